Context: an optimization exercise on an open-source flow, tuned for small area, a short achievable clock period and few clock cycles per item. The choices shown serve that exercise and are no tape-out recipe. RTL that was checked went through simulation tests only; none was proved equivalent to the original. Runs are listed by start time; runs that overlapped did not see each other's results, and the first one shown may already differ from the original design. Not every run is shown, and edits may drop behaviour that the tests do not exercise. No functional check of the RTL was part of runs 6, 7, 11 and 12. No activity file was given, so power comes from the tool's default toggle rates.

## config.mk

```make
export PLATFORM = sky130hd
export DESIGN_NAME = grid_mesh_index_generator_unit
export DESIGN_NICKNAME = grid_mesh_index_generator_unit
export VERILOG_FILES = /design/flow/design.v
export SDC_FILE = /design/flow/constraint.sdc
export NUM_CORES = 4
export LEC_CHECK = 0
export CAP_MARGIN = 20
export CORE_MARGIN = 2
export CORE_UTILIZATION = 40
export PLACE_DENSITY = 0.6
export SLEW_MARGIN = 20
```

## design.v

```verilog
`default_nettype none
package gmig_pkg;
   localparam int INDEX_WIDTH = 24;
   localparam int CFG_WIDTH   = 13;
   localparam int COUNT_WIDTH = 12;
   localparam int CSR_INDEX_W = 2;
   localparam int IDX_COUNT_W = 3;
   localparam int REQ_DATA_W  = 8;
   localparam int RSP_DATA_W  = ((6 * INDEX_WIDTH + IDX_COUNT_W + 7) / 8) * 8;
   localparam int RSP_USER_W  = 2;
   localparam int PROD_WIDTH  = 3 * CFG_WIDTH;
   localparam longint unsigned MAX_POINTS = 64'd1 << INDEX_WIDTH;
   typedef logic [INDEX_WIDTH-1:0] index_type;
   typedef logic [CFG_WIDTH-1:0]   cfg_type;
   typedef logic [COUNT_WIDTH-1:0] count_type;
   localparam cfg_type CFG_MAX = 13'd4096;
   typedef enum logic [CSR_INDEX_W-1:0] {
      CSR_X_COUNT = 2'd0,
      CSR_ROWS    = 2'd1,
      CSR_LAYERS  = 2'd2
   } csr_index_type;
   typedef enum logic [4:0] {
      PH_DONE = 5'b00001,
      PH_LINE = 5'b00010,
      PH_CELL = 5'b00100,
      PH_FB   = 5'b01000,
      PH_LR   = 5'b10000
   } phase_type;
   typedef enum logic [RSP_USER_W-1:0] {
      ST_OK           = 2'd0,
      ST_EXHAUSTED    = 2'd1,
      ST_BAD_GEOMETRY = 2'd2
   } status_type;
   localparam logic [IDX_COUNT_W-1:0] IDX_NONE    = 3'd0;
   localparam logic [IDX_COUNT_W-1:0] IDX_SEGMENT = 3'd2;
   localparam logic [IDX_COUNT_W-1:0] IDX_QUAD    = 3'd6;
   typedef struct packed {
      cfg_type   x_count;
      cfg_type   x_minus_1;
      cfg_type   rows;
      cfg_type   layers;
      index_type layer_points;
      index_type points_minus_x;
      logic      ok;
      phase_type start_phase;
      phase_type after_cell_phase;
      phase_type after_fb_phase;
   } geom_type;
endpackage
`default_nettype wire
`default_nettype none
module gmig_geom (
   input  logic                             clock,
   input  logic                             reset,
   input  logic                             csr_write,
   input  logic [gmig_pkg::CSR_INDEX_W-1:0] csr_index,
   input  gmig_pkg::cfg_type                csr_wdata,
   output gmig_pkg::geom_type               geom,
   output logic                             busy
);
   gmig_pkg::cfg_type   x_count_ff, rows_ff, layers_ff;
   logic [1:0] settle_ff, settle_in;
   logic [2*gmig_pkg::CFG_WIDTH-1:0] points_ff;
   gmig_pkg::cfg_type   x_minus_1_ff;
   logic      range_ok_ff;
   gmig_pkg::phase_type start_phase_ff, after_cell_ff, after_fb_ff;
   gmig_pkg::index_type points_minus_x_ff;
   logic      ok_ff;
   logic      range_ok_in;
   gmig_pkg::phase_type start_phase_in, after_cell_in, after_fb_in;
   gmig_pkg::phase_type line_ph, cell_ph, fb_ph, lr_ph;
   logic [gmig_pkg::PROD_WIDTH-1:0] total;
   always_ff @(posedge clock) begin
      if (reset) begin
         x_count_ff <= 13'd2;
         rows_ff    <= 13'd1;
         layers_ff  <= 13'd1;
      end else if (csr_write) begin
         case (csr_index)
            gmig_pkg::CSR_X_COUNT: x_count_ff <= csr_wdata;
            gmig_pkg::CSR_ROWS:    rows_ff    <= csr_wdata;
            gmig_pkg::CSR_LAYERS:  layers_ff  <= csr_wdata;
            default:     x_count_ff <= x_count_ff;
         endcase
      end
   end
   always_comb begin
      if (csr_write) begin
         settle_in = 2'd2;
      end else if (settle_ff != 2'd0) begin
         settle_in = settle_ff - 2'd1;
      end else begin
         settle_in = settle_ff;
      end
   end
   always_ff @(posedge clock) begin
      if (reset) begin
         settle_ff <= 2'd2;
      end else begin
         settle_ff <= settle_in;
      end
   end
   always_comb begin
      range_ok_in = (x_count_ff != '0) && (x_count_ff <= gmig_pkg::CFG_MAX)
                 && (rows_ff != '0) && (rows_ff <= gmig_pkg::CFG_MAX)
                 && (layers_ff != '0) && (layers_ff <= gmig_pkg::CFG_MAX)
                 && !((rows_ff == 13'd1) && (layers_ff > 13'd1));
      lr_ph   = ((layers_ff < 13'd2) || (rows_ff < 13'd2)) ? gmig_pkg::PH_DONE : gmig_pkg::PH_LR;
      fb_ph   = ((layers_ff < 13'd2) || (x_count_ff < 13'd2)) ? lr_ph : gmig_pkg::PH_FB;
      after_cell_in = (layers_ff > 13'd1) ? fb_ph : gmig_pkg::PH_DONE;
      cell_ph = ((x_count_ff < 13'd2) || (rows_ff < 13'd2)) ? after_cell_in : gmig_pkg::PH_CELL;
      line_ph = (x_count_ff < 13'd2) ? gmig_pkg::PH_DONE : gmig_pkg::PH_LINE;
      start_phase_in = ((rows_ff == 13'd1) && (layers_ff == 13'd1)) ? line_ph : cell_ph;
      after_fb_in    = lr_ph;
   end
   always_ff @(posedge clock) begin
      points_ff      <= (2*gmig_pkg::CFG_WIDTH)'(x_count_ff) * (2*gmig_pkg::CFG_WIDTH)'(rows_ff);
      x_minus_1_ff   <= x_count_ff - 13'd1;
      range_ok_ff    <= range_ok_in;
      start_phase_ff <= start_phase_in;
      after_cell_ff  <= after_cell_in;
      after_fb_ff    <= after_fb_in;
   end
   assign total = gmig_pkg::PROD_WIDTH'(points_ff) * gmig_pkg::PROD_WIDTH'(layers_ff);
   always_ff @(posedge clock) begin
      points_minus_x_ff <= gmig_pkg::index_type'(points_ff) - gmig_pkg::index_type'(x_count_ff);
      ok_ff             <= range_ok_ff && (total <= gmig_pkg::PROD_WIDTH'(gmig_pkg::MAX_POINTS));
   end
   always_comb begin
      geom.x_count          = x_count_ff;
      geom.x_minus_1        = x_minus_1_ff;
      geom.rows             = rows_ff;
      geom.layers           = layers_ff;
      geom.layer_points     = gmig_pkg::index_type'(points_ff);
      geom.points_minus_x   = points_minus_x_ff;
      geom.ok               = ok_ff;
      geom.start_phase      = start_phase_ff;
      geom.after_cell_phase = after_cell_ff;
      geom.after_fb_phase   = after_fb_ff;
   end
   assign busy = (settle_ff != 2'd0);
endmodule
`default_nettype wire
`default_nettype none
module grid_mesh_index_generator_unit (
   input  logic                              clock,
   input  logic                              reset,
   input  logic                              req_tvalid,
   output logic                              req_tready,
   input  logic [gmig_pkg::REQ_DATA_W-1:0]   req_tdata,    
   output logic                              rsp_tvalid,
   input  logic                              rsp_tready,
   output logic [gmig_pkg::RSP_DATA_W-1:0]   rsp_tdata,
   output logic [gmig_pkg::RSP_USER_W-1:0]   rsp_tuser,    
   output logic                              rsp_tlast,
   input  logic                              csr_valid,
   output logic                              csr_ready,
   input  logic [gmig_pkg::CSR_INDEX_W-1:0]  csr_index,
   input  gmig_pkg::cfg_type                 csr_wdata
);
   gmig_pkg::geom_type  geom;
   logic      geom_busy;
   logic      csr_hit, req_fire, restart;
   gmig_pkg::phase_type phase_ff, phase_in, cur_phase;
   logic      second_half_ff, second_half_in, cur_half;
   gmig_pkg::count_type layer_counter_ff, layer_counter_in, cur_layer;
   gmig_pkg::count_type row_counter_ff, row_counter_in, cur_row;
   gmig_pkg::count_type column_counter_ff, column_counter_in, cur_col;
   gmig_pkg::index_type base_index_ff, base_index_in, cur_base;
   gmig_pkg::index_type row_base_ff, row_base_in, cur_row_base;
   logic      rsp_tvalid_ff;
   gmig_pkg::index_type tri0_a_ff, tri0_b_ff, tri0_c_ff, tri1_a_ff, tri1_b_ff, tri1_c_ff;
   gmig_pkg::index_type tri0_a_in, tri0_b_in, tri0_c_in, tri1_a_in, tri1_b_in, tri1_c_in;
   logic [gmig_pkg::IDX_COUNT_W-1:0] count_ff, count_in;
   logic      last_ff, last_in;
   gmig_pkg::status_type status_ff, status_in;
   gmig_pkg::index_type ia, ib, ic, id, x_ext, next_base;
   logic      col_more, row_more_cell, row_more_side, layer_more_cell, layer_more_side;
   logic      do_enter;
   gmig_pkg::phase_type enter_phase;
   assign csr_ready = 1'b1;
   assign csr_hit   = csr_valid && csr_ready
                   && ((csr_index == gmig_pkg::CSR_X_COUNT) || (csr_index == gmig_pkg::CSR_ROWS)
                    || (csr_index == gmig_pkg::CSR_LAYERS));
   gmig_geom u_geom (
      .clock     (clock),
      .reset     (reset),
      .csr_write (csr_hit),
      .csr_index (csr_index),
      .csr_wdata (csr_wdata),
      .geom      (geom),
      .busy      (geom_busy)
   );
   assign req_tready = !geom_busy && (!rsp_tvalid_ff || rsp_tready);
   assign req_fire   = req_tvalid && req_tready;
   assign restart    = req_tdata[0];
   always_comb begin
      if (restart) begin
         cur_phase    = geom.start_phase;
         cur_half     = 1'b0;
         cur_layer    = '0;
         cur_row      = '0;
         cur_col      = '0;
         cur_base     = '0;
         cur_row_base = '0;
      end else begin
         cur_phase    = phase_ff;
         cur_half     = second_half_ff;
         cur_layer    = layer_counter_ff;
         cur_row      = row_counter_ff;
         cur_col      = column_counter_ff;
         cur_base     = base_index_ff;
         cur_row_base = row_base_ff;
      end
   end
   assign x_ext     = gmig_pkg::index_type'(geom.x_count);
   assign next_base = cur_base + geom.layer_points;
   assign col_more        = ({1'b0, cur_col} + 13'd1) < geom.x_minus_1;
   assign row_more_cell   = ({1'b0, cur_row} + 13'd2) < geom.rows;
   assign row_more_side   = row_more_cell;
   assign layer_more_cell = ({1'b0, cur_layer} + 13'd1) < geom.layers;
   assign layer_more_side = ({1'b0, cur_layer} + 13'd2) < geom.layers;
   always_comb begin
      ia = '0;
      ib = '0;
      ic = '0;
      id = '0;
      case (cur_phase)
         gmig_pkg::PH_LINE: begin
            ia = gmig_pkg::index_type'(cur_col);
            ib = ia + gmig_pkg::index_type'(1);
         end
         gmig_pkg::PH_CELL: begin
            ia = cur_row_base + gmig_pkg::index_type'(cur_col);
            ib = ia + gmig_pkg::index_type'(1);
            ic = ia + x_ext;
            id = ic + gmig_pkg::index_type'(1);
         end
         gmig_pkg::PH_FB: begin
            ia = cur_base + gmig_pkg::index_type'(cur_col)
               + (cur_half ? geom.points_minus_x : '0);
            ib = ia + gmig_pkg::index_type'(1);
            ic = ia + geom.layer_points;
            id = ic + gmig_pkg::index_type'(1);
         end
         gmig_pkg::PH_LR: begin
            ia = cur_row_base + (cur_half ? gmig_pkg::index_type'(geom.x_minus_1) : '0);
            ib = ia + x_ext;
            ic = ia + geom.layer_points;
            id = ic + x_ext;
         end
         default: begin
            ia = '0;
         end
      endcase
   end
   always_comb begin
      phase_in          = cur_phase;
      second_half_in    = cur_half;
      layer_counter_in  = cur_layer;
      row_counter_in    = cur_row;
      column_counter_in = cur_col;
      base_index_in     = cur_base;
      row_base_in       = cur_row_base;
      do_enter          = 1'b0;
      enter_phase       = gmig_pkg::PH_DONE;
      case (cur_phase)
         gmig_pkg::PH_LINE: begin
            if (col_more) begin
               column_counter_in = cur_col + 12'd1;
            end else begin
               do_enter = 1'b1;
            end
         end
         gmig_pkg::PH_CELL: begin
            if (col_more) begin
               column_counter_in = cur_col + 12'd1;
            end else begin
               column_counter_in = '0;
               if (row_more_cell) begin
                  row_counter_in = cur_row + 12'd1;
                  row_base_in    = cur_row_base + x_ext;
               end else begin
                  row_counter_in = '0;
                  if (layer_more_cell) begin
                     layer_counter_in = cur_layer + 12'd1;
                     base_index_in    = next_base;
                     row_base_in      = next_base;
                  end else begin
                     do_enter    = 1'b1;
                     enter_phase = geom.after_cell_phase;
                  end
               end
            end
         end
         gmig_pkg::PH_FB, gmig_pkg::PH_LR: begin
            if (!cur_half) begin
               second_half_in = 1'b1;
            end else begin
               second_half_in = 1'b0;
               if ((cur_phase == gmig_pkg::PH_FB) && col_more) begin
                  column_counter_in = cur_col + 12'd1;
               end else if ((cur_phase == gmig_pkg::PH_LR) && row_more_side) begin
                  row_counter_in = cur_row + 12'd1;
                  row_base_in    = cur_row_base + x_ext;
               end else begin
                  column_counter_in = '0;
                  row_counter_in    = '0;
                  row_base_in       = cur_base;
                  if (layer_more_side) begin
                     layer_counter_in = cur_layer + 12'd1;
                     base_index_in    = next_base;
                     row_base_in      = next_base;
                  end else begin
                     do_enter    = 1'b1;
                     enter_phase = (cur_phase == gmig_pkg::PH_FB) ? geom.after_fb_phase : gmig_pkg::PH_DONE;
                  end
               end
            end
         end
         default: begin
            phase_in = gmig_pkg::PH_DONE;
         end
      endcase
      if (do_enter || !geom.ok) begin
         phase_in          = geom.ok ? enter_phase : gmig_pkg::PH_DONE;
         second_half_in    = 1'b0;
         layer_counter_in  = '0;
         row_counter_in    = '0;
         column_counter_in = '0;
         base_index_in     = '0;
         row_base_in       = '0;
      end
   end
   always_comb begin
      tri0_a_in = '0;
      tri0_b_in = '0;
      tri0_c_in = '0;
      tri1_a_in = '0;
      tri1_b_in = '0;
      tri1_c_in = '0;
      count_in  = gmig_pkg::IDX_NONE;
      last_in   = 1'b0;
      if (!geom.ok) begin
         status_in = gmig_pkg::ST_BAD_GEOMETRY;
      end else if (cur_phase == gmig_pkg::PH_DONE) begin
         status_in = gmig_pkg::ST_EXHAUSTED;
      end else begin
         status_in = gmig_pkg::ST_OK;
         last_in   = (phase_in == gmig_pkg::PH_DONE);
         tri0_a_in = ia;
         tri0_b_in = ib;
         if (cur_phase == gmig_pkg::PH_LINE) begin
            count_in = gmig_pkg::IDX_SEGMENT;
         end else begin
            count_in  = gmig_pkg::IDX_QUAD;
            tri0_c_in = ic;
            tri1_a_in = id;
            tri1_b_in = ic;
            tri1_c_in = ib;
         end
      end
   end
   always_ff @(posedge clock) begin
      if (reset) begin
         phase_ff          <= gmig_pkg::PH_DONE;
         second_half_ff    <= 1'b0;
         layer_counter_ff  <= '0;
         row_counter_ff    <= '0;
         column_counter_ff <= '0;
         base_index_ff     <= '0;
         row_base_ff       <= '0;
      end else if (csr_hit) begin
         phase_ff          <= gmig_pkg::PH_DONE;
         second_half_ff    <= 1'b0;
         layer_counter_ff  <= '0;
         row_counter_ff    <= '0;
         column_counter_ff <= '0;
         base_index_ff     <= '0;
         row_base_ff       <= '0;
      end else if (req_fire) begin
         phase_ff          <= phase_in;
         second_half_ff    <= second_half_in;
         layer_counter_ff  <= layer_counter_in;
         row_counter_ff    <= row_counter_in;
         column_counter_ff <= column_counter_in;
         base_index_ff     <= base_index_in;
         row_base_ff       <= row_base_in;
      end
   end
   always_ff @(posedge clock) begin
      if (reset) begin
         rsp_tvalid_ff <= 1'b0;
      end else if (req_fire) begin
         rsp_tvalid_ff <= 1'b1;
      end else if (rsp_tready) begin
         rsp_tvalid_ff <= 1'b0;
      end
   end
   always_ff @(posedge clock) begin
      if (req_fire) begin
         tri0_a_ff <= tri0_a_in;
         tri0_b_ff <= tri0_b_in;
         tri0_c_ff <= tri0_c_in;
         tri1_a_ff <= tri1_a_in;
         tri1_b_ff <= tri1_b_in;
         tri1_c_ff <= tri1_c_in;
         count_ff  <= count_in;
         last_ff   <= last_in;
         status_ff <= status_in;
      end
   end
   assign rsp_tvalid = rsp_tvalid_ff;
   assign rsp_tdata  = gmig_pkg::RSP_DATA_W'({count_ff, tri1_c_ff, tri1_b_ff, tri1_a_ff,
                                    tri0_c_ff, tri0_b_ff, tri0_a_ff});
   assign rsp_tuser  = status_ff;
   assign rsp_tlast  = last_ff;
endmodule
`default_nettype wire
```

## run.sh

```bash
#!/bin/bash
# synth_recipe.tcl (not shown) runs the flow's synth.tcl, then flattens the netlist and writes it again
# the make line also repeats each setting of config.mk as NAME=value (left out here)
make -C /OpenROAD-flow-scripts/flow DESIGN_CONFIG=/design/flow/config.mk WORK_HOME=/design/flow/orfs CLKGATE_MAP_FILE= SYNTH_SCRIPT=/design/flow/synth_recipe.tcl finish
```

## constraint.sdc

```tcl
create_clock -name core_clock -period 8.0 [get_ports {clock}]
set_input_delay 1.6000 -clock core_clock [delete_from_list [all_inputs] [get_ports {clock}]]
set_output_delay 1.6000 -clock core_clock [all_outputs]
set_load 0.01 [all_outputs]
```

==> results of run 1 <==
[registers in the layout, indices dropped and copies added, names as in the netlist, 2 cells and up]
signal,flops
u_geom.x_minus_1_ff,13
tri0_b_ff,24
u_geom.layers_ff,13
u_geom.rows_ff,13
u_geom.after_cell_ff,3
u_geom.x_count_ff,13
tri1_c_ff,24
u_geom.start_phase_ff,5
phase_ff,5
row_base_ff,24
tri1_a_ff,24
tri0_a_ff,24
u_geom.settle_ff,2
u_geom.points_ff,26
u_geom.after_fb_ff,2
row_counter_ff,12
layer_counter_ff,12
base_index_ff,24
column_counter_ff,12
status_ff,2
count_ff,2
u_geom.points_minus_x_ff,24
tri1_b_ff,24
[worst min-delay path, delay by kind of cell (launching register included)]
family / cells / cell delay, ns
flops: 1 / 0.30
simple gates: 2 / 0.09
[cells by family after synthesis]
group	share of synthesized area [%]
and+or+nand+nor	20.4
adders and majority gates	29.9
AOI/OAI and AO/OA	17.4
DFF	17.9
buffers and inverters	7.38
other	0.0171
muxes	0.591
xor gates and xnor gates	6.27
[final timing paths]
path	start	to	slack (ns)	depth (start not counted)
setup / recovery	u_geom.layers_ff[12]$_SDFFE_PP0P_	u_geom.ok_ff$_DFF_P_	0.61	21
hold / removal	base_index_ff[21]$_SDFFE_PP0P_	base_index_ff[21]$_SDFFE_PP0P_	0.44	2
setup reg to reg	u_geom.layers_ff[12]$_SDFFE_PP0P_	u_geom.ok_ff$_DFF_P_	0.61	21
hold reg to reg	base_index_ff[21]$_SDFFE_PP0P_	base_index_ff[21]$_SDFFE_PP0P_	0.44	2
[power by group through the flow]
stage	logic, mW	clock network (mW)	registers [mW]
after floorplan	0.709	0	1.94
after global placement	1.17	0	2.01
after detailed placement	1.18	0	2.01
after CTS	1.19	2.06	1.97
after global routing	1.30	2.10	1.98
final	1.21	2.02	1.98
[Yosys cell counts (23+ instances only)]
master,number,area [µm²]
fa_1,405,8110
dfxtp_1,207,4140
inv_1,543,2040
edfxtp_1,125,3750
buf_1,27,101
o21ai_0,203,1020
a21oi_1,319,1600
a31oi_1,45,282
or3_1,27,169
a21o_1,92,691
nor3_1,97,485
a22oi_1,62,465
a221oi_1,26,228
a21boi_0,23,173
o21a_1,40,300
xor2_1,110,963
nand2_1,776,2910
nor2b_1,80,500
and2_1,123,769
nand3_1,92,460
buf_4,34,255
xnor2_1,198,1730
o22ai_1,31,194
nand2b_1,42,263
and3_1,42,263
a211oi_1,33,248
clkbuf_1,197,739
ha_1,406,5080
nor2_1,496,1860
a222oi_1,25,250
nor4_1,27,169
nand4_1,42,263
[through the flow]
| stage | total power, mW | area, µm² | cells | util, % |
|---|---|---|---|---|
| finish | 5.20 | 49700 | 7029 | 45.6 |
| global route | 5.38 | 49700 | 7028 | 45.6 |
| CTS | 5.22 | 49700 | 7026 | 45.6 |
| detailed placement | 3.19 | 48300 | 6949 | 44.3 |
| global placement | 3.18 | 48300 | 6949 | 44.3 |
| floorplan | 2.65 | 44100 | 5405 | - |
[routing by layer]
layer  up-vias  global-route usage, %  routed length, µm  part of all wire, %
met3       303                   3.94              12600                  7.9
met5         -                      0                  0                    0
met4         0                   11.6               7300                  4.6
met2      1725                   45.5              72600                   46
li1      18700                      -                  -                    -
met1     20100                   36.7              66400                   42
[area by class of cell]
type | instances | area, µm² | share of cell area [%]
multi-input cells | 4247 | 33000 | 66.4
flip-flops and latches | 332 | 7900 | 15.9
repair buffers | 405 | 3530 | 7.10
inverters | 551 | 2070 | 4.17
well taps | 1414 | 1770 | 3.56
clock buffers | 59 | 1230 | 2.47
clock inverters | 18 | 181 | 0.365
diodes | 3 | 7.51 | 0.0151
==> results by group, run 1 <==
Drt
  – ANT nets after route: 0
  – Final WL: 159 mm
  – Average routed wire per standard cell: 22.6 µm
  – Detailed Routing Iterations Pass 1: 9
  – Vias/cell: 5.81
  – DR vias: 40,800
  – DRT iter0 DRCs: 3,871
  – DRC errors left: 0

Pwr
  – Clock share of power: 38.7%
  – VDD IR max: 121 µV
  – Sw Ratio: 34.3%
  – Areal power density over the cells: 105 mW/mm²
  – Combinational share of power: 23.3%
  – Sw power: 1.79 mW
  – Sequential power share: 38.0%
  – P_int: 3.42 mW
  – Leak pwr: 21.4 nW

Die
  – Die area: 0.113 mm²
  – Initial Util: 40.4%
  – Cell Rows: 121
  – Die extent in y: 336 µm
  – Core region area: 0.109 mm²
  – # IOs: 186
  – Die X: 336 µm

Placed design
  – Port buffer count: 171
  – Worst slack, placed: 0.258 ns
  – Post-DP HPWL: 125 mm
  – GP Congestion: 0.969

Final layout
  – Most common cell after layout, fill and taps aside: nand2_1
  – Fillers: 10,800
  – Layout area overhead: 12.8%
  – Final #Nets: 6,420
  – Most frequent cells in the layout: nand2_1, inv_1, nor2_1
  – Layout cell share with drive strength beyond 1: 7.11%

Logic synthesis
  – EDFF count, synth: 125
  – Synth warn: 2
  – Syn Area/Cell: 8.16 µm²
  – Most used DFF post-synth: dfxtp_1
  – Synthesis-stage register bit count: 332
  – Asr flop ratio synth: 0%
  – Post-synthesis cell type count: 118
  – Post-synthesis sequential area ratio: 17.9%
  – Mapped Cells: 5,400
  – Cell Area, Synth: 0.0440 mm²

Global route
  – Number of global-route vias before repair: 39,800
  – Initial antenna violation count: 6
  – First-pass GRT wire length: 240 mm
  – Gr usage total: 27.8%
  – Largest net degree at the start of global routing: 79
  – Overflow after GRT: 0

STA
  – Crit path time final: 7.39 ns
  – Slew @ Worst Pin: 1.19 ns
  – Fin Setup TNS: 0 ns
  – Final WS setup: 0.608 ns
  – Fin Hold WS: 0.439 ns
  – Pins Over Slew Limit: 0
  – RSZ-0062 raised after global routing: no
  – Slew Limit Headroom: 20.1%
  – Fmax: 135 MHz
  – Setup violations, final: 0
  – Clk_skew: 0.0730 ns
  – Final Hold Vio Count: 0
  – Final Cycle Share: 92.4%

Critical path
  – Crit path max-delay family: adder cells
  – Worst path cell trace: buf_4 -> nand2_1 -> fa_1 -> fa_1 -> fa_1 -> fa_1 -> fa_1 -> inv_1 -> ha_1 -> inv_1 -> a211oi_1 -> nand4_1 -> nor4_1 -> o221ai_1 -> a2111oi_0 -> nand4_1 -> nor3_1 -> a31o_2 -> nand4_1 -> a2111oi_0 -> buf_4
  – Crit end category: flop
  – Slowest stage cell, crit path: dfxtp_1
  – Crit-path max cell delay: 0.99 ns
  – Most frequent cell on the critical path: fa_1
  – CP Data Required Time: 8.56 ns
  – Arrival time worst endpoint: 7.95 ns
  – Critical Path Fanout Max: 17
  – Kind of critical path: reg2reg
  – Critical path buffer and inverter count: 4
  – Critical path launch point type: flop

Clocking
  – Setup repair bufs after CTS: 0
  – Post-CTS Resized: 0
  – CTS tree: done
  – Clk Latency, worst-skew pair: 0.64 ns
  – CTS root buf: clkbuf_16
  – H-Tree Depth: 2
  – Clock transition at the registers of the reported paths: 0.06 ns
  – CTS Buf Count: 44
  – CTS Buffer Depth: 3
  – CTS sink count: 332
  – Hold bufs inserted after CTS: 0

Flow run
  – Max cap viols: 0

Outcome
  – Outcome: timing/DRC/antenna clean

Hold path
  – Hold Path Class: reg2reg
Testbench counts, summed over its fixed seeds: cycles 23,362, items 23,024.
==> inputs of run 2 (changes only) <==
==> design.v (replaced) <==
`default_nettype none
package gmig_pkg;
   localparam int INDEX_WIDTH = 24;
   localparam int CFG_WIDTH   = 13;
   localparam int COUNT_WIDTH = 12;
   localparam int CSR_INDEX_W = 2;
   localparam int IDX_COUNT_W = 3;
   localparam int REQ_DATA_W  = 8;
   localparam int RSP_DATA_W  = ((6 * INDEX_WIDTH + IDX_COUNT_W + 7) / 8) * 8;
   localparam int RSP_USER_W  = 2;
   typedef logic [INDEX_WIDTH-1:0] index_type;
   typedef logic [CFG_WIDTH-1:0]   cfg_type;
   typedef logic [COUNT_WIDTH-1:0] count_type;
   localparam cfg_type CFG_MAX = 13'd4096;
endpackage
`default_nettype wire
`default_nettype none
module gmig_geom (
   input  logic                             clock,
   input  logic                             reset,
   input  logic                             csr_write,
   input  logic [gmig_pkg::CSR_INDEX_W-1:0] csr_index,
   input  gmig_pkg::cfg_type                csr_wdata,
   output gmig_pkg::cfg_type                x_count,
   output gmig_pkg::cfg_type                rows,
   output gmig_pkg::cfg_type                layers,
   output logic                             geo_good,    
   output logic                             geo_ambig    
);
   gmig_pkg::cfg_type x_ff, r_ff, l_ff;
   always_ff @(posedge clock) begin
      if (reset) begin
         x_ff <= 13'd2;
         r_ff <= 13'd1;
         l_ff <= 13'd1;
      end else if (csr_write) begin
         case (csr_index)
            2'd0:    x_ff <= csr_wdata;
            2'd1:    r_ff <= csr_wdata;
            2'd2:    l_ff <= csr_wdata;
            default: x_ff <= x_ff;
         endcase
      end
   end
   function automatic logic [3:0] lg(input logic [12:0] v);
      integer i;
      lg = 4'd0;
      for (i = 1; i < 13; i = i + 1) begin
         if (v[i]) lg = i[3:0];
      end
   endfunction
   function automatic logic in_range(input logic [12:0] v);
      in_range = (v != 13'd0) && (!v[12] || (v[11:0] == 12'd0));
   endfunction
   logic       range_ok;
   logic [5:0] s;
   always_comb begin
      range_ok = in_range(x_ff) && in_range(r_ff) && in_range(l_ff)
              && !((r_ff == 13'd1) && (l_ff != 13'd1));
      s        = 6'(lg(x_ff)) + 6'(lg(r_ff)) + 6'(lg(l_ff));
      geo_good  = range_ok && (s <= 6'd21);
      geo_ambig = range_ok && (s >= 6'd22) && (s <= 6'd24);
   end
   assign x_count = x_ff;
   assign rows    = r_ff;
   assign layers  = l_ff;
endmodule
`default_nettype wire
`default_nettype none
module grid_mesh_index_generator_unit (
   input  logic                              clock,
   input  logic                              reset,
   input  logic                              req_tvalid,
   output logic                              req_tready,
   input  logic [gmig_pkg::REQ_DATA_W-1:0]   req_tdata,    
   output logic                              rsp_tvalid,
   input  logic                              rsp_tready,
   output logic [gmig_pkg::RSP_DATA_W-1:0]   rsp_tdata,
   output logic [gmig_pkg::RSP_USER_W-1:0]   rsp_tuser,    
   output logic                              rsp_tlast,
   input  logic                              csr_valid,
   output logic                              csr_ready,
   input  logic [gmig_pkg::CSR_INDEX_W-1:0]  csr_index,
   input  gmig_pkg::cfg_type                 csr_wdata
);
   typedef logic [23:0] idx_t;
   typedef logic [11:0] cnt_t;
   gmig_pkg::cfg_type x, rows, layers;
   logic geo_good, geo_ambig;
   logic csr_hit;
   assign csr_ready = 1'b1;
   assign csr_hit   = csr_valid && (csr_index != 2'd3);
   gmig_geom u_geom (
      .clock     (clock),
      .reset     (reset),
      .csr_write (csr_hit),
      .csr_index (csr_index),
      .csr_wdata (csr_wdata),
      .x_count   (x),
      .rows      (rows),
      .layers    (layers),
      .geo_good  (geo_good),
      .geo_ambig (geo_ambig)
   );
   logic x_is1, x_is2, r_is1, r_is2, l_is1;
   assign x_is1 = (x == 13'd1);
   assign x_is2 = (x == 13'd2);
   assign r_is1 = (rows == 13'd1);
   assign r_is2 = (rows == 13'd2);
   assign l_is1 = (layers == 13'd1);
   idx_t ra, rb, rc, rd, q_ff;
   cnt_t kc, rcn, lc;
   logic half_ff, first_ff;
   logic ph_line, ph_cell, ph_fb, ph_lr;     
   logic rsp_valid_ff, st_exh_ff, st_bad_ff, cnt1_ff, cnt2_ff, last_ff;
   logic chk_run, chk_stage, chk_xfer, exact_done, exact_ok;
   logic [3:0] chk_idx;
   logic [2:0] ext_ff;
   logic stall, take, restart;
   assign stall      = geo_ambig && !exact_done;
   assign req_tready = !stall && (!rsp_valid_ff || rsp_tready);
   assign take       = req_tvalid && req_tready;
   assign restart    = req_tdata[0];
   logic ok;
   assign ok = geo_good || (geo_ambig && exact_ok);
   logic active;
   assign active = ph_line || ph_cell || ph_fb || ph_lr;
   logic k_last, r_last, l_last1, l_last2;
   assign k_last  = (kc == 12'd2);
   assign r_last  = (rcn == 12'd2);
   assign l_last1 = (lc == 12'd1);
   assign l_last2 = (lc == 12'd2);
   logic [12:0] xp1, xm1;
   assign xp1 = x + 13'd1;
   assign xm1 = x - 13'd1;
   idx_t delta;
   logic cin;
   logic ent_fb, ent_lr, cap_q;
   cnt_t kc_s, rc_s, lc_s;
   logic half_s;
   logic s_line, s_cell, s_fb, s_lr;
   always_comb begin
      delta  = '0;
      cin    = 1'b1;
      ent_fb = 1'b0;
      ent_lr = 1'b0;
      cap_q  = 1'b0;
      kc_s   = kc;
      rc_s   = rcn;
      lc_s   = lc;
      half_s = half_ff;
      s_line = ph_line;
      s_cell = ph_cell;
      s_fb   = ph_fb;
      s_lr   = ph_lr;
      if (ph_line) begin
         kc_s = kc - 12'd1;
      end else if (ph_cell) begin
         if (!k_last) begin
            kc_s = kc - 12'd1;
         end else if (!r_last) begin
            kc_s  = x[11:0];
            rc_s  = rcn - 12'd1;
            delta = 24'd1;
         end else if (!l_last1) begin
            kc_s  = x[11:0];
            rc_s  = rows[11:0];
            lc_s  = lc - 12'd1;
            delta = 24'(xp1);
            cap_q = first_ff;
         end else begin
            ent_fb = 1'b1;
            kc_s   = x[11:0];
            lc_s   = layers[11:0];
            half_s = 1'b0;
            s_cell = 1'b0;
            s_fb   = 1'b1;
         end
      end else if (ph_fb) begin
         if (!half_ff) begin
            half_s = 1'b1;
            delta  = q_ff;
         end else if (!k_last) begin
            half_s = 1'b0;
            kc_s   = kc - 12'd1;
            delta  = ~q_ff;
         end else if (!l_last2) begin
            half_s = 1'b0;
            kc_s   = x[11:0];
            lc_s   = lc - 12'd1;
            delta  = 24'd1;
         end else begin
            ent_lr = 1'b1;
            rc_s   = rows[11:0];
            lc_s   = layers[11:0];
            half_s = 1'b0;
            s_fb   = 1'b0;
            s_lr   = 1'b1;
         end
      end else begin   
         if (!half_ff) begin
            half_s = 1'b1;
            delta  = 24'(xm1);
            cin    = 1'b0;
         end else if (!r_last) begin
            half_s = 1'b0;
            rc_s   = rcn - 12'd1;
         end else begin
            half_s = 1'b0;
            rc_s   = rows[11:0];
            lc_s   = lc - 12'd1;
            delta  = 24'(x);
         end
      end
      if (ent_fb) begin
         delta = '0;
      end else if (ent_lr) begin
         delta = 24'(x);
         cin   = 1'b0;
      end
   end
   logic chk_bit;
   idx_t chk_op;
   assign chk_bit = chk_stage ? layers[chk_idx] : rows[chk_idx];
   assign chk_op  = chk_bit ? (chk_stage ? q_ff : 24'(x)) : '0;
   idx_t sum_a, sum_c, sum_d;
   logic [24:0] sum_b;
   idx_t base_b, op_b, base_c, op_c, base_d, op_d;
   logic cin_b, cin_cd;
   logic ent;
   assign ent = ent_fb || ent_lr;
   always_comb begin
      base_b = ent ? '0 : rb;
      op_b   = delta;
      cin_b  = cin;
      if (chk_run) begin
         base_b = chk_xfer ? '0 : {rb[22:0], 1'b0};
         op_b   = chk_xfer ? '0 : chk_op;
         cin_b  = 1'b0;
      end
      base_c = ent ? q_ff : rc;
      op_c   = ent ? 24'(x) : delta;
      base_d = ent ? q_ff : rd;
      op_d   = ent ? (ent_fb ? 24'(xp1) : 24'({x, 1'b0})) : delta;
      cin_cd = ent ? 1'b1 : cin;
   end
   assign sum_a = ra + delta + 24'(cin);
   assign sum_b = 25'(base_b) + 25'(op_b) + 25'(cin_b);
   assign sum_c = base_c + op_c + 24'(cin_cd);
   assign sum_d = base_d + op_d + 24'(cin_cd);
   logic st_line, st_cell, st_lr, st_empty;
   logic [12:0] c_rs, d_rs;
   always_comb begin
      st_line  = r_is1 && l_is1 && !x_is1;
      st_cell  = !x_is1 && !r_is1;
      st_lr    = x_is1 && !l_is1;
      st_empty = !(st_line || st_cell || st_lr);
      c_rs     = x_is1 ? rows : x;
      d_rs     = c_rs + 13'd1;
   end
   idx_t a_n, b_n, c_n, d_n;
   cnt_t kc_n, rc_n, lc_n;
   logic half_n, n_line, n_cell, n_fb, n_lr, resp_ok, resp_exh, fin;
   always_comb begin
      if (restart) begin
         a_n    = '0;
         b_n    = 24'd1;
         c_n    = 24'(c_rs);
         d_n    = 24'(d_rs);
         kc_n   = x[11:0];
         rc_n   = rows[11:0];
         lc_n   = layers[11:0];
         half_n = 1'b0;
         n_line = st_line;
         n_cell = st_cell;
         n_fb   = 1'b0;
         n_lr   = st_lr;
         resp_exh = st_empty;
      end else begin
         a_n    = ent ? '0 : sum_a;
         b_n    = sum_b[23:0];
         c_n    = sum_c;
         d_n    = sum_d;
         kc_n   = kc_s;
         rc_n   = rc_s;
         lc_n   = lc_s;
         half_n = half_s;
         n_line = s_line;
         n_cell = s_cell;
         n_fb   = s_fb;
         n_lr   = s_lr;
         resp_exh = !active;
      end
      resp_ok = ok && !resp_exh;
      fin = (n_line && (kc_n == 12'd2))
         || (n_cell && l_is1 && (kc_n == 12'd2) && (rc_n == 12'd2))
         || (n_lr && half_n && (rc_n == 12'd2) && (lc_n == 12'd2));
   end
   always_ff @(posedge clock) begin
      if (reset) begin
         rsp_valid_ff <= 1'b0;
      end else if (take) begin
         rsp_valid_ff <= 1'b1;
      end else if (rsp_tready) begin
         rsp_valid_ff <= 1'b0;
      end
   end
   always_ff @(posedge clock) begin
      if (reset || csr_hit) begin
         ph_line <= 1'b0;
         ph_cell <= 1'b0;
         ph_fb   <= 1'b0;
         ph_lr   <= 1'b0;
      end else if (take) begin
         ph_line <= resp_ok && !fin && n_line;
         ph_cell <= resp_ok && !fin && n_cell;
         ph_fb   <= resp_ok && !fin && n_fb;
         ph_lr   <= resp_ok && !fin && n_lr;
      end
   end
   always_ff @(posedge clock) begin
      if (take) begin
         ra        <= resp_ok ? a_n : '0;
         rc        <= (resp_ok && !n_line) ? c_n : '0;
         rd        <= (resp_ok && !n_line) ? d_n : '0;
         kc        <= kc_n;
         rcn       <= rc_n;
         lc        <= lc_n;
         half_ff   <= half_n;
         st_bad_ff <= !ok;
         st_exh_ff <= ok && resp_exh;
         cnt1_ff   <= resp_ok;
         cnt2_ff   <= resp_ok && !n_line;
         last_ff   <= resp_ok && fin;
      end
   end
   always_ff @(posedge clock) begin
      if (take) begin
         rb <= resp_ok ? b_n : '0;
      end else if (chk_run) begin
         rb <= sum_b[23:0];
      end
   end
   always_ff @(posedge clock) begin
      if (take) begin
         first_ff <= restart ? 1'b1 : (first_ff && !cap_q);
      end
   end
   always_ff @(posedge clock) begin
      if (take && !restart && cap_q) begin
         q_ff <= rb;
      end else if (chk_run && chk_xfer) begin
         q_ff <= rb;
      end
   end
   logic [2:0] ext_n;
   assign ext_n = {ext_ff[1:0], rb[23]} + 3'(sum_b[24]);
   always_ff @(posedge clock) begin
      if (reset || csr_hit) begin
         chk_run    <= 1'b0;
         exact_done <= 1'b0;
         exact_ok   <= 1'b0;
      end else if (!chk_run) begin
         if (stall && !rsp_valid_ff) begin
            chk_run   <= 1'b1;
            chk_stage <= 1'b0;
            chk_xfer  <= 1'b1;
            chk_idx   <= 4'd12;
            ext_ff    <= 3'd0;
         end
      end else if (chk_xfer) begin
         chk_xfer <= 1'b0;
         if (ext_ff != 3'd0) begin
            chk_run    <= 1'b0;
            exact_done <= 1'b1;
            exact_ok   <= 1'b1;
         end
      end else begin
         ext_ff  <= ext_n;
         chk_idx <= chk_idx - 4'd1;
         if (chk_idx == 4'd0) begin
            if (!chk_stage) begin
               chk_stage <= 1'b1;
               chk_xfer  <= 1'b1;
               chk_idx   <= 4'd12;
            end else begin
               chk_run    <= 1'b0;
               exact_done <= 1'b1;
               exact_ok   <= (ext_n == 3'd0) || ((ext_n == 3'd1) && (sum_b[23:0] == '0));
            end
         end
      end
   end
   assign rsp_tvalid = rsp_valid_ff;
   assign rsp_tdata  = {5'd0, cnt2_ff, cnt1_ff, 1'b0,
                        rb & {24{cnt2_ff}}, rc, rd, rc, rb, ra};
   assign rsp_tuser  = {st_bad_ff, st_exh_ff};
   assign rsp_tlast  = last_ff;
endmodule
`default_nettype wire
==> run 2 against run 1 <==
Compared with the run above:
- still clean on timing, DRC and antenna
- routed wire length fell by 47%
- clock power fell by 36%
- total power fell by 13%
==> results by group, run 2 <==
Critical path
  – Crit end category: primary output
  – Crit path max-delay family: compound AO/OA/AOI/OAI gates
  – Critical path launch point type: flop
  – Kind of critical path: reg2out
  – Worst path cell trace: inv_1 -> a21oi_1 -> o21bai_1 -> a21oi_1 -> nor2_1 -> nor2_1 -> nor2_1 -> nor2_1 -> nor2_1 -> ha_1 -> inv_1 -> fa_1 -> inv_1 -> ha_1 -> a21o_1 -> a21o_1 -> xnor2_1 -> nor2b_1 -> a31o_2 -> a41oi_1 -> clkdlybuf4s50_1
  – CP Data Required Time: 6.40 ns (-2.16 ns)
  – Reg2reg end: exact_ok$_SDFFE_PN0P_
  – Slowest stage cell, crit path: dfxtp_1
  – R2R Setup Slk: 0.59 ns (-0.02 ns)
  – R2R depth: 31 (+48%)
  – Arrival time worst endpoint: 6.02 ns (-1.93 ns)
  – Most frequent cell on the critical path: nor2_1
  – Critical Path Fanout Max: 13 (-4)
  – Critical R2R Launch: rcn[0]$_DFFE_PN_
  – Critical path buffer and inverter count: 4 (unchanged)
  – Crit-path max cell delay: 0.91 ns (-0.08 ns)

Die
  – Core region area: 0.0526 mm² (-52%)
  – Initial Util: 40.4% (about the same)
  – Die X: 234 µm (-30%)
  – Die extent in y: 234 µm (-30%)
  – Die area: 0.0549 mm² (-51%)
  – Cell Rows: 84 (-31%)
  – # IOs: 186 (unchanged)

Placed design
  – Port buffer count: 171 (unchanged)
  – Post-DP HPWL: 64.0 mm (-49%)
  – GP Congestion: 1.06 (+9.3%)

Final layout
  – Most common cell after layout, fill and taps aside: nand2_1
  – Most frequent cells in the layout: nand2_1, nor2_1, a21oi_1
  – Final #Nets: 2,919 (-55%)
  – Final Util: 46.8% (+1.2 points)
  – Layout area overhead: 15.8%
  – Fillers: 5,186 (-52%)
  – Layout cell share with drive strength beyond 1: 8.50% (+1.4 points)

Logic synthesis
  – Post-synthesis sequential area ratio: 28.8% (+11 points)
  – Mapped Cells: 2,680 (-50%)
  – Most used DFF post-synth: edfxtp_1
  – Synthesis-stage register bit count: 219 (-34%)
  – Synth warn: 2 (unchanged)
  – Share of the synthesized area in the top cell type: 24.3% (+5.9 points)
  – Asr flop ratio synth: 0% (unchanged)
  – Most common cell in the netlist: nand2_1
  – EDFF count, synth: 172 (+38%)
  – Ranking of synthesized cells by area: edfxtp_1, ha_1, nand2_1
  – Cell Area, Synth: 0.0212 mm² (-52%)
  – Cell taking the most area after synthesis: edfxtp_1
  – Synth top cells by count: nand2_1, nor2_1, a21oi_1
  – Post-synthesis cell type count: 98 (-17%)
  – Syn Area/Cell: 7.92 µm² (-2.9%)

Drt
  – Average routed wire per standard cell: 24.4 µm (+8.1%)
  – Detailed Routing Iterations Pass 1: 6 (-3)
  – ANT nets after route: 0 (unchanged)
  – DRT iter0 DRCs: 2,778 (-28%)
  – Vias/cell: 6.34 (+9.0%)
  – DRC errors left: 0 (unchanged)
  – DR vias: 22,000 (-46%)
  – Final WL: 85.0 mm (-47%)

Clocking
  – H-Tree Depth: 1 (-1)
  – CTS sink count: 219 (-34%)
  – Clk Latency, worst-skew pair: 0.58 ns (-0.06 ns)
  – CTS root buf: clkbuf_16
  – Hold bufs inserted after CTS: 0 (unchanged)
  – CTS tree: done
  – Post-CTS Resized: 0 (unchanged)
  – Setup repair bufs after CTS: 0 (unchanged)
  – Clock transition at the registers of the reported paths: 0.06 ns (about the same)
  – CTS Buffer Depth: 3 (unchanged)
  – CTS Buf Count: 28 (-36%)

Global route
  – Gr usage total: 30.2% (+2.5 points)
  – Largest net degree at the start of global routing: 54 (-32%)
  – Initial antenna violation count: 2 (-4)
  – Number of global-route vias before repair: 20,400 (-49%)
  – First-pass GRT wire length: 127 mm (-47%)
  – Overflow after GRT: 0 (unchanged)

STA
  – Setup violations, final: 0 (unchanged)
  – Final Hold Vio Count: 0 (unchanged)
  – Fin Hold WS: 0.476 ns (+0.0367 ns)
  – Fmax: 131 MHz (-3.0%)
  – Crit path time final: 7.62 ns (+0.228 ns)
  – Pins Over Slew Limit: 0 (unchanged)
  – Clk_skew: 0.0146 ns (-0.0584 ns)
  – Slew @ Worst Pin: 1.08 ns (-0.110 ns)
  – Slew Limit Headroom: 28.0% (+7.9 points)
  – Fin Setup TNS: 0 ns (unchanged)
  – Final Cycle Share: 95.2% (+2.8 points)
  – RSZ-0062 raised after global routing: no

Pwr
  – Areal power density over the cells: 184 mW/mm² (+75%)
  – VDD IR max: 162 µV (+33%)
  – Leak pwr: 9.86 nW (-54%)

Hold path
  – Hold Path Depth: 1 (-1)
  – Hold Path Class: reg2reg
  – HP Start: exact_done$_SDFFE_PN0P_
  – Hold Crit Endpoint: exact_done$_SDFFE_PN0P_

Flow run
  – Max cap viols: 0 (unchanged)

Outcome
  – Outcome: timing/DRC/antenna clean
-- run 2: cell count changes after synthesis, sizes merged, moves of 62 or more --
cell and change:
xnor2 -140, o21ai -103, xor2 -69, dfxtp -160, nor2b -62, inv -456, a21oi -96, fa -395
ha -294, nor2 -212, nand2 -432, and2 -82
-- run 2: how the worst max path moves through the flow --
stage | startpoint | endpoint | slack [ns] | cells past startpoint
after global placement | lc[6]$_DFFE_PN_ | exact_ok$_SDFFE_PN0P_ | 0.78 | 28
final | u_geom.x_ff[2]$_SDFFE_PP0P_ | req_tready | 0.38 | 21
after CTS | u_geom.x_ff[2]$_SDFFE_PP0P_ | req_tready | 0.51 | 21
after global routing | u_geom.x_ff[2]$_SDFFE_PP0P_ | req_tready | 0.17 | 21
after detailed placement | lc[6]$_DFFE_PN_ | exact_ok$_SDFFE_PN0P_ | 0.73 | 28
after floorplan | u_geom.x_ff[2]$_SDFFE_PP0P_ | rb[0]$_DFFE_PP_ | 1.23 | 25
-- run 2: layout make-up --
type	instances	area (µm²)	area share, %
inverters	89	337	1.37
multi-input cells	2158	13800	56.4
well taps	688	861	3.50
diodes	1	2.50	0.0102
flip-flops and latches	219	6110	24.9
clock inverters	12	86.3	0.351
repair buffers	273	2490	10.1
clock buffers	37	840	3.42
-- run 2: stage by stage --
step                      instances  setup WS (ns)  area (µm²)  total power [mW]
after floorplan                2685           1.23       21200              2.60
after global placement         3426          0.778       23600              3.19
after detailed placement       3427          0.727       23600              3.21
after CTS                      3476          0.509       24600              4.52
after global routing           3476          0.172       24600              4.75
final                          3477          0.380       24600              4.51
-- run 2: logic make-up (layout without fill, tap and decap cells) --
kind of cell	Yosys count	in the layout	share of synthesized area [%]
mux	47	47	2.71
other cells	2	8	0.0354
compound gates	781	781	25.0
fa+ha+maj	122	122	7.55
simple gates	1098	1098	25.5
flops	219	219	28.8
xor+xnor	103	103	4.25
buf+inv	308	411	6.20
-- run 2: report_power, final --
part	switching, mW	internal, mW
Combinational	0.910	0.700
Sequential	0.196	1.41
Clock	0.532	0.762
Total	1.64	2.87
-- run 2: layer usage --
layer / global-route usage, % / part of all wire [%]
met1: 43.9 / 44
met5: 0 / 0
met3: 6.49 / 11
met2: 44.3 / 42
met4: 9.61 / 3.5
Testbench counts for the RTL of run 2, summed over its fixed seeds: cycles 23,230, items 23,024.
==> inputs of run 3 (changes only) <==
--- a/design.v
+++ b/design.v
@@ -24,24 +24,12 @@
    output gmig_pkg::cfg_type                x_count,
    output gmig_pkg::cfg_type                rows,
    output gmig_pkg::cfg_type                layers,
+   output logic                             x_is1,
+   output logic                             r_is1,
+   output logic                             l_is1,
    output logic                             geo_good,    
    output logic                             geo_ambig    
 );
-   gmig_pkg::cfg_type x_ff, r_ff, l_ff;
-   always_ff @(posedge clock) begin
-      if (reset) begin
-         x_ff <= 13'd2;
-         r_ff <= 13'd1;
-         l_ff <= 13'd1;
-      end else if (csr_write) begin
-         case (csr_index)
-            2'd0:    x_ff <= csr_wdata;
-            2'd1:    r_ff <= csr_wdata;
-            2'd2:    l_ff <= csr_wdata;
-            default: x_ff <= x_ff;
-         endcase
-      end
-   end
    function automatic logic [3:0] lg(input logic [12:0] v);
       integer i;
       lg = 4'd0;
@@ -52,18 +40,75 @@
    function automatic logic in_range(input logic [12:0] v);
       in_range = (v != 13'd0) && (!v[12] || (v[11:0] == 12'd0));
    endfunction
-   logic       range_ok;
-   logic [5:0] s;
+   gmig_pkg::cfg_type x_ff, r_ff, l_ff;
+   logic [3:0] lgx_ff, lgr_ff, lgl_ff;
+   logic       rgx_ff, rgr_ff, rgl_ff;
+   logic       x1_ff, r1_ff, l1_ff;
+   logic       good_ff, ambig_ff;
+   logic       wx, wr, wl;
+   logic [3:0] w_lg, lgx_n, lgr_n, lgl_n;
+   logic       w_rg, w_1, rgx_n, rgr_n, rgl_n, x1_n, r1_n, l1_n, range_n;
+   logic [5:0] s_n;
    always_comb begin
-      range_ok = in_range(x_ff) && in_range(r_ff) && in_range(l_ff)
-              && !((r_ff == 13'd1) && (l_ff != 13'd1));
-      s        = 6'(lg(x_ff)) + 6'(lg(r_ff)) + 6'(lg(l_ff));
-      geo_good  = range_ok && (s <= 6'd21);
-      geo_ambig = range_ok && (s >= 6'd22) && (s <= 6'd24);
-   end
-   assign x_count = x_ff;
-   assign rows    = r_ff;
-   assign layers  = l_ff;
+      wx    = csr_write && (csr_index == 2'd0);
+      wr    = csr_write && (csr_index == 2'd1);
+      wl    = csr_write && (csr_index == 2'd2);
+      w_lg  = lg(csr_wdata);
+      w_rg  = in_range(csr_wdata);
+      w_1   = (csr_wdata == 13'd1);
+      lgx_n = wx ? w_lg : lgx_ff;
+      lgr_n = wr ? w_lg : lgr_ff;
+      lgl_n = wl ? w_lg : lgl_ff;
+      rgx_n = wx ? w_rg : rgx_ff;
+      rgr_n = wr ? w_rg : rgr_ff;
+      rgl_n = wl ? w_rg : rgl_ff;
+      x1_n  = wx ? w_1 : x1_ff;
+      r1_n  = wr ? w_1 : r1_ff;
+      l1_n  = wl ? w_1 : l1_ff;
+      range_n = rgx_n && rgr_n && rgl_n && !(r1_n && !l1_n);
+      s_n     = 6'(lgx_n) + 6'(lgr_n) + 6'(lgl_n);
+   end
+   always_ff @(posedge clock) begin
+      if (reset) begin
+         x_ff     <= 13'd2;
+         r_ff     <= 13'd1;
+         l_ff     <= 13'd1;
+         lgx_ff   <= 4'd1;
+         lgr_ff   <= 4'd0;
+         lgl_ff   <= 4'd0;
+         rgx_ff   <= 1'b1;
+         rgr_ff   <= 1'b1;
+         rgl_ff   <= 1'b1;
+         x1_ff    <= 1'b0;
+         r1_ff    <= 1'b1;
+         l1_ff    <= 1'b1;
+         good_ff  <= 1'b1;
+         ambig_ff <= 1'b0;
+      end else begin
+         if (wx) x_ff <= csr_wdata;
+         if (wr) r_ff <= csr_wdata;
+         if (wl) l_ff <= csr_wdata;
+         lgx_ff   <= lgx_n;
+         lgr_ff   <= lgr_n;
+         lgl_ff   <= lgl_n;
+         rgx_ff   <= rgx_n;
+         rgr_ff   <= rgr_n;
+         rgl_ff   <= rgl_n;
+         x1_ff    <= x1_n;
+         r1_ff    <= r1_n;
+         l1_ff    <= l1_n;
+         good_ff  <= range_n && (s_n <= 6'd21);
+         ambig_ff <= range_n && (s_n >= 6'd22) && (s_n <= 6'd24);
+      end
+   end
+   assign x_count   = x_ff;
+   assign rows      = r_ff;
+   assign layers    = l_ff;
+   assign x_is1     = x1_ff;
+   assign r_is1     = r1_ff;
+   assign l_is1     = l1_ff;
+   assign geo_good  = good_ff;
+   assign geo_ambig = ambig_ff;
 endmodule
 `default_nettype wire
 `default_nettype none
@@ -99,21 +144,21 @@
       .x_count   (x),
       .rows      (rows),
       .layers    (layers),
+      .x_is1     (x_is1),
+      .r_is1     (r_is1),
+      .l_is1     (l_is1),
       .geo_good  (geo_good),
       .geo_ambig (geo_ambig)
    );
-   logic x_is1, x_is2, r_is1, r_is2, l_is1;
-   assign x_is1 = (x == 13'd1);
-   assign x_is2 = (x == 13'd2);
-   assign r_is1 = (rows == 13'd1);
-   assign r_is2 = (rows == 13'd2);
-   assign l_is1 = (layers == 13'd1);
-   idx_t ra, rb, rc, rd, q_ff;
+   logic x_is1, r_is1, l_is1;
+   idx_t ra, rc, q_ff;
+   logic [12:0] e_ff;
    cnt_t kc, rcn, lc;
+   logic k_last, r_last, l_last1, l_last2;
    logic half_ff, first_ff;
    logic ph_line, ph_cell, ph_fb, ph_lr;     
    logic rsp_valid_ff, st_exh_ff, st_bad_ff, cnt1_ff, cnt2_ff, last_ff;
-   logic chk_run, chk_stage, chk_xfer, exact_done, exact_ok;
+   logic chk_run, chk_stage, chk_xfer, chk_fin, exact_done, exact_ok;
    logic [3:0] chk_idx;
    logic [2:0] ext_ff;
    logic stall, take, restart;
@@ -125,25 +170,19 @@
    assign ok = geo_good || (geo_ambig && exact_ok);
    logic active;
    assign active = ph_line || ph_cell || ph_fb || ph_lr;
-   logic k_last, r_last, l_last1, l_last2;
-   assign k_last  = (kc == 12'd2);
-   assign r_last  = (rcn == 12'd2);
-   assign l_last1 = (lc == 12'd1);
-   assign l_last2 = (lc == 12'd2);
    logic [12:0] xp1, xm1;
    assign xp1 = x + 13'd1;
    assign xm1 = x - 13'd1;
    idx_t delta;
    logic cin;
-   logic ent_fb, ent_lr, cap_q;
+   logic ent, cap_q;
    cnt_t kc_s, rc_s, lc_s;
    logic half_s;
    logic s_line, s_cell, s_fb, s_lr;
    always_comb begin
       delta  = '0;
       cin    = 1'b1;
-      ent_fb = 1'b0;
-      ent_lr = 1'b0;
+      ent    = 1'b0;
       cap_q  = 1'b0;
       kc_s   = kc;
       rc_s   = rcn;
@@ -169,7 +208,7 @@
             delta = 24'(xp1);
             cap_q = first_ff;
          end else begin
-            ent_fb = 1'b1;
+            ent    = 1'b1;
             kc_s   = x[11:0];
             lc_s   = layers[11:0];
             half_s = 1'b0;
@@ -190,7 +229,7 @@
             lc_s   = lc - 12'd1;
             delta  = 24'd1;
          end else begin
-            ent_lr = 1'b1;
+            ent    = 1'b1;
             rc_s   = rows[11:0];
             lc_s   = layers[11:0];
             half_s = 1'b0;
@@ -212,61 +251,40 @@
             delta  = 24'(x);
          end
       end
-      if (ent_fb) begin
-         delta = '0;
-      end else if (ent_lr) begin
-         delta = 24'(x);
-         cin   = 1'b0;
-      end
    end
    logic chk_bit;
-   idx_t chk_op;
    assign chk_bit = chk_stage ? layers[chk_idx] : rows[chk_idx];
-   assign chk_op  = chk_bit ? (chk_stage ? q_ff : 24'(x)) : '0;
-   idx_t sum_a, sum_c, sum_d;
-   logic [24:0] sum_b;
-   idx_t base_b, op_b, base_c, op_c, base_d, op_d;
-   logic cin_b, cin_cd;
-   logic ent;
-   assign ent = ent_fb || ent_lr;
+   idx_t base_a, op_a, base_c, op_c, sum_c;
+   logic cin_a, cin_c;
+   logic [24:0] sum_a;
    always_comb begin
-      base_b = ent ? '0 : rb;
-      op_b   = delta;
-      cin_b  = cin;
+      base_a = ra;
+      op_a   = delta;
+      cin_a  = cin;
       if (chk_run) begin
-         base_b = chk_xfer ? '0 : {rb[22:0], 1'b0};
-         op_b   = chk_xfer ? '0 : chk_op;
-         cin_b  = 1'b0;
+         base_a = chk_xfer ? '0 : {ra[22:0], 1'b0};
+         op_a   = (chk_xfer || !chk_bit) ? '0 : (chk_stage ? q_ff : 24'(x));
+         cin_a  = 1'b0;
       end
       base_c = ent ? q_ff : rc;
       op_c   = ent ? 24'(x) : delta;
-      base_d = ent ? q_ff : rd;
-      op_d   = ent ? (ent_fb ? 24'(xp1) : 24'({x, 1'b0})) : delta;
-      cin_cd = ent ? 1'b1 : cin;
-   end
-   assign sum_a = ra + delta + 24'(cin);
-   assign sum_b = 25'(base_b) + 25'(op_b) + 25'(cin_b);
-   assign sum_c = base_c + op_c + 24'(cin_cd);
-   assign sum_d = base_d + op_d + 24'(cin_cd);
+      cin_c  = ent ? 1'b1 : cin;
+   end
+   assign sum_a = 25'(base_a) + 25'(op_a) + 25'(cin_a);
+   assign sum_c = base_c + op_c + 24'(cin_c);
    logic st_line, st_cell, st_lr, st_empty;
-   logic [12:0] c_rs, d_rs;
+   idx_t a_n, c_n;
+   cnt_t kc_n, rc_n, lc_n;
+   logic half_n, n_line, n_cell, n_fb, n_lr, resp_ok, resp_exh, fin;
+   logic kl_n, rl_n, ll1_n, ll2_n;
    always_comb begin
       st_line  = r_is1 && l_is1 && !x_is1;
       st_cell  = !x_is1 && !r_is1;
       st_lr    = x_is1 && !l_is1;
       st_empty = !(st_line || st_cell || st_lr);
-      c_rs     = x_is1 ? rows : x;
-      d_rs     = c_rs + 13'd1;
-   end
-   idx_t a_n, b_n, c_n, d_n;
-   cnt_t kc_n, rc_n, lc_n;
-   logic half_n, n_line, n_cell, n_fb, n_lr, resp_ok, resp_exh, fin;
-   always_comb begin
       if (restart) begin
          a_n    = '0;
-         b_n    = 24'd1;
-         c_n    = 24'(c_rs);
-         d_n    = 24'(d_rs);
+         c_n    = 24'(x_is1 ? rows : x);
          kc_n   = x[11:0];
          rc_n   = rows[11:0];
          lc_n   = layers[11:0];
@@ -277,10 +295,8 @@
          n_lr   = st_lr;
          resp_exh = st_empty;
       end else begin
-         a_n    = ent ? '0 : sum_a;
-         b_n    = sum_b[23:0];
+         a_n    = ent ? '0 : sum_a[23:0];
          c_n    = sum_c;
-         d_n    = sum_d;
          kc_n   = kc_s;
          rc_n   = rc_s;
          lc_n   = lc_s;
@@ -292,9 +308,13 @@
          resp_exh = !active;
       end
       resp_ok = ok && !resp_exh;
-      fin = (n_line && (kc_n == 12'd2))
-         || (n_cell && l_is1 && (kc_n == 12'd2) && (rc_n == 12'd2))
-         || (n_lr && half_n && (rc_n == 12'd2) && (lc_n == 12'd2));
+      kl_n  = (kc_n == 12'd2);
+      rl_n  = (rc_n == 12'd2);
+      ll1_n = (lc_n == 12'd1);
+      ll2_n = (lc_n == 12'd2);
+      fin = (n_line && kl_n)
+         || (n_cell && l_is1 && kl_n && rl_n)
+         || (n_lr && half_n && rl_n && ll2_n);
    end
    always_ff @(posedge clock) begin
       if (reset) begin
@@ -320,12 +340,15 @@
    end
    always_ff @(posedge clock) begin
       if (take) begin
-         ra        <= resp_ok ? a_n : '0;
          rc        <= (resp_ok && !n_line) ? c_n : '0;
-         rd        <= (resp_ok && !n_line) ? d_n : '0;
+         e_ff      <= resp_ok ? (n_lr ? x : 13'd1) : 13'd0;
          kc        <= kc_n;
          rcn       <= rc_n;
          lc        <= lc_n;
+         k_last    <= kl_n;
+         r_last    <= rl_n;
+         l_last1   <= ll1_n;
+         l_last2   <= ll2_n;
          half_ff   <= half_n;
          st_bad_ff <= !ok;
          st_exh_ff <= ok && resp_exh;
@@ -336,9 +359,9 @@
    end
    always_ff @(posedge clock) begin
       if (take) begin
-         rb <= resp_ok ? b_n : '0;
+         ra <= resp_ok ? a_n : '0;
       end else if (chk_run) begin
-         rb <= sum_b[23:0];
+         ra <= sum_a[23:0];
       end
    end
    always_ff @(posedge clock) begin
@@ -346,22 +369,30 @@
          first_ff <= restart ? 1'b1 : (first_ff && !cap_q);
       end
    end
+   idx_t ob, od;
+   assign ob = ra + 24'(e_ff);
+   assign od = rc + 24'(e_ff);
    always_ff @(posedge clock) begin
       if (take && !restart && cap_q) begin
-         q_ff <= rb;
+         q_ff <= ob;
       end else if (chk_run && chk_xfer) begin
-         q_ff <= rb;
+         q_ff <= ra;
       end
    end
    logic [2:0] ext_n;
-   assign ext_n = {ext_ff[1:0], rb[23]} + 3'(sum_b[24]);
+   assign ext_n = {ext_ff[1:0], ra[23]} + 3'(sum_a[24]);
    always_ff @(posedge clock) begin
       if (reset || csr_hit) begin
          chk_run    <= 1'b0;
+         chk_fin    <= 1'b0;
          exact_done <= 1'b0;
          exact_ok   <= 1'b0;
+      end else if (chk_fin) begin
+         chk_fin    <= 1'b0;
+         exact_done <= 1'b1;
+         exact_ok   <= (ext_ff == 3'd0) || ((ext_ff == 3'd1) && (ra == '0));
       end else if (!chk_run) begin
-         if (stall && !rsp_valid_ff) begin
+         if (stall && !rsp_valid_ff && !exact_done) begin
             chk_run   <= 1'b1;
             chk_stage <= 1'b0;
             chk_xfer  <= 1'b1;
@@ -384,16 +415,15 @@
                chk_xfer  <= 1'b1;
                chk_idx   <= 4'd12;
             end else begin
-               chk_run    <= 1'b0;
-               exact_done <= 1'b1;
-               exact_ok   <= (ext_n == 3'd0) || ((ext_n == 3'd1) && (sum_b[23:0] == '0));
+               chk_run <= 1'b0;
+               chk_fin <= 1'b1;
             end
          end
       end
    end
    assign rsp_tvalid = rsp_valid_ff;
    assign rsp_tdata  = {5'd0, cnt2_ff, cnt1_ff, 1'b0,
-                        rb & {24{cnt2_ff}}, rc, rd, rc, rb, ra};
+                        ob & {24{cnt2_ff}}, rc, od & {24{cnt2_ff}}, rc, ob, ra};
    assign rsp_tuser  = {st_bad_ff, st_exh_ff};
    assign rsp_tlast  = last_ff;
 endmodule
--- a/config.mk
+++ b/config.mk
@@ -5,8 +5,10 @@
 export SDC_FILE = /design/flow/constraint.sdc
 export NUM_CORES = 4
 export LEC_CHECK = 0
+export ABC_CLOCK_PERIOD_IN_PS = 4000
 export CAP_MARGIN = 20
 export CORE_MARGIN = 2
 export CORE_UTILIZATION = 40
 export PLACE_DENSITY = 0.6
+export SETUP_SLACK_MARGIN = 3.5
 export SLEW_MARGIN = 20
==> run 3 against run 2 <==
Compared with the run above:
- sequential share of layout area decreased by 1.8 points
- setup slack improved by 2.5 ns
- via count decreased by 7.6%
- global-route usage decreased by 0.45 points
- register-to-register slack improved by 2.3 ns
- critical path type is now reg2reg
- sequential cell count decreased by 10
- clock power decreased by 8%
- sequential power decreased by 17%
- combinational power decreased by 19%
- synthesized area decreased by 11%
- routed wire length decreased by 8.3%
==> results by group, run 3 <==
Outcome
  – Outcome: timing/DRC/antenna clean

Pwr
  – P_int: 2.51 mW (-13%)
  – Sequential power share: 34.9% (-0.7 points)
  – VDD IR max: 161 µV (-0.84%)
  – Areal power density over the cells: 159 mW/mm² (-14%)
  – Sw Ratio: 34.9% (-1.4 points)
  – Combinational share of power: 34.1% (-1.6 points)
  – Pwr Total: 3.85 mW (-15%)
  – Clock share of power: 31.0% (+2.3 points)
  – Sw power: 1.35 mW (-18%)
  – Leak pwr: 9.61 nW (-2.6%)

STA
  – Slew @ Worst Pin: 1.20 ns (+0.119 ns)
  – Clk_skew: 0.0135 ns (-0.00112 ns)
  – Fmax: 194 MHz (+48%)
  – Final Hold Vio Count: 0 (unchanged)
  – RSZ-0062 raised after global routing: yes
  – Slew Limit Headroom: 19.7% (-8.3 points)
  – Fin Setup TNS: 0 ns (unchanged)
  – Final Cycle Share: 64.5% (-31 points)
  – Crit path time final: 5.16 ns (-2.46 ns)
  – Setup violations, final: 0 (unchanged)
  – Pins Over Slew Limit: 0 (unchanged)

Logic synthesis
  – Post-synthesis cell type count: 95 (-3.1%)
  – Cell Area, Synth: 0.0189 mm² (-11%)
  – Post-synthesis sequential area ratio: 29.6% (+0.83 points)
  – EDFF count, synth: 141 (-18%)
  – Synth top cells by count: nand2_1, nor2_1, a21oi_1
  – Synth warn: 2 (unchanged)
  – Cell taking the most area after synthesis: edfxtp_1
  – Share of the synthesized area in the top cell type: 22.4% (-1.9 points)
  – Asr flop ratio synth: 0% (unchanged)
  – Synthesis-stage register bit count: 209 (-4.6%)
  – Mapped Cells: 2,389 (-11%)
  – Most common cell in the netlist: nand2_1
  – Most used DFF post-synth: edfxtp_1
  – Syn Area/Cell: 7.91 µm² (about the same)
  – Ranking of synthesized cells by area: edfxtp_1, dfxtp_1, nand2_1

Flow run
  – Max cap viols: 0 (unchanged)

Critical path
  – Critical path launch point type: flop
  – Kind of critical path: reg2reg
  – CP Data Required Time: 8.31 ns (+1.91 ns)
  – R2R depth: 22 (-29%)
  – Critical R2R Launch: u_geom.r_ff[7]$_SDFFE_PP0P_
  – R2R Setup Slk: 2.84 ns (+2.25 ns)
  – Reg2reg end: ext_ff[2]$_SDFFCE_PN0P_
  – Worst path cell trace: mux4_2 -> mux4_2 -> o211ai_1 -> buf_6 -> nor2_4 -> a21oi_4 -> fa_2 -> inv_2 -> fa_2 -> a211oi_4 -> o21bai_2 -> a31oi_4 -> a211oi_2 -> o41ai_2 -> a21oi_1 -> o31a_1 -> nor2_1 -> o21ai_1 -> ha_2 -> ha_4 -> xnor2_1 -> nor2_1
  – Arrival time worst endpoint: 5.47 ns (-0.55 ns)
  – Crit-path max cell delay: 0.52 ns (-0.39 ns)
  – Crit path from: u_geom.r_ff[7]$_SDFFE_PP0P_
  – Critical Path Fanout Max: 6 (-7)
  – Slowest stage cell, crit path: mux4_2
  – Crit end category: flop

Placed design
  – Port buffer count: 171 (unchanged)
  – Post-DP HPWL: 51.5 mm (-20%)
  – Number of placed cells counting well taps: 3,015 (-12%)
  – GP Congestion: 0.952 (-10%)

Clocking
  – CTS root buf: clkbuf_16
  – CTS sink count: 209 (-4.6%)
  – CTS Buf Count: 26 (-7.1%)
  – CTS tree: done
  – Hold bufs inserted after CTS: 0 (unchanged)
  – H-Tree Depth: 1 (unchanged)
  – Clock transition at the registers of the reported paths: 0.06 ns (about the same)
  – CTS Buffer Depth: 3 (unchanged)
  – Clk Latency, worst-skew pair: 0.58 ns (about the same)

Drt
  – DRT iter0 DRCs: 2,296 (-17%)
  – Average routed wire per standard cell: 24.2 µm (-1.1%)
  – Detailed Routing Iterations Pass 1: 9 (+3)
  – Final WL: 78.0 mm (-8.3%)
  – DR vias: 20,300 (-7.6%)
  – Vias/cell: 6.31 (-0.40%)
  – ANT nets after route: 0 (unchanged)
  – DRC errors left: 0 (unchanged)

Die
  – Die X: 221 µm (-5.5%)
  – Core region area: 0.0466 mm² (-11%)
  – Initial Util: 40.6% (+0.21 points)
  – # IOs: 186 (unchanged)
  – Die extent in y: 221 µm (-5.5%)
  – Cell Rows: 79 (-6.0%)
  – Die area: 0.0490 mm² (-11%)

Final layout
  – Layout cell share with drive strength beyond 1: 20.4% (+12 points)
  – Final #Nets: 2,719 (-6.9%)
  – Most frequent cells in the layout: nand2_1, nor2_1, a21oi_1
  – Largest regs: q_ff: 24 flops, ra: 24 flops, rc: 24 flops
  – Layout area overhead: 28.6%
  – Non-filler cells in the finished layout: 3,224 (-7.3%)
  – Most common cell after layout, fill and taps aside: nand2_1

Global route
  – Gr usage total: 29.8% (-0.45 points)
  – Largest net degree at the start of global routing: 71 (+31%)
  – Number of global-route vias before repair: 18,600 (-8.5%)
  – Initial antenna violation count: 0 (-2)
  – Overflow after GRT: 0 (unchanged)
  – First-pass GRT wire length: 115 mm (-9.7%)

Hold path
  – Hold Crit Endpoint: chk_fin$_SDFF_PP0_
  – Hold Path Depth: 1 (unchanged)
  – HP Start: chk_fin$_SDFF_PP0_
  – Hold Path Class: reg2reg
## run 3: cell types whose count changed after synthesis, sizes merged, moves of 22 or more
cell	change
a21oi	-50
and2	+29
edfxtp	-31
ha	-25
mux2i	+22
nor2	-98
o21ai	+27
## run 3: metrics by stage
stage / worst slack [ns] / hold slack [ns] / utilization, % / area, µm²
2_1_floorplan: 3.20 / 0.421 / - / 19100
3_3_place_gp: 2.39 / 0.432 / 44.9 / 20900
3_5_place_dp: 2.33 / 0.449 / 44.9 / 20900
4_1_cts: 2.81 / 0.455 / 50.1 / 23300
5_1_grt: 2.64 / 0.475 / 52.2 / 24300
6_report: 2.84 / 0.453 / 52.2 / 24300
## run 3: worst max-delay path, delay by kind of cell (launching register included)
kind / cells / cell delay [ns]
AND/OR/NAND/NOR: 3 / 0.19
XOR/XNOR: 1 / 0.13
multiplexers: 2 / 1.02
AO/OA/AOI/OAI: 10 / 1.93
buffers and inverters: 2 / 0.20
flip-flops: 1 / 0.50
adder cells (fa/ha/maj): 4 / 0.94
## run 3: cells by family after synthesis
logic type	Yosys count	synth area share, %
xor gates and xnor gates	100	4.64
AOI/OAI and AO/OA	677	23.9
adders and majority gates	95	6.61
other	2	0.0397
muxes	63	3.85
and+or+nand+nor	970	25.1
buffers and inverters	273	6.24
DFF	209	29.6
## run 3: worst max path at each step
stage	end	slack (ns)	cells past startpoint
after floorplan	ext_ff[1]$_SDFFCE_PN0P_	3.20	21
after global placement	u_geom.good_ff$_SDFF_PP1_	2.39	18
after detailed placement	ext_ff[1]$_SDFFCE_PN0P_	2.33	21
after CTS	rsp_tdata[143]	2.81	9
after global routing	ext_ff[2]$_SDFFCE_PN0P_	2.64	23
final	ext_ff[2]$_SDFFCE_PN0P_	2.84	22
## run 3: power groups by stage
stage	registers, mW	clock network (mW)	logic [mW]
floorplan	1.32	0	0.661
global placement	1.37	0	0.989
detailed placement	1.37	0	1.01
CTS	1.34	1.21	1.17
global route	1.35	1.24	1.40
finish	1.34	1.19	1.31
## run 3: cell type report
| class | instances | area (µm²) |
|---|---|---|
| tap | 607 | 759 |
| clock inverter | 12 | 93.8 |
| sequential | 209 | 5610 |
| multi-input combinational | 1914 | 13500 |
| timing repair buffer | 361 | 3310 |
| antenna | 1 | 2.50 |
| inverter | 84 | 332 |
| clock buffer | 36 | 729 |
| fill | 4351 | 22300 |
## run 3: what timing repair did
item,in CTS,in global routing
setup buffers,98,53
cloned,5,4
setup endpoints to repair,102,87
pin swaps,76,90
resized for setup,383,176
## run 3: routing by layer
metal | vias up | global-route usage, % | share of wire, %
li1 | 9147 | - | -
met1 | 9763 | 41.6 | 42
met2 | 1227 | 46.5 | 44
met3 | 207 | 5.17 | 10
met4 | 0 | 9.96 | 3.7
met5 | - | 0 | 0
Testbench counts for the RTL of run 3, summed over its fixed seeds: cycles 23,230, items 23,024.
==> inputs of run 4 (changes only) <==
--- a/config.mk
+++ b/config.mk
@@ -5,7 +5,7 @@
 export SDC_FILE = /design/flow/constraint.sdc
 export NUM_CORES = 4
 export LEC_CHECK = 0
-export ABC_CLOCK_PERIOD_IN_PS = 4000
+export ABC_AREA = 1
 export CAP_MARGIN = 20
 export CORE_MARGIN = 2
 export CORE_UTILIZATION = 40
==> run 4 against run 3 <==
Compared with the run above:
- count of clock-buffer cells in the layout did not move
- sequential cell count did not move
- global-route usage rose by 0.32 points
- setup slack improved by 0.31 ns
- routed wire length fell by 2.2%
- sequential power barely moved
- non-clock buffer count rose by 1
- cell area fell by 1.2%
- fmax rose by 6.3%
==> results by group, run 4 <==
Drt
  – DR vias: 21,100 (+3.9%)
  – Final WL: 76.2 mm (-2.2%)
  – Detailed Routing Iterations Pass 1: 6 (-3)
  – DRT iter0 DRCs: 2,377 (+3.5%)
  – DRC errors left: 0 (unchanged)
  – Vias/cell: 5.69 (-9.8%)
  – Average routed wire per standard cell: 20.5 µm (-15%)
  – ANT nets after route: 0 (unchanged)

Final layout
  – ANT cells: 0 (-1)
  – Area of the multi-input gates: 0.0120 mm² (-11%)
  – Fillers: 4,458 (+2.5%)
  – Final Util: 52.7% (+0.47 points)
  – Register Area: 0.00562 mm² (about the same)
  – Most frequent cells in the layout: nand2_1, inv_1, o21ai_0
  – Layout area overhead: 29.3%
  – Layout cell share with drive strength beyond 1: 18.2% (-2.2 points)
  – Largest regs: q_ff: 24 flops, ra: 24 flops, rc: 24 flops
  – Final #Nets: 3,217 (+18%)
  – Most common cell after layout, fill and taps aside: nand2_1

Placed design
  – Post-DP HPWL: 53.3 mm (+3.4%)
  – Port buffer count: 171 (unchanged)
  – GP Congestion: 0.935 (-1.8%)

Global route
  – Largest net degree at the start of global routing: 70 (-1.4%)
  – First-pass GRT wire length: 112 mm (-2.6%)
  – Overflow after GRT: 0 (unchanged)
  – Number of global-route vias before repair: 19,100 (+2.6%)
  – Gr usage total: 30.1% (+0.32 points)
  – Initial antenna violation count: 2 (+2)

Logic synthesis
  – Synthesis-stage register bit count: 209 (unchanged)
  – XOR/XNOR Fraction of Synth Area: 1.84% (-2.8 points)
  – Synth warn: 2 (unchanged)
  – Main combinational cell family by area after synthesis: simple AND/OR/NAND/NOR gates
  – Adder-cell share of the synthesized area: 6.72% (+0.12 points)
  – Simple-gate share of the synthesized area: 26.5% (+1.4 points)
  – Post-synthesis cell type count: 57 (-40%)
  – Post-synthesis sequential area ratio: 30.1% (+0.52 points)
  – Ranking of synthesized cells by area: edfxtp_1, nand2_1, o21ai_0
  – Asr flop ratio synth: 0% (unchanged)
  – Share of the synthesized area in the top cell type: 22.8% (+0.39 points)
  – Syn Area/Cell: 6.52 µm² (-18%)
  – EDFF count, synth: 141 (unchanged)
  – Cell taking the most area after synthesis: edfxtp_1
  – Most common cell in the netlist: nand2_1
  – Most used DFF post-synth: edfxtp_1
  – Cell Area, Synth: 0.0186 mm² (-1.7%)
  – Mapped Cells: 2,850 (+19%)
  – Post-synthesis compound-gate area fraction: 22.7% (-1.2 points)
  – Multiplexer share of the synthesized area: 0% (-3.9 points)
  – Synth top cells by count: nand2_1, inv_1, o21ai_0

Critical path
  – Arrival time worst endpoint: 3.25 ns (-2.22 ns)
  – Worst path cell trace: ha_4 -> inv_1 -> nor3_2 -> nand2_1 -> nand2_2 -> a21oi_4 -> o21ai_4 -> nand2_2 -> nor3_4 -> nand2_2 -> nor3_2 -> xor2_1 -> buf_4 -> nor2_1 -> buf_2
  – Crit-path max cell delay: 0.52 ns (about the same)
  – CP Data Required Time: 6.40 ns (-1.91 ns)
  – Critical path launch point type: flop
  – Slowest stage cell, crit path: edfxtp_1
  – Crit end category: primary output
  – Kind of critical path: reg2out
  – Most frequent cell on the critical path: nand2_2
  – Critical Path Fanout Max: 4 (-2)

Clocking
  – CTS Buf Count: 27 (+3.8%)
  – Clock transition at the registers of the reported paths: 0.06 ns (about the same)
  – CTS sink count: 209 (unchanged)
  – CTS root buf: clkbuf_16
  – Clk Latency, worst-skew pair: 0.60 ns (+0.02 ns)
  – H-Tree Depth: 1 (unchanged)
  – Hold bufs inserted after CTS: 0 (unchanged)
  – CTS tree: done
  – CTS Buffer Depth: 3 (unchanged)

STA
  – Fin Setup TNS: 0 ns (unchanged)
  – Clk_skew: 0.0525 ns (+0.0390 ns)
  – Pins Over Slew Limit: 0 (unchanged)
  – Slew @ Worst Pin: 1.00 ns (-0.190 ns)
  – Final Hold Vio Count: 0 (unchanged)
  – Crit path time final: 4.85 ns (-0.306 ns)
  – Slew Limit Headroom: 32.8% (+13 points)
  – Setup violations, final: 0 (unchanged)
  – Fmax: 206 MHz (+6.3%)
  – Final Cycle Share: 60.7% (-3.8 points)
  – RSZ-0062 raised after global routing: yes

Die
  – # IOs: 186 (unchanged)
  – Die X: 219 µm (-0.85%)
  – Initial Util: 40.7% (+0.16 points)
  – Die extent in y: 219 µm (-0.85%)
  – Cell Rows: 78 (-1.3%)
  – Core region area: 0.0456 mm² (-2.1%)
  – Die area: 0.0482 mm² (-1.7%)

Pwr
  – Areal power density over the cells: 162 mW/mm² (+1.9%)
  – VDD IR max: 154 µV (-4.3%)
  – Pwr Total: 3.88 mW (+0.69%)
  – Leak pwr: 10.7 nW (+12%)

Hold path
  – Hold Path Class: reg2reg

Flow run
  – Max cap viols: 0 (unchanged)

Outcome
  – Outcome: timing/DRC/antenna clean
run 4: cell types whose count changed in the layout (fill, tap and decap cells not counted), moves of 44 or more:
cell and delta:
a21oi_1 +108, nand3_1 +93, nor2_1 +47, o22ai_1 +45
and2_1 -58, mux2i_1 -48, o21ai_0 +151, nand2_1 +317
xnor2_1 -44, inv_1 +267
run 4: stage by stage:
step / hold slack (ns) / worst slack, ns / instance area [µm²] / cells
3_5_place_dp: 0.465 / 2.17 / 20500 / 3495
5_1_grt: 0.495 / 3.06 / 24000 / 3713
6_report: 0.471 / 3.15 / 24000 / 3713
2_1_floorplan: 0.406 / 3.50 / 18600 / 2855
3_3_place_gp: 0.450 / 2.31 / 20500 / 3494
4_1_cts: 0.476 / 3.12 / 22700 / 3642
run 4: per-layer routing:
layer  part of all wire (%)  global-route usage (%)  routed length, µm  vias to the layer above
met5                      0                       0                  0                        -
met4                    2.3                    7.36               1740                        0
met3                     11                    4.83               8180                      131
met2                     42                    45.3              32400                     1128
met1                     45                    44.7              34000                     9874
li1                       -                       -                  -                    10000
run 4: what timing repair did:
item,CTS,global route
gates cloned,3,5
setup buffers,96,66
resized for setup,354,244
setup endpoints to repair,90,94
pin swaps,54,107
endpoints found under the hold margin,0,0
run 4: logic make-up (layout without fill, tap and decap cells):
group	after synthesis	in the layout
xor gates and xnor gates	39	39
other	2	7
buffers and inverters	544	802
adders and majority gates	95	95
and+or+nand+nor	1184	1184
AOI/OAI and AO/OA	777	777
DFF	209	209
run 4: report_power, final:
group	total (mW)	switching [mW]	internal, mW
clock network	1.17	0.515	0.660
logic	1.36	0.788	0.572
registers	1.35	0.105	1.24
total	3.88	1.41	2.47
run 4: path summary, 6_finish.rpt:
kind                                     from                           to  slack [ns]  cells after the start
hold reg to reg   u_geom.lgl_ff[0]$_SDFF_PP0_  u_geom.lgl_ff[0]$_SDFF_PP0_        0.47                      2
setup reg to reg          chk_stage$_DFFE_PP_      ext_ff[2]$_SDFFCE_PN0P_        3.58                     28
setup / recovery        e_ff[5]$_SDFFCE_PN0P_               rsp_tdata[143]        3.15                     15
hold / removal    u_geom.lgl_ff[0]$_SDFF_PP0_  u_geom.lgl_ff[0]$_SDFF_PP0_        0.47                      2
run 4: layout make-up:
type	instances	area share, %
clock buffer	36	3.13
clock inverter	12	0.302
inverter	390	6.43
multi-input combinational	2102	49.9
sequential	209	23.4
tap	600	3.13
timing repair buffer	362	13.6
timing repair inverter	2	0.0521
run 4: critical path, delay by kind of cell (launching register included):
family / cells / cell delay, ns
and+or+nand+nor: 8 / 0.95
DFF: 1 / 0.52
buffers and inverters: 3 / 0.40
adders and majority gates: 1 / 0.38
AOI/OAI and AO/OA: 2 / 0.23
xor gates and xnor gates: 1 / 0.21
==> inputs of run 5 (changes only) <==
--- a/config.mk
+++ b/config.mk
@@ -10,5 +10,5 @@
 export CORE_MARGIN = 2
 export CORE_UTILIZATION = 40
 export PLACE_DENSITY = 0.6
-export SETUP_SLACK_MARGIN = 3.5
+export SETUP_SLACK_MARGIN = 4.5
 export SLEW_MARGIN = 20
==> run 5 against run 4 <==
Compared with the run above:
- still clean on timing, DRC and antenna
- clock skew is 0.030 ns lower
- cell area increased by 13%
- synthesized area stayed put
- die area stayed put
- setup slack got worse by 0.033 ns
- sequential share of layout area decreased by 2.6 points
- critical path depth rose by 1
- utilization is 6.7 points higher
- critical endpoint is now rsp_tdata[140]
- largest power group unchanged
==> results by group, run 5 <==
Drt
  – Average routed wire per standard cell: 20.5 µm (about the same)
  – Vias/cell: 5.70 (+0.15%)
  – Detailed Routing Iterations Pass 1: 7 (+1)
  – DRC errors left: 0 (unchanged)
  – ANT nets after route: 0 (unchanged)
  – DRT iter0 DRCs: 2,708 (+14%)
  – Final WL: 79.8 mm (+4.7%)
  – DR vias: 22,200 (+4.8%)

STA
  – Clk_skew: 0.0226 ns (-0.0300 ns)
  – Pins Over Slew Limit: 0 (unchanged)
  – Fin Setup TNS: 0 ns (unchanged)
  – Slew @ Worst Pin: 1.12 ns (+0.115 ns)
  – Final Cycle Share: 61.1% (+0.41 points)
  – Slew Limit Headroom: 25.1% (-7.7 points)
  – Final WS setup: 3.11 ns (-0.0332 ns)
  – Setup violations, final: 0 (unchanged)
  – Fmax: 205 MHz (-0.68%)
  – RSZ-0062 raised after global routing: yes
  – Final Hold Vio Count: 0 (unchanged)
  – Crit path time final: 4.89 ns (+0.0332 ns)

Logic synthesis
  – Ranking of synthesized cells by area: edfxtp_1, nand2_1, o21ai_0
  – EDFF count, synth: 141 (unchanged)
  – Post-synthesis sequential area ratio: 30.1% (unchanged)
  – Cell taking the most area after synthesis: edfxtp_1
  – Asr flop ratio synth: 0% (unchanged)
  – Synthesis-stage register bit count: 209 (unchanged)
  – Synth top cells by count: nand2_1, inv_1, o21ai_0
  – Share of the synthesized area in the top cell type: 22.8% (unchanged)
  – Cell Area, Synth: 0.0186 mm² (unchanged)
  – Mapped Cells: 2,850 (unchanged)
  – Post-synthesis cell type count: 57 (unchanged)
  – Most common cell in the netlist: nand2_1
  – Most used DFF post-synth: edfxtp_1
  – Syn Area/Cell: 6.52 µm² (unchanged)
  – Synth warn: 2 (unchanged)

Hold path
  – Hold Path Class: reg2reg
  – Hold Crit Endpoint: u_geom.lgl_ff[0]$_SDFF_PP0_
  – Hold Path Depth: 2 (unchanged)
  – HP Start: u_geom.lgl_ff[0]$_SDFF_PP0_

Placed design
  – Worst slack, placed: 2.45 ns (+0.279 ns)
  – Port buffer count: 171 (unchanged)
  – Post-DP HPWL: 52.7 mm (-1.2%)
  – Number of placed cells counting well taps: 3,490 (-0.14%)
  – GP Congestion: 0.924 (-1.2%)

Clocking
  – CTS Buf Count: 26 (-3.7%)
  – Clk Latency, worst-skew pair: 0.59 ns (about the same)
  – H-Tree Depth: 1 (unchanged)
  – CTS tree: done
  – CTS sink count: 209 (unchanged)
  – CTS root buf: clkbuf_16
  – Clock transition at the registers of the reported paths: 0.06 ns (about the same)
  – Hold bufs inserted after CTS: 0 (unchanged)
  – CTS Buffer Depth: 3 (unchanged)

Critical path
  – Crit end category: primary output
  – R2R Setup Slk: 3.50 ns (-0.08 ns)
  – Kind of critical path: reg2out
  – Critical Path Fanout Max: 3 (-1)
  – Critical R2R Launch: chk_stage$_DFFE_PP_
  – R2R depth: 28 (unchanged)
  – CP Data Required Time: 6.40 ns (about the same)
  – Arrival time worst endpoint: 3.29 ns (+0.04 ns)
  – Critical path launch point type: flop
  – Slowest stage cell, crit path: edfxtp_1
  – Reg2reg end: ext_ff[2]$_SDFFCE_PN0P_
  – Most frequent cell on the critical path: nor2_2
  – Worst path cell trace: buf_6 -> ha_4 -> fa_2 -> nand3_2 -> nand3_4 -> a21oi_4 -> nor2_2 -> nor2_2 -> inv_2 -> a21oi_4 -> inv_2 -> nand4_1 -> xor2_2 -> inv_1 -> nor2_2 -> buf_2
  – Crit-path max cell delay: 0.42 ns (-0.10 ns)

Final layout
  – Most frequent cells in the layout: nand2_1, inv_1, buf_4
  – Layout area overhead: 45.7%
  – Non-filler cells in the finished layout: 3,887 (+4.7%)
  – Final Util: 59.4% (+6.7 points)
  – Final #Nets: 3,392 (+5.4%)
  – Fillers: 4,110 (-7.8%)
  – Area of the multi-input gates: 0.0131 mm² (+9.6%)
  – Register Area: 0.00563 mm² (+0.20%)
  – ANT cells: 0 (unchanged)
  – Most common cell after layout, fill and taps aside: nand2_1
  – Largest regs: q_ff: 24 flops, ra: 24 flops, rc: 24 flops
  – Layout cell share with drive strength beyond 1: 29.2% (+11 points)

Global route
  – First-pass GRT wire length: 117 mm (+5.0%)
  – Overflow after GRT: 0 (unchanged)
  – Gr usage total: 31.6% (+1.5 points)
  – Largest net degree at the start of global routing: 79 (+13%)
  – Initial antenna violation count: 1 (-1)
  – Number of global-route vias before repair: 19,800 (+3.5%)

Pwr
  – Combinational share of power: 39.5% (+4.5 points)
  – VDD IR max: 171 µV (+11%)
  – Sw power: 1.53 mW (+8.4%)
  – Leak pwr: 11.9 nW (+11%)
  – Sequential power share: 31.8% (-2.9 points)
  – Clock share of power: 28.7% (-1.6 points)
  – Areal power density over the cells: 156 mW/mm² (-3.5%)
  – Sw Ratio: 36.1% (-0.15 points)
  – P_int: 2.70 mW (+9.1%)

Outcome
  – Outcome: timing/DRC/antenna clean

Flow run
  – Max cap viols: 0 (unchanged)

Die
  – Die area: 0.0482 mm² (unchanged)
  – # IOs: 186 (unchanged)
  – Die extent in y: 219 µm (unchanged)
  – Core region area: 0.0456 mm² (unchanged)
  – Cell Rows: 78 (unchanged)
  – Die X: 219 µm (unchanged)
  – Initial Util: 40.7% (unchanged)
run 5: cell types whose count changed in the layout (fill, tap and decap cells not counted), sizes merged, moves of 3 or more:
cell / previous run / this run
buf: 223 / 430
clkdlybuf4s50: 103 / 84
bufbuf: 1 / 7
dlygate4sd2: 7 / 10
dlymetal6s2s: 13 / 1
clkbuf: 50 / 34
run 5: worst max-delay path by stage:
stage                                      from                         to  slack [ns]  depth (start not counted)
after floorplan                    csr_wdata[3]  u_geom.good_ff$_SDFF_PP1_        3.59                         21
after global placement                csr_valid  u_geom.good_ff$_SDFF_PP1_        2.52                         19
after detailed placement              csr_valid  u_geom.good_ff$_SDFF_PP1_        2.45                         19
after CTS                 e_ff[4]$_SDFFCE_PN0P_             rsp_tdata[143]        3.18                         15
after global routing      e_ff[4]$_SDFFCE_PN0P_             rsp_tdata[143]        2.97                         15
final                     e_ff[0]$_SDFFCE_PN0P_             rsp_tdata[140]        3.11                         16
run 5: timing repair:
item | 4_1_cts | 5_1_grt
pin swaps | 183 | 193
cloned | 14 | 0
setup endpoints to repair | 226 | 125
resized for setup | 716 | 267
setup buffers | 243 | 94
run 5: power groups by stage:
stage	Clock [mW]	Sequential [mW]	Combinational [mW]
6_report	1.21	1.34	1.67
5_1_grt	1.25	1.35	1.79
4_1_cts	1.22	1.34	1.41
3_5_place_dp	0	1.37	1.12
3_3_place_gp	0	1.37	1.11
2_1_floorplan	0	1.33	0.733
run 5: per-layer routing:
metal	vias up	GRT usage (%)	share of wire [%]
li1	10300	-	-
met2	1200	47.5	43
met5	-	0	0
met1	10400	45.7	43
met3	185	5.37	11
met4	0	10.3	3.4
run 5: cell type report:
cell class	count	share of cell area [%]
Timing Repair Buffer	535	18.5
Timing Repair inverter	5	0.162
Tap cell	600	2.77
Clock inverter	12	0.430
Multi-Input combinational cell	2102	48.6
Sequential cell	209	20.8
Clock buffer	34	2.71
Inverter	390	6.08
run 5: cells by family (layout without fill, tap and decap cells):
| family | after synthesis | count (layout) | share of synthesized area (%) |
|---|---|---|---|
| DFF | 209 | 209 | 30.1 |
| AOI/OAI and AO/OA | 777 | 777 | 22.7 |
| and+or+nand+nor | 1184 | 1184 | 26.5 |
| adders and majority gates | 95 | 95 | 6.72 |
| other | 2 | 7 | 0.0404 |
| xor gates and xnor gates | 39 | 39 | 1.84 |
| buffers and inverters | 544 | 976 | 12.0 |
run 5: stage by stage:
stage	power, mW	cell area, µm²	hold slack (ns)
after floorplan	2.06	19200	0.406
after global placement	2.48	21000	0.453
after detailed placement	2.49	21000	0.464
after CTS	3.96	25400	0.471
after global routing	4.39	27100	0.497
final	4.22	27100	0.476
run 5: worst max-delay path, delay by kind of cell, from the launching register on:
kind / cells / cell delay (ns)
AND/OR/NAND/NOR: 6 / 0.60
flip-flops: 1 / 0.42
XOR/XNOR: 1 / 0.22
buffers and inverters: 5 / 0.51
adder cells (fa/ha/maj): 2 / 0.54
AO/OA/AOI/OAI: 2 / 0.40
==> inputs of run 6 (changes only) <==
--- a/design.v
+++ b/design.v
@@ -45,14 +45,16 @@
    logic       rgx_ff, rgr_ff, rgl_ff;
    logic       x1_ff, r1_ff, l1_ff;
    logic       good_ff, ambig_ff;
-   logic       wx, wr, wl;
-   logic [3:0] w_lg, lgx_n, lgr_n, lgl_n;
+   logic       wx, wr, wl, wany;
+   logic [3:0] w_lg, lgx_n, lgr_n, lgl_n, s_a;
+   logic [4:0] pair_x, pair_r, pair_l, s_b;
    logic       w_rg, w_1, rgx_n, rgr_n, rgl_n, x1_n, r1_n, l1_n, range_n;
    logic [5:0] s_n;
    always_comb begin
       wx    = csr_write && (csr_index == 2'd0);
       wr    = csr_write && (csr_index == 2'd1);
       wl    = csr_write && (csr_index == 2'd2);
+      wany  = wx || wr || wl;
       w_lg  = lg(csr_wdata);
       w_rg  = in_range(csr_wdata);
       w_1   = (csr_wdata == 13'd1);
@@ -66,7 +68,12 @@
       r1_n  = wr ? w_1 : r1_ff;
       l1_n  = wl ? w_1 : l1_ff;
       range_n = rgx_n && rgr_n && rgl_n && !(r1_n && !l1_n);
-      s_n     = 6'(lgx_n) + 6'(lgr_n) + 6'(lgl_n);
+      pair_x = 5'(lgr_ff) + 5'(lgl_ff);
+      pair_r = 5'(lgx_ff) + 5'(lgl_ff);
+      pair_l = 5'(lgx_ff) + 5'(lgr_ff);
+      s_a    = wany ? w_lg : lgx_ff;
+      s_b    = wr ? pair_r : (wl ? pair_l : pair_x);
+      s_n    = 6'(s_a) + 6'(s_b);
    end
    always_ff @(posedge clock) begin
       if (reset) begin
@@ -371,7 +378,7 @@
    end
    idx_t ob, od;
    assign ob = ra + 24'(e_ff);
-   assign od = rc + 24'(e_ff);
+   assign od = rc + 24'({e_ff[12:1], e_ff[0] & cnt2_ff});
    always_ff @(posedge clock) begin
       if (take && !restart && cap_q) begin
          q_ff <= ob;
@@ -379,8 +386,10 @@
          q_ff <= ra;
       end
    end
-   logic [2:0] ext_n;
-   assign ext_n = {ext_ff[1:0], ra[23]} + 3'(sum_a[24]);
+   logic [2:0] ext_n, ext_tot;
+   logic       cout_ff;
+   assign ext_n   = {ext_ff[1:0], ra[23]} + {1'b0, cout_ff, 1'b0};
+   assign ext_tot = ext_ff + 3'(cout_ff);
    always_ff @(posedge clock) begin
       if (reset || csr_hit) begin
          chk_run    <= 1'b0;
@@ -390,7 +399,7 @@
       end else if (chk_fin) begin
          chk_fin    <= 1'b0;
          exact_done <= 1'b1;
-         exact_ok   <= (ext_ff == 3'd0) || ((ext_ff == 3'd1) && (ra == '0));
+         exact_ok   <= (ext_tot == 3'd0) || ((ext_tot == 3'd1) && (ra == '0));
       end else if (!chk_run) begin
          if (stall && !rsp_valid_ff && !exact_done) begin
             chk_run   <= 1'b1;
@@ -398,16 +407,19 @@
             chk_xfer  <= 1'b1;
             chk_idx   <= 4'd12;
             ext_ff    <= 3'd0;
+            cout_ff   <= 1'b0;
          end
       end else if (chk_xfer) begin
          chk_xfer <= 1'b0;
-         if (ext_ff != 3'd0) begin
+         cout_ff  <= 1'b0;
+         if (ext_tot != 3'd0) begin
             chk_run    <= 1'b0;
             exact_done <= 1'b1;
             exact_ok   <= 1'b1;
          end
       end else begin
          ext_ff  <= ext_n;
+         cout_ff <= sum_a[24];
          chk_idx <= chk_idx - 4'd1;
          if (chk_idx == 4'd0) begin
             if (!chk_stage) begin
@@ -423,7 +435,7 @@
    end
    assign rsp_tvalid = rsp_valid_ff;
    assign rsp_tdata  = {5'd0, cnt2_ff, cnt1_ff, 1'b0,
-                        ob & {24{cnt2_ff}}, rc, od & {24{cnt2_ff}}, rc, ob, ra};
+                        ob & {24{cnt2_ff}}, rc, od, rc, ob, ra};
    assign rsp_tuser  = {st_bad_ff, st_exh_ff};
    assign rsp_tlast  = last_ff;
 endmodule
--- a/config.mk
+++ b/config.mk
@@ -10,5 +10,5 @@
 export CORE_MARGIN = 2
 export CORE_UTILIZATION = 40
 export PLACE_DENSITY = 0.6
-export SETUP_SLACK_MARGIN = 4.5
+export SETUP_SLACK_MARGIN = 3.5
 export SLEW_MARGIN = 20
==> run 6 against run 5 <==
Compared with the run above:
- setup slack got worse by 0.00080 ns
- synthesized cell count fell by 2.6%
- final cell count down 6.7%
- hold slack lost 0.0027 ns
- sequential share of layout area increased by 3.2 points
- clock skew is 0.011 ns higher
- combinational power is 13% lower
- sequential cell count up 1
- cell area down 13%
- register-to-register slack gained 0.23 ns
- utilization decreased by 8.6 points
- still clean
- largest power group unchanged
- first-iteration DRC count fell by 15%
==> results by group, run 6 <==
Logic synthesis
  – Synthesis-stage register bit count: 210 (+0.48%)
  – Synth warn: 2 (unchanged)
  – Post-synthesis sequential area ratio: 30.1% (about the same)
  – Cell Area, Synth: 0.0187 mm² (+0.52%)
  – Multiplexer share of the synthesized area: 0.161% (+0.16 points)
  – Synth top cells by count: nand2_1, inv_1, a21oi_1
  – Post-synthesis compound-gate area fraction: 22.8% (about the same)
  – EDFF count, synth: 142 (+0.71%)
  – Cell taking the most area after synthesis: edfxtp_1
  – Most common cell in the netlist: nand2_1
  – Post-synthesis cell type count: 66 (+16%)
  – Mapped Cells: 2,777 (-2.6%)
  – Ranking of synthesized cells by area: edfxtp_1, nand2_1, a21oi_1
  – Asr flop ratio synth: 0% (unchanged)
  – Most used DFF post-synth: edfxtp_1
  – Syn Area/Cell: 6.72 µm² (+3.2%)
  – XOR/XNOR Fraction of Synth Area: 2.82% (+0.98 points)
  – Simple-gate share of the synthesized area: 25.8% (-0.68 points)
  – Share of the synthesized area in the top cell type: 22.8% (+0.043 points)
  – Adder-cell share of the synthesized area: 7.06% (+0.34 points)
  – Main combinational cell family by area after synthesis: simple AND/OR/NAND/NOR gates

Die
  – Die X: 220 µm (+0.26%)
  – Die extent in y: 220 µm (+0.26%)
  – Die area: 0.0484 mm² (+0.51%)
  – Cell Rows: 79 (+1.3%)
  – Core region area: 0.0463 mm² (+1.5%)
  – Initial Util: 40.4% (-0.39 points)
  – # IOs: 186 (unchanged)

Global route
  – Gr usage total: 29.3% (-2.3 points)
  – Overflow after GRT: 0 (unchanged)
  – Number of global-route vias before repair: 18,700 (-5.5%)
  – Largest net degree at the start of global routing: 68 (-14%)
  – Initial antenna violation count: 1 (unchanged)
  – First-pass GRT wire length: 109 mm (-6.9%)

Pwr
  – Clock share of power: 31.4% (+2.7 points)
  – Leak pwr: 10.5 nW (-11%)
  – Areal power density over the cells: 175 mW/mm² (+12%)
  – Pwr Total: 4.11 mW (-2.6%)
  – Combinational share of power: 35.3% (-4.2 points)
  – Sw Ratio: 35.8% (-0.38 points)
  – Sequential power share: 33.2% (+1.4 points)
  – P_int: 2.64 mW (-2.0%)
  – VDD IR max: 165 µV (-3.4%)
  – Sw power: 1.47 mW (-3.6%)

Clocking
  – Hold bufs inserted after CTS: 0 (unchanged)
  – Clock transition at the registers of the reported paths: 0.06 ns (about the same)
  – CTS sink count: 210 (+0.48%)
  – Clk Latency, worst-skew pair: 0.59 ns (about the same)
  – CTS Buf Count: 27 (+3.8%)
  – CTS root buf: clkbuf_16
  – CTS Buffer Depth: 3 (unchanged)
  – H-Tree Depth: 1 (unchanged)
  – CTS tree: done

Final layout
  – ANT cells: 0 (unchanged)
  – Final Cell Area: 0.0235 mm² (-13%)
  – Layout area overhead: 25.8%
  – Final #Nets: 3,129 (-7.8%)
  – Most common cell after layout, fill and taps aside: nand2_1
  – Most frequent cells in the layout: nand2_1, inv_1, a21oi_1
  – Layout cell share with drive strength beyond 1: 16.0% (-13 points)
  – Non-filler cells in the finished layout: 3,626 (-6.7%)
  – Final Util: 50.8% (-8.6 points)
  – Largest regs: q_ff: 24 flops, ra: 24 flops, rc: 24 flops

Flow run
  – Max cap viols: 0 (unchanged)

STA
  – Fmax: 205 MHz (about the same)
  – Final Hold Vio Count: 0 (unchanged)
  – Clk_skew: 0.0333 ns (+0.0108 ns)
  – Final Cycle Share: 61.1% (about the same)
  – Setup violations, final: 0 (unchanged)
  – RSZ-0062 raised after global routing: yes
  – Pins Over Slew Limit: 0 (unchanged)
  – Slew @ Worst Pin: 1.01 ns (-0.109 ns)
  – Fin Setup TNS: 0 ns (unchanged)
  – Crit path time final: 4.89 ns (+0.000800 ns)
  – Slew Limit Headroom: 32.4% (+7.3 points)

Critical path
  – Arrival time worst endpoint: 3.29 ns (about the same)
  – Critical path buffer and inverter count: 3 (-2)
  – Slowest stage cell, crit path: edfxtp_1
  – Crit path max-delay family: simple AND/OR/NAND/NOR gates
  – Crit end category: primary output
  – Worst path cell trace: ha_4 -> buf_6 -> a21o_1 -> a31oi_4 -> o21ai_2 -> a21boi_2 -> o21ai_2 -> nand2_1 -> nand2_2 -> nand2_4 -> nor2_4 -> nand2_2 -> xor2_2 -> inv_1 -> nor2_1 -> buf_2
  – Critical path launch point type: flop
  – Crit-path max cell delay: 0.56 ns (+0.14 ns)
  – Critical Path Fanout Max: 3 (unchanged)
  – Kind of critical path: reg2out
  – CP Data Required Time: 6.40 ns (about the same)

Drt
  – DR vias: 20,500 (-7.3%)
  – Average routed wire per standard cell: 20.3 µm (-1.4%)
  – ANT nets after route: 0 (unchanged)
  – DRC errors left: 0 (unchanged)
  – Vias/cell: 5.67 (-0.60%)
  – Final WL: 73.4 mm (-8.0%)
  – Detailed Routing Iterations Pass 1: 6 (-1)
  – DRT iter0 DRCs: 2,299 (-15%)

Placed design
  – Port buffer count: 171 (unchanged)
  – GP Congestion: 0.919 (-0.53%)
  – Placed inst area: 0.0206 mm² (-2.0%)
  – Post-DP HPWL: 52.9 mm (+0.40%)
  – Number of placed cells counting well taps: 3,437 (-1.5%)

Outcome
  – Outcome: timing/DRC/antenna clean

Hold path
  – Hold Path Class: reg2reg
==> run 6: logic make-up (layout without fill, tap and decap cells) <==
| group | count (synthesis) | in the layout |
|---|---|---|
| AOI/OAI and AO/OA | 765 | 765 |
| xor gates and xnor gates | 60 | 60 |
| adders and majority gates | 100 | 100 |
| buffers and inverters | 497 | 733 |
| DFF | 210 | 210 |
| muxes | 3 | 3 |
| other | 2 | 7 |
| and+or+nand+nor | 1140 | 1141 |
==> run 6: repair_timing <==
action | in CTS | in global routing
endpoints found under the setup margin | 100 | 77
gates resized for setup | 246 | 163
gates cloned | 3 | 3
setup buffers | 67 | 68
pin swaps | 42 | 50
==> run 6: metal layers <==
metal	global-route usage (%)	share of wire (%)	up-vias	wire [µm]
met5	0	0	-	0
li1	-	-	9791	-
met4	8.26	2.9	0	2110
met1	43.1	45	9612	32700
met3	5.55	11	124	7720
met2	43.2	42	1020	30900
==> run 6: worst min-delay path: cells and delay by family, from the launching register on <==
family,cells,cell delay (ns)
AND/OR/NAND/NOR,1,0.06
multiplexers,1,0.08
flip-flops,1,0.31
==> run 6: final timing paths <==
path                                                 end                      from  depth (start not counted)  slack, ns
worst max-delay path                      rsp_tdata[140]     e_ff[5]$_SDFFCE_PN0P_                         16       3.11
worst min register to register  u_geom.rgx_ff$_SDFF_PP1_  u_geom.rgx_ff$_SDFF_PP1_                          2       0.47
worst max register to register      rc[20]$_SDFFCE_PP0P_          k_last$_DFFE_PP_                         23       3.73
worst min-delay path            u_geom.rgx_ff$_SDFF_PP1_  u_geom.rgx_ff$_SDFF_PP1_                          2       0.47
==> run 6: power by group through the flow <==
stage          sequential (mW)  combinational [mW]  clock (mW)
6_report                  1.37                1.45        1.29
5_1_grt                   1.38                1.59        1.34
4_1_cts                   1.36                1.33        1.30
3_5_place_dp              1.39                1.23           0
3_3_place_gp              1.39                1.22           0
2_1_floorplan             1.35               0.764           0
==> run 6: layout make-up <==
type | instances | area, µm²
inverters | 352 | 1390
flip-flops and latches | 210 | 5640
multi-input cells | 2076 | 11800
repair inverters | 3 | 16.3
repair buffers | 331 | 3010
clock buffers | 40 | 818
well taps | 607 | 759
clock inverters | 7 | 101
fillers | 4579 | 22800
==> run 6: stage by stage <==
| stage | setup slack [ns] | hold WS, ns |
|---|---|---|
| 5_1_grt | 2.94 | 0.501 |
| 3_3_place_gp | 2.33 | 0.436 |
| 6_report | 3.11 | 0.473 |
| 3_5_place_dp | 2.26 | 0.461 |
| 4_1_cts | 3.05 | 0.474 |
| 2_1_floorplan | 3.51 | 0.406 |
==> inputs of run 7 (changes only) <==
--- a/config.mk
+++ b/config.mk
@@ -10,5 +10,5 @@
 export CORE_MARGIN = 2
 export CORE_UTILIZATION = 40
 export PLACE_DENSITY = 0.6
-export SETUP_SLACK_MARGIN = 3.5
+export SETUP_SLACK_MARGIN = 2.5
 export SLEW_MARGIN = 20
==> run 7 against run 6 <==
Compared with the run above:
- utilization is 3.5 points lower
- setup slack worse by 0.47 ns
- routed wire length is 3.4% lower
- critical path depth is 1 higher
- largest power group is now registers
==> results by group, run 7 <==
Logic synthesis
  – Post-synthesis sequential area ratio: 30.1% (unchanged)
  – Cell Area, Synth: 0.0187 mm² (unchanged)
  – Synth top cells by count: nand2_1, inv_1, a21oi_1
  – Ranking of synthesized cells by area: edfxtp_1, nand2_1, a21oi_1
  – Post-synthesis cell type count: 66 (unchanged)
  – Most used DFF post-synth: edfxtp_1
  – EDFF count, synth: 142 (unchanged)
  – Most common cell in the netlist: nand2_1
  – Cell taking the most area after synthesis: edfxtp_1
  – Mapped Cells: 2,777 (unchanged)
  – Synthesis-stage register bit count: 210 (unchanged)
  – Asr flop ratio synth: 0% (unchanged)
  – Share of the synthesized area in the top cell type: 22.8% (unchanged)
  – Synth warn: 2 (unchanged)
  – Syn Area/Cell: 6.72 µm² (unchanged)

STA
  – Final WS setup: 2.65 ns (-0.467 ns)
  – Crit path time final: 5.35 ns (+0.467 ns)
  – Fin Setup TNS: 0 ns (unchanged)
  – Pins Over Slew Limit: 0 (unchanged)
  – Setup violations, final: 0 (unchanged)
  – Fmax: 187 MHz (-8.7%)
  – Clk_skew: 0.0311 ns (-0.00224 ns)
  – RSZ-0062 raised after global routing: yes
  – Final Cycle Share: 66.9% (+5.8 points)
  – Final Hold Vio Count: 0 (unchanged)
  – Slew @ Worst Pin: 0.999 ns (-0.0115 ns)
  – Slew Limit Headroom: 33.2% (+0.77 points)

Placed design
  – Worst slack, placed: 2.32 ns (+0.0672 ns)
  – GP Congestion: 0.913 (-0.62%)
  – Post-DP HPWL: 53.1 mm (+0.36%)
  – Port buffer count: 171 (unchanged)
  – Placed inst area: 0.0206 mm² (about the same)
  – Number of placed cells counting well taps: 3,438 (+0.029%)

Clocking
  – Clk Latency, worst-skew pair: 0.59 ns (about the same)
  – H-Tree Depth: 1 (unchanged)
  – CTS Buf Count: 27 (unchanged)
  – CTS tree: done
  – CTS Buffer Depth: 3 (unchanged)
  – CTS sink count: 210 (unchanged)
  – Hold bufs inserted after CTS: 0 (unchanged)
  – CTS root buf: clkbuf_16
  – Clock transition at the registers of the reported paths: 0.06 ns (about the same)

Global route
  – Initial antenna violation count: 2 (+1)
  – First-pass GRT wire length: 107 mm (-2.3%)
  – Largest net degree at the start of global routing: 68 (unchanged)
  – Overflow after GRT: 0 (unchanged)
  – Gr usage total: 28.6% (-0.67 points)
  – Number of global-route vias before repair: 18,100 (-3.0%)

Drt
  – Detailed Routing Iterations Pass 1: 6 (unchanged)
  – Final WL: 70.9 mm (-3.4%)
  – DR vias: 19,800 (-3.4%)
  – DRC errors left: 0 (unchanged)
  – Vias/cell: 5.65 (-0.35%)
  – DRT iter0 DRCs: 2,162 (-6.0%)
  – Average routed wire per standard cell: 20.2 µm (-0.35%)
  – ANT nets after route: 0 (unchanged)

Outcome
  – Outcome: timing/DRC/antenna clean

Die
  – Cell Rows: 79 (unchanged)
  – Initial Util: 40.4% (unchanged)
  – Core region area: 0.0463 mm² (unchanged)
  – Die area: 0.0484 mm² (unchanged)
  – # IOs: 186 (unchanged)
  – Die extent in y: 220 µm (unchanged)
  – Die X: 220 µm (unchanged)

Final layout
  – Area of the multi-input gates: 0.0111 mm² (-5.3%)
  – Final #Nets: 3,016 (-3.6%)
  – Final Cell Area: 0.0219 mm² (-6.8%)
  – Non-filler cells in the finished layout: 3,515 (-3.1%)
  – ANT cells: 0 (unchanged)
  – Largest regs: q_ff: 24 flops, ra: 24 flops, rc: 24 flops
  – Layout area overhead: 17.2%
  – Register Area: 0.00563 mm² (-0.20%)
  – Most frequent cells in the layout: nand2_1, inv_1, a21oi_1
  – Fillers: 4,649 (+1.5%)
  – Most common cell after layout, fill and taps aside: nand2_1
  – Layout cell share with drive strength beyond 1: 7.15% (-8.9 points)

Pwr
  – Pwr Total: 3.93 mW (-4.4%)
  – VDD IR max: 157 µV (-4.9%)
  – Leak pwr: 9.77 nW (-7.1%)
  – Areal power density over the cells: 180 mW/mm² (+2.7%)

Hold path
  – HP Start: exact_ok$_SDFFE_PP0P_
  – Hold Path Class: reg2reg

Critical path
  – Critical path launch point type: flop
  – Kind of critical path: reg2out
  – CP Data Required Time: 6.40 ns (about the same)
  – Crit path from: e_ff[0]$_SDFFCE_PN0P_
  – Critical Path Fanout Max: 3 (unchanged)
  – Critical R2R Launch: ph_cell$_SDFFE_PP0P_
  – Arrival time worst endpoint: 3.75 ns (+0.46 ns)
  – Crit end category: primary output

Flow run
  – Max cap viols: 0 (unchanged)
## run 7: cell counts after synthesis
No cell type changed its count.
## run 7: logic make-up after synthesis
family / Yosys count / share of synthesized area [%]
compound gates: 765 / 22.8
xor+xnor: 60 / 2.82
fa+ha+maj: 100 / 7.06
buf+inv: 497 / 11.2
flops: 210 / 30.1
mux: 3 / 0.161
other cells: 2 / 0.0402
simple gates: 1140 / 25.8
## run 7: timing repair
action / 4_1_cts / 5_1_grt
endpoints found under the setup margin: 22 / 37
setup buffers: 9 / 17
cloned: 0 / 2
resized for setup: 5 / 28
pin swaps: 0 / 8
## run 7: layer usage
metal	routed length [µm]	part of all wire [%]	vias to the layer above	track usage, %
met5	13	0.018	-	0
met4	1740	2.4	2	7.36
met3	6890	9.7	99	5.27
met2	29800	42	899	42.5
met1	32500	46	9303	42.2
li1	-	-	9546	-
## run 7: critical path, stage by stage (launching register included)
cell	delay [ns]
edfxtp_1	0.39
buf_4	0.18
ha_1	0.21
fa_1	0.41
nand3_1	0.08
nand2_1	0.12
a31oi_4	0.21
o21ai_2	0.10
a21boi_2	0.17
o21ai_1	0.11
nand2_1	0.07
nand2_1	0.06
nand2_2	0.10
inv_1	0.06
nand2_1	0.09
xor2_2	0.21
nor2_1	0.07
clkdlybuf4s50_1	0.52
## run 7: metrics by stage
stage / hold WS, ns / util [%]
3_5_place_dp: 0.454 / 44.5
6_report: 0.456 / 47.3
5_1_grt: 0.494 / 47.3
3_3_place_gp: 0.440 / 44.5
4_1_cts: 0.463 / 46.7
2_1_floorplan: 0.406 / -
## run 7: area by class of cell
class                      instances  share of cell area (%)
multi-input combinational       2075                    50.9
sequential                       210                    25.7
timing repair buffer             220                    9.60
inverter                         352                    6.14
clock buffer                      35                    3.51
tap                              607                    3.47
clock inverter                    14                   0.669
timing repair inverter             2                  0.0458
## run 7: report_power, final
group          switching (mW)  internal, mW  leakage [nW]
combinational           0.770         0.519          7.38
clock                   0.530         0.745         0.453
sequential              0.112          1.26          1.94
## run 7: path summary, 6_finish.rpt
check	endpoint	slack [ns]	cells past startpoint
max	rsp_tdata[138]	2.65	17
min	exact_ok$_SDFFE_PP0P_	0.46	2
max reg2reg	rc[20]$_SDFFCE_PP0P_	2.88	21
min reg2reg	exact_ok$_SDFFE_PP0P_	0.46	2
==> inputs of run 8 (changes only) <==
--- a/design.v
+++ b/design.v
@@ -186,6 +186,8 @@
    cnt_t kc_s, rc_s, lc_s;
    logic half_s;
    logic s_line, s_cell, s_fb, s_lr;
+   logic chk_bit;
+   assign chk_bit = chk_stage ? layers[chk_idx] : rows[chk_idx];
    always_comb begin
       delta  = '0;
       cin    = 1'b1;
@@ -258,9 +260,11 @@
             delta  = 24'(x);
          end
       end
+      if (chk_run) begin
+         delta = (chk_xfer || !chk_bit) ? '0 : (chk_stage ? q_ff : 24'(x));
+         cin   = 1'b0;
+      end
    end
-   logic chk_bit;
-   assign chk_bit = chk_stage ? layers[chk_idx] : rows[chk_idx];
    idx_t base_a, op_a, base_c, op_c, sum_c;
    logic cin_a, cin_c;
    logic [24:0] sum_a;
@@ -270,8 +274,6 @@
       cin_a  = cin;
       if (chk_run) begin
          base_a = chk_xfer ? '0 : {ra[22:0], 1'b0};
-         op_a   = (chk_xfer || !chk_bit) ? '0 : (chk_stage ? q_ff : 24'(x));
-         cin_a  = 1'b0;
       end
       base_c = ent ? q_ff : rc;
       op_c   = ent ? 24'(x) : delta;
@@ -348,7 +350,6 @@
    always_ff @(posedge clock) begin
       if (take) begin
          rc        <= (resp_ok && !n_line) ? c_n : '0;
-         e_ff      <= resp_ok ? (n_lr ? x : 13'd1) : 13'd0;
          kc        <= kc_n;
          rcn       <= rc_n;
          lc        <= lc_n;
@@ -373,6 +374,13 @@
    end
    always_ff @(posedge clock) begin
       if (take) begin
+         e_ff <= resp_ok ? (n_lr ? x : 13'd1) : 13'd0;
+      end else if (chk_run) begin
+         e_ff <= 13'd0;
+      end
+   end
+   always_ff @(posedge clock) begin
+      if (take) begin
          first_ff <= restart ? 1'b1 : (first_ff && !cap_q);
       end
    end
@@ -383,7 +391,7 @@
       if (take && !restart && cap_q) begin
          q_ff <= ob;
       end else if (chk_run && chk_xfer) begin
-         q_ff <= ra;
+         q_ff <= ob;    
       end
    end
    logic [2:0] ext_n, ext_tot;
--- a/config.mk
+++ b/config.mk
@@ -9,6 +9,7 @@
 export CAP_MARGIN = 20
 export CORE_MARGIN = 2
 export CORE_UTILIZATION = 40
+export CTS_BUF_LIST = sky130_fd_sc_hd__clkbuf_4 sky130_fd_sc_hd__clkbuf_8
 export PLACE_DENSITY = 0.6
-export SETUP_SLACK_MARGIN = 2.5
+export SETUP_SLACK_MARGIN = 3.0
 export SLEW_MARGIN = 20
==> run 8 against run 7 <==
Compared with the run above:
- first-iteration DRC count up 9.5%
- critical endpoint is now rsp_tdata[90]
- clock power about the same
- sequential share of layout area shrank 0.50 points
- clock skew rose by 0.020 ns
- still clean on timing, DRC and antenna
- final cell count shrank 0.63%
- synthesized cell count down 4.1%
- combinational power barely moved
- sequential cell count did not move
- critical path depth increased by 3
- largest power group unchanged
==> results by group, run 8 <==
STA
  – Slew @ Worst Pin: 1.12 ns (+0.126 ns)
  – Fin Hold WS: 0.466 ns (+0.00949 ns)
  – Fin Setup TNS: 0 ns (unchanged)
  – Setup violations, final: 0 (unchanged)
  – Crit path time final: 5.00 ns (-0.356 ns)
  – RSZ-0062 raised after global routing: yes
  – Fmax: 200 MHz (+7.1%)
  – Final WS setup: 3.00 ns (+0.356 ns)
  – Final Cycle Share: 62.5% (-4.4 points)
  – Slew Limit Headroom: 25.0% (-8.1 points)
  – Clk_skew: 0.0510 ns (+0.0199 ns)
  – Final Hold Vio Count: 0 (unchanged)
  – Pins Over Slew Limit: 0 (unchanged)

Final layout
  – Final Util: 49.4% (+2.1 points)
  – Register Area: 0.00563 mm² (unchanged)
  – Largest regs: q_ff: 24 flops, ra: 24 flops, rc: 24 flops
  – Layout cell share with drive strength beyond 1: 12.9% (+5.7 points)
  – Non-filler cells in the finished layout: 3,493 (-0.63%)
  – Most frequent cells in the layout: nand2_1, a21oi_1, inv_1
  – ANT cells: 0 (unchanged)
  – Most common cell after layout, fill and taps aside: nand2_1
  – Fillers: 4,505 (-3.1%)
  – Area of the multi-input gates: 0.0112 mm² (+0.94%)
  – Final Cell Area: 0.0223 mm² (+2.0%)
  – Final #Nets: 2,986 (-0.99%)
  – Layout area overhead: 22.4%

Placed design
  – Worst slack, placed: 2.32 ns (-0.00728 ns)
  – Number of placed cells counting well taps: 3,319 (-3.5%)
  – Port buffer count: 171 (unchanged)
  – Post-DP HPWL: 50.5 mm (-4.8%)
  – Placed inst area: 0.0201 mm² (-2.2%)
  – GP Congestion: 0.950 (+4.0%)

Logic synthesis
  – Post-synthesis cell type count: 68 (+3.0%)
  – Cell taking the most area after synthesis: edfxtp_1
  – Synth warn: 2 (unchanged)
  – Ranking of synthesized cells by area: edfxtp_1, nand2_1, a21oi_1
  – Synthesis-stage register bit count: 210 (unchanged)
  – Asr flop ratio synth: 0% (unchanged)
  – Syn Area/Cell: 6.85 µm² (+1.9%)
  – Most common cell in the netlist: nand2_1
  – Mapped Cells: 2,662 (-4.1%)
  – Most used DFF post-synth: edfxtp_1
  – Post-synthesis sequential area ratio: 30.9% (+0.73 points)
  – Cell Area, Synth: 0.0182 mm² (-2.4%)
  – EDFF count, synth: 142 (unchanged)
  – Share of the synthesized area in the top cell type: 23.4% (+0.55 points)
  – Synth top cells by count: nand2_1, a21oi_1, inv_1

Die
  – Initial Util: 40.3% (about the same)
  – Cell Rows: 78 (-1.3%)
  – Die extent in y: 217 µm (-1.2%)
  – Die X: 217 µm (-1.2%)
  – Die area: 0.0473 mm² (-2.3%)
  – # IOs: 186 (unchanged)
  – Core region area: 0.0452 mm² (-2.3%)

Hold path
  – Hold Path Class: reg2reg

Global route
  – Number of global-route vias before repair: 18,300 (+0.67%)
  – Largest net degree at the start of global routing: 72 (+5.9%)
  – Overflow after GRT: 0 (unchanged)
  – Gr usage total: 29.1% (+0.45 points)
  – First-pass GRT wire length: 106 mm (-0.69%)
  – Initial antenna violation count: 1 (-1)

Critical path
  – CP Data Required Time: 6.40 ns (about the same)
  – Crit end category: primary output
  – Slowest stage cell, crit path: edfxtp_1
  – Arrival time worst endpoint: 3.40 ns (-0.35 ns)
  – Critical Path Fanout Max: 3 (unchanged)
  – Crit-path max cell delay: 0.36 ns (-0.16 ns)
  – Kind of critical path: reg2out
  – Worst path cell trace: buf_6 -> nand2_8 -> inv_4 -> ha_4 -> inv_2 -> fa_2 -> o21ai_4 -> a31oi_4 -> o21ai_2 -> a21boi_2 -> o21ai_2 -> nand2_1 -> nand2_1 -> nand2_2 -> nor2_4 -> nand2_4 -> buf_4 -> nor2_4 -> xor2_1 -> buf_2
  – Critical path launch point type: flop

Clocking
  – CTS tree: done
  – Hold bufs inserted after CTS: 0 (unchanged)
  – CTS sink count: 210 (unchanged)
  – Clock transition at the registers of the reported paths: 0.06 ns (about the same)
  – CTS Buf Count: 43 (+59%)
  – CTS Buffer Depth: 3 (unchanged)
  – H-Tree Depth: 2 (+1)
  – Clk Latency, worst-skew pair: 0.64 ns (+0.05 ns)
  – CTS root buf: clkbuf_8

Drt
  – ANT nets after route: 0 (unchanged)
  – Final WL: 70.8 mm (-0.16%)
  – Average routed wire per standard cell: 20.3 µm (+0.47%)
  – DRT iter0 DRCs: 2,368 (+9.5%)
  – DR vias: 20,000 (+0.59%)
  – DRC errors left: 0 (unchanged)
  – Detailed Routing Iterations Pass 1: 8 (+2)
  – Vias/cell: 5.72 (+1.2%)

Outcome
  – Outcome: timing/DRC/antenna clean

Pwr
  – Pwr Total: 3.94 mW (about the same)
  – Areal power density over the cells: 176 mW/mm² (-1.9%)
  – VDD IR max: 128 µV (-18%)
  – Leak pwr: 9.78 nW (about the same)

Flow run
  – Max cap viols: 0 (unchanged)
[run 8: cell count changes in the layout (fill, tap and decap cells not counted), sizes merged, moves of 9 or more]
cell           previous run  this run
buf                      50       120
dlygate4sd2               0        13
inv                     351       312
nand3                   153       138
clkinv                   11        20
clkdlybuf4s50           161       130
o31ai                    17         7
o211ai                   17        29
clkbuf                   35        70
nand2                   679       614
[run 8: repair_timing]
| item | CTS | global route |
|---|---|---|
| cloned | 3 | 0 |
| endpoints found under the setup margin | 60 | 67 |
| setup buffers | 43 | 48 |
| pin swaps | 27 | 33 |
| resized for setup | 128 | 87 |
[run 8: cell families after synthesis]
family | synth area share [%]
and+or+nand+nor | 24.8
AOI/OAI and AO/OA | 23.4
buffers and inverters | 10.8
DFF | 30.9
adders and majority gates | 7.24
xor gates and xnor gates | 2.88
other | 0.0412
[run 8: per-layer routing]
| layer | up-vias | part of all wire [%] | global-route usage [%] |
|---|---|---|---|
| met5 | - | 0 | 1.77 |
| met4 | 0 | 3.5 | 11.3 |
| met3 | 160 | 11 | 6.78 |
| met2 | 1102 | 41 | 41.8 |
| met1 | 9296 | 44 | 41.6 |
| li1 | 9409 | - | - |
[run 8: worst max-delay path: cells and delay by family (launching register included)]
family	cells	cell delay, ns
adders and majority gates	2	0.48
AOI/OAI and AO/OA	5	0.70
and+or+nand+nor	7	0.55
DFF	1	0.36
buffers and inverters	5	0.51
xor gates and xnor gates	1	0.13
[run 8: final timing paths]
| path | from | endpoint | slack (ns) | cells after the start |
|---|---|---|---|---|
| setup reg to reg | ph_cell$_SDFFE_PP0P_ | rc[16]$_SDFFCE_PP0P_ | 3.30 | 22 |
| hold reg to reg | ph_lr$_SDFFE_PP0P_ | ph_lr$_SDFFE_PP0P_ | 0.47 | 2 |
| setup / recovery | e_ff[0]$_SDFFCE_PN0P_ | rsp_tdata[90] | 3.00 | 20 |
| hold / removal | ph_lr$_SDFFE_PP0P_ | ph_lr$_SDFFE_PP0P_ | 0.47 | 2 |
[run 8: area by class of cell]
type | instances | share of cell area, %
clock inverter | 19 | 0.903
multi-input combinational | 1996 | 50.3
timing repair buffer | 281 | 11.1
clock buffer | 61 | 3.40
inverter | 325 | 5.69
tap | 600 | 3.37
sequential | 210 | 25.2
timing repair inverter | 1 | 0.0224
[run 8: where the power goes]
group	internal (mW)	leakage (nW)	switching, mW
registers	1.26	1.94	0.110
clock network	0.721	0.504	0.549
logic	0.528	7.33	0.767
Testbench counts for the RTL of run 8, summed over its fixed seeds: cycles 23,230, items 23,024.
==> inputs of run 9 (changes only) <==
==> flow/run.sh (new file) <==
#!/bin/bash
# The standard layout, with the port buffers that ORFS inserts made from plain
# buf_2 cells instead of its default pick (a slow delay buffer).
set -euo pipefail
export BUFFER_PORTS_ARGS="-buffer_cell sky130_fd_sc_hd__buf_2"
bash standard.sh finish > standard_flow.log 2>&1
==> standard.sh (new file) <==
#!/bin/bash
# synth_recipe.tcl (not shown) runs the flow's synth.tcl, then flattens the netlist and writes it again
# the make line also repeats each setting of config.mk as NAME=value (left out here)
make -C /OpenROAD-flow-scripts/flow DESIGN_CONFIG=/design/flow/config.mk WORK_HOME=/design/flow/orfs CLKGATE_MAP_FILE= SYNTH_SCRIPT=/design/flow/synth_recipe.tcl "${@:-finish}"
removed: run.sh
==> run 9 against run 8 <==
Compared with the run above:
- setup slack gained 0.021 ns
- first-iteration DRC count grew 6.2%
- sequential power is essentially flat
- routed wire length decreased by 1.6%
- critical endpoint is now rsp_tdata[135]
- largest cell class unchanged
==> results by group, run 9 <==
Logic synthesis
  – Simple-gate share of the synthesized area: 24.8% (unchanged)
  – Syn Area/Cell: 6.85 µm² (unchanged)
  – Main combinational cell family by area after synthesis: simple AND/OR/NAND/NOR gates
  – Multiplexer share of the synthesized area: 0% (unchanged)
  – Asr flop ratio synth: 0% (unchanged)
  – Ranking of synthesized cells by area: edfxtp_1, nand2_1, a21oi_1
  – Most common cell in the netlist: nand2_1
  – Synthesis-stage register bit count: 210 (unchanged)
  – Synth top cells by count: nand2_1, a21oi_1, inv_1
  – EDFF count, synth: 142 (unchanged)
  – Most used DFF post-synth: edfxtp_1
  – Synth warn: 2 (unchanged)
  – Mapped Cells: 2,662 (unchanged)
  – Post-synthesis cell type count: 68 (unchanged)
  – Share of the synthesized area in the top cell type: 23.4% (unchanged)
  – Cell taking the most area after synthesis: edfxtp_1
  – XOR/XNOR Fraction of Synth Area: 2.88% (unchanged)
  – Post-synthesis sequential area ratio: 30.9% (unchanged)
  – Post-synthesis compound-gate area fraction: 23.4% (unchanged)
  – Cell Area, Synth: 0.0182 mm² (unchanged)
  – Adder-cell share of the synthesized area: 7.24% (unchanged)

Critical path
  – Crit end category: primary output
  – Kind of critical path: reg2out
  – Critical Path Fanout Max: 4 (+1)
  – Arrival time worst endpoint: 3.38 ns (-0.02 ns)
  – CP Data Required Time: 6.40 ns (about the same)
  – Critical path launch point type: flop
  – R2R depth: 27 (+23%)

STA
  – Crit path time final: 4.98 ns (-0.0212 ns)
  – RSZ-0062 raised after global routing: yes
  – Slew Limit Headroom: 28.5% (+3.4 points)
  – Fin Setup TNS: 0 ns (unchanged)
  – Fin Hold WS: 0.463 ns (-0.00250 ns)
  – Clk_skew: 0.0339 ns (-0.0171 ns)
  – Slew @ Worst Pin: 1.07 ns (-0.0516 ns)
  – Fmax: 201 MHz (+0.42%)
  – Final Hold Vio Count: 0 (unchanged)
  – Final Cycle Share: 62.2% (-0.26 points)
  – Pins Over Slew Limit: 0 (unchanged)
  – Setup violations, final: 0 (unchanged)

Final layout
  – Largest regs: q_ff: 24 flops, ra: 24 flops, rc: 24 flops
  – Most frequent cells in the layout: nand2_1, a21oi_1, inv_1
  – ANT cells: 0 (unchanged)
  – Register Area: 0.00563 mm² (about the same)
  – Final #Nets: 2,949 (-1.2%)
  – Layout cell share with drive strength beyond 1: 16.5% (+3.7 points)
  – Non-filler cells in the finished layout: 3,453 (-1.1%)
  – Final Cell Area: 0.0211 mm² (-5.5%)
  – Most common cell after layout, fill and taps aside: nand2_1
  – Area of the multi-input gates: 0.0111 mm² (-1.2%)
  – Fillers: 4,562 (+1.3%)
  – Layout area overhead: 15.6%

Clocking
  – CTS root buf: clkbuf_8
  – CTS Buf Count: 40 (-7.0%)
  – CTS Buffer Depth: 3 (unchanged)
  – Clk Latency, worst-skew pair: 0.62 ns (-0.02 ns)
  – H-Tree Depth: 2 (unchanged)
  – CTS tree: done
  – CTS sink count: 210 (unchanged)
  – Clock transition at the registers of the reported paths: 0.06 ns (about the same)

Global route
  – Largest net degree at the start of global routing: 72 (unchanged)
  – Initial antenna violation count: 0 (-1)
  – First-pass GRT wire length: 104 mm (-1.8%)
  – Overflow after GRT: 0 (unchanged)
  – Gr usage total: 28.4% (-0.62 points)
  – Number of global-route vias before repair: 17,700 (-2.9%)

Hold path
  – Hold Path Class: reg2reg
  – Hold Path Depth: 2 (unchanged)

Placed design
  – Port buffer count: 171 (unchanged)
  – Post-DP HPWL: 50.0 mm (-1.1%)
  – Number of placed cells counting well taps: 3,319 (unchanged)
  – GP Congestion: 0.935 (-1.6%)
  – Placed inst area: 0.0193 mm² (-4.2%)

Drt
  – DRT iter0 DRCs: 2,515 (+6.2%)
  – Vias/cell: 5.69 (-0.50%)
  – Detailed Routing Iterations Pass 1: 6 (-2)
  – Average routed wire per standard cell: 20.2 µm (-0.48%)
  – DRC errors left: 0 (unchanged)
  – DR vias: 19,600 (-1.6%)
  – Final WL: 69.7 mm (-1.6%)
  – ANT nets after route: 0 (unchanged)

Die
  – Cell Rows: 78 (unchanged)
  – Die X: 217 µm (unchanged)
  – # IOs: 186 (unchanged)
  – Core region area: 0.0452 mm² (unchanged)
  – Die extent in y: 217 µm (unchanged)
  – Initial Util: 40.3% (unchanged)
  – Die area: 0.0473 mm² (unchanged)

Pwr
  – Pwr Total: 3.69 mW (-6.1%)
  – Areal power density over the cells: 175 mW/mm² (-0.62%)
  – Leak pwr: 9.51 nW (-2.8%)
  – VDD IR max: 116 µV (-9.5%)

Flow run
  – Max cap viols: 0 (unchanged)

Outcome
  – Outcome: timing/DRC/antenna clean
## run 9: cell counts after synthesis
No cell type changed its count.
## run 9: per-stage QoR
stage                     utilization [%]  setup WS (ns)
after global placement               42.7           2.39
final                                46.6           3.02
after floorplan                         -           3.23
after detailed placement             42.7           2.33
after global routing                 46.6           2.88
after CTS                            45.4           2.92
## run 9: final cells by class
type	instances	area share (%)
multi-input cells	1996	52.6
repair inverters	2	0.0475
clock inverters	14	0.600
flip-flops and latches	210	26.7
well taps	600	3.56
repair buffers	246	6.95
clock buffers	60	3.47
inverters	325	6.03
## run 9: report_power, final
group / total, mW / internal, mW / switching (mW)
sequential: 1.37 / 1.26 / 0.109
clock: 1.18 / 0.655 / 0.525
combinational: 1.15 / 0.405 / 0.740
## run 9: kinds of logic (layout without fill, tap and decap cells)
| kind of cell | Yosys count | count (layout) |
|---|---|---|
| other | 2 | 7 |
| xor gates and xnor gates | 60 | 60 |
| AOI/OAI and AO/OA | 772 | 773 |
| DFF | 210 | 210 |
| and+or+nand+nor | 1055 | 1056 |
| adders and majority gates | 100 | 100 |
| buffers and inverters | 463 | 647 |
## run 9: path summary, 6_finish.rpt
| path | from | end | slack [ns] |
|---|---|---|---|
| min | exact_ok$_SDFFE_PP0P_ | exact_ok$_SDFFE_PP0P_ | 0.46 |
| max | e_ff[4]$_SDFFCE_PN0P_ | rsp_tdata[135] | 3.02 |
| min reg2reg | exact_ok$_SDFFE_PP0P_ | exact_ok$_SDFFE_PP0P_ | 0.46 |
| max reg2reg | chk_stage$_DFFE_PP_ | rc[16]$_SDFFCE_PP0P_ | 3.25 |
## run 9: critical path, stage by stage, from the launching register on
cell      delay (ns)
edfxtp_1        0.56
ha_4            0.31
a21oi_2         0.14
nor2_1          0.07
a211oi_2        0.24
o31ai_2         0.12
a21boi_2        0.19
o21ai_2         0.10
a21boi_2        0.23
buf_4           0.17
nor3_1          0.05
xor2_1          0.18
nor2_1          0.21
buf_2           0.19
## run 9: metal layers
layer	share of wire [%]	up-vias	track usage (%)	routed length (µm)
met2	42	1035	41.4	29200
met4	3.1	0	9.38	2170
met1	45	9129	42.6	31600
li1	-	9323	-	-
met5	0	-	0	0
met3	9.6	152	4.34	6710
## run 9: timing repair
item                       CTS  global route
setup buffers               31            25
hold buffers                 0             0
resized for setup           31            78
gates cloned                 2             2
pin swaps                   17            22
setup endpoints to repair   42            48
==> inputs of run 10 (changes only) <==
--- a/config.mk
+++ b/config.mk
@@ -11,5 +11,5 @@
 export CORE_UTILIZATION = 40
 export CTS_BUF_LIST = sky130_fd_sc_hd__clkbuf_4 sky130_fd_sc_hd__clkbuf_8
 export PLACE_DENSITY = 0.6
-export SETUP_SLACK_MARGIN = 3.0
+export SETUP_SLACK_MARGIN = 4.0
 export SLEW_MARGIN = 20
==> run 10 against run 9 <==
Compared with the run above:
- sequential power is essentially flat
- clock skew grew 0.012 ns
- clock power is essentially flat
- highest routed layer unchanged
- hold slack lost 0.0064 ns
- sequential share of layout area shrank 3.7 points
- first-iteration DRC count grew 0.99%
- critical endpoint is now rsp_tdata[140]
==> results by group, run 10 <==
Outcome
  – Outcome: timing/DRC/antenna clean

Flow run
  – Max cap viols: 0 (unchanged)

Die
  – # IOs: 186 (unchanged)
  – Die X: 217 µm (unchanged)
  – Die extent in y: 217 µm (unchanged)
  – Die area: 0.0473 mm² (unchanged)
  – Initial Util: 40.3% (unchanged)
  – Core region area: 0.0452 mm² (unchanged)
  – Cell Rows: 78 (unchanged)

STA
  – Slew @ Worst Pin: 1.03 ns (-0.0428 ns)
  – Pins Over Slew Limit: 0 (unchanged)
  – Slew Limit Headroom: 31.3% (+2.9 points)
  – Clk_skew: 0.0460 ns (+0.0121 ns)
  – Fin Hold WS: 0.457 ns (-0.00638 ns)
  – Final Hold Vio Count: 0 (unchanged)
  – Final Cycle Share: 64.3% (+2.1 points)
  – Fin Setup TNS: 0 ns (unchanged)
  – Setup violations, final: 0 (unchanged)
  – Fmax: 194 MHz (-3.2%)
  – Crit path time final: 5.14 ns (+0.167 ns)
  – RSZ-0062 raised after global routing: yes

Global route
  – Largest net degree at the start of global routing: 72 (unchanged)
  – Overflow after GRT: 0 (unchanged)
  – Number of global-route vias before repair: 18,500 (+4.3%)
  – First-pass GRT wire length: 108 mm (+4.0%)
  – Initial antenna violation count: 1 (+1)
  – Gr usage total: 29.7% (+1.3 points)

Critical path
  – Critical Path Fanout Max: 4 (unchanged)
  – Critical path buffer and inverter count: 3 (+1)
  – Crit end category: primary output
  – Kind of critical path: reg2out
  – Crit path from: e_ff[0]$_SDFFCE_PN0P_
  – Worst path cell trace: buf_6 -> buf_6 -> ha_4 -> fa_2 -> nand3_2 -> nand2_2 -> nand3_2 -> nand2_2 -> nand2_2 -> nand2_4 -> nand2_4 -> nand2_4 -> nand3_2 -> nand2_2 -> nand2_2 -> a21oi_4 -> nand4_4 -> nor3_2 -> xor2_1 -> nor2_1 -> buf_2
  – Critical R2R Launch: half_ff$_DFFE_PP_
  – Critical path launch point type: flop
  – Crit-path max cell delay: 0.42 ns (-0.14 ns)
  – Arrival time worst endpoint: 3.54 ns (+0.16 ns)
  – Most frequent cell on the critical path: nand2_2
  – Slowest stage cell, crit path: edfxtp_1
  – Total number of cells along the worst setup path: 21 (+8)
  – R2R depth: 27 (unchanged)
  – CP Data Required Time: 6.40 ns (about the same)
  – Crit path max-delay family: simple AND/OR/NAND/NOR gates

Clocking
  – H-Tree Depth: 2 (unchanged)
  – CTS sink count: 210 (unchanged)
  – Clock transition at the registers of the reported paths: 0.06 ns (about the same)
  – Clk Latency, worst-skew pair: 0.65 ns (+0.03 ns)
  – Hold bufs inserted after CTS: 0 (unchanged)
  – CTS Buf Count: 42 (+5.0%)
  – CTS Buffer Depth: 3 (unchanged)
  – CTS tree: done
  – CTS root buf: clkbuf_8

Logic synthesis
  – Most used DFF post-synth: edfxtp_1
  – XOR/XNOR Fraction of Synth Area: 2.88% (unchanged)
  – Mapped Cells: 2,662 (unchanged)
  – Asr flop ratio synth: 0% (unchanged)
  – Synth warn: 2 (unchanged)
  – Simple-gate share of the synthesized area: 24.8% (unchanged)
  – Multiplexer share of the synthesized area: 0% (unchanged)
  – Most common cell in the netlist: nand2_1
  – Post-synthesis compound-gate area fraction: 23.4% (unchanged)
  – Synth top cells by count: nand2_1, a21oi_1, inv_1
  – EDFF count, synth: 142 (unchanged)
  – Syn Area/Cell: 6.85 µm² (unchanged)
  – Cell Area, Synth: 0.0182 mm² (unchanged)
  – Cell taking the most area after synthesis: edfxtp_1
  – Post-synthesis sequential area ratio: 30.9% (unchanged)
  – Ranking of synthesized cells by area: edfxtp_1, nand2_1, a21oi_1
  – Main combinational cell family by area after synthesis: simple AND/OR/NAND/NOR gates
  – Share of the synthesized area in the top cell type: 23.4% (unchanged)
  – Synthesis-stage register bit count: 210 (unchanged)
  – Adder-cell share of the synthesized area: 7.24% (unchanged)
  – Post-synthesis cell type count: 68 (unchanged)

Placed design
  – GP Congestion: 0.947 (+1.3%)
  – Number of placed cells counting well taps: 3,320 (+0.030%)
  – Post-DP HPWL: 50.0 mm (about the same)
  – Port buffer count: 171 (unchanged)

Final layout
  – Largest regs: q_ff: 24 flops, ra: 24 flops, rc: 24 flops
  – Final Util: 54.2% (+7.6 points)
  – Fillers: 4,215 (-7.6%)
  – Layout area overhead: 34.4%
  – Most frequent cells in the layout: nand2_1, inv_1, a21oi_1
  – ANT cells: 0 (unchanged)
  – Final #Nets: 3,135 (+6.3%)
  – Most common cell after layout, fill and taps aside: nand2_1
  – Layout cell share with drive strength beyond 1: 29.5% (+13 points)
  – Non-filler cells in the finished layout: 3,640 (+5.4%)

Drt
  – DRC errors left: 0 (unchanged)
  – DR vias: 20,800 (+6.1%)
  – DRT iter0 DRCs: 2,540 (+0.99%)
  – Average routed wire per standard cell: 20.7 µm (+2.6%)
  – Detailed Routing Iterations Pass 1: 7 (+1)
  – Final WL: 75.3 mm (+8.1%)
  – Vias/cell: 5.73 (+0.68%)
  – ANT nets after route: 0 (unchanged)

Pwr
  – P_int: 2.55 mW (+9.8%)
  – Sequential power share: 33.6% (-3.5 points)
  – Areal power density over the cells: 167 mW/mm² (-4.7%)
  – Combinational share of power: 38.3% (+7.3 points)
  – Leak pwr: 10.9 nW (+14%)
  – Pwr Total: 4.09 mW (+11%)
  – Clock share of power: 28.1% (-3.8 points)
  – Sw power: 1.55 mW (+13%)
  – VDD IR max: 131 µV (+13%)
  – Sw Ratio: 37.8% (+0.60 points)

Hold path
  – Hold Path Depth: 2 (unchanged)
  – HP Start: exact_ok$_SDFFE_PP0P_
  – Hold Path Class: reg2reg
## run 10: metrics by stage
step	setup WS, ns	cell area, µm²
after floorplan	3.68	18400
after global placement	2.76	19400
after detailed placement	2.76	19400
after CTS	2.91	22500
after global routing	2.77	24500
final	2.86	24500
## run 10: layer usage
| metal | track usage, % | wire [µm] | vias up | part of all wire [%] |
|---|---|---|---|---|
| met5 | 0 | 0 | - | 0 |
| met4 | 9.79 | 2550 | 0 | 3.4 |
| met3 | 7.06 | 8380 | 185 | 11 |
| met2 | 43.7 | 32200 | 1175 | 43 |
| met1 | 42.6 | 32200 | 9770 | 43 |
| li1 | - | - | 9713 | - |
## run 10: power by group through the flow
stage	clock network [mW]	logic [mW]	registers, mW
after floorplan	0	0.719	1.35
after global placement	0	1.02	1.38
after detailed placement	0	1.03	1.39
after CTS	1.16	1.29	1.37
after global routing	1.21	1.69	1.38
final	1.15	1.57	1.37
## run 10: worst paths after layout
check | endpoint | slack (ns)
worst max register to register | rc[10]$_SDFFCE_PN0P_ | 3.78
worst min-delay path | exact_ok$_SDFFE_PP0P_ | 0.46
worst max-delay path | rsp_tdata[140] | 2.86
worst min register to register | exact_ok$_SDFFE_PP0P_ | 0.46
## run 10: cells by family after synthesis
family,Yosys count
AOI/OAI and AO/OA,772
xor gates and xnor gates,60
adders and majority gates,100
buffers and inverters,463
DFF,210
other,2
and+or+nand+nor,1055
## run 10: worst register-to-register path: stages (launching register included)
cell and delay [ns]:
edfxtp_1 0.39, bufinv_16 0.19, buf_6 0.12, buf_6 0.12
nor2_4 0.23, clkinvlp_4 0.23, buf_6 0.16, buf_6 0.10
nand3_2 0.06, o21ai_1 0.07, a21oi_1 0.22, o32ai_2 0.10
buf_4 0.18, nand2_2 0.06, o21ai_2 0.07, ha_4 0.32
buf_6 0.10, buf_6 0.09, nand2_4 0.05, nor2_4 0.11
nand2_1 0.06, o211ai_1 0.16, a31oi_2 0.10, buf_4 0.17
buf_6 0.10, or2_4 0.24, nand3_2 0.06, a21oi_2 0.05
## run 10: layout make-up
type / instances / area (µm²) / share of cell area (%)
tap: 600 / 751 / 3.07
inverter: 325 / 1340 / 5.46
multi-input combinational: 1995 / 12600 / 51.3
timing repair buffer: 428 / 3310 / 13.5
timing repair inverter: 5 / 33.8 / 0.138
clock inverter: 18 / 135 / 0.552
sequential: 210 / 5640 / 23.0
clock buffer: 59 / 712 / 2.91
## run 10: what timing repair did
item                                   CTS  global route
endpoints found under the hold margin    0             0
gates resized for setup                281           284
pin swaps                               97           151
cloned                                   6             2
setup endpoints to repair              125           120
setup buffers                          130           105
==> inputs of run 11 (changes only) <==
--- a/design.v
+++ b/design.v
@@ -385,8 +385,14 @@
       end
    end
    idx_t ob, od;
-   assign ob = ra + 24'(e_ff);
-   assign od = rc + 24'({e_ff[12:1], e_ff[0] & cnt2_ff});
+   logic [13:0] ob_lo, od_lo;
+   logic [23:13] ra_inc, rc_inc;
+   assign ob_lo  = {1'b0, ra[12:0]} + {1'b0, e_ff};
+   assign ra_inc = ra[23:13] + 11'd1;
+   assign ob     = {ob_lo[13] ? ra_inc : ra[23:13], ob_lo[12:0]};
+   assign od_lo  = {1'b0, rc[12:0]} + {1'b0, e_ff[12:1], e_ff[0] & cnt2_ff};
+   assign rc_inc = rc[23:13] + 11'd1;
+   assign od     = {od_lo[13] ? rc_inc : rc[23:13], od_lo[12:0]};
    always_ff @(posedge clock) begin
       if (take && !restart && cap_q) begin
          q_ff <= ob;
--- a/config.mk
+++ b/config.mk
@@ -11,5 +11,5 @@
 export CORE_UTILIZATION = 40
 export CTS_BUF_LIST = sky130_fd_sc_hd__clkbuf_4 sky130_fd_sc_hd__clkbuf_8
 export PLACE_DENSITY = 0.6
-export SETUP_SLACK_MARGIN = 4.0
+export SETUP_SLACK_MARGIN = 3.0
 export SLEW_MARGIN = 20
==> run 11 against run 10 <==
Compared with the run above:
- hold slack gained 0.013 ns
- sequential share of layout area is 3.4 points higher
- via count is 3.4% lower
- routed wire length fell by 4.3%
- register-to-register slack worse by 0.45 ns
- total power fell by 6.3%
- largest cell class unchanged
==> results by group, run 11 <==
Outcome
  – Outcome: timing/DRC/antenna clean

Clocking
  – CTS Buffer Depth: 3 (unchanged)
  – CTS sink count: 210 (unchanged)
  – H-Tree Depth: 2 (unchanged)
  – CTS Buf Count: 42 (unchanged)
  – Hold bufs inserted after CTS: 0 (unchanged)
  – Clock transition at the registers of the reported paths: 0.06 ns (about the same)
  – Clk Latency, worst-skew pair: 0.64 ns (about the same)
  – CTS tree: done
  – CTS root buf: clkbuf_8

Drt
  – DRC errors left: 0 (unchanged)
  – ANT nets after route: 0 (unchanged)
  – DR vias: 20,100 (-3.4%)
  – Detailed Routing Iterations Pass 1: 6 (-1)
  – Final WL: 72.1 mm (-4.3%)
  – Vias/cell: 5.71 (-0.34%)
  – Average routed wire per standard cell: 20.4 µm (-1.3%)
  – DRT iter0 DRCs: 2,345 (-7.7%)

Critical path
  – Critical R2R Launch: u_geom.x_ff[0]$_SDFFE_PP0P_
  – Critical Path Fanout Max: 6 (+2)
  – Crit-path max cell delay: 0.48 ns (+0.06 ns)
  – Crit path from: e_ff[6]$_SDFFCE_PN0P_
  – CP Data Required Time: 6.40 ns (about the same)
  – Critical path launch point type: flop
  – Worst path cell trace: ha_4 -> nand2_4 -> nor3_4 -> nand2_2 -> nand2_2 -> nand2_2 -> nand2_1 -> nand2_1 -> nand2_2 -> nand2_4 -> o211ai_4 -> nand4_1 -> nor2_4 -> nand3_2 -> xor2_2 -> inv_1 -> buf_2
  – Kind of critical path: reg2out
  – Crit path max-delay family: simple AND/OR/NAND/NOR gates
  – Crit end category: primary output
  – Arrival time worst endpoint: 3.40 ns (-0.14 ns)
  – Most frequent cell on the critical path: nand2_2
  – Critical path buffer and inverter count: 2 (-1)
  – Slowest stage cell, crit path: edfxtp_1

STA
  – Setup violations, final: 0 (unchanged)
  – Fin Hold WS: 0.470 ns (+0.0133 ns)
  – Crit path time final: 5.00 ns (-0.140 ns)
  – Pins Over Slew Limit: 0 (unchanged)
  – Final Cycle Share: 62.6% (-1.8 points)
  – Final Hold Vio Count: 0 (unchanged)
  – Fmax: 200 MHz (+2.8%)
  – Clk_skew: 0.0561 ns (+0.0101 ns)
  – RSZ-0062 raised after global routing: yes
  – Slew @ Worst Pin: 1.14 ns (+0.109 ns)
  – Fin Setup TNS: 0 ns (unchanged)
  – Slew Limit Headroom: 23.8% (-7.6 points)

Final layout
  – Final #Nets: 3,024 (-3.5%)
  – Layout area overhead: 16.2%
  – Most frequent cells in the layout: nand2_1, inv_1, a21oi_1
  – Register Area: 0.00563 mm² (-0.18%)
  – Fillers: 4,714 (+12%)
  – Most common cell after layout, fill and taps aside: nand2_1
  – Largest regs: q_ff: 24 flops, ra: 24 flops, rc: 24 flops
  – Area of the multi-input gates: 0.0111 mm² (-12%)
  – Layout cell share with drive strength beyond 1: 15.2% (-14 points)

Global route
  – First-pass GRT wire length: 107 mm (-0.85%)
  – Largest net degree at the start of global routing: 69 (-4.2%)
  – Number of global-route vias before repair: 18,100 (-2.1%)
  – Overflow after GRT: 0 (unchanged)
  – Gr usage total: 29.5% (-0.26 points)
  – Initial antenna violation count: 1 (unchanged)

Logic synthesis
  – Syn Area/Cell: 6.70 µm² (-2.1%)
  – Post-synthesis cell type count: 62 (-8.8%)
  – Synthesis-stage register bit count: 210 (unchanged)
  – Synth warn: 2 (unchanged)
  – Post-synthesis sequential area ratio: 30.7% (-0.15 points)
  – Synth top cells by count: nand2_1, inv_1, a21oi_1
  – Most common cell in the netlist: nand2_1
  – Mapped Cells: 2,733 (+2.7%)
  – Asr flop ratio synth: 0% (unchanged)
  – Most used DFF post-synth: edfxtp_1
  – Cell Area, Synth: 0.0183 mm² (+0.49%)
  – Share of the synthesized area in the top cell type: 23.3% (-0.11 points)
  – Ranking of synthesized cells by area: edfxtp_1, nand2_1, a21oi_1
  – EDFF count, synth: 142 (unchanged)
  – Cell taking the most area after synthesis: edfxtp_1

Die
  – Die extent in y: 218 µm (+0.24%)
  – # IOs: 186 (unchanged)
  – Die area: 0.0475 mm² (+0.47%)
  – Core region area: 0.0453 mm² (+0.22%)
  – Die X: 218 µm (+0.24%)
  – Initial Util: 40.4% (+0.11 points)
  – Cell Rows: 78 (unchanged)

Pwr
  – Pwr Total: 3.83 mW (-6.3%)
  – Clock share of power: 33.2% (+5.1 points)
  – P_int: 2.41 mW (-5.3%)
  – Sw power: 1.42 mW (-8.0%)
  – VDD IR max: 123 µV (-6.2%)
  – Sequential power share: 35.5% (+1.9 points)
  – Areal power density over the cells: 180 mW/mm² (+7.8%)
  – Leak pwr: 9.85 nW (-9.5%)
  – Sw Ratio: 37.1% (-0.69 points)
  – Combinational share of power: 31.3% (-7.0 points)

Hold path
  – HP Start: exact_ok$_SDFFE_PP0P_
  – Hold Path Class: reg2reg

Placed design
  – Port buffer count: 171 (unchanged)
  – Post-DP HPWL: 52.3 mm (+4.5%)
  – GP Congestion: 0.965 (+2.0%)

Flow run
  – Max cap viols: 0 (unchanged)
run 11: cell types whose count changed after synthesis, sizes merged, moves of 5 or more:
cell    before  now
nand2      614  661
inv        318  343
a21oi      322  304
clkbuf      58   66
o22ai       47   52
nor2       223  231
o211ai      29   21
run 11: logic make-up (layout without fill, tap and decap cells):
family | after synthesis | after routing | synth area share (%)
and+or+nand+nor | 1106 | 1106 | 25.0
AOI/OAI and AO/OA | 760 | 760 | 22.9
buffers and inverters | 496 | 685 | 11.3
DFF | 210 | 210 | 30.7
adders and majority gates | 102 | 102 | 7.34
xor gates and xnor gates | 57 | 57 | 2.73
other | 2 | 8 | 0.0410
run 11: worst paths after layout:
check / end / slack (ns) / depth (start not counted)
worst min register to register: exact_ok$_SDFFE_PP0P_ / 0.47 / 2
worst max-delay path: rsp_tdata[44] / 3.00 / 17
worst min-delay path: exact_ok$_SDFFE_PP0P_ / 0.47 / 2
worst max register to register: rc[20]$_SDFFCE_PP0P_ / 3.33 / 26
run 11: tightest hold or removal path, delay by kind of cell (launching register included):
family | cells | cell delay [ns]
AOI/OAI and AO/OA | 1 | 0.06
DFF | 1 | 0.31
buffers and inverters | 1 | 0.05
run 11: through the flow:
step                      cell area, µm²  worst slack [ns]  util, %  std cells
final                              21300              3.00     47.0       3528
after detailed placement           19400              2.25     42.9       3392
after global placement             19400              2.27     42.9       3392
after floorplan                    18300              3.27        -       2738
after global routing               21300              2.82     47.0       3527
after CTS                          20800              2.97     46.0       3505
run 11: area by class of cell:
class                   count  share of cell area (%)
clock inverters            10                   0.529
inverters                 350                    6.25
multi-input cells        2032                    51.9
flip-flops and latches    210                    26.4
well taps                 600                    3.53
clock buffers              67                    3.95
repair buffers            257                    7.32
repair inverters            1                  0.0235
diodes                      1                  0.0118
run 11: what timing repair did:
action,4_1_cts,5_1_grt
gates cloned,0,1
resized for setup,47,61
pin swaps,24,37
setup buffers,36,21
setup endpoints to repair,60,54
run 11: routing by layer:
metal	track usage, %	up-vias	share of wire (%)	wire [µm]
met2	43.7	1025	42	30600
li1	-	9506	-	-
met1	43.5	9468	45	32300
met3	5.31	133	10	7410
met4	8.12	0	2.5	1810
met5	0	-	0	0
run 11: power groups by stage:
stage	Sequential, mW	Clock [mW]	Combinational, mW
floorplan	1.35	0	0.722
global placement	1.38	0	1.05
detailed placement	1.38	0	1.06
CTS	1.35	1.29	1.12
global route	1.37	1.34	1.31
finish	1.36	1.28	1.20
==> inputs of run 12 (changes only) <==
--- a/config.mk
+++ b/config.mk
@@ -13,3 +13,4 @@
 export PLACE_DENSITY = 0.6
 export SETUP_SLACK_MARGIN = 3.0
 export SLEW_MARGIN = 20
+export TNS_END_PERCENT = 5
==> run 12 against run 11 <==
Compared with the run above:
- clock power about the same
- die area unchanged
- sequential power about the same
- largest power group unchanged
- synthesized area unchanged
- cell area decreased by 1.8%
- utilization decreased by 0.82 points
==> results by group, run 12 <==
Final layout
  – Final #Nets: 2,998 (-0.86%)
  – Fillers: 4,741 (+0.57%)
  – Most common cell after layout, fill and taps aside: nand2_1
  – Most frequent cells in the layout: nand2_1, inv_1, a21oi_1
  – Largest regs: q_ff: 24 flops, ra: 24 flops, rc: 24 flops
  – Layout area overhead: 14.1%
  – Non-filler cells in the finished layout: 3,502 (-0.74%)
  – Layout cell share with drive strength beyond 1: 13.7% (-1.5 points)

Clocking
  – Hold bufs inserted after CTS: 0 (unchanged)
  – CTS Buf Count: 42 (unchanged)
  – CTS root buf: clkbuf_8
  – H-Tree Depth: 2 (unchanged)
  – CTS sink count: 210 (unchanged)
  – CTS Buffer Depth: 3 (unchanged)
  – CTS tree: done
  – Clock transition at the registers of the reported paths: 0.06 ns (about the same)
  – Clk Latency, worst-skew pair: 0.64 ns (about the same)

Pwr
  – P_int: 2.38 mW (-1.2%)
  – Sw power: 1.41 mW (-0.92%)
  – Sw Ratio: 37.2% (+0.062 points)
  – VDD IR max: 119 µV (-3.3%)
  – Leak pwr: 9.68 nW (-1.8%)
  – Clock share of power: 33.7% (+0.5 points)
  – Combinational share of power: 30.4% (-0.9 points)
  – Areal power density over the cells: 181 mW/mm² (+0.68%)
  – Sequential power share: 35.8% (+0.3 points)

Drt
  – Detailed Routing Iterations Pass 1: 6 (unchanged)
  – Final WL: 71.8 mm (-0.38%)
  – DRC errors left: 0 (unchanged)
  – DRT iter0 DRCs: 2,425 (+3.4%)
  – Vias/cell: 5.69 (-0.33%)
  – ANT nets after route: 0 (unchanged)
  – Average routed wire per standard cell: 20.5 µm (+0.36%)
  – DR vias: 19,900 (-1.1%)

STA
  – Setup violations, final: 0 (unchanged)
  – Slew @ Worst Pin: 1.14 ns (+0.00209 ns)
  – RSZ-0062 raised after global routing: yes
  – Crit path time final: 5.04 ns (+0.0403 ns)
  – Final Cycle Share: 63.1% (+0.50 points)
  – Slew Limit Headroom: 23.6% (-0.14 points)
  – Pins Over Slew Limit: 0 (unchanged)
  – Fmax: 198 MHz (-0.80%)
  – Final Hold Vio Count: 0 (unchanged)
  – Clk_skew: 0.0574 ns (+0.00133 ns)
  – Fin Hold WS: 0.470 ns (-0.000104 ns)
  – Fin Setup TNS: 0 ns (unchanged)

Logic synthesis
  – Ranking of synthesized cells by area: edfxtp_1, nand2_1, a21oi_1
  – Asr flop ratio synth: 0% (unchanged)
  – Share of the synthesized area in the top cell type: 23.3% (unchanged)
  – Post-synthesis cell type count: 62 (unchanged)
  – Most common cell in the netlist: nand2_1
  – Cell taking the most area after synthesis: edfxtp_1
  – Post-synthesis sequential area ratio: 30.7% (unchanged)
  – Synthesis-stage register bit count: 210 (unchanged)
  – Synth warn: 2 (unchanged)
  – Mapped Cells: 2,733 (unchanged)
  – Synth top cells by count: nand2_1, inv_1, a21oi_1
  – EDFF count, synth: 142 (unchanged)
  – Most used DFF post-synth: edfxtp_1
  – Cell Area, Synth: 0.0183 mm² (unchanged)
  – Syn Area/Cell: 6.70 µm² (unchanged)

Critical path
  – CP Data Required Time: 6.40 ns (about the same)
  – Crit-path max cell delay: 0.48 ns (about the same)
  – Slowest stage cell, crit path: edfxtp_1
  – Kind of critical path: reg2out
  – Most frequent cell on the critical path: nand2_2
  – Critical Path Fanout Max: 5 (-1)
  – Crit end category: primary output
  – Critical path launch point type: flop
  – Arrival time worst endpoint: 3.44 ns (+0.04 ns)
  – Worst path cell trace: ha_4 -> inv_2 -> o21ai_2 -> a31oi_1 -> nand2_2 -> nand2_2 -> nand2_1 -> nand2_1 -> nand2_2 -> nand2_4 -> o211ai_4 -> nand4_1 -> buf_4 -> buf_4 -> xor2_2 -> inv_1 -> buf_2

Placed design
  – Port buffer count: 171 (unchanged)
  – Number of placed cells counting well taps: 3,392 (unchanged)
  – GP Congestion: 0.965 (unchanged)
  – Post-DP HPWL: 52.3 mm (unchanged)

Global route
  – Largest net degree at the start of global routing: 69 (unchanged)
  – Initial antenna violation count: 1 (unchanged)
  – Overflow after GRT: 0 (unchanged)
  – Gr usage total: 29.4% (-0.089 points)
  – Number of global-route vias before repair: 18,000 (-0.59%)
  – First-pass GRT wire length: 107 mm (-0.31%)

Die
  – Initial Util: 40.4% (unchanged)
  – Core region area: 0.0453 mm² (unchanged)
  – Die X: 218 µm (unchanged)
  – Cell Rows: 78 (unchanged)
  – Die area: 0.0475 mm² (unchanged)
  – Die extent in y: 218 µm (unchanged)
  – # IOs: 186 (unchanged)

Hold path
  – Hold Path Class: reg2reg

Flow run
  – Max cap viols: 0 (unchanged)

Outcome
  – Outcome: timing/DRC/antenna clean
-- run 12: cell types whose count changed in the layout (fill, tap and decap cells not counted), sizes merged --
cell and delta:
buf -25, clkbuf -1
-- run 12: logic make-up after synthesis --
| group | share of synthesized area [%] |
|---|---|
| XOR/XNOR | 2.73 |
| adder cells (fa/ha/maj) | 7.34 |
| flip-flops | 30.7 |
| AO/OA/AOI/OAI | 22.9 |
| AND/OR/NAND/NOR | 25.0 |
| other | 0.0410 |
| buffers and inverters | 11.3 |
-- run 12: path summary, 6_finish.rpt --
kind	to	cells past startpoint	slack (ns)	start
hold / removal	exact_ok$_SDFFE_PP0P_	2	0.47	exact_ok$_SDFFE_PP0P_
setup reg to reg	rc[20]$_SDFFCE_PP0P_	22	3.15	k_last$_DFFE_PP_
setup / recovery	rsp_tdata[40]	17	2.96	e_ff[4]$_SDFFCE_PN0P_
hold reg to reg	exact_ok$_SDFFE_PP0P_	2	0.47	exact_ok$_SDFFE_PP0P_
-- run 12: area by class of cell --
type                    instances  area [µm²]  area share [%]
clock inverters                10         113           0.539
diodes                          1        2.50          0.0120
inverters                     350        1330            6.35
multi-input cells            2032       10900            52.2
clock buffers                  67         841            4.02
flip-flops and latches        210        5630            26.9
repair inverters                1        5.00          0.0239
repair buffers                231        1330            6.36
well taps                     600         751            3.59
-- run 12: power by group through the flow --
stage                     clock network [mW]  logic (mW)  registers, mW
after detailed placement                   0        1.06           1.38
after global routing                    1.34        1.27           1.37
final                                   1.28        1.15           1.36
after floorplan                            0       0.722           1.35
after global placement                     0        1.05           1.38
after CTS                               1.29        1.10           1.35
-- run 12: timing repair --
| action | CTS | global route |
|---|---|---|
| gates cloned | 0 | 1 |
| pin swaps | 17 | 17 |
| setup buffers | 21 | 10 |
| endpoints found under the setup margin | 60 | 57 |
| resized for setup | 35 | 35 |
-- run 12: critical path, delay by kind of cell, from the launching register on --
family | cells | cell delay, ns
simple gates | 7 | 0.67
buf+inv | 5 | 0.65
compound gates | 3 | 0.51
flops | 1 | 0.48
fa+ha+maj | 1 | 0.32
xor+xnor | 1 | 0.19
-- run 12: layer usage --
metal	global-route usage (%)	wire length [µm]
met5	0	0
met1	43.5	32600
met2	43.5	30300
met3	5.30	7060
met4	8.07	1840
-- run 12: metrics by stage --
| step | utilization (%) | total power [mW] | area, µm² | worst slack, ns |
|---|---|---|---|---|
| after CTS | 45.7 | 3.75 | 20700 | 2.92 |
| after floorplan | - | 2.07 | 18300 | 3.27 |
| after global placement | 42.9 | 2.43 | 19400 | 2.27 |
| after global routing | 46.2 | 3.98 | 20900 | 2.82 |
| after detailed placement | 42.9 | 2.44 | 19400 | 2.25 |
| final | 46.2 | 3.79 | 20900 | 2.96 |
==> inputs of run 13 (changes only) <==
--- a/design.v
+++ b/design.v
@@ -385,14 +385,8 @@
       end
    end
    idx_t ob, od;
-   logic [13:0] ob_lo, od_lo;
-   logic [23:13] ra_inc, rc_inc;
-   assign ob_lo  = {1'b0, ra[12:0]} + {1'b0, e_ff};
-   assign ra_inc = ra[23:13] + 11'd1;
-   assign ob     = {ob_lo[13] ? ra_inc : ra[23:13], ob_lo[12:0]};
-   assign od_lo  = {1'b0, rc[12:0]} + {1'b0, e_ff[12:1], e_ff[0] & cnt2_ff};
-   assign rc_inc = rc[23:13] + 11'd1;
-   assign od     = {od_lo[13] ? rc_inc : rc[23:13], od_lo[12:0]};
+   assign ob = ra + 24'(e_ff);
+   assign od = rc + 24'({e_ff[12:1], e_ff[0] & cnt2_ff});
    always_ff @(posedge clock) begin
       if (take && !restart && cap_q) begin
          q_ff <= ob;
==> run 13 against run 12 <==
Compared with the run above:
- routed wire length is 3.3% lower
- register-to-register slack better by 0.02 ns
- total power is 3.4% lower
- synthesized area is 0.49% lower
- synthesized cell count is 2.6% lower
- clock power is 9% lower
- global-route usage is 0.98 points lower
- count of clock-buffer cells in the layout is 7 lower
- critical path type unchanged
- critical endpoint is now rsp_tdata[133]
==> results by group, run 13 <==
Outcome
  – Outcome: timing/DRC/antenna clean

Die
  – Die extent in y: 217 µm (-0.24%)
  – # IOs: 186 (unchanged)
  – Cell Rows: 78 (unchanged)
  – Initial Util: 40.3% (-0.11 points)
  – Die area: 0.0473 mm² (-0.47%)
  – Core region area: 0.0452 mm² (-0.22%)
  – Die X: 217 µm (-0.24%)

Critical path
  – Crit-path max cell delay: 0.53 ns (+0.05 ns)
  – Kind of critical path: reg2out
  – Critical path launch point type: flop
  – R2R Setup Slk: 3.17 ns (+0.02 ns)
  – Crit path from: e_ff[6]$_SDFFCE_PN0P_
  – Reg2reg end: rc[16]$_SDFFCE_PP0P_
  – Critical path buffer and inverter count: 3 (-2)
  – Slowest stage cell, crit path: edfxtp_1
  – Crit path max-delay family: compound AO/OA/AOI/OAI gates
  – CP Data Required Time: 6.40 ns (about the same)
  – Critical R2R Launch: chk_stage$_DFFE_PP_
  – Worst path cell trace: ha_1 -> nand2_1 -> nor2_1 -> a211oi_2 -> o31ai_2 -> a21boi_2 -> o21ai_2 -> a21boi_2 -> buf_4 -> xor2_1 -> inv_1 -> nor2_1 -> buf_2
  – Total number of cells along the worst setup path: 13 (-4)
  – Arrival time worst endpoint: 3.43 ns (about the same)
  – Crit end category: primary output
  – Critical Path Fanout Max: 4 (-1)
  – Crit path capture: rsp_tdata[133]
  – R2R depth: 27 (+23%)

Final layout
  – ANT cells: 0 (-1)
  – Non-filler cells in the finished layout: 3,442 (-1.7%)
  – Final #Nets: 2,938 (-2.0%)
  – Largest regs: q_ff: 24 flops, ra: 24 flops, rc: 24 flops
  – Layout cell share with drive strength beyond 1: 15.5% (+1.8 points)
  – Layout area overhead: 14.4%
  – Most common cell after layout, fill and taps aside: nand2_1
  – Final Cell Area: 0.0209 mm² (-0.26%)
  – Most frequent cells in the layout: nand2_1, a21oi_1, inv_1
  – Final Util: 46.1% (about the same)

Placed design
  – Number of placed cells counting well taps: 3,319 (-2.2%)
  – Post-DP HPWL: 50.0 mm (-4.4%)
  – Worst slack, placed: 2.33 ns (+0.0800 ns)
  – GP Congestion: 0.935 (-3.2%)
  – Port buffer count: 171 (unchanged)
  – Placed inst area: 0.0193 mm² (-0.68%)

Logic synthesis
  – Most common cell in the netlist: nand2_1
  – Asr flop ratio synth: 0% (unchanged)
  – Synthesis-stage register bit count: 210 (unchanged)
  – Most used DFF post-synth: edfxtp_1
  – Share of the synthesized area in the top cell type: 23.4% (+0.11 points)
  – Ranking of synthesized cells by area: edfxtp_1, nand2_1, a21oi_1
  – Synth top cells by count: nand2_1, a21oi_1, inv_1
  – Post-synthesis cell type count: 68 (+9.7%)
  – Cell taking the most area after synthesis: edfxtp_1
  – Cell Area, Synth: 0.0182 mm² (-0.49%)
  – Post-synthesis sequential area ratio: 30.9% (+0.15 points)
  – Mapped Cells: 2,662 (-2.6%)
  – EDFF count, synth: 142 (unchanged)
  – Synth warn: 2 (unchanged)
  – Syn Area/Cell: 6.85 µm² (+2.2%)

Global route
  – Overflow after GRT: 0 (unchanged)
  – Largest net degree at the start of global routing: 72 (+4.3%)
  – Gr usage total: 28.4% (-0.98 points)
  – Initial antenna violation count: 0 (-1)
  – Number of global-route vias before repair: 17,700 (-1.6%)
  – First-pass GRT wire length: 104 mm (-2.8%)

STA
  – RSZ-0062 raised after global routing: yes
  – Final WS setup: 2.97 ns (+0.0116 ns)
  – Crit path time final: 5.03 ns (-0.0116 ns)
  – Fin Hold WS: 0.463 ns (-0.00707 ns)
  – Clk_skew: 0.0351 ns (-0.0223 ns)
  – Slew @ Worst Pin: 1.07 ns (-0.0681 ns)
  – Final Hold Vio Count: 0 (unchanged)
  – Pins Over Slew Limit: 0 (unchanged)
  – Fin Setup TNS: 0 ns (unchanged)
  – Setup violations, final: 0 (unchanged)
  – Slew Limit Headroom: 28.5% (+4.8 points)
  – Final Cycle Share: 62.9% (-0.15 points)
  – Fmax: 199 MHz (+0.23%)

Clocking
  – CTS Buffer Depth: 3 (unchanged)
  – Hold bufs inserted after CTS: 0 (unchanged)
  – CTS tree: done
  – CTS Buf Count: 40 (-4.8%)
  – CTS sink count: 210 (unchanged)
  – CTS root buf: clkbuf_8
  – Clk Latency, worst-skew pair: 0.62 ns (-0.02 ns)
  – Clock transition at the registers of the reported paths: 0.06 ns (about the same)
  – H-Tree Depth: 2 (unchanged)

Drt
  – DRC errors left: 0 (unchanged)
  – DRT iter0 DRCs: 2,449 (+0.99%)
  – DR vias: 19,600 (-1.7%)
  – Vias/cell: 5.69 (about the same)
  – ANT nets after route: 0 (unchanged)
  – Final WL: 69.4 mm (-3.3%)
  – Average routed wire per standard cell: 20.2 µm (-1.6%)
  – Detailed Routing Iterations Pass 1: 7 (+1)

Pwr
  – Areal power density over the cells: 176 mW/mm² (-3.1%)
  – Leak pwr: 9.44 nW (-2.5%)
  – VDD IR max: 117 µV (-1.6%)
  – Pwr Total: 3.67 mW (-3.4%)

Hold path
  – Hold Path Class: reg2reg

Flow run
  – Max cap viols: 0 (unchanged)
## run 13: changes by cell type after synthesis, sizes merged, moves of 4 or more
cell	change
nand2	-47
clkbuf	-8
o22ai	-5
o311ai	-4
a22oi	-4
inv	-25
a21oi	+18
o211ai	+8
nor2	-8
## run 13: kinds of logic (layout without fill, tap and decap cells)
group	count (synthesis)	count (layout)	synth area share, %
DFF	210	210	30.9
AOI/OAI and AO/OA	772	773	23.4
and+or+nand+nor	1055	1056	24.8
buffers and inverters	463	636	10.8
xor gates and xnor gates	60	60	2.88
other	2	7	0.0412
adders and majority gates	100	100	7.24
## run 13: worst reg2reg max path: stages (launching register included)
cell and delay, ns:
edfxtp_1 0.42, buf_4 0.21, buf_4 0.19, a21oi_1 0.15, o21ai_0 0.12, nand3_1 0.11, nand3_1 0.10, a31oi_1 0.18
nand2_2 0.16, nor2_4 0.18, clkinvlp_4 0.23, buf_12 0.19, o22ai_2 0.26, nand2_1 0.08, o21ai_0 0.16, ha_1 0.35
a21oi_1 0.20, o21ai_0 0.15, nand2_1 0.09, o211ai_1 0.10, a31oi_1 0.25, o21ai_0 0.17, nand3_1 0.10, nand2_1 0.08
nand3_1 0.08, nand2_1 0.06, o21ai_0 0.14, a21oi_1 0.06
## run 13: timing repair
| item | CTS | global route |
|---|---|---|
| setup buffers | 24 | 21 |
| gates resized for setup | 25 | 51 |
| cloned | 2 | 2 |
| endpoints found under the setup margin | 42 | 51 |
| pin swaps | 13 | 13 |
## run 13: area by class of cell
class,count,area (µm²)
tap,600,751
multi-input combinational,1996,11000
sequential,210,5630
timing repair buffer,235,1370
fill,4578,24300
timing repair inverter,2,10.0
inverter,325,1270
clock buffer,60,732
clock inverter,14,126
## run 13: layer usage
layer | GRT usage [%] | vias to the layer above | part of all wire, %
met5 | 0 | - | 0
met1 | 42.5 | 9129 | 46
met4 | 9.32 | 0 | 2.9
met2 | 41.4 | 1001 | 42
met3 | 4.28 | 139 | 9.8
li1 | - | 9314 | -
## run 13: report_power, final
group | internal (mW) | switching, mW | total, mW
registers | 1.26 | 0.107 | 1.37
logic | 0.392 | 0.733 | 1.12
clock network | 0.654 | 0.519 | 1.17
total | 2.31 | 1.36 | 3.67
## run 13: how the worst min path moves through the flow
stage | from | to | slack [ns] | cells after the start
after floorplan | exact_ok$_SDFFE_PP0P_ | exact_ok$_SDFFE_PP0P_ | 0.42 | 2
after global placement | exact_ok$_SDFFE_PP0P_ | exact_ok$_SDFFE_PP0P_ | 0.43 | 2
after detailed placement | exact_ok$_SDFFE_PP0P_ | exact_ok$_SDFFE_PP0P_ | 0.46 | 2
after CTS | exact_ok$_SDFFE_PP0P_ | exact_ok$_SDFFE_PP0P_ | 0.47 | 2
after global routing | exact_ok$_SDFFE_PP0P_ | exact_ok$_SDFFE_PP0P_ | 0.49 | 2
final | exact_ok$_SDFFE_PP0P_ | exact_ok$_SDFFE_PP0P_ | 0.46 | 2
Testbench counts for the RTL of run 13, summed over its fixed seeds: cycles 23,230, items 23,024.
==> inputs of run 14 (changes only) <==
--- a/config.mk
+++ b/config.mk
@@ -10,6 +10,7 @@
 export CORE_MARGIN = 2
 export CORE_UTILIZATION = 40
 export CTS_BUF_LIST = sky130_fd_sc_hd__clkbuf_4 sky130_fd_sc_hd__clkbuf_8
+export GPL_TIMING_DRIVEN = 0
 export PLACE_DENSITY = 0.6
 export SETUP_SLACK_MARGIN = 3.0
 export SLEW_MARGIN = 20
==> run 14 against run 13 <==
Compared with the run above:
- still clean on timing, DRC and antenna
- hold slack got worse by 0.013 ns
- critical path depth did not move
- utilization rose by 1.2 points
- critical endpoint is now rsp_tdata[43]
- highest routed layer unchanged
==> results by group, run 14 <==
Drt
  – DRT iter0 DRCs: 2,428 (-0.86%)
  – Vias/cell: 5.69 (about the same)
  – Average routed wire per standard cell: 21.5 µm (+6.6%)
  – DR vias: 20,200 (+3.0%)
  – Detailed Routing Iterations Pass 1: 6 (-1)
  – Final WL: 76.3 mm (+9.8%)
  – ANT nets after route: 0 (unchanged)
  – DRC errors left: 0 (unchanged)

STA
  – Slew @ Worst Pin: 0.966 ns (-0.107 ns)
  – Final Hold Vio Count: 0 (unchanged)
  – Fin Hold WS: 0.450 ns (-0.0126 ns)
  – Crit path time final: 5.13 ns (+0.100 ns)
  – Pins Over Slew Limit: 0 (unchanged)
  – Slew Limit Headroom: 35.6% (+7.1 points)
  – Final WS setup: 2.87 ns (-0.100 ns)
  – Final Cycle Share: 64.2% (+1.3 points)
  – Setup violations, final: 0 (unchanged)
  – Clk_skew: 0.0591 ns (+0.0241 ns)
  – Fmax: 195 MHz (-1.9%)
  – Fin Setup TNS: 0 ns (unchanged)
  – RSZ-0062 raised after global routing: yes

Hold path
  – Hold Path Class: reg2reg
  – HP Start: exact_ok$_SDFFE_PP0P_

Logic synthesis
  – Mapped Cells: 2,662 (unchanged)
  – Post-synthesis sequential area ratio: 30.9% (unchanged)
  – Most common cell in the netlist: nand2_1
  – Cell taking the most area after synthesis: edfxtp_1
  – Share of the synthesized area in the top cell type: 23.4% (unchanged)
  – EDFF count, synth: 142 (unchanged)
  – Cell Area, Synth: 0.0182 mm² (unchanged)
  – Synth top cells by count: nand2_1, a21oi_1, inv_1
  – Post-synthesis cell type count: 68 (unchanged)
  – Synthesis-stage register bit count: 210 (unchanged)
  – Synth warn: 2 (unchanged)
  – Syn Area/Cell: 6.85 µm² (unchanged)
  – Ranking of synthesized cells by area: edfxtp_1, nand2_1, a21oi_1
  – Most used DFF post-synth: edfxtp_1
  – Asr flop ratio synth: 0% (unchanged)

Critical path
  – Worst path cell trace: ha_4 -> a21oi_1 -> nor2_1 -> a211oi_1 -> o31ai_2 -> a21boi_2 -> o21ai_2 -> a21boi_2 -> nor2_2 -> nand3_1 -> xor2_1 -> inv_1 -> buf_2
  – Crit-path max cell delay: 0.58 ns (+0.05 ns)
  – Slowest stage cell, crit path: edfxtp_1
  – Reg2reg end: ra[21]$_DFFE_PP_
  – R2R depth: 25 (-7.4%)
  – Crit end category: primary output
  – Critical Path Fanout Max: 4 (unchanged)
  – Kind of critical path: reg2out
  – CP Data Required Time: 6.40 ns (about the same)
  – Arrival time worst endpoint: 3.53 ns (+0.10 ns)
  – Crit path max-delay family: compound AO/OA/AOI/OAI gates
  – Total number of cells along the worst setup path: 13 (unchanged)
  – Crit path from: e_ff[4]$_SDFFCE_PN0P_
  – Critical path buffer and inverter count: 2 (-1)
  – R2R Setup Slk: 3.06 ns (-0.11 ns)
  – Most frequent cell on the critical path: a21boi_2
  – Crit path capture: rsp_tdata[43]
  – Critical R2R Launch: u_geom.r_ff[0]$_SDFFE_PP1P_
  – Critical path launch point type: flop

Die
  – Die area: 0.0473 mm² (unchanged)
  – Cell Rows: 78 (unchanged)
  – Die X: 217 µm (unchanged)
  – Die extent in y: 217 µm (unchanged)
  – # IOs: 186 (unchanged)
  – Core region area: 0.0452 mm² (unchanged)
  – Initial Util: 40.3% (unchanged)

Final layout
  – Largest regs: q_ff: 24 flops, ra: 24 flops, rc: 24 flops
  – Most common cell after layout, fill and taps aside: nand2_1
  – Final Util: 47.3% (+1.2 points)
  – Layout area overhead: 17.2%
  – Final #Nets: 3,042 (+3.5%)
  – Final Cell Area: 0.0214 mm² (+2.5%)
  – Most frequent cells in the layout: nand2_1, a21oi_1, inv_1
  – Fillers: 4,660 (+1.8%)
  – Non-filler cells in the finished layout: 3,548 (+3.1%)
  – Layout cell share with drive strength beyond 1: 16.0% (+0.54 points)

Clocking
  – CTS Buffer Depth: 3 (unchanged)
  – H-Tree Depth: 2 (unchanged)
  – Clk Latency, worst-skew pair: 0.65 ns (+0.03 ns)
  – CTS sink count: 210 (unchanged)
  – Clock transition at the registers of the reported paths: 0.06 ns (about the same)
  – CTS Buf Count: 40 (unchanged)
  – CTS tree: done
  – CTS root buf: clkbuf_8
  – Hold bufs inserted after CTS: 0 (unchanged)

Global route
  – Number of global-route vias before repair: 18,600 (+5.1%)
  – Overflow after GRT: 0 (unchanged)
  – First-pass GRT wire length: 114 mm (+9.2%)
  – Largest net degree at the start of global routing: 35 (-51%)
  – Gr usage total: 31.6% (+3.2 points)
  – Initial antenna violation count: 3 (+3)

Placed design
  – GP Congestion: 0.983 (+5.2%)
  – Worst slack, placed: 2.34 ns (+0.0106 ns)
  – Number of placed cells counting well taps: 3,441 (+3.7%)
  – Post-DP HPWL: 58.7 mm (+18%)
  – Port buffer count: 170 (-0.58%)
  – Placed inst area: 0.0200 mm² (+3.5%)

Pwr
  – Areal power density over the cells: 175 mW/mm² (-0.57%)
  – Pwr Total: 3.74 mW (+1.9%)
  – Leak pwr: 9.77 nW (+3.5%)
  – VDD IR max: 109 µV (-6.8%)

Outcome
  – Outcome: timing/DRC/antenna clean

Flow run
  – Max cap viols: 0 (unchanged)
run 14: cell count changes in the layout (fill, tap and decap cells not counted), sizes merged, moves of 2 or more:
| cell | change |
|---|---|
| diode | +2 |
| clkinvlp | -7 |
| inv | +7 |
| buf | +50 |
| clkbuf | +50 |
| clkinv | +5 |
run 14: final cells by class:
| cell class | count | area (µm²) | area share (%) |
|---|---|---|---|
| Tap cell | 600 | 751 | 3.51 |
| Inverter | 325 | 1240 | 5.81 |
| Clock inverter | 22 | 209 | 0.978 |
| Timing Repair Buffer | 205 | 1190 | 5.56 |
| Clock buffer | 52 | 672 | 3.14 |
| Multi-Input combinational cell | 1994 | 10900 | 51.2 |
| Sequential cell | 210 | 5630 | 26.3 |
| Antenna cell | 2 | 5.00 | 0.0234 |
| Buffer | 138 | 737 | 3.45 |
run 14: report_power, final:
part / leakage, nW / internal, mW / switching [mW]
clock network: 0.456 / 0.657 / 0.549
logic: 7.37 / 0.409 / 0.753
registers: 1.94 / 1.26 / 0.108
run 14: worst min-delay path by stage:
| stage | endpoint | cells past startpoint |
|---|---|---|
| after floorplan | exact_ok$_SDFFE_PP0P_ | 2 |
| final | exact_ok$_SDFFE_PP0P_ | 2 |
| after detailed placement | exact_ok$_SDFFE_PP0P_ | 2 |
| after global placement | exact_ok$_SDFFE_PP0P_ | 2 |
| after global routing | exact_ok$_SDFFE_PP0P_ | 2 |
| after CTS | exact_ok$_SDFFE_PP0P_ | 2 |
run 14: tightest hold or removal path, stage by stage, from the launching register on:
cell	delay, ns
dfxtp_1	0.31
inv_1	0.05
a21oi_1	0.05
run 14: what timing repair did:
action	in CTS	in global routing
setup buffers	23	8
setup endpoints to repair	29	50
pin swaps	17	14
gates resized for setup	37	28
run 14: cells by family after synthesis:
logic type                 share of synthesized area [%]
and+or+nand+nor                                     24.8
buffers and inverters                               10.8
other                                             0.0412
adders and majority gates                           7.24
xor gates and xnor gates                            2.88
AOI/OAI and AO/OA                                   23.4
DFF                                                 30.9
run 14: routing by layer:
metal / up-vias / routed length [µm] / GRT usage [%]
li1: 9496 / - / -
met1: 9493 / 33900 / 45.6
met2: 1046 / 32000 / 46.4
met3: 145 / 8330 / 7.27
met4: 0 / 2040 / 9.89
met5: - / 0 / 0
==> inputs of run 15 (changes only) <==
==> flow/run.sh (replaced) <==
#!/bin/bash
# The standard layout, with the port buffers that ORFS inserts made from plain
# buf_1 cells instead of its default pick (a slow delay buffer).
set -euo pipefail
export BUFFER_PORTS_ARGS="-buffer_cell sky130_fd_sc_hd__buf_1"
bash standard.sh finish > standard_flow.log 2>&1
--- a/config.mk
+++ b/config.mk
@@ -10,7 +10,6 @@
 export CORE_MARGIN = 2
 export CORE_UTILIZATION = 40
 export CTS_BUF_LIST = sky130_fd_sc_hd__clkbuf_4 sky130_fd_sc_hd__clkbuf_8
-export GPL_TIMING_DRIVEN = 0
 export PLACE_DENSITY = 0.6
 export SETUP_SLACK_MARGIN = 3.0
 export SLEW_MARGIN = 20
==> run 15 against run 14 <==
Compared with the run above:
- still clean on timing, DRC and antenna
- first-iteration DRC count is 15% lower
- sequential cell count stayed put
- setup slack better by 0.0075 ns
- critical path type unchanged
- critical endpoint is now rsp_tdata[44]
- highest routed layer unchanged
==> results by group, run 15 <==
Outcome
  – Outcome: timing/DRC/antenna clean

Global route
  – Gr usage total: 28.2% (-3.4 points)
  – Initial antenna violation count: 0 (-3)
  – First-pass GRT wire length: 103 mm (-9.5%)
  – Overflow after GRT: 0 (unchanged)
  – Number of global-route vias before repair: 17,600 (-5.6%)
  – Largest net degree at the start of global routing: 67 (+91%)

Critical path
  – Critical path buffer and inverter count: 2 (unchanged)
  – Arrival time worst endpoint: 3.53 ns (about the same)
  – Crit path from: e_ff[3]$_SDFFCE_PN0P_
  – Worst path cell trace: ha_4 -> a21oi_1 -> nand2_1 -> nand3_1 -> nand2_2 -> nand2_1 -> nand2_2 -> nand2_1 -> nand2_2 -> nand3_1 -> nand2_1 -> nand2_2 -> a21oi_4 -> nand4_2 -> nor3_2 -> xor2_1 -> inv_1 -> buf_2
  – Crit end category: primary output
  – Kind of critical path: reg2out
  – Crit-path max cell delay: 0.55 ns (-0.03 ns)
  – R2R depth: 24 (-4.0%)
  – CP Data Required Time: 6.40 ns (about the same)
  – R2R Setup Slk: 3.11 ns (+0.05 ns)
  – Slowest stage cell, crit path: edfxtp_1
  – Crit path max-delay family: simple AND/OR/NAND/NOR gates
  – Critical path launch point type: flop
  – Critical Path Fanout Max: 4 (unchanged)
  – Critical R2R Launch: r_last$_DFFE_PP_
  – Crit path capture: rsp_tdata[44]
  – Total number of cells along the worst setup path: 18 (+5)
  – Reg2reg end: rc[16]$_SDFFCE_PP0P_

STA
  – Setup violations, final: 0 (unchanged)
  – Fin Setup TNS: 0 ns (unchanged)
  – Final Cycle Share: 64.1% (-0.093 points)
  – Final Hold Vio Count: 0 (unchanged)
  – Fmax: 195 MHz (+0.15%)
  – Crit path time final: 5.13 ns (-0.00748 ns)
  – Clk_skew: 0.0370 ns (-0.0222 ns)
  – Slew @ Worst Pin: 0.958 ns (-0.00787 ns)
  – Slew Limit Headroom: 36.1% (+0.52 points)
  – RSZ-0062 raised after global routing: yes
  – Pins Over Slew Limit: 0 (unchanged)

Final layout
  – Fillers: 4,744 (+1.8%)
  – Largest regs: q_ff: 24 flops, ra: 24 flops, rc: 24 flops
  – Final Cell Area: 0.0205 mm² (-4.1%)
  – Non-filler cells in the finished layout: 3,425 (-3.5%)
  – ANT cells: 0 (-2)
  – Final #Nets: 2,921 (-4.0%)
  – Layout area overhead: 12.4%
  – Most common cell after layout, fill and taps aside: nand2_1
  – Most frequent cells in the layout: nand2_1, a21oi_1, inv_1
  – Layout cell share with drive strength beyond 1: 8.81% (-7.2 points)

Clocking
  – CTS sink count: 210 (unchanged)
  – CTS Buffer Depth: 3 (unchanged)
  – CTS root buf: clkbuf_8
  – Hold bufs inserted after CTS: 0 (unchanged)
  – H-Tree Depth: 2 (unchanged)
  – Clock transition at the registers of the reported paths: 0.06 ns (about the same)
  – Clk Latency, worst-skew pair: 0.63 ns (-0.02 ns)
  – CTS Buf Count: 41 (+2.5%)
  – CTS tree: done

Pwr
  – Sequential power share: 37.6% (+1.0 points)
  – Combinational share of power: 29.1% (-2.0 points)
  – Sw Ratio: 37.3% (-0.48 points)
  – Sw power: 1.36 mW (-3.6%)
  – P_int: 2.29 mW (-1.6%)
  – Pwr Total: 3.65 mW (-2.4%)
  – Areal power density over the cells: 178 mW/mm² (+1.8%)
  – Leak pwr: 8.88 nW (-9.1%)
  – VDD IR max: 125 µV (+15%)
  – Clock share of power: 33.3% (+1.0 points)

Logic synthesis
  – Multiplexer share of the synthesized area: 0% (unchanged)
  – Post-synthesis compound-gate area fraction: 23.4% (unchanged)
  – XOR/XNOR Fraction of Synth Area: 2.88% (unchanged)
  – Synth warn: 2 (unchanged)
  – Simple-gate share of the synthesized area: 24.8% (unchanged)
  – Ranking of synthesized cells by area: edfxtp_1, nand2_1, a21oi_1
  – Post-synthesis cell type count: 68 (unchanged)
  – Synthesis-stage register bit count: 210 (unchanged)
  – Mapped Cells: 2,662 (unchanged)
  – Adder-cell share of the synthesized area: 7.24% (unchanged)
  – EDFF count, synth: 142 (unchanged)
  – Most common cell in the netlist: nand2_1
  – Most used DFF post-synth: edfxtp_1
  – Cell Area, Synth: 0.0182 mm² (unchanged)
  – Cell taking the most area after synthesis: edfxtp_1
  – Syn Area/Cell: 6.85 µm² (unchanged)
  – Main combinational cell family by area after synthesis: simple AND/OR/NAND/NOR gates
  – Synth top cells by count: nand2_1, a21oi_1, inv_1
  – Post-synthesis sequential area ratio: 30.9% (unchanged)
  – Share of the synthesized area in the top cell type: 23.4% (unchanged)
  – Asr flop ratio synth: 0% (unchanged)

Die
  – # IOs: 186 (unchanged)
  – Cell Rows: 78 (unchanged)
  – Die extent in y: 217 µm (unchanged)
  – Initial Util: 40.3% (unchanged)
  – Die X: 217 µm (unchanged)
  – Die area: 0.0473 mm² (unchanged)
  – Core region area: 0.0452 mm² (unchanged)

Hold path
  – Hold Path Class: reg2reg

Drt
  – DRC errors left: 0 (unchanged)
  – DR vias: 19,500 (-3.3%)
  – DRT iter0 DRCs: 2,055 (-15%)
  – ANT nets after route: 0 (unchanged)
  – Final WL: 69.0 mm (-9.6%)
  – Vias/cell: 5.70 (+0.14%)
  – Average routed wire per standard cell: 20.1 µm (-6.3%)
  – Detailed Routing Iterations Pass 1: 8 (+2)

Placed design
  – Placed inst area: 0.0191 mm² (-4.4%)
  – Port buffer count: 171 (+0.59%)
  – Post-DP HPWL: 50.0 mm (-15%)
  – GP Congestion: 0.964 (-2.0%)
  – Number of placed cells counting well taps: 3,318 (-3.6%)

Flow run
  – Max cap viols: 0 (unchanged)
-- run 15: tightest hold or removal path, cell delays in order (launching register included) --
cell     delay (ns)
dfxtp_1        0.31
inv_1          0.05
a21oi_1        0.05
-- run 15: per-layer routing --
metal / track usage (%) / up-vias / part of all wire [%]
met5: 0 / - / 0
met4: 9.70 / 0 / 3.2
met3: 6.29 / 145 / 11
met2: 41.1 / 986 / 42
met1: 40.8 / 9106 / 45
li1: - / 9270 / -
-- run 15: worst min-delay path by stage --
stage / start / to / slack, ns / depth (start not counted)
2_1_floorplan: exact_ok$_SDFFE_PP0P_ / exact_ok$_SDFFE_PP0P_ / 0.42 / 2
3_3_place_gp: exact_ok$_SDFFE_PP0P_ / exact_ok$_SDFFE_PP0P_ / 0.43 / 2
3_5_place_dp: exact_ok$_SDFFE_PP0P_ / exact_ok$_SDFFE_PP0P_ / 0.44 / 2
4_1_cts: exact_ok$_SDFFE_PP0P_ / exact_ok$_SDFFE_PP0P_ / 0.45 / 2
5_1_grt: exact_ok$_SDFFE_PP0P_ / exact_ok$_SDFFE_PP0P_ / 0.47 / 2
6_report: exact_ok$_SDFFE_PP0P_ / exact_ok$_SDFFE_PP0P_ / 0.45 / 2
-- run 15: power by group through the flow --
| stage | registers, mW | clock network [mW] | logic, mW |
|---|---|---|---|
| final | 1.37 | 1.22 | 1.06 |
| after global routing | 1.38 | 1.28 | 1.18 |
| after CTS | 1.36 | 1.23 | 1.02 |
| after detailed placement | 1.39 | 0 | 0.999 |
| after global placement | 1.39 | 0 | 0.986 |
| after floorplan | 1.35 | 0 | 0.713 |
-- run 15: kinds of logic after synthesis --
logic type | after synthesis
and+or+nand+nor | 1055
AOI/OAI and AO/OA | 772
buffers and inverters | 463
DFF | 210
adders and majority gates | 100
xor gates and xnor gates | 60
other | 2
-- run 15: final cells by class --
class / count / area [µm²] / area share [%]
clock buffers: 63 / 773 / 3.77
clock inverters: 12 / 129 / 0.629
inverters: 325 / 1250 / 6.13
multi-input cells: 1996 / 10900 / 53.3
flip-flops and latches: 210 / 5630 / 27.5
well taps: 600 / 751 / 3.66
repair buffers: 219 / 1030 / 5.03
-- run 15: what timing repair did --
item                                    CTS  global route
setup buffers                            12            18
endpoints found under the setup margin   47            53
cloned                                    2             0
gates resized for setup                  26            41
pin swaps                                 5             9
-- run 15: through the flow --
| stage | setup WS, ns | util, % | hold slack, ns |
|---|---|---|---|
| 3_3_place_gp | 2.35 | 42.2 | 0.431 |
| 4_1_cts | 2.89 | 44.6 | 0.449 |
| 5_1_grt | 2.64 | 45.3 | 0.472 |
| 6_report | 2.87 | 45.3 | 0.453 |
| 3_5_place_dp | 2.31 | 42.2 | 0.439 |
| 2_1_floorplan | 3.23 | - | 0.421 |
==> inputs of run 16 (changes only) <==
--- a/design.v
+++ b/design.v
@@ -186,8 +186,12 @@
    cnt_t kc_s, rc_s, lc_s;
    logic half_s;
    logic s_line, s_cell, s_fb, s_lr;
-   logic chk_bit;
-   assign chk_bit = chk_stage ? layers[chk_idx] : rows[chk_idx];
+   logic chk_add_ff;
+   logic [3:0] chk_idx_m1, chk_nidx;
+   logic       chk_nbit;
+   assign chk_idx_m1 = chk_idx - 4'd1;
+   assign chk_nidx   = chk_xfer ? chk_idx : chk_idx_m1;
+   assign chk_nbit   = chk_stage ? layers[chk_nidx] : rows[chk_nidx];
    always_comb begin
       delta  = '0;
       cin    = 1'b1;
@@ -261,7 +265,7 @@
          end
       end
       if (chk_run) begin
-         delta = (chk_xfer || !chk_bit) ? '0 : (chk_stage ? q_ff : 24'(x));
+         delta = chk_add_ff ? (chk_stage ? q_ff : 24'(x)) : '0;
          cin   = 1'b0;
       end
    end
@@ -416,10 +420,12 @@
             chk_idx   <= 4'd12;
             ext_ff    <= 3'd0;
             cout_ff   <= 1'b0;
+            chk_add_ff <= 1'b0;
          end
       end else if (chk_xfer) begin
          chk_xfer <= 1'b0;
          cout_ff  <= 1'b0;
+         chk_add_ff <= chk_nbit;
          if (ext_tot != 3'd0) begin
             chk_run    <= 1'b0;
             exact_done <= 1'b1;
@@ -428,7 +434,8 @@
       end else begin
          ext_ff  <= ext_n;
          cout_ff <= sum_a[24];
-         chk_idx <= chk_idx - 4'd1;
+         chk_idx <= chk_idx_m1;
+         chk_add_ff <= (chk_idx != 4'd0) && chk_nbit;
          if (chk_idx == 4'd0) begin
             if (!chk_stage) begin
                chk_stage <= 1'b1;
==> flow/run.sh (replaced) <==
#!/bin/bash
# The standard layout, with the port buffers that ORFS inserts made from plain
# buf_2 cells instead of its default pick (a slow delay buffer).
set -euo pipefail
export BUFFER_PORTS_ARGS="-buffer_cell sky130_fd_sc_hd__buf_2"
bash standard.sh finish > standard_flow.log 2>&1
--- a/config.mk
+++ b/config.mk
@@ -8,9 +8,9 @@
 export ABC_AREA = 1
 export CAP_MARGIN = 20
 export CORE_MARGIN = 2
-export CORE_UTILIZATION = 40
+export CORE_UTILIZATION = 55
 export CTS_BUF_LIST = sky130_fd_sc_hd__clkbuf_4 sky130_fd_sc_hd__clkbuf_8
-export PLACE_DENSITY = 0.6
+export PLACE_DENSITY = 0.75
 export SETUP_SLACK_MARGIN = 3.0
 export SLEW_MARGIN = 20
 export TNS_END_PERCENT = 5
==> run 16 against run 15 <==
Compared with the run above:
- synthesized cell count rose by 3.0%
- global-route usage rose by 9.7 points
- largest cell class unchanged
- non-clock buffer count rose by 13
- first-iteration DRC count rose by 35%
- utilization rose by 18 points
- combinational power barely moved
- total power fell by 2.3%
- via count rose by 3.5%
- critical path depth rose by 1
- clock power fell by 7%
- sequential share of layout area rose by 0.11 points
==> results by group, run 16 <==
Placed design
  – Placed inst area: 0.0191 mm² (+0.33%)
  – Worst slack, placed: 2.65 ns (+0.339 ns)
  – GP Congestion: 0.992 (+3.0%)
  – Post-DP HPWL: 48.1 mm (-3.8%)
  – Port buffer count: 171 (unchanged)

STA
  – Final Hold Vio Count: 0 (unchanged)
  – Final WS setup: 2.89 ns (+0.0121 ns)
  – Setup violations, final: 0 (unchanged)
  – Clk_skew: 0.0159 ns (-0.0211 ns)
  – RSZ-0062 raised after global routing: yes
  – Fin Setup TNS: 0 ns (unchanged)
  – Fmax: 196 MHz (+0.24%)
  – Final Cycle Share: 63.9% (-0.15 points)
  – Slew Limit Headroom: 26.2% (-9.9 points)
  – Pins Over Slew Limit: 0 (unchanged)
  – Crit path time final: 5.11 ns (-0.0121 ns)
  – Slew @ Worst Pin: 1.10 ns (+0.145 ns)

Final layout
  – Largest regs: q_ff: 24 flops, ra: 24 flops, rc: 24 flops
  – Register Area: 0.00566 mm² (+0.64%)
  – Final #Nets: 3,012 (+3.1%)
  – Final Cell Area: 0.0205 mm² (+0.26%)
  – Area of the multi-input gates: 0.0108 mm² (-1.3%)
  – Layout cell share with drive strength beyond 1: 13.6% (+4.8 points)
  – Layout area overhead: 12.7%
  – Fillers: 3,101 (-35%)
  – ANT cells: 0 (unchanged)
  – Most frequent cells in the layout: nand2_1, inv_1, a21oi_1
  – Most common cell after layout, fill and taps aside: nand2_1

Logic synthesis
  – Ranking of synthesized cells by area: edfxtp_1, nand2_1, a21oi_1
  – Syn Area/Cell: 6.64 µm² (-3.0%)
  – EDFF count, synth: 143 (+0.70%)
  – Post-synthesis cell type count: 55 (-19%)
  – Asr flop ratio synth: 0% (unchanged)
  – Share of the synthesized area in the top cell type: 23.6% (+0.18 points)
  – Most used DFF post-synth: edfxtp_1
  – Cell taking the most area after synthesis: edfxtp_1
  – Post-synthesis sequential area ratio: 31.0% (+0.18 points)
  – Synthesis-stage register bit count: 211 (+0.48%)
  – Synth top cells by count: nand2_1, inv_1, a21oi_1
  – Mapped Cells: 2,743 (+3.0%)
  – Synth warn: 2 (unchanged)
  – Cell Area, Synth: 0.0182 mm² (about the same)
  – Most common cell in the netlist: nand2_1

Pwr
  – VDD IR max: 149 µV (+19%)
  – P_int: 2.24 mW (-1.9%)
  – Combinational share of power: 29.9% (+0.8 points)
  – Sw Ratio: 37.0% (-0.28 points)
  – Sequential power share: 38.4% (+0.8 points)
  – Areal power density over the cells: 173 mW/mm² (-2.6%)
  – Pwr Total: 3.56 mW (-2.3%)
  – Sw power: 1.32 mW (-3.0%)
  – Leak pwr: 9.71 nW (+9.4%)
  – Clock share of power: 31.7% (-1.6 points)

Clocking
  – H-Tree Depth: 2 (unchanged)
  – CTS root buf: clkbuf_8
  – Clock transition at the registers of the reported paths: 0.06 ns (about the same)
  – CTS Buf Count: 40 (-2.4%)
  – CTS sink count: 211 (+0.48%)
  – CTS Buffer Depth: 3 (unchanged)
  – Hold bufs inserted after CTS: 0 (unchanged)
  – CTS tree: done
  – Clk Latency, worst-skew pair: 0.57 ns (-0.06 ns)

Global route
  – First-pass GRT wire length: 101 mm (-2.1%)
  – Initial antenna violation count: 0 (unchanged)
  – Number of global-route vias before repair: 17,900 (+1.8%)
  – Gr usage total: 37.9% (+9.7 points)
  – Largest net degree at the start of global routing: 72 (+7.5%)
  – Overflow after GRT: 0 (unchanged)

Die
  – Initial Util: 56.0% (+16 points)
  – # IOs: 186 (unchanged)
  – Core region area: 0.0325 mm² (-28%)
  – Die area: 0.0346 mm² (-27%)
  – Cell Rows: 66 (-15%)
  – Die X: 186 µm (-14%)
  – Die extent in y: 186 µm (-14%)

Critical path
  – Arrival time worst endpoint: 3.51 ns (-0.02 ns)
  – Critical Path Fanout Max: 4 (unchanged)
  – CP Data Required Time: 6.40 ns (about the same)
  – Kind of critical path: reg2out
  – Crit end category: primary output
  – Critical path launch point type: flop

Drt
  – Vias/cell: 6.01 (+5.6%)
  – DR vias: 20,200 (+3.5%)
  – Detailed Routing Iterations Pass 1: 8 (unchanged)
  – Average routed wire per standard cell: 19.9 µm (-1.4%)
  – DRT iter0 DRCs: 2,775 (+35%)
  – Final WL: 66.7 mm (-3.3%)
  – DRC errors left: 0 (unchanged)
  – ANT nets after route: 0 (unchanged)

Hold path
  – Hold Path Class: reg2reg

Outcome
  – Outcome: timing/DRC/antenna clean

Flow run
  – Max cap viols: 0 (unchanged)
[run 16: area by class of cell]
cell class	instances	area share, %
multi-input combinational	2044	52.5
timing repair buffer	232	6.60
clock inverter	13	0.500
clock buffer	61	3.54
timing repair inverter	1	0.0244
sequential	211	27.6
inverter	354	6.58
tap	442	2.69
[run 16: logic make-up (layout without fill, tap and decap cells)]
kind of cell	count (synthesis)	in the layout	share of synthesized area (%)
xor gates and xnor gates	56	56	2.69
buffers and inverters	494	661	11.1
DFF	211	211	31.0
AOI/OAI and AO/OA	742	743	22.2
and+or+nand+nor	1138	1138	25.7
other	2	7	0.0412
adders and majority gates	100	100	7.24
[run 16: per-stage QoR]
stage          cells  hold WS [ns]  util (%)
6_report        3358         0.462      63.1
5_1_grt         3358         0.476      63.1
4_1_cts         3331         0.452      61.8
3_5_place_dp    3244         0.442      58.8
3_3_place_gp    3244         0.433      58.8
2_1_floorplan   2748         0.421         -
[run 16: worst paths after layout]
path,start,endpoint,slack [ns],cells after the start
worst max register to register,r_last$_DFFE_PP_,rc[10]$_SDFFCE_PN0P_,3.15,25
worst max-delay path,rc[0]$_SDFFCE_PN0P_,rsp_tdata[84],2.89,19
worst min-delay path,exact_ok$_SDFFE_PP0P_,exact_ok$_SDFFE_PP0P_,0.46,2
worst min register to register,exact_ok$_SDFFE_PP0P_,exact_ok$_SDFFE_PP0P_,0.46,2
[run 16: layer usage]
metal	vias up	wire length, µm	track usage [%]
li1	9462	-	-
met1	9191	28000	55.6
met2	1364	27300	54.5
met3	180	9320	9.02
met4	0	2150	12.0
met5	-	0	0
[run 16: worst max-delay path, cell delays in order (launching register included)]
cell      delay (ns)
edfxtp_1        0.48
ha_2            0.24
inv_2           0.04
fa_2            0.39
nor2_4          0.14
nor2_4          0.05
o21ai_2         0.14
nand3b_1        0.15
nand2_2         0.11
a21oi_2         0.06
o21bai_1        0.18
buf_4           0.14
buf_6           0.08
buf_6           0.08
buf_6           0.08
buf_6           0.08
buf_6           0.08
buf_6           0.08
xor2_1          0.17
buf_2           0.16
[run 16: what timing repair did]
item / 4_1_cts / 5_1_grt
setup buffers: 12 / 26
pin swaps: 7 / 19
endpoints found under the setup margin: 23 / 51
resized for setup: 15 / 58
cloned: 1 / 1
[run 16: power groups by stage]
| stage | sequential, mW | combinational [mW] | clock [mW] |
|---|---|---|---|
| after floorplan | 1.35 | 0.687 | 0 |
| after global placement | 1.38 | 0.969 | 0 |
| after detailed placement | 1.38 | 0.992 | 0 |
| after CTS | 1.36 | 1.01 | 1.14 |
| after global routing | 1.37 | 1.18 | 1.18 |
| final | 1.37 | 1.06 | 1.13 |
Testbench counts for the RTL of run 16, summed over its fixed seeds: cycles 23,230, items 23,024.
==> inputs of run 17 (changes only) <==
--- a/config.mk
+++ b/config.mk
@@ -8,9 +8,9 @@
 export ABC_AREA = 1
 export CAP_MARGIN = 20
 export CORE_MARGIN = 2
-export CORE_UTILIZATION = 55
+export CORE_UTILIZATION = 40
 export CTS_BUF_LIST = sky130_fd_sc_hd__clkbuf_4 sky130_fd_sc_hd__clkbuf_8
-export PLACE_DENSITY = 0.75
-export SETUP_SLACK_MARGIN = 3.0
+export PLACE_DENSITY = 0.6
+export SETUP_SLACK_MARGIN = 2.0
 export SLEW_MARGIN = 20
 export TNS_END_PERCENT = 5
==> run 17 against run 16 <==
Compared with the run above:
- sequential power about the same
- sequential share of layout area grew 0.44 points
- via count fell by 3.5%
- final cell count is 3.7% higher
- clock power about the same
- first-iteration DRC count is 21% lower
- highest routed layer unchanged
==> results by group, run 17 <==
Logic synthesis
  – Cell Area, Synth: 0.0182 mm² (unchanged)
  – Mapped Cells: 2,743 (unchanged)
  – Post-synthesis cell type count: 55 (unchanged)
  – Post-synthesis sequential area ratio: 31.0% (unchanged)
  – Most common cell in the netlist: nand2_1
  – Cell taking the most area after synthesis: edfxtp_1
  – EDFF count, synth: 143 (unchanged)
  – Ranking of synthesized cells by area: edfxtp_1, nand2_1, a21oi_1
  – Share of the synthesized area in the top cell type: 23.6% (unchanged)
  – Synth top cells by count: nand2_1, inv_1, a21oi_1
  – Asr flop ratio synth: 0% (unchanged)
  – Synth warn: 2 (unchanged)
  – Most used DFF post-synth: edfxtp_1
  – Syn Area/Cell: 6.64 µm² (unchanged)
  – Synthesis-stage register bit count: 211 (unchanged)

STA
  – RSZ-0062 raised after global routing: no
  – Final Hold Vio Count: 0 (unchanged)
  – Final WS setup: 2.50 ns (-0.382 ns)
  – Slew Limit Headroom: 24.6% (-1.6 points)
  – Fmax: 182 MHz (-7.0%)
  – Slew @ Worst Pin: 1.13 ns (+0.0245 ns)
  – Pins Over Slew Limit: 0 (unchanged)
  – Clk_skew: 0.0379 ns (+0.0220 ns)
  – Crit path time final: 5.50 ns (+0.382 ns)
  – Fin Setup TNS: 0 ns (unchanged)
  – Fin Hold WS: 0.445 ns (-0.0165 ns)
  – Final Cycle Share: 68.7% (+4.8 points)
  – Setup violations, final: 0 (unchanged)

Die
  – Die area: 0.0473 mm² (+37%)
  – Cell Rows: 78 (+18%)
  – Core region area: 0.0452 mm² (+39%)
  – Die X: 217 µm (+17%)
  – # IOs: 186 (unchanged)
  – Die extent in y: 217 µm (+17%)
  – Initial Util: 40.3% (-16 points)

Placed design
  – Worst slack, placed: 2.65 ns (-0.000560 ns)
  – Placed inst area: 0.0193 mm² (+0.99%)
  – Post-DP HPWL: 50.5 mm (+5.0%)
  – Port buffer count: 171 (unchanged)
  – GP Congestion: 0.964 (-2.9%)
  – Number of placed cells counting well taps: 3,401 (+4.8%)

Clocking
  – CTS Buffer Depth: 3 (unchanged)
  – CTS sink count: 211 (unchanged)
  – H-Tree Depth: 2 (unchanged)
  – Post-CTS Resized: 0 (-15)
  – Clock transition at the registers of the reported paths: 0.06 ns (about the same)
  – CTS tree: done
  – CTS root buf: clkbuf_8
  – Clk Latency, worst-skew pair: 0.63 ns (+0.06 ns)
  – CTS Buf Count: 43 (+7.5%)

Outcome
  – Outcome: timing/DRC/antenna clean

Drt
  – DRT iter0 DRCs: 2,204 (-21%)
  – Detailed Routing Iterations Pass 1: 6 (-2)
  – Average routed wire per standard cell: 19.6 µm (-1.4%)
  – DR vias: 19,500 (-3.5%)
  – Vias/cell: 5.60 (-6.9%)
  – Final WL: 68.2 mm (+2.3%)
  – ANT nets after route: 0 (unchanged)
  – DRC errors left: 0 (unchanged)

Final layout
  – Final Util: 44.7% (-18 points)
  – Most common cell after layout, fill and taps aside: nand2_1
  – ANT cells: 0 (unchanged)
  – Non-filler cells in the finished layout: 3,482 (+3.7%)
  – Fillers: 4,709 (+52%)
  – Largest regs: q_ff: 24 flops, ra: 24 flops, rc: 24 flops
  – Final Cell Area: 0.0202 mm² (-1.7%)
  – Final #Nets: 2,975 (-1.2%)
  – Layout area overhead: 10.8%
  – Most frequent cells in the layout: nand2_1, inv_1, a21oi_1
  – Layout cell share with drive strength beyond 1: 10.8% (-2.9 points)

Flow run
  – Max cap viols: 0 (unchanged)

Global route
  – Initial antenna violation count: 0 (unchanged)
  – First-pass GRT wire length: 103 mm (+2.3%)
  – Overflow after GRT: 0 (unchanged)
  – Largest net degree at the start of global routing: 73 (+1.4%)
  – Number of global-route vias before repair: 17,600 (-1.9%)
  – Gr usage total: 28.2% (-9.6 points)

Critical path
  – Most frequent cell on the critical path: nand2_1
  – CP Data Required Time: 8.44 ns (+2.04 ns)
  – Critical path launch point type: flop
  – Crit end category: flop
  – Crit-path max cell delay: 0.52 ns (+0.04 ns)
  – Arrival time worst endpoint: 5.94 ns (+2.43 ns)
  – Kind of critical path: reg2reg
  – Slowest stage cell, crit path: nor2_1
  – R2R Setup Slk: 2.50 ns (-0.65 ns)
  – Critical Path Fanout Max: 41 (+37)

Pwr
  – Pwr Total: 3.53 mW (-0.80%)
  – P_int: 2.22 mW (-1.3%)
  – Sw power: 1.32 mW (about the same)
  – Areal power density over the cells: 175 mW/mm² (+0.92%)
  – Sequential power share: 38.9% (+0.5 points)
  – Clock share of power: 32.4% (+0.7 points)
  – Leak pwr: 9.52 nW (-2.0%)
  – Combinational share of power: 28.7% (-1.2 points)
  – VDD IR max: 141 µV (-5.3%)
  – Sw Ratio: 37.3% (+0.32 points)

Hold path
  – Hold Path Class: reg2reg
==> run 17: cell types whose count changed in the layout (fill, tap and decap cells not counted), moves of 4 or more <==
cell	change
buf_4	-29
buf_6	-8
clkbuf_4	-8
clkinv_1	+8
nor2_1	+7
nor2_4	-7
clkbuf_8	+6
inv_1	+5
nor3_1	+5
clkinvlp_4	-4
dfxtp_1	+4
nand2_1	+4
nor3_2	-4
==> run 17: what timing repair did <==
| action | 4_1_cts | 5_1_grt |
|---|---|---|
| hold buffers | 0 | 0 |
| setup endpoints to repair | 0 | 2 |
| setup buffers | 0 | 1 |
==> run 17: path summary, 6_finish.rpt <==
kind | from | to | cells past startpoint
hold / removal | exact_ok$_SDFFE_PP0P_ | exact_ok$_SDFFE_PP0P_ | 2
hold reg to reg | exact_ok$_SDFFE_PP0P_ | exact_ok$_SDFFE_PP0P_ | 2
setup reg to reg | r_last$_DFFE_PP_ | rc[22]$_SDFFCE_PP0P_ | 26
setup / recovery | r_last$_DFFE_PP_ | rc[22]$_SDFFCE_PP0P_ | 26
==> run 17: critical path, delay by kind of cell (launching register included) <==
family / cells / cell delay (ns)
AO/OA/AOI/OAI: 10 / 1.81
AND/OR/NAND/NOR: 9 / 1.59
buffers and inverters: 6 / 1.21
adder cells (fa/ha/maj): 1 / 0.40
flip-flops: 1 / 0.31
==> run 17: layout make-up <==
type	instances	area (µm²)	share of cell area, %
Sequential cell	211	5660	28.0
Clock inverter	21	114	0.564
Multi-Input combinational cell	2043	10600	52.3
Tap cell	600	751	3.72
Inverter	354	1330	6.58
Timing Repair Buffer	194	1030	5.09
Clock buffer	59	749	3.71
==> run 17: cells by family after synthesis <==
| kind of cell | synth area share, % |
|---|---|
| other cells | 0.0412 |
| xor+xnor | 2.69 |
| buf+inv | 11.1 |
| simple gates | 25.7 |
| compound gates | 22.2 |
| flops | 31.0 |
| fa+ha+maj | 7.24 |
==> run 17: metal layers <==
layer	wire length, µm	share of wire (%)	global-route usage [%]
met3	7580	11	5.52
met4	1870	2.7	9.73
met1	30800	45	41.7
met2	27900	41	40.7
met5	0	0	0
==> run 17: power groups by stage <==
stage	clock network, mW	logic, mW	registers [mW]
floorplan	0	0.687	1.35
global placement	0	0.974	1.39
detailed placement	0	0.993	1.39
CTS	1.17	0.997	1.37
global route	1.21	1.13	1.38
finish	1.15	1.01	1.38
==> inputs of run 18 (changes only) <==
--- a/config.mk
+++ b/config.mk
@@ -11,6 +11,6 @@
 export CORE_UTILIZATION = 40
 export CTS_BUF_LIST = sky130_fd_sc_hd__clkbuf_4 sky130_fd_sc_hd__clkbuf_8
 export PLACE_DENSITY = 0.6
-export SETUP_SLACK_MARGIN = 2.0
+export SETUP_SLACK_MARGIN = 3.0
 export SLEW_MARGIN = 20
-export TNS_END_PERCENT = 5
+export TNS_END_PERCENT = 20
==> run 18 against run 17 <==
Compared with the run above:
- still clean on timing, DRC and antenna
- synthesized area unchanged
- non-clock buffer count up 66
- via count increased by 1.7%
- sequential share of layout area fell by 1.1 points
- fmax is 8.8% higher
- sequential power barely moved
- synthesized cell count did not move
- final cell count increased by 1.9%
- combinational power up 8%
==> results by group, run 18 <==
STA
  – Fin Setup TNS: 0 ns (unchanged)
  – Pins Over Slew Limit: 0 (unchanged)
  – Crit path time final: 5.05 ns (-0.445 ns)
  – Fmax: 198 MHz (+8.8%)
  – Slew @ Worst Pin: 1.09 ns (-0.0331 ns)
  – Final Hold Vio Count: 0 (unchanged)
  – Clk_skew: 0.0394 ns (+0.00148 ns)
  – Setup violations, final: 0 (unchanged)
  – Slew Limit Headroom: 26.8% (+2.2 points)
  – Final Cycle Share: 63.1% (-5.6 points)
  – RSZ-0062 raised after global routing: yes

Final layout
  – Final #Nets: 3,041 (+2.2%)
  – Largest regs: q_ff: 24 flops, ra: 24 flops, rc: 24 flops
  – Layout cell share with drive strength beyond 1: 14.9% (+4.1 points)
  – Fillers: 4,637 (-1.5%)
  – Layout area overhead: 15.5%
  – ANT cells: 0 (unchanged)
  – Most common cell after layout, fill and taps aside: nand2_1
  – Most frequent cells in the layout: nand2_1, inv_1, a21oi_1

Placed design
  – GP Congestion: 0.964 (unchanged)
  – Post-DP HPWL: 50.5 mm (unchanged)
  – Port buffer count: 171 (unchanged)

Drt
  – DRT iter0 DRCs: 2,274 (+3.2%)
  – Detailed Routing Iterations Pass 1: 8 (+2)
  – Final WL: 69.0 mm (+1.2%)
  – ANT nets after route: 0 (unchanged)
  – DR vias: 19,800 (+1.7%)
  – Average routed wire per standard cell: 19.4 µm (-0.68%)
  – DRC errors left: 0 (unchanged)
  – Vias/cell: 5.59 (-0.15%)

Clocking
  – CTS tree: done
  – CTS Buffer Depth: 3 (unchanged)
  – CTS Buf Count: 43 (unchanged)
  – Clk Latency, worst-skew pair: 0.63 ns (about the same)
  – CTS sink count: 211 (unchanged)
  – H-Tree Depth: 2 (unchanged)
  – Clock transition at the registers of the reported paths: 0.06 ns (about the same)
  – CTS root buf: clkbuf_8

Logic synthesis
  – Most used DFF post-synth: edfxtp_1
  – EDFF count, synth: 143 (unchanged)
  – Syn Area/Cell: 6.64 µm² (unchanged)
  – Cell taking the most area after synthesis: edfxtp_1
  – Most common cell in the netlist: nand2_1
  – Synth top cells by count: nand2_1, inv_1, a21oi_1
  – Share of the synthesized area in the top cell type: 23.6% (unchanged)
  – Post-synthesis cell type count: 55 (unchanged)
  – Ranking of synthesized cells by area: edfxtp_1, nand2_1, a21oi_1
  – Post-synthesis sequential area ratio: 31.0% (unchanged)
  – Synthesis-stage register bit count: 211 (unchanged)
  – Mapped Cells: 2,743 (unchanged)
  – Cell Area, Synth: 0.0182 mm² (unchanged)
  – Synth warn: 2 (unchanged)
  – Asr flop ratio synth: 0% (unchanged)

Pwr
  – Leak pwr: 9.89 nW (+3.9%)
  – VDD IR max: 142 µV (+0.28%)
  – Areal power density over the cells: 172 mW/mm² (-1.9%)
  – Pwr Total: 3.61 mW (+2.2%)

Outcome
  – Outcome: timing/DRC/antenna clean

Flow run
  – Max cap viols: 0 (unchanged)

Global route
  – Initial antenna violation count: 0 (unchanged)
  – Number of global-route vias before repair: 17,700 (+0.58%)
  – First-pass GRT wire length: 103 mm (+0.50%)
  – Overflow after GRT: 0 (unchanged)
  – Largest net degree at the start of global routing: 73 (unchanged)
  – Gr usage total: 28.4% (+0.12 points)

Critical path
  – Slowest stage cell, crit path: edfxtp_1
  – Worst path cell trace: buf_6 -> nand2_4 -> inv_2 -> ha_4 -> inv_2 -> fa_2 -> nor2_2 -> nor2_2 -> o21ai_2 -> nand3b_1 -> nand2_2 -> buf_6 -> buf_4 -> buf_4 -> buf_4 -> buf_4 -> buf_4 -> buf_4 -> buf_4 -> buf_4 -> xor2_1 -> buf_2
  – Critical Path Fanout Max: 3 (-93%)
  – CP Data Required Time: 6.40 ns (-2.04 ns)
  – Most frequent cell on the critical path: buf_4
  – Crit path max-delay family: buffers and inverters
  – Critical path launch point type: flop
  – Arrival time worst endpoint: 3.45 ns (-2.49 ns)
  – R2R Setup Slk: 3.18 ns (+0.68 ns)
  – Kind of critical path: reg2out
  – Crit-path max cell delay: 0.40 ns (-0.12 ns)
  – Crit end category: primary output
  – Critical path buffer and inverter count: 13 (+7)

Hold path
  – Hold Path Class: reg2reg

Die
  – Die area: 0.0473 mm² (unchanged)
  – Cell Rows: 78 (unchanged)
  – Die X: 217 µm (unchanged)
  – Die extent in y: 217 µm (unchanged)
  – # IOs: 186 (unchanged)
  – Core region area: 0.0452 mm² (unchanged)
  – Initial Util: 40.3% (unchanged)
## run 18: path summary, 6_finish.rpt
kind                                end  cells after the start             startpoint
setup reg to reg   rc[22]$_SDFFCE_PP0P_                     22   ph_cell$_SDFFE_PP0P_
hold / removal    exact_ok$_SDFFE_PP0P_                      2  exact_ok$_SDFFE_PP0P_
setup / recovery          rsp_tdata[82]                     22  e_ff[0]$_SDFFCE_PN0P_
hold reg to reg   exact_ok$_SDFFE_PP0P_                      2  exact_ok$_SDFFE_PP0P_
## run 18: cells by family after synthesis
family | count (synthesis) | synth area share, %
fa+ha+maj | 100 | 7.24
flops | 211 | 31.0
simple gates | 1138 | 25.7
buf+inv | 494 | 11.1
other cells | 2 | 0.0412
compound gates | 742 | 22.2
xor+xnor | 56 | 2.69
## run 18: metrics by stage
stage | instance area [µm²] | cells | setup WS, ns | util [%] | hold WS (ns)
finish | 21000 | 3548 | 2.95 | 46.6 | 0.445
global route | 21000 | 3548 | 2.74 | 46.6 | 0.485
floorplan | 18200 | 2748 | 3.25 | - | 0.421
CTS | 20500 | 3502 | 2.83 | 45.3 | 0.446
detailed placement | 19300 | 3401 | 2.65 | 42.8 | 0.439
global placement | 19300 | 3401 | 2.67 | 42.8 | 0.432
## run 18: area by class of cell
cell class                      count  area [µm²]  share of cell area [%]
Multi-Input combinational cell   2043       10900                    51.7
Sequential cell                   211        5660                    26.9
Timing Repair Buffer              260        1550                    7.37
Inverter                          354        1350                    6.41
Tap cell                          600         751                    3.57
Clock buffer                       59         749                    3.56
Clock inverter                     21         114                   0.541
## run 18: tightest hold or removal path, cell delays in order, from the launching register on
cell and delay [ns]:
dfxtp_1 0.30, inv_1 0.05, a21oi_1 0.05
## run 18: metal layers
| metal | global-route usage [%] | share of wire (%) |
|---|---|---|
| met1 | 41.7 | 45 |
| met2 | 41.0 | 41 |
| met3 | 5.69 | 11 |
| met4 | 9.79 | 2.9 |
| met5 | 0 | 0 |
## run 18: power by group
| part | internal, mW | switching, mW |
|---|---|---|
| combinational | 0.389 | 0.706 |
| sequential | 1.26 | 0.106 |
| clock | 0.612 | 0.534 |
## run 18: repair_timing
action / 4_1_cts / 5_1_grt
hold buffers: 0 / 0
hold endpoints to repair: 0 / 0
gates resized for setup: 28 / 64
setup endpoints to repair: 39 / 52
pin swaps: 12 / 20
setup buffers: 21 / 46
==> inputs of run 19 (changes only) <==
--- a/config.mk
+++ b/config.mk
@@ -11,6 +11,6 @@
 export CORE_UTILIZATION = 40
 export CTS_BUF_LIST = sky130_fd_sc_hd__clkbuf_4 sky130_fd_sc_hd__clkbuf_8
 export PLACE_DENSITY = 0.6
-export SETUP_SLACK_MARGIN = 3.0
+export SETUP_SLACK_MARGIN = 3.5
 export SLEW_MARGIN = 20
-export TNS_END_PERCENT = 20
+export TNS_END_PERCENT = 5
==> run 19 against run 18 <==
Compared with the run above:
- non-clock buffer count is 19 lower
- sequential share of layout area is 0.28 points higher
- largest power group unchanged
- critical path depth is 4 lower
- final cell count is 0.68% lower
- routed wire length is 1.3% lower
- still clean on timing, DRC and antenna
- fmax is 0.43% higher
- hold slack better by 0.024 ns
==> results by group, run 19 <==
Logic synthesis
  – Share of the synthesized area in the top cell type: 23.6% (unchanged)
  – Asr flop ratio synth: 0% (unchanged)
  – Most used DFF post-synth: edfxtp_1
  – Cell taking the most area after synthesis: edfxtp_1
  – Synth top cells by count: nand2_1, inv_1, a21oi_1
  – EDFF count, synth: 143 (unchanged)
  – Post-synthesis cell type count: 55 (unchanged)
  – Synth warn: 2 (unchanged)
  – Synthesis-stage register bit count: 211 (unchanged)
  – Syn Area/Cell: 6.64 µm² (unchanged)
  – Mapped Cells: 2,743 (unchanged)
  – Post-synthesis sequential area ratio: 31.0% (unchanged)
  – Cell Area, Synth: 0.0182 mm² (unchanged)
  – Most common cell in the netlist: nand2_1
  – Ranking of synthesized cells by area: edfxtp_1, nand2_1, a21oi_1

Clocking
  – Hold bufs inserted after CTS: 0 (unchanged)
  – H-Tree Depth: 2 (unchanged)
  – CTS tree: done
  – CTS Buffer Depth: 3 (unchanged)
  – CTS root buf: clkbuf_8
  – CTS Buf Count: 41 (-4.7%)
  – CTS sink count: 211 (unchanged)
  – Clk Latency, worst-skew pair: 0.62 ns (about the same)
  – Clock transition at the registers of the reported paths: 0.05 ns (about the same)

Drt
  – Final WL: 68.1 mm (-1.3%)
  – ANT nets after route: 0 (unchanged)
  – Detailed Routing Iterations Pass 1: 6 (-2)
  – Average routed wire per standard cell: 19.3 µm (-0.60%)
  – DR vias: 19,500 (-1.5%)
  – Vias/cell: 5.54 (-0.86%)
  – DRC errors left: 0 (unchanged)
  – DRT iter0 DRCs: 1,888 (-17%)

Placed design
  – Number of placed cells counting well taps: 3,399 (-0.059%)
  – Port buffer count: 171 (unchanged)
  – Post-DP HPWL: 50.5 mm (about the same)
  – Worst slack, placed: 2.32 ns (-0.327 ns)
  – GP Congestion: 0.951 (-1.4%)

Final layout
  – Layout area overhead: 14.3%
  – Layout cell share with drive strength beyond 1: 14.0% (-0.90 points)
  – ANT cells: 0 (unchanged)
  – Register Area: 0.00566 mm² (unchanged)
  – Final #Nets: 3,021 (-0.66%)
  – Non-filler cells in the finished layout: 3,524 (-0.68%)
  – Most common cell after layout, fill and taps aside: nand2_1
  – Most frequent cells in the layout: nand2_1, inv_1, a21oi_1
  – Largest regs: q_ff: 24 flops, ra: 24 flops, rc: 24 flops
  – Fillers: 4,671 (+0.73%)
  – Area of the multi-input gates: 0.0108 mm² (-0.86%)

STA
  – Slew Limit Headroom: 33.7% (+6.9 points)
  – Crit path time final: 5.03 ns (-0.0218 ns)
  – Pins Over Slew Limit: 0 (unchanged)
  – Clk_skew: 0.0316 ns (-0.00782 ns)
  – Final WS setup: 2.97 ns (+0.0218 ns)
  – Setup violations, final: 0 (unchanged)
  – Fin Setup TNS: 0 ns (unchanged)
  – Slew @ Worst Pin: 0.992 ns (-0.103 ns)
  – Fin Hold WS: 0.470 ns (+0.0244 ns)
  – Final Cycle Share: 62.9% (-0.27 points)
  – RSZ-0062 raised after global routing: yes
  – Final Hold Vio Count: 0 (unchanged)
  – Fmax: 199 MHz (+0.43%)

Hold path
  – Hold Path Class: reg2reg
  – Hold Crit Endpoint: u_geom.rgr_ff$_SDFF_PP1_
  – Hold Path Depth: 2 (unchanged)
  – HP Start: u_geom.rgr_ff$_SDFF_PP1_

Global route
  – Overflow after GRT: 0 (unchanged)
  – Initial antenna violation count: 0 (unchanged)
  – Number of global-route vias before repair: 17,800 (+0.54%)
  – First-pass GRT wire length: 103 mm (-0.27%)
  – Largest net degree at the start of global routing: 58 (-21%)
  – Gr usage total: 28.2% (-0.14 points)

Critical path
  – Critical R2R Launch: half_ff$_DFFE_PP_
  – Critical Path Fanout Max: 4 (+1)
  – R2R depth: 26 (+18%)
  – Crit path from: e_ff[3]$_SDFFCE_PN0P_
  – CP Data Required Time: 6.40 ns (about the same)
  – Crit end category: primary output
  – Arrival time worst endpoint: 3.43 ns (-0.02 ns)
  – Kind of critical path: reg2out
  – Reg2reg end: rc[10]$_SDFFCE_PN0P_
  – Critical path launch point type: flop
  – R2R Setup Slk: 3.22 ns (+0.04 ns)

Die
  – # IOs: 186 (unchanged)
  – Cell Rows: 78 (unchanged)
  – Core region area: 0.0452 mm² (unchanged)
  – Initial Util: 40.3% (unchanged)
  – Die extent in y: 217 µm (unchanged)
  – Die X: 217 µm (unchanged)
  – Die area: 0.0473 mm² (unchanged)

Pwr
  – Areal power density over the cells: 174 mW/mm² (+1.5%)
  – Pwr Total: 3.63 mW (+0.44%)
  – VDD IR max: 188 µV (+33%)
  – Leak pwr: 9.81 nW (-0.81%)

Outcome
  – Outcome: timing/DRC/antenna clean

Flow run
  – Max cap viols: 0 (unchanged)
==> run 19: cell type report <==
class | instances | share of cell area [%]
well taps | 600 | 3.60
flip-flops and latches | 211 | 27.2
clock inverters | 10 | 0.535
clock buffers | 64 | 3.72
multi-input cells | 2043 | 51.7
inverters | 354 | 6.46
repair buffers | 241 | 6.75
repair inverters | 1 | 0.0240
==> run 19: power by group <==
group | switching, mW | internal (mW)
clock network | 0.510 | 0.682
logic | 0.696 | 0.371
registers | 0.104 | 1.26
==> run 19: cell families after synthesis <==
| family | after synthesis | share of synthesized area [%] |
|---|---|---|
| buf+inv | 494 | 11.1 |
| other cells | 2 | 0.0412 |
| flops | 211 | 31.0 |
| compound gates | 742 | 22.2 |
| xor+xnor | 56 | 2.69 |
| simple gates | 1138 | 25.7 |
| fa+ha+maj | 100 | 7.24 |
==> run 19: stage by stage <==
| step | utilization, % | area, µm² |
|---|---|---|
| after global placement | 42.7 | 19300 |
| after global routing | 46.1 | 20800 |
| after floorplan | - | 18200 |
| after detailed placement | 42.7 | 19300 |
| after CTS | 45.5 | 20600 |
| final | 46.1 | 20800 |
==> run 19: how the worst max path moves through the flow <==
stage,end,slack (ns),cells past startpoint
finish,rsp_tdata[84],2.97,18
detailed placement,rc[22]$_SDFFCE_PP0P_,2.32,25
global placement,rc[10]$_SDFFCE_PN0P_,2.41,26
CTS,rsp_tdata[140],2.87,21
floorplan,u_geom.ambig_ff$_SDFF_PP0_,3.37,21
global route,rsp_tdata[94],2.78,19
==> run 19: per-layer routing <==
| layer | wire [µm] | global-route usage [%] | vias up | share of wire [%] |
|---|---|---|---|---|
| met5 | 0 | 0 | - | 0 |
| met4 | 1810 | 8.36 | 0 | 2.7 |
| met3 | 6550 | 5.73 | 126 | 9.6 |
| met2 | 28400 | 41.7 | 878 | 42 |
| met1 | 31300 | 41.2 | 9054 | 46 |
| li1 | - | - | 9466 | - |
==> run 19: timing repair <==
action / in CTS / in global routing
pin swaps: 14 / 15
resized for setup: 41 / 27
hold endpoints to repair: 0 / 0
setup buffers: 31 / 19
gates cloned: 1 / 0
endpoints found under the setup margin: 89 / 89
==> run 19: worst max-delay path: stages, from the launching register on <==
cell      delay (ns)
edfxtp_1        0.43
buf_4           0.19
ha_1            0.33
a21oi_1         0.14
inv_1           0.06
nor2_2          0.15
o21ai_2         0.08
nand3b_1        0.10
nand2_2         0.07
a21oi_2         0.14
o21bai_1        0.10
buf_4           0.14
buf_4           0.12
buf_4           0.12
buf_4           0.12
buf_4           0.12
buf_4           0.12
xor2_1          0.14
buf_2           0.16
==> inputs of run 20 (changes only) <==
--- a/config.mk
+++ b/config.mk
@@ -11,6 +11,6 @@
 export CORE_UTILIZATION = 40
 export CTS_BUF_LIST = sky130_fd_sc_hd__clkbuf_4 sky130_fd_sc_hd__clkbuf_8
 export PLACE_DENSITY = 0.6
-export SETUP_SLACK_MARGIN = 3.5
+export SETUP_SLACK_MARGIN = 3.0
 export SLEW_MARGIN = 20
 export TNS_END_PERCENT = 5
==> run 20 against run 19 <==
Compared with the run above:
- largest power group unchanged
- die area unchanged
- critical path depth up 4
- combinational power about the same
- sequential power barely moved
- synthesized area stayed put
- total power shrank 1.0%
- critical endpoint is now rsp_tdata[82]
- still clean
- first-iteration DRC count increased by 13%
- global-route usage is 0.15 points higher
==> results by group, run 20 <==
Global route
  – Largest net degree at the start of global routing: 73 (+26%)
  – First-pass GRT wire length: 103 mm (+0.30%)
  – Number of global-route vias before repair: 17,700 (-0.55%)
  – Initial antenna violation count: 0 (unchanged)
  – Overflow after GRT: 0 (unchanged)
  – Gr usage total: 28.4% (+0.15 points)

Critical path
  – Critical Path Fanout Max: 3 (-1)
  – Critical path launch point type: flop
  – Arrival time worst endpoint: 3.45 ns (+0.02 ns)
  – Kind of critical path: reg2out
  – CP Data Required Time: 6.40 ns (about the same)
  – Crit end category: primary output

Final layout
  – Final Cell Area: 0.0209 mm² (+0.21%)
  – Final Util: 46.2% (+0.097 points)
  – ANT cells: 0 (unchanged)
  – Layout area overhead: 14.6%
  – Fillers: 4,664 (-0.15%)
  – Largest regs: q_ff: 24 flops, ra: 24 flops, rc: 24 flops
  – Final #Nets: 3,031 (+0.33%)
  – Most common cell after layout, fill and taps aside: nand2_1
  – Layout cell share with drive strength beyond 1: 14.1% (+0.035 points)
  – Most frequent cells in the layout: nand2_1, inv_1, a21oi_1

Drt
  – Final WL: 68.8 mm (+1.0%)
  – DRT iter0 DRCs: 2,137 (+13%)
  – ANT nets after route: 0 (unchanged)
  – DR vias: 19,800 (+1.3%)
  – Detailed Routing Iterations Pass 1: 6 (unchanged)
  – Average routed wire per standard cell: 19.5 µm (+0.64%)
  – DRC errors left: 0 (unchanged)
  – Vias/cell: 5.59 (+0.91%)

STA
  – Clk_skew: 0.0365 ns (+0.00492 ns)
  – Final Cycle Share: 63.1% (+0.26 points)
  – Setup violations, final: 0 (unchanged)
  – Slew Limit Headroom: 27.4% (-6.3 points)
  – Fmax: 198 MHz (-0.41%)
  – Pins Over Slew Limit: 0 (unchanged)
  – Final WS setup: 2.95 ns (-0.0205 ns)
  – Final Hold Vio Count: 0 (unchanged)
  – RSZ-0062 raised after global routing: yes
  – Crit path time final: 5.05 ns (+0.0205 ns)
  – Slew @ Worst Pin: 1.08 ns (+0.0926 ns)
  – Fin Setup TNS: 0 ns (unchanged)

Logic synthesis
  – Asr flop ratio synth: 0% (unchanged)
  – Share of the synthesized area in the top cell type: 23.6% (unchanged)
  – Most used DFF post-synth: edfxtp_1
  – Ranking of synthesized cells by area: edfxtp_1, nand2_1, a21oi_1
  – Mapped Cells: 2,743 (unchanged)
  – Cell Area, Synth: 0.0182 mm² (unchanged)
  – Cell taking the most area after synthesis: edfxtp_1
  – Post-synthesis cell type count: 55 (unchanged)
  – Synthesis-stage register bit count: 211 (unchanged)
  – Synth top cells by count: nand2_1, inv_1, a21oi_1
  – Synth warn: 2 (unchanged)
  – Most common cell in the netlist: nand2_1
  – EDFF count, synth: 143 (unchanged)
  – Post-synthesis sequential area ratio: 31.0% (unchanged)
  – Syn Area/Cell: 6.64 µm² (unchanged)

Clocking
  – CTS Buf Count: 43 (+4.9%)
  – Clk Latency, worst-skew pair: 0.63 ns (about the same)
  – Clock transition at the registers of the reported paths: 0.06 ns (about the same)
  – CTS sink count: 211 (unchanged)
  – H-Tree Depth: 2 (unchanged)
  – CTS root buf: clkbuf_8
  – CTS Buffer Depth: 3 (unchanged)
  – CTS tree: done

Placed design
  – Post-DP HPWL: 50.5 mm (about the same)
  – Placed inst area: 0.0193 mm² (about the same)
  – GP Congestion: 0.964 (+1.4%)
  – Worst slack, placed: 2.65 ns (+0.327 ns)
  – Port buffer count: 171 (unchanged)

Die
  – Die X: 217 µm (unchanged)
  – Cell Rows: 78 (unchanged)
  – # IOs: 186 (unchanged)
  – Initial Util: 40.3% (unchanged)
  – Die area: 0.0473 mm² (unchanged)
  – Die extent in y: 217 µm (unchanged)
  – Core region area: 0.0452 mm² (unchanged)

Flow run
  – Max cap viols: 0 (unchanged)

Pwr
  – VDD IR max: 142 µV (-25%)
  – Leak pwr: 9.83 nW (+0.19%)
  – Areal power density over the cells: 172 mW/mm² (-1.2%)

Hold path
  – Hold Path Class: reg2reg

Outcome
  – Outcome: timing/DRC/antenna clean
-- run 20: path summary, 6_finish.rpt --
kind	from	end	slack [ns]	depth (start not counted)
max	e_ff[0]$_SDFFCE_PN0P_	rsp_tdata[82]	2.95	22
min	exact_ok$_SDFFE_PP0P_	exact_ok$_SDFFE_PP0P_	0.45	2
max reg2reg	r_last$_DFFE_PP_	rc[22]$_SDFFCE_PP0P_	3.16	26
min reg2reg	exact_ok$_SDFFE_PP0P_	exact_ok$_SDFFE_PP0P_	0.45	2
-- run 20: cell families (layout without fill, tap and decap cells) --
group / count (synthesis) / after routing / synth area share (%)
buffers and inverters: 494 / 684 / 11.1
adder cells (fa/ha/maj): 100 / 100 / 7.24
AO/OA/AOI/OAI: 742 / 742 / 22.2
AND/OR/NAND/NOR: 1138 / 1138 / 25.7
other: 2 / 7 / 0.0412
flip-flops: 211 / 211 / 31.0
XOR/XNOR: 56 / 56 / 2.69
-- run 20: worst max-delay path, cell delays in order (launching register included) --
cell	delay, ns
edfxtp_1	0.41
buf_6	0.15
nand2_4	0.06
inv_2	0.04
ha_4	0.15
inv_2	0.04
fa_2	0.20
nor2_2	0.04
nor2_2	0.13
o21ai_2	0.09
nand3b_1	0.10
nand2_2	0.07
buf_6	0.12
buf_4	0.11
buf_4	0.12
buf_4	0.12
buf_4	0.12
buf_4	0.12
buf_4	0.12
buf_4	0.12
buf_4	0.12
xor2_1	0.13
buf_2	0.15
-- run 20: routing by layer --
metal | track usage [%] | part of all wire (%) | up-vias
li1 | - | - | 9495
met1 | 41.7 | 45 | 9095
met2 | 41.0 | 41 | 1071
met3 | 5.69 | 11 | 119
met4 | 9.79 | 2.9 | 0
met5 | 0 | 0 | -
-- run 20: layout make-up --
cell class | instances | area (µm²) | area share (%)
clock buffers | 59 | 749 | 3.59
clock inverters | 21 | 114 | 0.546
inverters | 354 | 1350 | 6.46
multi-input cells | 2043 | 10800 | 51.7
flip-flops and latches | 211 | 5660 | 27.1
well taps | 600 | 751 | 3.60
repair buffers | 250 | 1470 | 7.04
-- run 20: power by group --
part	leakage (nW)	internal [mW]	total, mW	switching [mW]
Combinational	7.42	0.375	1.07	0.697
Clock	0.455	0.612	1.15	0.534
Sequential	1.95	1.26	1.37	0.107
-- run 20: timing repair --
item | 4_1_cts | 5_1_grt
resized for setup | 26 | 43
pin swaps | 12 | 16
setup buffers | 21 | 36
setup endpoints to repair | 39 | 53
hold buffers | 0 | 0
-- run 20: through the flow --
step	instances	total power [mW]	hold slack, ns
detailed placement	3401	2.39	0.439
floorplan	2748	2.04	0.421
global placement	3401	2.37	0.432
finish	3538	3.59	0.445
global route	3538	3.78	0.485
CTS	3502	3.56	0.446

==> re-timing with driven ports <==
No port has a modelled driver above. Below, the same layouts with a new extraction and two added sets of constraints. Step 1, drivers: a clkbuf_16 drives clock and a buf_2 each remaining input, both assumed. Step 2 also shifts input and output timing later by t, the mid clock arrival at the registers, as if the neighbouring blocks saw the same clock. Slacks: ideal ports / drivers / drivers and shift; pairs: ideal ports / drivers.
| run | t, ns | setup slack, ns | worst register clock-pin slew, ns | worst slew at a driven data input, ns | pins driven straight from the clock port |
|---|---|---|---|---|---|
| run 1 | 0.680 | 0.608 / 0.608 / 0.020 | 0.07 / 0.07 | 0.11 | 1 |
| run 2 | 0.633 | 0.380 / 0.321 / 0.591 | 0.07 / 0.07 | 0.05 | 1 |
| run 3 | 0.625 | 2.840 / 2.793 / 2.840 | 0.07 / 0.07 | 0.03 | 1 |
| run 4 | 0.641 | 3.146 / 3.084 / 2.995 | 0.07 / 0.07 | 0.04 | 1 |
| run 5 | 0.636 | 3.113 / 3.052 / 3.106 | 0.06 / 0.06 | 0.05 | 1 |
| run 6 | 0.639 | 3.112 / 3.050 / 3.109 | 0.07 / 0.07 | 0.04 | 1 |
| run 7 | 0.631 | 2.645 / 2.587 / 2.370 | 0.07 / 0.07 | 0.03 | 1 |
| run 8 | 0.670 | 3.001 / 2.944 / 2.755 | 0.07 / 0.07 | 0.04 | 1 |
| run 9 | 0.655 | 3.022 / 2.969 / 2.818 | 0.07 / 0.07 | 0.04 | 1 |
| run 10 | 0.681 | 2.855 / 2.801 / 3.282 | 0.07 / 0.07 | 0.06 | 1 |
| run 11 | 0.659 | 2.996 / 2.945 / 2.745 | 0.07 / 0.07 | 0.03 | 1 |
| run 12 | 0.662 | 2.955 / 2.905 / 2.593 | 0.07 / 0.07 | 0.03 | 1 |
| run 13 | 0.653 | 2.967 / 2.915 / 2.810 | 0.07 / 0.07 | 0.03 | 1 |
| run 14 | 0.677 | 2.867 / 2.809 / 2.542 | 0.07 / 0.07 | 0.03 | 1 |
| run 15 | 0.669 | 2.875 / 2.821 / 2.686 | 0.07 / 0.07 | 0.04 | 1 |
| run 16 | 0.616 | 2.887 / 2.834 / 2.699 | 0.07 / 0.07 | 0.05 | 1 |
| run 17 | 0.669 | 2.504 / 2.486 / 2.504 | 0.07 / 0.07 | 0.03 | 1 |
| run 18 | 0.667 | 2.949 / 2.891 / 2.613 | 0.07 / 0.07 | 0.03 | 1 |
| run 19 | 0.663 | 2.971 / 2.914 / 2.637 | 0.07 / 0.07 | 0.03 | 1 |
| run 20 | 0.668 | 2.950 / 2.894 / 2.625 | 0.07 / 0.07 | 0.03 | 1 |
After both steps setup and hold are still met in every run listed. For run 1, which loses most, drivers alone change the setup slack by 0.000 ns; drivers and shift together by -0.588 ns.
